This design comes from an exercise in tuning for a short achievable clock period and few clock cycles per item on the open sky130 flow, not from production work. Only simulation tests tie the RTL to the original design; equivalence was not proved. Runs are listed by start time; runs that overlapped did not see each other's results, and the first one shown may already differ from the original design. Not every run is shown, and edits may drop behaviour that the tests do not exercise. The clock cells of runs 4 to 12 come from the design's own scripts or RTL, not from TritonCTS. The clock port is modelled as an ideal driver, which makes a skipped or thinned clock tree look cheaper than it is; a real chip needs a root buffer or a tree. Power and IR drop assume default switching activity.

[flow/config.mk]
export PLATFORM = sky130hd
export DESIGN_NAME = min_buffer_queue_counter
export DESIGN_NICKNAME = min_buffer_queue_counter
export VERILOG_FILES = /design/flow/design.v
export SDC_FILE = /design/flow/constraint.sdc
export NUM_CORES = 4
export LEC_CHECK = 0
export CAP_MARGIN = 20
export CORE_MARGIN = 2
export CORE_UTILIZATION = 40
export SLEW_MARGIN = 20
[flow/constraint.sdc]
create_clock -name core_clock -period 6.5 [get_ports {clk}]
set_input_delay 1.3000 -clock core_clock [delete_from_list [all_inputs] [get_ports {clk}]]
set_output_delay 1.3000 -clock core_clock [all_outputs]
set_load 0.01 [all_outputs]
[flow/design.v]
package mbqc_pkg;
  localparam int DEF_MAX_QUEUES = 64;
  localparam int TRAIN_W     = 16;
  localparam int QIDX_W      = 6;
  localparam int QUSED_W     = 7;
  localparam int IN_TDATA_W  = 16;
  localparam int OUT_TDATA_W = 16;
  localparam int OUT_PAD_W   = OUT_TDATA_W - QIDX_W - QUSED_W;
  localparam int QIDX_LSB  = 0;
  localparam int QUSED_LSB = QIDX_W;
  localparam int RES_W = 1 + QUSED_W + QIDX_W;
endpackage
module mbqc_ctrl (
  input  logic                             clk,
  input  logic                             rst_n,
  input  logic                             in_tvalid,
  output logic                             in_tready,
  input  logic [mbqc_pkg::IN_TDATA_W-1:0]  in_tdata,
  input  logic                             in_tlast,
  output logic                             item_valid,
  output logic [mbqc_pkg::TRAIN_W-1:0]     item_num,
  output logic                             item_last,
  input  logic [mbqc_pkg::RES_W-1:0]       res,
  output logic                             out_valid,
  input  logic                             out_tready,
  output logic [mbqc_pkg::RES_W-1:0]       out_res
);
  localparam int DEPTH = 3;
  logic                       ready_r;
  logic                       item_valid_r;
  logic [mbqc_pkg::TRAIN_W-1:0] item_num_r;
  logic                       item_last_r;
  logic [DEPTH-1:0]           fv_r;               
  logic [mbqc_pkg::RES_W-1:0] slot_r [DEPTH];
  logic             take;
  logic             pop;
  logic [DEPTH-1:0] fv_pop;
  logic [DEPTH-1:0] fv_nxt;
  always_comb begin
    take   = rst_n && in_tvalid && ready_r;
    pop    = fv_r[0] && out_tready;
    fv_pop = pop ? (fv_r >> 1) : fv_r;
    fv_nxt = item_valid_r ? {fv_pop[DEPTH-2:0], 1'b1} : fv_pop;
  end
  always_ff @(posedge clk) begin
    item_num_r <= in_tdata[mbqc_pkg::TRAIN_W-1:0];
    item_last_r <= in_tlast;
    for (int k = 0; k < DEPTH; k++) begin
      if (item_valid_r && !fv_pop[k] && (k == 0 || fv_pop[k == 0 ? 0 : k - 1])) begin
        slot_r[k] <= res;
      end else if (pop) begin
        slot_r[k] <= (k == DEPTH - 1) ? slot_r[k] : slot_r[k == DEPTH - 1 ? k : k + 1];
      end
    end
    if (!rst_n) begin
      ready_r      <= 1'b1;
      item_valid_r <= 1'b0;
      fv_r         <= '0;
    end else begin
      item_valid_r <= take;
      fv_r         <= fv_nxt;
      ready_r      <= take ? !fv_nxt[DEPTH-2] : !fv_nxt[DEPTH-1];
    end
  end
  assign in_tready  = ready_r;
  assign item_valid = item_valid_r;
  assign item_num   = item_num_r;
  assign item_last  = item_last_r;
  assign out_valid  = fv_r[0];
  assign out_res    = slot_r[0];
endmodule
module mbqc_dp #(
  parameter int MAX_QUEUES = mbqc_pkg::DEF_MAX_QUEUES
) (
  input  logic                               clk,
  input  logic                               rst_n,
  input  logic                               item_valid,
  input  logic [mbqc_pkg::TRAIN_W-1:0]       item_num,
  input  logic                               item_last,
  output logic [mbqc_pkg::RES_W-1:0]         res
);
  localparam int NQ = MAX_QUEUES;
  logic [mbqc_pkg::TRAIN_W-1:0] tail_r [NQ];
  logic [NQ-1:0]                valid_r;
  logic [NQ-1:0] above;      
  logic [NQ-1:0] prev_abv;   
  logic [NQ-1:0] wr;         
  logic [NQ-1:0] valid_nxt;  
  logic          clear;
  function automatic logic [6:0] therm_count(input logic [NQ-1:0] t);
    logic [6:0] c;
    for (int k = 0; k < 7; k++) begin
      c[k] = 1'b0;
      for (int i = 0; (2 * i + 1) * (1 << k) <= NQ; i++) begin
        if ((2 * i + 2) * (1 << k) <= NQ)
          c[k] = c[k] | (t[(2 * i + 1) * (1 << k) - 1] & ~t[(2 * i + 2) * (1 << k) - 1]);
        else
          c[k] = c[k] | t[(2 * i + 1) * (1 << k) - 1];
      end
    end
    therm_count = c;
  endfunction
  always_comb begin
    for (int j = 0; j < NQ; j++) begin
      above[j] = valid_r[j] && (tail_r[j] > item_num);
    end
    prev_abv  = {above[NQ-2:0], 1'b1};
    wr        = prev_abv & ~above & {NQ{item_valid}};
    valid_nxt = valid_r | prev_abv;
    clear     = !rst_n || (item_valid && item_last);
  end
  always_ff @(posedge clk) begin
    for (int j = 0; j < NQ; j++) begin
      if (wr[j]) tail_r[j] <= item_num;
    end
    if (clear) begin
      valid_r <= '0;
    end else if (item_valid) begin
      valid_r <= valid_nxt;
    end
  end
  logic [6:0] n_above;
  logic [6:0] n_used;
  assign n_above = therm_count(above);
  assign n_used  = therm_count(valid_nxt);
  assign res     = {above[NQ-1], n_used, n_above[5:0]};
endmodule
module min_buffer_queue_counter #(
  parameter int MAX_QUEUES = mbqc_pkg::DEF_MAX_QUEUES
) (
  input  logic                             clk,
  input  logic                             rst_n,
  input  logic                             in_tvalid,
  output logic                             in_tready,
  input  logic [mbqc_pkg::IN_TDATA_W-1:0]  in_tdata,    
  input  logic                             in_tlast,    
  output logic                             out_tvalid,
  input  logic                             out_tready,
  output logic [mbqc_pkg::OUT_TDATA_W-1:0] out_tdata,   
  output logic                             out_tuser    
);
  logic                         item_valid;
  logic [mbqc_pkg::TRAIN_W-1:0] item_num;
  logic                         item_last;
  logic [mbqc_pkg::RES_W-1:0]   res;
  logic [mbqc_pkg::RES_W-1:0]   out_res;
  mbqc_ctrl u_ctrl (
    .clk        (clk),
    .rst_n      (rst_n),
    .in_tvalid  (in_tvalid),
    .in_tready  (in_tready),
    .in_tdata   (in_tdata),
    .in_tlast   (in_tlast),
    .item_valid (item_valid),
    .item_num   (item_num),
    .item_last  (item_last),
    .res        (res),
    .out_valid  (out_tvalid),
    .out_tready (out_tready),
    .out_res    (out_res)
  );
  mbqc_dp #(
    .MAX_QUEUES (MAX_QUEUES)
  ) u_dp (
    .clk        (clk),
    .rst_n      (rst_n),
    .item_valid (item_valid),
    .item_num   (item_num),
    .item_last  (item_last),
    .res        (res)
  );
  assign out_tdata = {{mbqc_pkg::OUT_PAD_W{1'b0}},
                      out_res[mbqc_pkg::QUSED_W+mbqc_pkg::QIDX_W-1:0]};
  assign out_tuser = out_res[mbqc_pkg::RES_W-1];
endmodule
[flow/run.sh]
#!/bin/bash
# synth_recipe.tcl (not shown) runs the flow's synth.tcl, then flattens the netlist and writes it again
# the make line also repeats each setting of config.mk as NAME=value (left out here)
make -C /OpenROAD-flow-scripts/flow DESIGN_CONFIG=/design/flow/config.mk WORK_HOME=/design/flow/orfs CLKGATE_MAP_FILE= SYNTH_SCRIPT=/design/flow/synth_recipe.tcl finish
==> summary.txt, run 1 <==
sequential fraction of the synthesis area: 57.08%
Tot GR Track Use: 23.15%
clk sink count: 1,152
Die Span Y: 388.4 um
share of cells above drive strength 1: 7.848%
PostCTS Resize Cnt: 0
antenna violations before repair: 8
Detailed Route WL: 176,300 um
Syn Area/Cell: 13.31 um2
Slew Limit Fails: 0
Crit Path Class: reg2reg
worst path arrival time: 5330 ps
Startpoint Class: register
Synth Warn #: 4
Post-synth EDFFs: 1,066
Crit. End Element: register
Post-route DRC: 0
R2R depth: 10
power per cell area: 241.9 nW/um2
worst-path fanout max: 35
Tmin final: 4860 ps
CTS tree: done
total global routing overflow: 0
highest-count cells in the layout ignoring fill and taps: 1,066 x edfxtp_1, 1,024 x ha_1, 465 x a21oi_1
total chip power: 0.01619 W
DIE WIDTH: 388.4 um
Hold-fix buffers, CTS: 0
clock root cell: clkbuf_16
Hold Slack: 475.5 ps
f_max: 205.7 MHz
Worst Hold Class: reg2reg
global-route wire length before repair: 257,900 um
Async S/R FF share, synth: 0%
FF+latch area: 33,800 um2
synthesized area: 59,100 um2
CTS max path bufs: 3
I/O Pins: 40
CTS Buf Count: 121
Std-Cell Rows: 141
H-tree depth: 3
nets@finish: 5,741
Max-Slew Margin vs Limit: 25.97%
status: complete, no violations
setup ws final: 1640 ps
vias: 39,910
CP required: 6970 ps
max capacitance violation total: 0
via-per-instance ratio: 5.924
vias in the first global route: 39,260
Post-CTS Setup Bufs: 0
gpl congestion: 0.8938
register-to-register setup slack: 1640 ps
dpl ws: 1705 ps
initial core utilization: 40.17%
multi-input logic area: 24,810 um2
hold path depth: 2
most common cell after layout, fill and taps aside: edfxtp_1
fillcell total: 13,170
die area: 150,800 um2
unrepaired setup endpoints after global routing: no
Synth Instances: 4,441
fin util: 45.49%
setup violators final: 0
Reg clk slew, reported paths: 60 ps
drt wl/cell: 26.17 um
worst skew pair latency: 780 ps
largest net degree at the start of global routing: 49
final clock skew: 43.27 ps
Yosys cell types: 81
DP HPWL: 110,000 um
core box area: 147,100 um2
Leakage: 25.32 nW
first-pass detailed-route iteration total: 6
Least-Margin Pin Slew: 1110 ps
Seq cells post-synth: 1,152
antenna-violating nets left: 0
Max VDD drop: 0.2043 mV
area grow syn2layout: 13.24%
ys flop type: edfxtp_1
Final Cycle Share: 74.78%
Port Buffers: 36
Starting DRT DRC Count: 3,740
Fin. Hold Viols: 0
Setup TNS: 0 ps
## critical path, stage by stage, from the launching register on
cell and delay, ps:
dfxtp_4 700, inv_4 450, buf_4 420, ha_1 380
nand4_1 180, a2111o_1 420, a31oi_1 750, nand2b_1 230
o221ai_1 120, nor4b_1 630, a31oi_1 170
## worst paths after layout
kind	end	start
worst min-delay path	u_dp.valid_r[0]	u_dp.valid_r[0]
worst max register to register	u_ctrl.slot_r[0][0]	u_ctrl.item_num_r[15]
worst max-delay path	u_ctrl.slot_r[0][0]	u_ctrl.item_num_r[15]
worst min register to register	u_dp.valid_r[0]	u_dp.valid_r[0]
## report_power, final
part | total (W) | switching (W) | internal [W]
logic | 0.00111 | 0.000760 | 0.000346
registers | 0.00820 | 0.0000850 | 0.00811
clock network | 0.00689 | 0.00298 | 0.00391
total | 0.0162 | 0.00382 | 0.0124
## area by class of cell
cell class,count,area share (%)
antenna,3,0.01122
clock buffer,192,5.451
clock inverter,39,0.4374
inverter,151,0.9029
multi-input combinational,3114,37.07
sequential,1152,50.50
tap,1930,3.608
timing repair buffer,156,2.026
## sequential cells by signal, indices dropped and copies added, names as in the netlist
register	flops
u_ctrl.fv_r	3
u_ctrl.item_last_r	1
u_ctrl.item_num_r	16
u_ctrl.item_valid_r	1
u_ctrl.ready_r	1
u_ctrl.slot_r	42
u_dp.tail_r	1024
u_dp.valid_r	64
## synth_stat cells, drive strengths merged, types with 15 or more instances
| master | n | area share [%] |
|---|---|---|
| edfxtp | 1066 | 54 |
| ha | 1024 | 22 |
| a21oi | 465 | 3.9 |
| nand2 | 314 | 2.0 |
| nand4 | 205 | 2.2 |
| nor2 | 171 | 1.1 |
| o21ai | 155 | 1.3 |
| inv | 151 | 0.96 |
| dfxtp | 86 | 2.9 |
| a21o | 65 | 0.83 |
| nor2b | 64 | 0.68 |
| o211ai | 62 | 0.79 |
| nor3 | 58 | 0.49 |
| nand3 | 52 | 0.44 |
| nor4 | 40 | 0.47 |
| a31oi | 35 | 0.37 |
| a21boi | 28 | 0.36 |
| nand2b | 25 | 0.26 |
| a211oi | 23 | 0.29 |
| and3 | 20 | 0.21 |
| clkbuf | 20 | 0.13 |
| o41ai | 20 | 0.30 |
| o21a | 18 | 0.23 |
| and4 | 17 | 0.25 |
| a2111o | 15 | 0.29 |
## through the flow
step	instance area (um2)	cells
4_1_cts	66910	6734
3_3_place_gp	62940	6501
6_report	66930	6737
3_5_place_dp	62970	6503
2_1_floorplan	59110	4443
5_1_grt	66920	6734
## kinds of logic (layout without fill, tap and decap cells)
kind of cell	Yosys count	in the layout	share of synthesized area (%)
muxes	1	1	0.01694
DFF	1152	1152	57.08
and+or+nand+nor	1023	1023	8.745
buffers and inverters	177	538	1.143
adders and majority gates	1024	1024	21.68
AOI/OAI and AO/OA	1063	1063	11.33
other	1	6	0.006345
## metal layers
layer	part of all wire, %	GRT usage (%)	up-vias
met2	47	38.53	1392
met5	0.0074	0	-
met4	3.6	8.369	2
li1	-	-	18230
met3	6.5	3.108	340
met1	43	30.92	19950
Testbench counts, summed over its fixed seeds: cycles 12,016, items 12,000.
==> run 2, diff against run 1 <==
--- a/flow/design.v
+++ b/flow/design.v
@@ -20,18 +20,19 @@
   output logic                             item_valid,
   output logic [mbqc_pkg::TRAIN_W-1:0]     item_num,
   output logic                             item_last,
+  input  logic                             res_valid,
   input  logic [mbqc_pkg::RES_W-1:0]       res,
   output logic                             out_valid,
   input  logic                             out_tready,
   output logic [mbqc_pkg::RES_W-1:0]       out_res
 );
-  localparam int DEPTH = 3;
-  logic                       ready_r;
-  logic                       item_valid_r;
+  localparam int DEPTH = 4;
+  logic                         ready_r;
+  logic                         item_valid_r;
   logic [mbqc_pkg::TRAIN_W-1:0] item_num_r;
-  logic                       item_last_r;
-  logic [DEPTH-1:0]           fv_r;               
-  logic [mbqc_pkg::RES_W-1:0] slot_r [DEPTH];
+  logic                         item_last_r;
+  logic [DEPTH-1:0]             fv_r;               
+  logic [mbqc_pkg::RES_W-1:0]   slot_r [DEPTH];
   logic             take;
   logic             pop;
   logic [DEPTH-1:0] fv_pop;
@@ -40,16 +41,16 @@
     take   = rst_n && in_tvalid && ready_r;
     pop    = fv_r[0] && out_tready;
     fv_pop = pop ? (fv_r >> 1) : fv_r;
-    fv_nxt = item_valid_r ? {fv_pop[DEPTH-2:0], 1'b1} : fv_pop;
+    fv_nxt = res_valid ? {fv_pop[DEPTH-2:0], 1'b1} : fv_pop;
   end
   always_ff @(posedge clk) begin
-    item_num_r <= in_tdata[mbqc_pkg::TRAIN_W-1:0];
+    item_num_r  <= in_tdata[mbqc_pkg::TRAIN_W-1:0];
     item_last_r <= in_tlast;
     for (int k = 0; k < DEPTH; k++) begin
-      if (item_valid_r && !fv_pop[k] && (k == 0 || fv_pop[k == 0 ? 0 : k - 1])) begin
+      if (res_valid && !fv_pop[k] && (k == 0 || fv_pop[k == 0 ? 0 : k - 1])) begin
         slot_r[k] <= res;
-      end else if (pop) begin
-        slot_r[k] <= (k == DEPTH - 1) ? slot_r[k] : slot_r[k == DEPTH - 1 ? k : k + 1];
+      end else if (pop && k < DEPTH - 1) begin
+        slot_r[k] <= slot_r[k == DEPTH - 1 ? k : k + 1];
       end
     end
     if (!rst_n) begin
@@ -59,7 +60,11 @@
     end else begin
       item_valid_r <= take;
       fv_r         <= fv_nxt;
-      ready_r      <= take ? !fv_nxt[DEPTH-2] : !fv_nxt[DEPTH-1];
+      case ({take, item_valid_r})
+        2'b11:   ready_r <= !fv_nxt[DEPTH-3];
+        2'b00:   ready_r <= !fv_nxt[DEPTH-1];
+        default: ready_r <= !fv_nxt[DEPTH-2];
+      endcase
     end
   end
   assign in_tready  = ready_r;
@@ -77,11 +82,20 @@
   input  logic                               item_valid,
   input  logic [mbqc_pkg::TRAIN_W-1:0]       item_num,
   input  logic                               item_last,
+  output logic                               res_valid,
   output logic [mbqc_pkg::RES_W-1:0]         res
 );
   localparam int NQ = MAX_QUEUES;
   logic [mbqc_pkg::TRAIN_W-1:0] tail_r [NQ];
   logic [NQ-1:0]                valid_r;
+  logic                         p_valid_r;
+  logic [mbqc_pkg::TRAIN_W-1:0] p_num_r;
+  logic                         p_last_r;
+  logic [NQ-1:0]                gt_r;       
+  logic                         gt_prev_r;  
+  logic [NQ-1:0]                wr_r;       
+  logic [NQ-1:0] gt_c;       
+  logic          gt_prev_c;  
   logic [NQ-1:0] above;      
   logic [NQ-1:0] prev_abv;   
   logic [NQ-1:0] wr;         
@@ -102,28 +116,43 @@
   endfunction
   always_comb begin
     for (int j = 0; j < NQ; j++) begin
-      above[j] = valid_r[j] && (tail_r[j] > item_num);
+      gt_c[j] = tail_r[j] > item_num;
+    end
+    gt_prev_c = p_num_r > item_num;
+    for (int j = 0; j < NQ; j++) begin
+      above[j] = valid_r[j] && (wr_r[j] ? gt_prev_r : gt_r[j]);
     end
     prev_abv  = {above[NQ-2:0], 1'b1};
-    wr        = prev_abv & ~above & {NQ{item_valid}};
+    wr        = prev_abv & ~above & {NQ{p_valid_r}};
     valid_nxt = valid_r | prev_abv;
-    clear     = !rst_n || (item_valid && item_last);
+    clear     = !rst_n || (p_valid_r && p_last_r);
   end
   always_ff @(posedge clk) begin
+    p_num_r   <= item_num;
+    p_last_r  <= item_last;
+    gt_r      <= gt_c;
+    gt_prev_r <= gt_prev_c;
+    wr_r      <= wr;
     for (int j = 0; j < NQ; j++) begin
-      if (wr[j]) tail_r[j] <= item_num;
+      if (wr[j]) tail_r[j] <= p_num_r;
+    end
+    if (!rst_n) begin
+      p_valid_r <= 1'b0;
+    end else begin
+      p_valid_r <= item_valid;
     end
     if (clear) begin
       valid_r <= '0;
-    end else if (item_valid) begin
+    end else if (p_valid_r) begin
       valid_r <= valid_nxt;
     end
   end
   logic [6:0] n_above;
   logic [6:0] n_used;
-  assign n_above = therm_count(above);
-  assign n_used  = therm_count(valid_nxt);
-  assign res     = {above[NQ-1], n_used, n_above[5:0]};
+  assign n_above   = therm_count(above);
+  assign n_used    = therm_count(valid_nxt);
+  assign res       = {above[NQ-1], n_used, n_above[5:0]};
+  assign res_valid = p_valid_r;
 endmodule
 module min_buffer_queue_counter #(
   parameter int MAX_QUEUES = mbqc_pkg::DEF_MAX_QUEUES
@@ -142,6 +171,7 @@
   logic                         item_valid;
   logic [mbqc_pkg::TRAIN_W-1:0] item_num;
   logic                         item_last;
+  logic                         res_valid;
   logic [mbqc_pkg::RES_W-1:0]   res;
   logic [mbqc_pkg::RES_W-1:0]   out_res;
   mbqc_ctrl u_ctrl (
@@ -154,6 +184,7 @@
     .item_valid (item_valid),
     .item_num   (item_num),
     .item_last  (item_last),
+    .res_valid  (res_valid),
     .res        (res),
     .out_valid  (out_tvalid),
     .out_tready (out_tready),
@@ -167,6 +198,7 @@
     .item_valid (item_valid),
     .item_num   (item_num),
     .item_last  (item_last),
+    .res_valid  (res_valid),
     .res        (res)
   );
   assign out_tdata = {{mbqc_pkg::OUT_PAD_W{1'b0}},
--- a/flow/config.mk
+++ b/flow/config.mk
@@ -5,7 +5,9 @@
 export SDC_FILE = /design/flow/constraint.sdc
 export NUM_CORES = 4
 export LEC_CHECK = 0
+export ABC_CLOCK_PERIOD_IN_PS = 2000
 export CAP_MARGIN = 20
 export CORE_MARGIN = 2
 export CORE_UTILIZATION = 40
+export SETUP_SLACK_MARGIN = 4.2
 export SLEW_MARGIN = 20
==> run 2 against run 1 <==
Net effect:
- still clean on timing, DRC and antenna
- die area rose by 7.7%
- fmax up 66%
- setup slack improved by 1900 ps
- combinational power grew 49%
- sequential power increased by 13%
- final cell count is 8.2% higher
- critical path type unchanged
==> summary.txt, run 2 <==
Synth top cells by count: 1,080 x edfxtp_1, 1,042 x ha_1, 336 x a21oi_1, 234 x dfxtp_1, 233 x a21o_1 (was 1,066 x edfxtp_1, 1,024 x ha_1, 465 x a21oi_1, 314 x nand2_1, 204 x nand4_1)
core box area: 158,200 um2 (was 147,100 um2)
Slew Limit Fails: 0 (unchanged)
Yosys cell types: 63 (was 81)
worst setup path startpoint: u_dp.gt_prev_r (was u_ctrl.item_num_r[15])
initial core utilization: 40.27% (was 40.17%)
Max-Slew Margin vs Limit: 32.76% (was 25.97%)
Hold-fix buffers, CTS: 0 (unchanged)
max capacitance violation total: 0 (unchanged)
register-to-register setup slack: 3580 ps (was 1640 ps)
synthesized area: 63,710 um2 (was 59,100 um2)
CP required: 7040 ps (was 6970 ps)
worst skew pair latency: 800 ps (was 780 ps)
antenna-violating nets left: 0 (unchanged)
antenna violations before repair: 18 (was 8)
peak per-stage delay on the critical path: 510 ps (was 750 ps)
fillcell total: 13,360 (was 13,170)
Synth Instances: 4,634 (was 4,441)
Post-route DRC: 0 (unchanged)
worst path arrival time: 3460 ps (was 5330 ps)
status: complete, no violations (unchanged)
CTS max path bufs: 3 (unchanged)
Fin. Hold Viols: 0 (unchanged)
Worst Hold Class: reg2reg (unchanged)
Die Span Y: 403.1 um (was 388.4 um)
highest-count cells in the layout ignoring fill and taps: 1,080 x edfxtp_1, 915 x ha_1, 280 x a21oi_1 (was 1,066 x edfxtp_1, 1,024 x ha_1, 465 x a21oi_1)
Post-synth EDFFs: 1,080 (was 1,066)
I/O Pins: 40 (unchanged)
DIE WIDTH: 403.1 um (was 388.4 um)
largest net degree at the start of global routing: 65 (was 49)
leading area contributor after synthesis: edfxtp_1 (unchanged)
most common cell after layout, fill and taps aside: edfxtp_1 (unchanged)
Syn Area/Cell: 13.75 um2 (was 13.31 um2)
R2R depth: 10 (unchanged)
Tot GR Track Use: 25.03% (was 23.15%)
unrepaired setup endpoints after global routing: yes (was no)
Async S/R FF share, synth: 0% (unchanged)
Leakage: 30.60 nW (was 25.32 nW)
H-tree depth: 4 (was 3)
vias: 43,120 (was 39,910)
post-synth top area share: 50.90% (was 54.16%)
Startpoint Class: register (unchanged)
Setup TNS: 0 ps (unchanged)
nets@finish: 6,168 (was 5,741)
clk sink count: 1,314 (was 1,152)
max reg flops: 1,024 (unchanged)
Synth area leaders: edfxtp_1 51%, ha_1 20%, dfxtp_1 7.4%, a21o_1 2.7%, a21oi_1 2.6% (was edfxtp_1 54%, ha_1 22%, a21oi_1 3.9%, dfxtp_1 2.9%, nand4_1 2.2%)
Critical Path, Cell by Cell: buf_8, buf_4, buf_16, mux2_2, nand2_2, nor3_1, a211oi_1, nand4_1, or4_4, mux2_4 (was inv_4, buf_4, ha_1, nand4_1, a2111o_1, a31oi_1, nand2b_1, o221ai_1, nor4b_1, a31oi_1)
ys flop type: edfxtp_1 (unchanged)
area grow syn2layout: 24.17% (was 13.24%)
final clock skew: 37.86 ps (was 43.27 ps)
Largest Register: u_dp.tail_r (unchanged)
first-pass detailed-route iteration total: 6 (unchanged)
drt wl/cell: 28.77 um (was 26.17 um)
sequential fraction of the synthesis area: 58.25% (was 57.08%)
Detailed Route WL: 209,800 um (was 176,300 um)
vias in the first global route: 41,570 (was 39,260)
global-route wire length before repair: 293,000 um (was 257,900 um)
share of cells above drive strength 1: 22.02% (was 7.848%)
power per cell area: 243.0 nW/um2 (was 241.9 nW/um2)
Crit. End Element: register (unchanged)
CTS Buf Count: 143 (was 121)
gpl congestion: 1.003 (was 0.8938)
setup violators final: 0 (unchanged)
die area: 162,500 um2 (was 150,800 um2)
Final Cycle Share: 44.96% (was 74.78%)
Crit Path Class: reg2reg (unchanged)
Reg clk slew, reported paths: 60 ps (about the same)
via-per-instance ratio: 5.913 (was 5.924)
Starting DRT DRC Count: 4,670 (was 3,740)
clock root cell: clkbuf_16 (unchanged)
Least-Margin Pin Slew: 1009 ps (was 1110 ps)
Critical-path top delay cell: or4_4 (was a31oi_1)
worst-path fanout max: 7 (was 35)
Max VDD drop: 0.2356 mV (was 0.2043 mV)
Seq cells post-synth: 1,314 (was 1,152)
Worst Setup EP: u_ctrl.slot_r[0][6] (was u_ctrl.slot_r[0][0])
Tmin final: 2923 ps (was 4860 ps)
CTS tree: done (unchanged)
total chip power: 0.01922 W (was 0.01619 W)
reg-to-reg startpoint: u_dp.gt_prev_r (was u_ctrl.item_num_r[15])
most common cell in the netlist: edfxtp_1 (unchanged)
worst r2r dst: u_ctrl.slot_r[0][6] (was u_ctrl.slot_r[0][0])
Std-Cell Rows: 146 (was 141)
f_max: 342.2 MHz (was 205.7 MHz)
Port Buffers: 36 (unchanged)
Synth Warn #: 4 (unchanged)
DP HPWL: 104,700 um (was 110,000 um)
total global routing overflow: 0 (unchanged)
run 2: power breakdown:
part	switching [W]	leakage (nW)	internal (W)
Sequential	0.000146	11.7	0.00914
Clock	0.00344	2.29	0.00484
Combinational	0.000982	16.6	0.000672
run 2: through the flow:
stage	std cells	utilization, %	setup slack (ps)	hold WS [ps]	cell area (um2)
3_5_place_dp	6788	42.73	2666	326.2	67590
2_1_floorplan	4636	-	3693	309.6	63930
5_1_grt	7291	50.01	3616	339.9	79110
4_1_cts	7224	48.79	3657	340.1	77190
3_3_place_gp	6787	42.72	2727	314.6	67580
6_report	7292	50.01	3577	335.3	79110
run 2: area by class of cell:
type	instances	area, um2	area share [%]
Sequential cell	1314	37220	47.05
Antenna cell	1	2.502	0.003163
Multi-Input combinational cell	3174	29390	37.14
Timing Repair Buffer	356	4688	5.926
Inverter	113	483.0	0.6105
Clock buffer	191	3995	5.050
Clock inverter	68	721.9	0.9126
Timing Repair inverter	3	22.52	0.02847
Tap cell	2072	2592	3.277
run 2: how the worst min path moves through the flow:
stage                            start            end  cells after the start
floorplan           u_ctrl.item_last_r  u_dp.p_last_r                      0
global placement    u_ctrl.item_last_r  u_dp.p_last_r                      0
detailed placement  u_ctrl.item_last_r  u_dp.p_last_r                      0
CTS                 u_ctrl.item_last_r  u_dp.p_last_r                      0
global route        u_ctrl.item_last_r  u_dp.p_last_r                      0
finish              u_ctrl.item_last_r  u_dp.p_last_r                      0
run 2: what timing repair did:
action                     4_1_cts  5_1_grt
setup endpoints to repair     1057      246
setup buffers                  143       60
pin swaps                      210      188
gates cloned                    34        7
gates resized for setup        591      238
run 2: layer usage:
metal / routed length (um) / up-vias / GRT usage, %
met4: 8700 / 10 / 9.291
li1: - / 19240 / -
met1: 89660 / 21660 / 34.61
met2: 95060 / 1821 / 39.80
met3: 16310 / 390 / 3.869
met5: 67 / - / 0
run 2: cells by family after synthesis:
| group | after synthesis | share of synthesized area, % |
|---|---|---|
| fa+ha+maj | 1042 | 20.46 |
| mux | 74 | 1.267 |
| buf+inv | 151 | 0.9505 |
| other cells | 1 | 0.005886 |
| simple gates | 1026 | 8.790 |
| compound gates | 1026 | 10.27 |
| flops | 1314 | 58.25 |
run 2: worst max-delay path, delay by kind of cell, from the launching register on:
family                 cells  cell delay (ps)
AND/OR/NAND/NOR            4             1020
multiplexers               2              570
buffers and inverters      3              440
flip-flops                 1              380
AO/OA/AOI/OAI              1              240
Testbench counts for the RTL of run 2, summed over its fixed seeds: cycles 12,024, items 12,000.
==> run 3, diff against run 2 <==
--- a/flow/design.v
+++ b/flow/design.v
@@ -20,59 +20,71 @@
   output logic                             item_valid,
   output logic [mbqc_pkg::TRAIN_W-1:0]     item_num,
   output logic                             item_last,
+  input  logic                             place_valid,
   input  logic                             res_valid,
   input  logic [mbqc_pkg::RES_W-1:0]       res,
   output logic                             out_valid,
   input  logic                             out_tready,
   output logic [mbqc_pkg::RES_W-1:0]       out_res
 );
-  localparam int DEPTH = 4;
+  localparam int DEPTH = 8;
+  localparam int PW    = 3;
   logic                         ready_r;
   logic                         item_valid_r;
   logic [mbqc_pkg::TRAIN_W-1:0] item_num_r;
   logic                         item_last_r;
-  logic [DEPTH-1:0]             fv_r;               
   logic [mbqc_pkg::RES_W-1:0]   slot_r [DEPTH];
-  logic             take;
-  logic             pop;
-  logic [DEPTH-1:0] fv_pop;
-  logic [DEPTH-1:0] fv_nxt;
+  logic [PW:0]                  rd_r;
+  logic [PW:0]                  wr_r;
+  logic                         out_valid_r;
+  logic [mbqc_pkg::RES_W-1:0]   out_res_r;
+  logic [PW:0]                  count;
+  logic [PW:0]                  total;
+  logic                         take;
+  logic                         pop;
+  logic [PW-1:0]                rd_nxt;
+  logic [mbqc_pkg::RES_W-1:0]   head_hold;
+  logic [mbqc_pkg::RES_W-1:0]   head_pop;
+  logic                         valid_hold;
+  logic                         valid_pop;
   always_comb begin
-    take   = rst_n && in_tvalid && ready_r;
-    pop    = fv_r[0] && out_tready;
-    fv_pop = pop ? (fv_r >> 1) : fv_r;
-    fv_nxt = res_valid ? {fv_pop[DEPTH-2:0], 1'b1} : fv_pop;
+    count      = wr_r - rd_r;
+    total      = count + (PW+1)'(item_valid_r) + (PW+1)'(place_valid) + (PW+1)'(res_valid);
+    take       = rst_n && in_tvalid && ready_r;
+    pop        = out_valid_r && out_tready;
+    rd_nxt     = rd_r[PW-1:0] + PW'(1);
+    head_hold  = (count != '0) ? slot_r[rd_r[PW-1:0]] : res;
+    valid_hold = (count != '0) || res_valid;
+    head_pop   = (count > (PW+1)'(1)) ? slot_r[rd_nxt] : res;
+    valid_pop  = (count > (PW+1)'(1)) || res_valid;
   end
   always_ff @(posedge clk) begin
     item_num_r  <= in_tdata[mbqc_pkg::TRAIN_W-1:0];
     item_last_r <= in_tlast;
-    for (int k = 0; k < DEPTH; k++) begin
-      if (res_valid && !fv_pop[k] && (k == 0 || fv_pop[k == 0 ? 0 : k - 1])) begin
-        slot_r[k] <= res;
-      end else if (pop && k < DEPTH - 1) begin
-        slot_r[k] <= slot_r[k == DEPTH - 1 ? k : k + 1];
-      end
-    end
+    if (res_valid) begin
+      slot_r[wr_r[PW-1:0]] <= res;
+    end
+    out_res_r <= pop ? head_pop : head_hold;
     if (!rst_n) begin
       ready_r      <= 1'b1;
       item_valid_r <= 1'b0;
-      fv_r         <= '0;
+      rd_r         <= '0;
+      wr_r         <= '0;
+      out_valid_r  <= 1'b0;
     end else begin
       item_valid_r <= take;
-      fv_r         <= fv_nxt;
-      case ({take, item_valid_r})
-        2'b11:   ready_r <= !fv_nxt[DEPTH-3];
-        2'b00:   ready_r <= !fv_nxt[DEPTH-1];
-        default: ready_r <= !fv_nxt[DEPTH-2];
-      endcase
+      if (res_valid) wr_r <= wr_r + (PW+1)'(1);
+      if (pop) rd_r <= rd_r + (PW+1)'(1);
+      out_valid_r  <= pop ? valid_pop : valid_hold;
+      ready_r      <= total <= (PW+1)'(DEPTH - 2);
     end
   end
   assign in_tready  = ready_r;
   assign item_valid = item_valid_r;
   assign item_num   = item_num_r;
   assign item_last  = item_last_r;
-  assign out_valid  = fv_r[0];
-  assign out_res    = slot_r[0];
+  assign out_valid  = out_valid_r;
+  assign out_res    = out_res_r;
 endmodule
 module mbqc_dp #(
   parameter int MAX_QUEUES = mbqc_pkg::DEF_MAX_QUEUES
@@ -82,25 +94,28 @@
   input  logic                               item_valid,
   input  logic [mbqc_pkg::TRAIN_W-1:0]       item_num,
   input  logic                               item_last,
+  output logic                               place_valid,
   output logic                               res_valid,
   output logic [mbqc_pkg::RES_W-1:0]         res
 );
   localparam int NQ = MAX_QUEUES;
   logic [mbqc_pkg::TRAIN_W-1:0] tail_r [NQ];
-  logic [NQ-1:0]                valid_r;
+  logic [NQ-1:0]                used_r;     
+  logic                         clr_r;      
   logic                         p_valid_r;
   logic [mbqc_pkg::TRAIN_W-1:0] p_num_r;
   logic                         p_last_r;
   logic [NQ-1:0]                gt_r;       
   logic                         gt_prev_r;  
+  logic                         r_valid_r;
   logic [NQ-1:0]                wr_r;       
   logic [NQ-1:0] gt_c;       
   logic          gt_prev_c;  
+  logic [NQ-1:0] in_use;     
   logic [NQ-1:0] above;      
   logic [NQ-1:0] prev_abv;   
   logic [NQ-1:0] wr;         
-  logic [NQ-1:0] valid_nxt;  
-  logic          clear;
+  logic [NQ-1:0] used_nxt;   
   function automatic logic [6:0] therm_count(input logic [NQ-1:0] t);
     logic [6:0] c;
     for (int k = 0; k < 7; k++) begin
@@ -114,18 +129,26 @@
     end
     therm_count = c;
   endfunction
+  function automatic logic [5:0] onehot_index(input logic [NQ-1:0] h);
+    logic [5:0] x;
+    x = '0;
+    for (int j = 0; j < NQ; j++) begin
+      x = x | (h[j] ? 6'(j) : 6'd0);
+    end
+    onehot_index = x;
+  endfunction
   always_comb begin
     for (int j = 0; j < NQ; j++) begin
       gt_c[j] = tail_r[j] > item_num;
     end
     gt_prev_c = p_num_r > item_num;
-    for (int j = 0; j < NQ; j++) begin
-      above[j] = valid_r[j] && (wr_r[j] ? gt_prev_r : gt_r[j]);
-    end
-    prev_abv  = {above[NQ-2:0], 1'b1};
-    wr        = prev_abv & ~above & {NQ{p_valid_r}};
-    valid_nxt = valid_r | prev_abv;
-    clear     = !rst_n || (p_valid_r && p_last_r);
+    in_use    = clr_r ? '0 : used_r;
+    for (int j = 0; j < NQ; j++) begin
+      above[j] = in_use[j] && (wr_r[j] ? gt_prev_r : gt_r[j]);
+    end
+    prev_abv = {above[NQ-2:0], 1'b1};
+    wr       = prev_abv & ~above & {NQ{p_valid_r}};
+    used_nxt = in_use | prev_abv;
   end
   always_ff @(posedge clk) begin
     p_num_r   <= item_num;
@@ -136,23 +159,22 @@
     for (int j = 0; j < NQ; j++) begin
       if (wr[j]) tail_r[j] <= p_num_r;
     end
+    if (p_valid_r) begin
+      used_r <= used_nxt;
+    end
     if (!rst_n) begin
       p_valid_r <= 1'b0;
+      r_valid_r <= 1'b0;
+      clr_r     <= 1'b1;
     end else begin
       p_valid_r <= item_valid;
-    end
-    if (clear) begin
-      valid_r <= '0;
-    end else if (p_valid_r) begin
-      valid_r <= valid_nxt;
-    end
-  end
-  logic [6:0] n_above;
-  logic [6:0] n_used;
-  assign n_above   = therm_count(above);
-  assign n_used    = therm_count(valid_nxt);
-  assign res       = {above[NQ-1], n_used, n_above[5:0]};
-  assign res_valid = p_valid_r;
+      r_valid_r <= p_valid_r;
+      if (p_valid_r) clr_r <= p_last_r;
+    end
+  end
+  assign res         = {~|wr_r, therm_count(used_r), onehot_index(wr_r)};
+  assign res_valid   = r_valid_r;
+  assign place_valid = p_valid_r;
 endmodule
 module min_buffer_queue_counter #(
   parameter int MAX_QUEUES = mbqc_pkg::DEF_MAX_QUEUES
@@ -171,6 +193,7 @@
   logic                         item_valid;
   logic [mbqc_pkg::TRAIN_W-1:0] item_num;
   logic                         item_last;
+  logic                         place_valid;
   logic                         res_valid;
   logic [mbqc_pkg::RES_W-1:0]   res;
   logic [mbqc_pkg::RES_W-1:0]   out_res;
@@ -184,6 +207,7 @@
     .item_valid (item_valid),
     .item_num   (item_num),
     .item_last  (item_last),
+    .place_valid(place_valid),
     .res_valid  (res_valid),
     .res        (res),
     .out_valid  (out_tvalid),
@@ -198,6 +222,7 @@
     .item_valid (item_valid),
     .item_num   (item_num),
     .item_last  (item_last),
+    .place_valid(place_valid),
     .res_valid  (res_valid),
     .res        (res)
   );
==> run 3 against run 2 <==
Net effect:
- combinational power is 19% higher
- first-iteration DRC count is 13% lower
- still clean
- synthesized cell count is 2.4% higher
- flip-flop and latch count is 79 higher
- critical endpoint is now out_tdata[7]
- sequential share of layout area is 2.0 points higher
- register-to-register slack better by 510 ps
- non-clock buffer count is 109 lower
- clock skew is 1.4 ps lower
- wire length is 3.4% lower
- clock power is 4.3% higher
==> summary.txt, run 3 <==
status: complete, no violations (unchanged)
Synth top cells by count: 1,199 x edfxtp_1, 1,047 x ha_1, 258 x o21ai_0, 213 x a21oi_1, 202 x a21o_1 (was 1,080 x edfxtp_1, 1,042 x ha_1, 336 x a21oi_1, 234 x dfxtp_1, 233 x a21o_1)
Finished Layout Cells: 7,458 (was 7,292)
Std-Cell Rows: 151 (was 146)
most common cell in the netlist: edfxtp_1 (unchanged)
ys flop type: edfxtp_1 (unchanged)
antenna-violating nets left: 0 (unchanged)
Reg clk slew, reported paths: 60 ps (about the same)
WP buf/inv: 1 (was 3)
leading area contributor after synthesis: edfxtp_1 (unchanged)
Fin. Hold Viols: 0 (unchanged)
Post-route DRC: 0 (unchanged)
sequential fraction of the synthesis area: 58.64% (was 58.25%)
Yosys cell types: 51 (was 63)
Synth area leaders: edfxtp_1 53%, ha_1 19%, dfxtp_1 5.7%, a21o_1 2.2%, o21a_1 2.0% (was edfxtp_1 51%, ha_1 20%, dfxtp_1 7.4%, a21o_1 2.7%, a21oi_1 2.6%)
worst path arrival time: 1260 ps (was 3460 ps)
max reg flops: 1,024 (unchanged)
H-tree depth: 4 (unchanged)
post-synth top area share: 52.93% (was 50.90%)
f_max: 390.1 MHz (was 342.2 MHz)
FF+latch area: 40,020 um2 (was 37,220 um2)
most common cell after layout, fill and taps aside: edfxtp_1 (unchanged)
Post-synth EDFFs: 1,199 (was 1,080)
worst skew pair latency: 820 ps (was 800 ps)
CTS tree: done (unchanged)
Setup TNS: 0 ps (unchanged)
Async S/R FF share, synth: 0% (unchanged)
fillcell total: 14,370 (was 13,360)
Hold-fix buffers, CTS: 0 (unchanged)
Synth Instances: 4,747 (was 4,634)
Slew Limit Fails: 0 (unchanged)
nets@finish: 6,175 (was 6,168)
Max Used Layer: met4 (was met5)
Synth Warn #: 3 (was 4)
M1 WL: 85,730 um (was 89,660 um)
largest net degree at the start of global routing: 77 (was 65)
Crit. End Element: output pin (was register)
DP HPWL: 110,500 um (was 104,700 um)
max capacitance violation total: 0 (unchanged)
Tot GR Track Use: 22.80% (was 25.03%)
Detailed Route WL: 202,600 um (was 209,800 um)
Starting DRT DRC Count: 4,040 (was 4,670)
I/O Pins: 40 (unchanged)
final clock skew: 36.47 ps (was 37.86 ps)
Least-Margin Pin Slew: 1128 ps (was 1009 ps)
share of cells above drive strength 1: 16.53% (was 22.02%)
peak per-stage delay on the critical path: 350 ps (was 510 ps)
synthesized area: 68,030 um2 (was 63,710 um2)
CTS Buf Count: 155 (was 143)
area grow syn2layout: 19.87% (was 24.17%)
Leakage: 30.73 nW (was 30.60 nW)
clk sink count: 1,393 (was 1,314)
antenna violations before repair: 12 (was 18)
Max-Slew Margin vs Limit: 24.72% (was 32.76%)
Crit Path Class: reg2out (was reg2reg)
highest-count cells in the layout ignoring fill and taps: 1,199 x edfxtp_1, 926 x ha_1, 202 x a21o_1 (was 1,080 x edfxtp_1, 915 x ha_1, 280 x a21oi_1)
clock root cell: clkbuf_16 (unchanged)
total global routing overflow: 0 (unchanged)
DIE WIDTH: 416.4 um (was 403.1 um)
CTS max path bufs: 3 (unchanged)
power per cell area: 252.8 nW/um2 (was 243.0 nW/um2)
Die Span Y: 416.4 um (was 403.1 um)
vias: 43,250 (was 43,120)
Critical-path top delay cell: dfxtp_2 (was or4_4)
initial core utilization: 40.23% (was 40.27%)
first-pass detailed-route iteration total: 5 (was 6)
global-route wire length before repair: 288,600 um (was 293,000 um)
instance area at placement: 72,100 um2 (was 67,590 um2)
die area: 173,400 um2 (was 162,500 um2)
core box area: 169,100 um2 (was 158,200 um2)
Max VDD drop: 0.2505 mV (was 0.2356 mV)
Tmin final: 2564 ps (was 2923 ps)
Syn Area/Cell: 14.33 um2 (was 13.75 um2)
Placed Instances: 7,004 (was 6,788)
Final Cycle Share: 39.44% (was 44.96%)
gpl congestion: 0.9226 (was 1.003)
via-per-instance ratio: 5.798 (was 5.913)
WL met3: 11,490 um (was 16,310 um)
Seq cells post-synth: 1,393 (was 1,314)
CP top delay family: flip-flops (was simple AND/OR/NAND/NOR gates)
met2 wire length: 99,030 um (was 95,060 um)
CP required: 5200 ps (was 7040 ps)
Critical Path, Cell by Cell: buf_6 (was buf_8, buf_4, buf_16, mux2_2, nand2_2, nor3_1, a211oi_1, nand4_1, or4_4, mux2_4)
Port Buffers: 36 (unchanged)
Startpoint Class: register (unchanged)
drt wl/cell: 27.16 um (was 28.77 um)
vias in the first global route: 42,860 (was 41,570)
unrepaired setup endpoints after global routing: yes (unchanged)
worst-path fanout max: 1 (was 7)
Largest Register: u_dp.tail_r (unchanged)
multi-input logic area: 29,620 um2 (was 29,390 um2)
Worst Hold Class: reg2reg (unchanged)
post-route cell area: 81,550 um2 (was 79,110 um2)
setup violators final: 0 (unchanged)
run 3: kinds of logic (layout without fill, tap and decap cells):
| logic type | after synthesis | count (layout) | synth area share (%) |
|---|---|---|---|
| other cells | 1 | 5 | 0.005512 |
| compound gates | 1033 | 1034 | 9.739 |
| simple gates | 876 | 876 | 7.570 |
| xor+xnor | 11 | 11 | 0.1416 |
| buf+inv | 234 | 722 | 1.341 |
| mux | 149 | 149 | 3.222 |
| flops | 1393 | 1393 | 58.64 |
| fa+ha+maj | 1050 | 1050 | 19.35 |
run 3: where the power goes:
part           internal, W  leakage, nW  switching [W]  total, W
sequential         0.00981         12.4       0.000199    0.0100
combinational     0.000838         15.9        0.00113   0.00197
clock              0.00484         2.42        0.00380   0.00864
total               0.0155         30.7        0.00513    0.0206
run 3: path summary, 6_finish.rpt:
check / from / to / slack (ps) / depth (start not counted)
setup reg to reg: u_dp.wr_r[19] / u_ctrl.out_res_r[4] / 4090 / 6
setup / recovery: u_ctrl.out_res_r[7] / out_tdata[7] / 3940 / 1
hold reg to reg: u_ctrl.item_last_r / u_dp.p_last_r / 330 / 0
hold / removal: u_ctrl.item_last_r / u_dp.p_last_r / 330 / 0
run 3: layout make-up:
class,instances,share of cell area (%)
flip-flops and latches,1393,49.08
multi-input cells,3123,36.33
clock buffers,206,5.139
repair buffers,247,4.111
well taps,2218,3.403
clock inverters,85,0.9851
inverters,180,0.9114
repair inverters,4,0.03682
diodes,2,0.006137
run 3: layer usage:
layer / global-route usage (%) / vias up
li1: - / 19640
met1: 29.82 / 21910
met2: 39.35 / 1406
met3: 2.875 / 285
met4: 7.112 / 0
met5: 0 / -
run 3: what timing repair did:
item                                    in CTS  in global routing
endpoints found under the setup margin    1202                607
hold endpoints to repair                     0                  0
cloned                                      14                  4
gates resized for setup                    292                271
pin swaps                                   38                119
setup buffers                               96                 47
run 3: stage by stage:
stage | hold WS (ps) | setup slack (ps) | total power, W | util, %
6_report | 329.9 | 3936 | 0.02062 | 48.23
5_1_grt | 345.3 | 3893 | 0.02131 | 48.22
4_1_cts | 332.7 | 3885 | 0.02063 | 47.06
3_5_place_dp | 319.8 | 3085 | 0.01183 | 42.64
3_3_place_gp | 315.0 | 2982 | 0.01179 | 42.61
2_1_floorplan | 309.6 | 3871 | 0.01109 | -
Testbench counts for the RTL of run 3, summed over its fixed seeds: cycles 12,032, items 12,000.
==> run 4, diff against run 3 <==
--- a/flow/design.v
+++ b/flow/design.v
@@ -20,7 +20,6 @@
   output logic                             item_valid,
   output logic [mbqc_pkg::TRAIN_W-1:0]     item_num,
   output logic                             item_last,
-  input  logic                             place_valid,
   input  logic                             res_valid,
   input  logic [mbqc_pkg::RES_W-1:0]       res,
   output logic                             out_valid,
@@ -36,10 +35,10 @@
   logic [mbqc_pkg::RES_W-1:0]   slot_r [DEPTH];
   logic [PW:0]                  rd_r;
   logic [PW:0]                  wr_r;
+  logic [PW:0]                  occ_r;              
   logic                         out_valid_r;
   logic [mbqc_pkg::RES_W-1:0]   out_res_r;
   logic [PW:0]                  count;
-  logic [PW:0]                  total;
   logic                         take;
   logic                         pop;
   logic [PW-1:0]                rd_nxt;
@@ -49,7 +48,6 @@
   logic                         valid_pop;
   always_comb begin
     count      = wr_r - rd_r;
-    total      = count + (PW+1)'(item_valid_r) + (PW+1)'(place_valid) + (PW+1)'(res_valid);
     take       = rst_n && in_tvalid && ready_r;
     pop        = out_valid_r && out_tready;
     rd_nxt     = rd_r[PW-1:0] + PW'(1);
@@ -70,13 +68,15 @@
       item_valid_r <= 1'b0;
       rd_r         <= '0;
       wr_r         <= '0;
+      occ_r        <= '0;
       out_valid_r  <= 1'b0;
     end else begin
       item_valid_r <= take;
       if (res_valid) wr_r <= wr_r + (PW+1)'(1);
       if (pop) rd_r <= rd_r + (PW+1)'(1);
       out_valid_r  <= pop ? valid_pop : valid_hold;
-      ready_r      <= total <= (PW+1)'(DEPTH - 2);
+      occ_r        <= occ_r + (PW+1)'(take) - (PW+1)'(pop);
+      ready_r      <= occ_r <= (PW+1)'(DEPTH - 2);
     end
   end
   assign in_tready  = ready_r;
@@ -94,23 +94,31 @@
   input  logic                               item_valid,
   input  logic [mbqc_pkg::TRAIN_W-1:0]       item_num,
   input  logic                               item_last,
-  output logic                               place_valid,
   output logic                               res_valid,
   output logic [mbqc_pkg::RES_W-1:0]         res
 );
   localparam int NQ = MAX_QUEUES;
+  localparam int HW = mbqc_pkg::TRAIN_W / 2;
   logic [mbqc_pkg::TRAIN_W-1:0] tail_r [NQ];
   logic [NQ-1:0]                used_r;     
   logic                         clr_r;      
   logic                         p_valid_r;
   logic [mbqc_pkg::TRAIN_W-1:0] p_num_r;
   logic                         p_last_r;
-  logic [NQ-1:0]                gt_r;       
-  logic                         gt_prev_r;  
+  logic [NQ-1:0]                hgt_r;      
+  logic [NQ-1:0]                heq_r;      
+  logic [NQ-1:0]                lgt_r;      
+  logic                         gt1_r;      
+  logic                         gt2_r;      
   logic                         r_valid_r;
   logic [NQ-1:0]                wr_r;       
-  logic [NQ-1:0] gt_c;       
-  logic          gt_prev_c;  
+  logic [NQ-1:0]                wr2_r;      
+  logic [mbqc_pkg::TRAIN_W-1:0] w_num_r;    
+  logic                         res_valid_r;
+  logic [mbqc_pkg::RES_W-1:0]   res_r;
+  logic [NQ-1:0] hgt_c;
+  logic [NQ-1:0] heq_c;
+  logic [NQ-1:0] lgt_c;
   logic [NQ-1:0] in_use;     
   logic [NQ-1:0] above;      
   logic [NQ-1:0] prev_abv;   
@@ -139,42 +147,52 @@
   endfunction
   always_comb begin
     for (int j = 0; j < NQ; j++) begin
-      gt_c[j] = tail_r[j] > item_num;
-    end
-    gt_prev_c = p_num_r > item_num;
-    in_use    = clr_r ? '0 : used_r;
-    for (int j = 0; j < NQ; j++) begin
-      above[j] = in_use[j] && (wr_r[j] ? gt_prev_r : gt_r[j]);
+      hgt_c[j] = tail_r[j][mbqc_pkg::TRAIN_W-1:HW] > item_num[mbqc_pkg::TRAIN_W-1:HW];
+      heq_c[j] = tail_r[j][mbqc_pkg::TRAIN_W-1:HW] == item_num[mbqc_pkg::TRAIN_W-1:HW];
+      lgt_c[j] = tail_r[j][HW-1:0] > item_num[HW-1:0];
+    end
+    in_use = clr_r ? '0 : used_r;
+    for (int j = 0; j < NQ; j++) begin
+      above[j] = in_use[j] && (wr_r[j]  ? gt1_r :
+                               wr2_r[j] ? gt2_r :
+                                          (hgt_r[j] || (heq_r[j] && lgt_r[j])));
     end
     prev_abv = {above[NQ-2:0], 1'b1};
     wr       = prev_abv & ~above & {NQ{p_valid_r}};
     used_nxt = in_use | prev_abv;
   end
   always_ff @(posedge clk) begin
-    p_num_r   <= item_num;
-    p_last_r  <= item_last;
-    gt_r      <= gt_c;
-    gt_prev_r <= gt_prev_c;
-    wr_r      <= wr;
-    for (int j = 0; j < NQ; j++) begin
-      if (wr[j]) tail_r[j] <= p_num_r;
+    p_num_r  <= item_num;
+    p_last_r <= item_last;
+    hgt_r    <= hgt_c;
+    heq_r    <= heq_c;
+    lgt_r    <= lgt_c;
+    gt1_r    <= p_num_r > item_num;
+    gt2_r    <= w_num_r > item_num;
+    wr_r     <= wr;
+    wr2_r    <= wr_r;
+    w_num_r  <= p_num_r;
+    for (int j = 0; j < NQ; j++) begin
+      if (wr_r[j]) tail_r[j] <= w_num_r;
     end
     if (p_valid_r) begin
       used_r <= used_nxt;
     end
+    res_r <= {~|wr_r, therm_count(used_r), onehot_index(wr_r)};
     if (!rst_n) begin
-      p_valid_r <= 1'b0;
-      r_valid_r <= 1'b0;
-      clr_r     <= 1'b1;
+      p_valid_r   <= 1'b0;
+      r_valid_r   <= 1'b0;
+      res_valid_r <= 1'b0;
+      clr_r       <= 1'b1;
     end else begin
-      p_valid_r <= item_valid;
-      r_valid_r <= p_valid_r;
+      p_valid_r   <= item_valid;
+      r_valid_r   <= p_valid_r;
+      res_valid_r <= r_valid_r;
       if (p_valid_r) clr_r <= p_last_r;
     end
   end
-  assign res         = {~|wr_r, therm_count(used_r), onehot_index(wr_r)};
-  assign res_valid   = r_valid_r;
-  assign place_valid = p_valid_r;
+  assign res       = res_r;
+  assign res_valid = res_valid_r;
 endmodule
 module min_buffer_queue_counter #(
   parameter int MAX_QUEUES = mbqc_pkg::DEF_MAX_QUEUES
@@ -193,7 +211,6 @@
   logic                         item_valid;
   logic [mbqc_pkg::TRAIN_W-1:0] item_num;
   logic                         item_last;
-  logic                         place_valid;
   logic                         res_valid;
   logic [mbqc_pkg::RES_W-1:0]   res;
   logic [mbqc_pkg::RES_W-1:0]   out_res;
@@ -207,7 +224,6 @@
     .item_valid (item_valid),
     .item_num   (item_num),
     .item_last  (item_last),
-    .place_valid(place_valid),
     .res_valid  (res_valid),
     .res        (res),
     .out_valid  (out_tvalid),
@@ -222,7 +238,6 @@
     .item_valid (item_valid),
     .item_num   (item_num),
     .item_last  (item_last),
-    .place_valid(place_valid),
     .res_valid  (res_valid),
     .res        (res)
   );
==> flow/flow/run.sh (new file) <==
#!/bin/bash
# The standard layout (standard.sh), except for the clock tree: flow/mktree.tcl, sourced by
# ORFS's CTS step as its PRE_CTS_TCL hook, builds a balanced two-level tree of clkbuf_16 (the
# clock port drives four quadrant buffers, each drives eighteen leaf buffers, each drives a
# cluster of nearby flip-flops) in place of TritonCTS's three-level tree.
set -euo pipefail
export PRE_CTS_TCL="$PWD/flow/mktree.tcl"
bash standard.sh > flow_make.log 2>&1
==> flow/flow/mktree.tcl (new file) <==
# Manual two-level clock tree: the clock port drives four quadrant buffers, each drives the
# leaf buffers of its quadrant, each leaf buffer drives a cluster of nearby flip-flop clock pins.
# Expects the design loaded and placed; mt_build splits the sinks into four quadrants, each into
# leaf_cols x leaf_rows clusters of about equal size.
proc mt_centroid {pts} {
  set sx 0; set sy 0; set n 0
  foreach p $pts { set sx [expr {$sx + [lindex $p 1]}]; set sy [expr {$sy + [lindex $p 2]}]; incr n }
  return [list [expr {$sx / $n}] [expr {$sy / $n}]]
}
# split a list of {obj x y} into k nearly equal groups along coordinate idx (1=x, 2=y)
proc mt_split {pts k idx} {
  set s [lsort -real -index $idx $pts]
  set n [llength $s]
  set out {}
  for {set i 0} {$i < $k} {incr i} {
    set a [expr {($n * $i) / $k}]
    set b [expr {($n * ($i + 1)) / $k - 1}]
    lappend out [lrange $s $a $b]
  }
  return $out
}
proc mt_build {clk_port_net leaf_cols leaf_rows buf_cell} {
  set block [ord::get_db_block]
  set db [ord::get_db]
  set master [$db findMaster $buf_cell]
  set net [$block findNet $clk_port_net]
  set pts {}
  foreach it [$net getITerms] {
    set inst [$it getInst]
    set bb [$inst getBBox]
    set x [expr {([$bb xMin] + [$bb xMax]) / 2}]
    set y [expr {([$bb yMin] + [$bb yMax]) / 2}]
    lappend pts [list $it $x $y]
  }
  puts "mktree: [llength $pts] sinks"
  set quads {}
  foreach half [mt_split $pts 2 1] {
    foreach q [mt_split $half 2 2] { lappend quads $q }
  }
  set qi 0
  set nleaf 0
  foreach q $quads {
    set leaves {}
    foreach col [mt_split $q $leaf_cols 1] {
      foreach grp [mt_split $col $leaf_rows 2] {
        lassign [mt_centroid $grp] cx cy
        set name "clkbuf_m_leaf_${qi}_[llength $leaves]"
        set inst [odb::dbInst_create $block $master $name]
        set lnet [odb::dbNet_create $block "clknet_m_leaf_${qi}_[llength $leaves]"]
        $lnet setSigType CLOCK
        foreach p $grp {
          set it [lindex $p 0]
          $it disconnect
          $it connect $lnet
        }
        [$inst findITerm X] connect $lnet
        set w [[$inst getMaster] getWidth]
        set h [[$inst getMaster] getHeight]
        $inst setLocation [expr {int($cx - $w / 2)}] [expr {int($cy - $h / 2)}]
        $inst setPlacementStatus PLACED
        lappend leaves [list $inst $cx $cy]
        incr nleaf
      }
    }
    lassign [mt_centroid $leaves] qx qy
    set qinst [odb::dbInst_create $block $master "clkbuf_m_root_${qi}"]
    set qnet [odb::dbNet_create $block "clknet_m_root_${qi}"]
    $qnet setSigType CLOCK
    foreach l $leaves { [[lindex $l 0] findITerm A] connect $qnet }
    [$qinst findITerm X] connect $qnet
    [$qinst findITerm A] connect $net
    set w [[$qinst getMaster] getWidth]
    set h [[$qinst getMaster] getHeight]
    $qinst setLocation [expr {int($qx - $w / 2)}] [expr {int($qy - $h / 2)}]
    $qinst setPlacementStatus PLACED
    incr qi
  }
  puts "mktree: $qi root buffers, $nleaf leaf buffers"
}

# Used as PRE_CTS_TCL: ORFS's cts.tcl then calls this in place of TritonCTS, and goes on as
# usual (detailed placement, timing repair) with the tree built here.
proc clock_tree_synthesis { args } {
  mt_build clk 3 6 sky130_fd_sc_hd__clkbuf_16
  set_propagated_clock [all_clocks]
}
==> flow/standard.sh (new file) <==
#!/bin/bash
# synth_recipe.tcl (not shown) runs the flow's synth.tcl, then flattens the netlist and writes it again
# the make line also repeats each setting of config.mk as NAME=value (left out here)
make -C /OpenROAD-flow-scripts/flow DESIGN_CONFIG=/design/flow/config.mk WORK_HOME=/design/flow/orfs CLKGATE_MAP_FILE= SYNTH_SCRIPT=/design/flow/synth_recipe.tcl "${@:-finish}"
--- a/flow/config.mk
+++ b/flow/config.mk
@@ -8,6 +8,6 @@
 export ABC_CLOCK_PERIOD_IN_PS = 2000
 export CAP_MARGIN = 20
 export CORE_MARGIN = 2
-export CORE_UTILIZATION = 40
-export SETUP_SLACK_MARGIN = 4.2
+export CORE_UTILIZATION = 60
+export SETUP_SLACK_MARGIN = 4.5
 export SLEW_MARGIN = 20
removed: flow/run.sh
==> run 4 against run 3 <==
Net effect:
- sequential share of layout area is 3.2 points higher
- combinational power rose by 25%
- total power fell by 7.4%
- fmax up 11%
- highest routed layer is now met5
- register-to-register slack improved by 200 ps
==> summary.txt, run 4 <==
status: complete, no violations (unchanged)
part of the power in registers: 60.4% (was 48.5%)
Startpoint Class: register (unchanged)
Synth area leaders: edfxtp_1 49%, ha_1 18%, dfxtp_1 11%, a21oi_1 3.0%, o21ai_0 2.4% (was edfxtp_1 53%, ha_1 19%, dfxtp_1 5.7%, a21o_1 2.2%, o21a_1 2.0%)
Setup TNS: 0 ps (unchanged)
Synth Warn #: 3 (unchanged)
DIE WIDTH: 354.3 um (was 416.4 um)
Std-Cell Rows: 128 (was 151)
initial core utilization: 60.49% (was 40.23%)
drt wl/cell: 28.79 um (was 27.16 um)
Crit. End Element: output pin (unchanged)
Slew Limit Fails: 0 (unchanged)
nets@finish: 6,784 (was 6,175)
peak per-stage delay on the critical path: 370 ps (was 350 ps)
via-per-instance ratio: 6.378 (was 5.798)
FF+latch area: 44,670 um2 (was 40,020 um2)
sw power: 0.004670 W (was 0.005128 W)
die area: 125,500 um2 (was 173,400 um2)
antenna-violating nets left: 0 (unchanged)
Synth Instances: 5,383 (was 4,747)
Critical-path top delay cell: dfxtp_2 (unchanged)
Syn Area/Cell: 13.68 um2 (was 14.33 um2)
CP top delay family: flip-flops (unchanged)
antenna violations before repair: 9 (was 12)
Starting DRT DRC Count: 4,804 (was 4,040)
Detailed Route WL: 210,800 um (was 202,600 um)
leading area contributor after synthesis: edfxtp_1 (unchanged)
dpl ws: 3059 ps (was 3085 ps)
Final Cycle Share: 35.45% (was 39.44%)
Hold Slack: 352.4 ps (was 329.9 ps)
Tmin final: 2304 ps (was 2564 ps)
Post-synth EDFFs: 1,199 (unchanged)
WP buf/inv: 1 (unchanged)
Synth top cells by count: 1,199 x edfxtp_1, 1,066 x ha_1, 438 x a21oi_1, 422 x dfxtp_1, 355 x o21ai_0 (was 1,199 x edfxtp_1, 1,047 x ha_1, 258 x o21ai_0, 213 x a21oi_1, 202 x a21o_1)
Async S/R FF share, synth: 0% (unchanged)
Largest Register: u_dp.tail_r (unchanged)
Hold-fix buffers, CTS: 0 (unchanged)
sequential fraction of the synthesis area: 60.37% (was 58.64%)
Seq cells post-synth: 1,621 (was 1,393)
highest-count cells in the layout ignoring fill and taps: 1,199 x edfxtp_1, 871 x ha_1, 344 x a21oi_1 (was 1,199 x edfxtp_1, 926 x ha_1, 202 x a21o_1)
Critical Path, Cell by Cell: buf_6 (unchanged)
global-route wire length before repair: 297,000 um (was 288,600 um)
final clock skew: 28.00 ps (was 36.47 ps)
max capacitance violation total: 0 (unchanged)
Crit Path Class: reg2out (unchanged)
Port Buffers: 36 (unchanged)
worst path arrival time: 1000 ps (was 1260 ps)
worst skew pair latency: 540 ps (was 820 ps)
combinational power share: 13.0% (was 9.5%)
setup ws final: 4196 ps (was 3936 ps)
core box area: 121,700 um2 (was 169,100 um2)
unrepaired setup endpoints after global routing: yes (unchanged)
Die Span Y: 354.3 um (was 416.4 um)
worst-path fanout max: 2 (was 1)
I/O Pins: 40 (unchanged)
Leakage: 32.52 nW (was 30.73 nW)
Max VDD drop: 0.2510 mV (was 0.2505 mV)
multi-input logic area: 31,300 um2 (was 29,620 um2)
Post-route DRC: 0 (unchanged)
share of cells above drive strength 1: 16.32% (was 16.53%)
total chip power: 0.01910 W (was 0.02062 W)
Max-Slew Margin vs Limit: 25.52% (was 24.72%)
gpl congestion: 0.9410 (was 0.9226)
vias in the first global route: 45,170 (was 42,860)
CP required: 5200 ps (about the same)
f_max: 434.0 MHz (was 390.1 MHz)
first-pass detailed-route iteration total: 6 (was 5)
Tot GR Track Use: 32.15% (was 22.80%)
most common cell in the netlist: edfxtp_1 (unchanged)
max reg flops: 1,024 (unchanged)
most common cell after layout, fill and taps aside: edfxtp_1 (unchanged)
internal power: 0.01443 W (was 0.01549 W)
Reg clk slew, reported paths: 100 ps (was 60 ps)
ys flop type: edfxtp_1 (unchanged)
area grow syn2layout: 16.00% (was 19.87%)
switching fraction of total power: 24.46% (was 24.87%)
fillcell total: 8,312 (was 14,370)
clock share of power: 26.7% (was 41.9%)
Yosys cell types: 54 (was 51)
post-synth top area share: 48.90% (was 52.93%)
synthesized area: 73,630 um2 (was 68,030 um2)
DP HPWL: 111,800 um (was 110,500 um)
Worst Hold Class: reg2reg (unchanged)
Least-Margin Pin Slew: 1116 ps (was 1128 ps)
setup violators final: 0 (unchanged)
largest net degree at the start of global routing: 68 (was 77)
vias: 46,700 (was 43,250)
Fin. Hold Viols: 0 (unchanged)
power per cell area: 223.6 nW/um2 (was 252.8 nW/um2)
total global routing overflow: 0 (unchanged)
## run 4: layout make-up
class | instances | share of cell area, %
Inverter | 299 | 1.393
Buffer | 76 | 2.227
Tap cell | 1625 | 2.380
Antenna cell | 4 | 0.01172
Sequential cell | 1621 | 52.29
Timing Repair inverter | 1 | 0.008790
Timing Repair Buffer | 288 | 5.041
Multi-Input combinational cell | 3408 | 36.64
## run 4: cell families after synthesis
| logic type | Yosys count | share of synthesized area [%] |
|---|---|---|
| AO/OA/AOI/OAI | 1199 | 9.557 |
| flip-flops | 1621 | 60.37 |
| XOR/XNOR | 12 | 0.1631 |
| multiplexers | 85 | 2.107 |
| adder cells (fa/ha/maj) | 1068 | 18.17 |
| buffers and inverters | 357 | 1.925 |
| other | 1 | 0.005093 |
| AND/OR/NAND/NOR | 1040 | 7.703 |
## run 4: power groups by stage
stage	Combinational (W)	Sequential, W	Clock, W
after floorplan	0.00110	0.0117	0
after global placement	0.00171	0.0118	0
after detailed placement	0.00176	0.0118	0
after CTS	0.00220	0.0115	0.00514
after global routing	0.00265	0.0115	0.00547
final	0.00247	0.0115	0.00510
## run 4: worst paths after layout
check / startpoint / to / slack [ps] / cells past startpoint
setup reg to reg: u_ctrl.item_num_r[9] / u_dp.hgt_r[57] / 4290 / 12
setup / recovery: u_ctrl.ready_r / in_tready / 4200 / 1
hold / removal: u_dp.p_num_r[0] / u_dp.w_num_r[0] / 350 / 0
hold reg to reg: u_dp.p_num_r[0] / u_dp.w_num_r[0] / 350 / 0
## run 4: stage by stage
step                util, %  cells  area [um2]
floorplan                 -   5385       73910
global placement      62.93   7051       76590
detailed placement    62.94   7052       76610
CTS                   67.51   7235       82180
global route          70.16   7318       85400
finish                70.17   7322       85410
## run 4: timing repair
action,CTS,global route
endpoints found under the setup margin,374,267
setup buffers,75,73
gates cloned,32,10
pin swaps,138,311
gates resized for setup,534,452
## run 4: metal layers
metal / up-vias / wire length, um / global-route usage (%)
li1: 21090 / - / -
met1: 23370 / 87750 / 45.42
met2: 1860 / 99340 / 53.68
met3: 382 / 15630 / 3.280
met4: 2 / 8046 / 8.237
met5: - / 12 / 0
Testbench counts for the RTL of run 4, summed over its fixed seeds: cycles 12,040, items 12,000.
==> run 5, diff against run 4 <==
==> flow/flow/run.sh (replaced) <==
#!/bin/bash
# The standard layout (standard.sh), except for the clock tree: flow/mktree.tcl, sourced by
# ORFS's CTS step as its PRE_CTS_TCL hook, builds a balanced two-level tree of clkbuf_16 (the
# clock port drives four quadrant buffers, each drives sixteen leaf buffers, each drives a
# cluster of nearby flip-flops) in place of TritonCTS's three-level tree.
set -euo pipefail
export PRE_CTS_TCL="$PWD/flow/mktree.tcl"
bash standard.sh > flow_make.log 2>&1
--- a/flow/flow/mktree.tcl
+++ b/flow/flow/mktree.tcl
@@ -81,6 +81,6 @@
 # Used as PRE_CTS_TCL: ORFS's cts.tcl then calls this in place of TritonCTS, and goes on as
 # usual (detailed placement, timing repair) with the tree built here.
 proc clock_tree_synthesis { args } {
-  mt_build clk 3 6 sky130_fd_sc_hd__clkbuf_16
+  mt_build clk 2 8 sky130_fd_sc_hd__clkbuf_16
   set_propagated_clock [all_clocks]
 }
==> run 5 against run 4 <==
Net effect:
- still clean on timing, DRC and antenna
- flip-flop and latch count is the same
- cell area about the same
- synthesized area did not move
- sequential share of layout area about the same
- die area unchanged
- setup slack improved by 25 ps
- clock power shrank 5.1%
- global-route usage about the same
- fmax grew 1.1%
- final cell count down 0.18%
- synthesized cell count unchanged
==> summary.txt, run 5 <==
status: complete, no violations (unchanged)
Synth top cells by count: 1,199 x edfxtp_1, 1,066 x ha_1, 438 x a21oi_1, 422 x dfxtp_1, 355 x o21ai_0 (unchanged)
CP required: 5200 ps (about the same)
Slew Limit Fails: 0 (unchanged)
ys flop type: edfxtp_1 (unchanged)
highest-count cells in the layout ignoring fill and taps: 1,199 x edfxtp_1, 864 x ha_1, 343 x a21oi_1 (was 1,199 x edfxtp_1, 871 x ha_1, 344 x a21oi_1)
power per cell area: 221.0 nW/um2 (was 223.6 nW/um2)
antenna-violating nets left: 0 (unchanged)
most common cell in the netlist: edfxtp_1 (unchanged)
gpl congestion: 0.9410 (unchanged)
Std-Cell Rows: 128 (unchanged)
max capacitance violation total: 0 (unchanged)
Max-Slew Margin vs Limit: 26.18% (was 25.52%)
DP HPWL: 111,800 um (unchanged)
Syn Area/Cell: 13.68 um2 (unchanged)
fillcell total: 8,298 (was 8,312)
core box area: 121,700 um2 (unchanged)
f_max: 438.7 MHz (was 434.0 MHz)
post-synth top area share: 48.90% (unchanged)
Crit. End Element: output pin (unchanged)
Fin. Hold Viols: 0 (unchanged)
global-route wire length before repair: 297,000 um (about the same)
Crit Path Class: reg2out (unchanged)
unrepaired setup endpoints after global routing: yes (unchanged)
Critical Path, Cell by Cell: buf_6 (unchanged)
Critical-path top delay cell: dfxtp_2 (unchanged)
initial core utilization: 60.49% (unchanged)
Startpoint Class: register (unchanged)
Largest Register: u_dp.tail_r (unchanged)
FF+latch area: 44,660 um2 (was 44,670 um2)
area grow syn2layout: 15.91% (was 16.00%)
final clock skew: 27.21 ps (was 28.00 ps)
vias in the first global route: 45,220 (was 45,170)
Least-Margin Pin Slew: 1106 ps (was 1116 ps)
Seq cells post-synth: 1,621 (unchanged)
Yosys cell types: 54 (unchanged)
Worst Hold Class: reg2reg (unchanged)
antenna violations before repair: 11 (was 9)
DIE WIDTH: 354.3 um (unchanged)
worst-path fanout max: 2 (unchanged)
Post-synth EDFFs: 1,199 (unchanged)
Synth Warn #: 3 (unchanged)
dpl ws: 3059 ps (unchanged)
CP top delay family: flip-flops (unchanged)
largest net degree at the start of global routing: 68 (unchanged)
Tmin final: 2280 ps (was 2304 ps)
Synth area leaders: edfxtp_1 49%, ha_1 18%, dfxtp_1 11%, a21oi_1 3.0%, o21ai_0 2.4% (unchanged)
Die Span Y: 354.3 um (unchanged)
multi-input logic area: 31,440 um2 (was 31,300 um2)
Port Buffers: 36 (unchanged)
total global routing overflow: 0 (unchanged)
Synth Instances: 5,383 (unchanged)
I/O Pins: 40 (unchanged)
drt wl/cell: 28.91 um (was 28.79 um)
Detailed Route WL: 211,300 um (was 210,800 um)
synthesized area: 73,630 um2 (unchanged)
via-per-instance ratio: 6.388 (was 6.378)
peak per-stage delay on the critical path: 390 ps (was 370 ps)
leading area contributor after synthesis: edfxtp_1 (unchanged)
Starting DRT DRC Count: 5,061 (was 4,804)
most common cell after layout, fill and taps aside: edfxtp_1 (unchanged)
Tot GR Track Use: 32.14% (was 32.15%)
WP buf/inv: 1 (unchanged)
Max VDD drop: 0.2258 mV (was 0.2510 mV)
Post-route DRC: 0 (unchanged)
Reg clk slew, reported paths: 110 ps (was 100 ps)
Leakage: 32.43 nW (was 32.52 nW)
worst path arrival time: 980 ps (was 1000 ps)
die area: 125,500 um2 (unchanged)
max reg flops: 1,024 (unchanged)
Hold Slack: 353.9 ps (was 352.4 ps)
setup violators final: 0 (unchanged)
Setup TNS: 0 ps (unchanged)
vias: 46,690 (was 46,700)
Final Cycle Share: 35.07% (was 35.45%)
sequential fraction of the synthesis area: 60.37% (unchanged)
setup ws final: 4220 ps (was 4196 ps)
worst skew pair latency: 500 ps (was 540 ps)
Async S/R FF share, synth: 0% (unchanged)
nets@finish: 6,771 (was 6,784)
share of cells above drive strength 1: 16.44% (was 16.32%)
first-pass detailed-route iteration total: 5 (was 6)
-- run 5: cell counts after synthesis --
Identical to the previous run, type by type.
-- run 5: cells by family (layout without fill, tap and decap cells) --
logic type      after synthesis  in the layout  synth area share, %
other cells                   1              7             0.005093
mux                          85             85                2.107
simple gates               1040           1040                7.703
compound gates             1199           1200                9.557
fa+ha+maj                  1068           1068                18.17
flops                      1621           1621                60.37
buf+inv                     357            651                1.925
xor+xnor                     12             12               0.1631
-- run 5: per-stage QoR --
step | util [%] | std cells | instance area (um2) | total power (W)
2_1_floorplan | - | 5385 | 73910 | 0.01275
3_3_place_gp | 62.93 | 7051 | 76590 | 0.01347
3_5_place_dp | 62.94 | 7052 | 76610 | 0.01351
4_1_cts | 67.57 | 7230 | 82250 | 0.01856
5_1_grt | 70.11 | 7305 | 85330 | 0.01945
6_report | 70.12 | 7309 | 85340 | 0.01886
-- run 5: worst paths after layout --
| path | from | endpoint | slack (ps) | cells past startpoint |
|---|---|---|---|---|
| max | u_ctrl.ready_r | in_tready | 4220 | 1 |
| min | u_dp.p_num_r[2] | u_dp.w_num_r[2] | 350 | 0 |
| max reg2reg | u_ctrl.item_num_r[9] | u_dp.hgt_r[59] | 4320 | 11 |
| min reg2reg | u_dp.p_num_r[2] | u_dp.w_num_r[2] | 350 | 0 |
-- run 5: layer usage --
metal | up-vias | track usage [%] | share of wire [%]
li1 | 21050 | - | -
met1 | 23370 | 46.15 | 42
met2 | 1920 | 53.79 | 47
met3 | 347 | 2.432 | 7.6
met4 | 2 | 7.610 | 3.6
met5 | - | 0 | 0.0062
-- run 5: where the power goes --
| group | switching [W] | leakage [nW] | internal [W] |
|---|---|---|---|
| Clock | 0.00297 | 0.838 | 0.00187 |
| Sequential | 0.000255 | 14.3 | 0.0113 |
| Combinational | 0.00139 | 17.3 | 0.00110 |
-- run 5: area by class of cell --
type | instances | share of cell area [%]
sequential | 1621 | 52.33
multi-input combinational | 3408 | 36.84
timing repair buffer | 283 | 5.030
tap | 1625 | 2.382
buffer | 68 | 1.994
inverter | 299 | 1.394
antenna | 4 | 0.01173
timing repair inverter | 1 | 0.008796
-- run 5: what timing repair did --
item / 4_1_cts / 5_1_grt
hold buffers: 0 / 0
setup buffers: 76 / 63
cloned: 34 / 12
resized for setup: 584 / 432
pin swaps: 181 / 305
setup endpoints to repair: 388 / 283
==> run 6, diff against run 5 <==
--- a/flow/design.v
+++ b/flow/design.v
@@ -35,10 +35,10 @@
   logic [mbqc_pkg::RES_W-1:0]   slot_r [DEPTH];
   logic [PW:0]                  rd_r;
   logic [PW:0]                  wr_r;
+  logic [PW:0]                  cnt_r;              
   logic [PW:0]                  occ_r;              
   logic                         out_valid_r;
   logic [mbqc_pkg::RES_W-1:0]   out_res_r;
-  logic [PW:0]                  count;
   logic                         take;
   logic                         pop;
   logic [PW-1:0]                rd_nxt;
@@ -47,14 +47,13 @@
   logic                         valid_hold;
   logic                         valid_pop;
   always_comb begin
-    count      = wr_r - rd_r;
     take       = rst_n && in_tvalid && ready_r;
     pop        = out_valid_r && out_tready;
     rd_nxt     = rd_r[PW-1:0] + PW'(1);
-    head_hold  = (count != '0) ? slot_r[rd_r[PW-1:0]] : res;
-    valid_hold = (count != '0) || res_valid;
-    head_pop   = (count > (PW+1)'(1)) ? slot_r[rd_nxt] : res;
-    valid_pop  = (count > (PW+1)'(1)) || res_valid;
+    head_hold  = (cnt_r != '0) ? slot_r[rd_r[PW-1:0]] : res;
+    valid_hold = (cnt_r != '0) || res_valid;
+    head_pop   = (cnt_r > (PW+1)'(1)) ? slot_r[rd_nxt] : res;
+    valid_pop  = (cnt_r > (PW+1)'(1)) || res_valid;
   end
   always_ff @(posedge clk) begin
     item_num_r  <= in_tdata[mbqc_pkg::TRAIN_W-1:0];
@@ -69,6 +68,7 @@
       rd_r         <= '0;
       wr_r         <= '0;
       occ_r        <= '0;
+      cnt_r        <= '0;
       out_valid_r  <= 1'b0;
     end else begin
       item_valid_r <= take;
@@ -76,6 +76,7 @@
       if (pop) rd_r <= rd_r + (PW+1)'(1);
       out_valid_r  <= pop ? valid_pop : valid_hold;
       occ_r        <= occ_r + (PW+1)'(take) - (PW+1)'(pop);
+      cnt_r        <= cnt_r + (PW+1)'(res_valid) - (PW+1)'(pop);
       ready_r      <= occ_r <= (PW+1)'(DEPTH - 2);
     end
   end
--- a/flow/flow/mktree.tcl
+++ b/flow/flow/mktree.tcl
@@ -78,9 +78,42 @@
   puts "mktree: $qi root buffers, $nleaf leaf buffers"
 }
 
+# Move each flip-flop that drives an output port's buffer next to that buffer, so the wire it
+# drives is short; the detailed placement after the tree is built makes the placement legal.
+proc mt_pull_output_flops {} {
+  set block [ord::get_db_block]
+  foreach bt [$block getBTerms] {
+    if {[$bt getIoType] ne "OUTPUT"} continue
+    set net [$bt getNet]
+    if {$net eq "NULL"} continue
+    foreach it [$net getITerms] {
+      if {![$it isOutputSignal]} continue
+      set buf [$it getInst]
+      set a [$buf findITerm A]
+      if {$a eq "NULL" || $a eq ""} continue
+      set anet [$a getNet]
+      if {$anet eq "NULL"} continue
+      foreach it2 [$anet getITerms] {
+        if {![$it2 isOutputSignal]} continue
+        set ff [$it2 getInst]
+        if {![string match "*df*" [[$ff getMaster] getName]]} continue
+        lassign [$buf getLocation] bx by
+        set w [[$ff getMaster] getWidth]
+        set die [$block getDieArea]
+        set x [expr {$bx - $w}]
+        if {$x < [$die xMin] + 10000} { set x [expr {$bx + [[$buf getMaster] getWidth]}] }
+        puts "mktree: [$ff getName] moved next to [$buf getName]"
+        $ff setLocation $x $by
+        $ff setPlacementStatus PLACED
+      }
+    }
+  }
+}
+
 # Used as PRE_CTS_TCL: ORFS's cts.tcl then calls this in place of TritonCTS, and goes on as
 # usual (detailed placement, timing repair) with the tree built here.
 proc clock_tree_synthesis { args } {
+  mt_pull_output_flops
   mt_build clk 2 8 sky130_fd_sc_hd__clkbuf_16
   set_propagated_clock [all_clocks]
 }
==> run 6 against run 5 <==
Net effect:
- still clean on timing, DRC and antenna
- fmax rose by 1.6%
- clock skew is 5.7 ps lower
- clock power about the same
- wire length decreased by 3.6%
- hold slack worse by 17 ps
- core utilization down 2.2 points
- die area rose by 0.29%
- critical path depth unchanged
- critical endpoint is now out_tvalid
- largest cell class unchanged
==> summary.txt, run 6 <==
Std-Cell Rows: 128 (unchanged)
Seq cells post-synth: 1,623 (was 1,621)
Crit. End Element: output pin (unchanged)
vias in the first global route: 44,370 (was 45,220)
Placed Instances: 6,849 (was 7,052)
initial core utilization: 60.51% (was 60.49%)
Max-Slew Margin vs Limit: 28.56% (was 26.18%)
Hold-fix buffers, CTS: 0 (unchanged)
Max VDD drop: 0.2174 mV (was 0.2258 mV)
power per cell area: 226.8 nW/um2 (was 221.0 nW/um2)
Critical-path top delay cell: dfxtp_4 (was dfxtp_2)
Async S/R FF share, synth: 0% (unchanged)
setup ws final: 4255 ps (was 4220 ps)
Finished Layout Cells: 7,050 (was 7,309)
Max Used Layer: met5 (unchanged)
Post-synth EDFFs: 1,199 (unchanged)
worst skew pair latency: 490 ps (was 500 ps)
highest-count cells in the layout ignoring fill and taps: 1,199 x edfxtp_1, 950 x ha_1, 332 x dfxtp_1 (was 1,199 x edfxtp_1, 864 x ha_1, 343 x a21oi_1)
antenna violations before repair: 17 (was 11)
via-per-instance ratio: 6.460 (was 6.388)
Largest Register: u_dp.tail_r (unchanged)
I/O Pins: 40 (unchanged)
share of cells above drive strength 1: 12.85% (was 16.44%)
Synth Warn #: 3 (unchanged)
gpl congestion: 0.9507 (was 0.9410)
Slew Limit Fails: 0 (unchanged)
synthesized area: 73,850 um2 (was 73,630 um2)
Critical Path, Cell by Cell: buf_6 (unchanged)
worst path arrival time: 940 ps (was 980 ps)
peak per-stage delay on the critical path: 350 ps (was 390 ps)
Yosys cell types: 57 (was 54)
Fin. Hold Viols: 0 (unchanged)
most common cell in the netlist: edfxtp_1 (unchanged)
core box area: 122,000 um2 (was 121,700 um2)
global-route wire length before repair: 285,500 um (was 297,000 um)
Starting DRT DRC Count: 5,203 (was 5,061)
final clock skew: 21.48 ps (was 27.21 ps)
die area: 125,900 um2 (was 125,500 um2)
Setup TNS: 0 ps (unchanged)
worst-path fanout max: 2 (unchanged)
DIE WIDTH: 354.8 um (was 354.3 um)
Tot GR Track Use: 30.72% (was 32.14%)
CP required: 5200 ps (about the same)
n_diodes: 0 (was 4)
max reg flops: 1,024 (unchanged)
dpl ws: 3079 ps (was 3059 ps)
ys flop type: edfxtp_1 (unchanged)
WP buf/inv: 1 (unchanged)
drt wl/cell: 28.89 um (was 28.91 um)
Synth top cells by count: 1,199 x edfxtp_1, 1,068 x ha_1, 424 x dfxtp_1, 326 x a21oi_1, 247 x inv_1 (was 1,199 x edfxtp_1, 1,066 x ha_1, 438 x a21oi_1, 422 x dfxtp_1, 355 x o21ai_0)
Crit Path Class: reg2out (unchanged)
met2 wire length: 94,160 um (was 98,850 um)
Syn Area/Cell: 14.25 um2 (was 13.68 um2)
Reg clk slew, reported paths: 100 ps (was 110 ps)
sequential fraction of the synthesis area: 60.25% (was 60.37%)
max capacitance violation total: 0 (unchanged)
f_max: 445.5 MHz (was 438.7 MHz)
total global routing overflow: 0 (unchanged)
nets@finish: 6,518 (was 6,771)
CP top delay family: flip-flops (unchanged)
Post-route DRC: 0 (unchanged)
unrepaired setup endpoints after global routing: yes (unchanged)
Synth Instances: 5,183 (was 5,383)
Port Buffers: 36 (unchanged)
leading area contributor after synthesis: edfxtp_1 (unchanged)
Final Cycle Share: 34.53% (was 35.07%)
first-pass detailed-route iteration total: 6 (was 5)
most common cell after layout, fill and taps aside: edfxtp_1 (unchanged)
largest net degree at the start of global routing: 127 (was 68)
status: complete, no violations (unchanged)
DP HPWL: 107,500 um (was 111,800 um)
total chip power: 0.01880 W (was 0.01886 W)
Leakage: 31.99 nW (was 32.43 nW)
setup violators final: 0 (unchanged)
Least-Margin Pin Slew: 1070 ps (was 1106 ps)
Startpoint Class: register (unchanged)
Tmin final: 2245 ps (was 2280 ps)
WL met3: 15,540 um (was 16,050 um)
Detailed Route WL: 203,700 um (was 211,300 um)
M1 WL: 88,340 um (was 88,760 um)
post-synth top area share: 48.76% (was 48.90%)
vias: 45,540 (was 46,690)
Worst Hold Class: reg2reg (unchanged)
area grow syn2layout: 12.25% (was 15.91%)
Synth area leaders: edfxtp_1 49%, ha_1 18%, dfxtp_1 11%, a21o_1 2.2%, a21oi_1 2.2% (was edfxtp_1 49%, ha_1 18%, dfxtp_1 11%, a21oi_1 3.0%, o21ai_0 2.4%)
antenna-violating nets left: 0 (unchanged)
Die Span Y: 354.8 um (was 354.3 um)
-- run 6: cell count changes in the layout (fill, tap and decap cells not counted), sizes merged, moves of 52 or more --
cell    change
o21bai     +66
o21ai     -164
nand4      +66
a21oi     -114
o22ai      +71
buf        -56
nand3     -148
nand2b     -52
-- run 6: repair_timing --
item,4_1_cts,5_1_grt
setup buffers,65,33
pin swaps,21,116
endpoints found under the setup margin,349,204
cloned,20,15
resized for setup,289,204
-- run 6: cell families after synthesis --
logic type / count (synthesis) / share of synthesized area [%]
other: 1 / 0.005078
AO/OA/AOI/OAI: 1133 / 9.751
multiplexers: 135 / 2.899
AND/OR/NAND/NOR: 909 / 7.089
adder cells (fa/ha/maj): 1070 / 18.15
XOR/XNOR: 8 / 0.1051
buffers and inverters: 304 / 1.752
flip-flops: 1623 / 60.25
-- run 6: path summary, 6_finish.rpt --
path | startpoint | endpoint | slack, ps | depth (start not counted)
setup / recovery | u_ctrl.out_valid_r | out_tvalid | 4260 | 1
hold reg to reg | u_ctrl.item_last_r | u_dp.p_last_r | 340 | 0
hold / removal | u_ctrl.item_last_r | u_dp.p_last_r | 340 | 0
setup reg to reg | u_ctrl.item_num_r[9] | u_dp.hgt_r[29] | 4420 | 9
-- run 6: per-layer routing --
layer  vias up  GRT usage [%]
li1      20570              -
met3       311          2.867
met5         -              0
met4         8          7.263
met1     22880          44.78
met2      1779          50.30
-- run 6: final cells by class --
type / instances / area [um2]
Tap cell: 1625 / 2033
Timing Repair inverter: 2 / 15.01
Fill cell: 8515 / 39140
Multi-Input combinational cell: 3259 / 30250
Inverter: 248 / 991.0
Sequential cell: 1623 / 44680
Timing Repair Buffer: 225 / 3218
Buffer: 68 / 1702
-- run 6: through the flow --
stage,utilization [%],cell area [um2],hold WS (ps)
finish,67.92,82890,336.9
global route,67.92,82890,348.4
CTS,66.34,80960,338.9
detailed placement,63.21,77140,314.3
global placement,63.21,77140,311.9
floorplan,-,74510,309.6
-- run 6: worst reg2reg max path, stage by stage (launching register included) --
cell	delay, ps
dfxtp_4	370
clkinvlp_4	80
buf_12	160
buf_4	360
ha_1	330
nor2b_1	130
o21a_1	160
o21a_1	160
o21bai_1	140
a21oi_1	80
-- run 6: power breakdown --
part | total, W | switching (W) | internal (W)
Combinational | 0.00252 | 0.00143 | 0.00109
Clock | 0.00484 | 0.00297 | 0.00187
Sequential | 0.0114 | 0.000177 | 0.0113
Testbench counts for the RTL of run 6, summed over its fixed seeds: cycles 12,040, items 12,000.
==> run 7, diff against run 6 <==
--- a/flow/design.v
+++ b/flow/design.v
@@ -146,11 +146,30 @@
     end
     onehot_index = x;
   endfunction
+  function automatic logic greater8(input logic [7:0] a, input logic [7:0] b);
+    logic [7:0] g1, e1;
+    logic [3:0] g2, e2;
+    logic [1:0] g4, e4;
+    g1 = a & ~b;
+    e1 = ~(a ^ b);
+    for (int i = 0; i < 4; i++) begin
+      g2[i] = g1[2*i+1] | (e1[2*i+1] & g1[2*i]);
+      e2[i] = e1[2*i+1] & e1[2*i];
+    end
+    for (int i = 0; i < 2; i++) begin
+      g4[i] = g2[2*i+1] | (e2[2*i+1] & g2[2*i]);
+      e4[i] = e2[2*i+1] & e2[2*i];
+    end
+    greater8 = g4[1] | (e4[1] & g4[0]);
+  endfunction
+  function automatic logic greater16(input logic [15:0] a, input logic [15:0] b);
+    greater16 = greater8(a[15:8], b[15:8]) | ((a[15:8] == b[15:8]) & greater8(a[7:0], b[7:0]));
+  endfunction
   always_comb begin
     for (int j = 0; j < NQ; j++) begin
-      hgt_c[j] = tail_r[j][mbqc_pkg::TRAIN_W-1:HW] > item_num[mbqc_pkg::TRAIN_W-1:HW];
+      hgt_c[j] = greater8(tail_r[j][mbqc_pkg::TRAIN_W-1:HW], item_num[mbqc_pkg::TRAIN_W-1:HW]);
       heq_c[j] = tail_r[j][mbqc_pkg::TRAIN_W-1:HW] == item_num[mbqc_pkg::TRAIN_W-1:HW];
-      lgt_c[j] = tail_r[j][HW-1:0] > item_num[HW-1:0];
+      lgt_c[j] = greater8(tail_r[j][HW-1:0], item_num[HW-1:0]);
     end
     in_use = clr_r ? '0 : used_r;
     for (int j = 0; j < NQ; j++) begin
@@ -168,8 +187,8 @@
     hgt_r    <= hgt_c;
     heq_r    <= heq_c;
     lgt_r    <= lgt_c;
-    gt1_r    <= p_num_r > item_num;
-    gt2_r    <= w_num_r > item_num;
+    gt1_r    <= greater16(p_num_r, item_num);
+    gt2_r    <= greater16(w_num_r, item_num);
     wr_r     <= wr;
     wr2_r    <= wr_r;
     w_num_r  <= p_num_r;
==> run 7 against run 6 <==
Net effect:
- global-route usage is 0.84 points higher
- total power down 0.67%
- final cell count shrank 5.9%
- sequential share of layout area grew 0.71 points
- die area fell by 3.6%
- sequential power about the same
- hold slack improved by 12 ps
- cell area is 1.4% lower
- wire length shrank 1.8%
==> summary.txt, run 7 <==
sequential fraction of the synthesis area: 62.52% (was 60.25%)
Crit. End Element: output pin (unchanged)
ys flop type: edfxtp_1 (unchanged)
Leakage: 29.83 nW (was 31.99 nW)
Synth top cells by count: 1,199 x edfxtp_1, 1,002 x ha_1, 424 x dfxtp_1, 274 x a21oi_1, 194 x o21ai_0 (was 1,199 x edfxtp_1, 1,068 x ha_1, 424 x dfxtp_1, 326 x a21oi_1, 247 x inv_1)
Placed Instances: 6,388 (was 6,849)
Post-route DRC: 0 (unchanged)
largest net degree at the start of global routing: 79 (was 127)
sw power: 0.004499 W (was 0.004570 W)
total global routing overflow: 0 (unchanged)
drt wl/cell: 30.14 um (was 28.89 um)
most common cell after layout, fill and taps aside: edfxtp_1 (unchanged)
worst path arrival time: 940 ps (about the same)
FF+latch area: 44,650 um2 (was 44,680 um2)
via-per-instance ratio: 6.639 (was 6.460)
global-route wire length before repair: 280,900 um (was 285,500 um)
DP HPWL: 104,900 um (was 107,500 um)
fin util: 69.33% (was 67.92%)
CP required: 5200 ps (about the same)
unrepaired setup endpoints after global routing: yes (unchanged)
first-pass detailed-route iteration total: 5 (was 6)
Yosys cell types: 55 (was 57)
gpl congestion: 0.9403 (was 0.9507)
share of cells above drive strength 1: 16.58% (was 12.85%)
switching fraction of total power: 24.09% (was 24.31%)
internal power: 0.01418 W (was 0.01423 W)
core box area: 117,900 um2 (was 122,000 um2)
worst skew pair latency: 490 ps (about the same)
peak per-stage delay on the critical path: 350 ps (about the same)
Hold-fix buffers, CTS: 0 (unchanged)
mux contribution to synthesized area: 1.997% (was 2.899%)
largest family of logic cells by synthesized area: adder cells (unchanged)
Worst Hold Class: reg2reg (unchanged)
highest-count cells in the layout ignoring fill and taps: 1,199 x edfxtp_1, 834 x ha_1, 356 x dfxtp_1 (was 1,199 x edfxtp_1, 950 x ha_1, 332 x dfxtp_1)
Startpoint Class: register (unchanged)
Finished Layout Cells: 6,637 (was 7,050)
multi-input logic area: 29,010 um2 (was 30,250 um2)
Std-Cell Rows: 126 (was 128)
antenna-violating nets left: 0 (unchanged)
Synth area leaders: edfxtp_1 51%, ha_1 18%, dfxtp_1 12%, a21oi_1 1.9%, mux4_2 1.8% (was edfxtp_1 49%, ha_1 18%, dfxtp_1 11%, a21o_1 2.2%, a21oi_1 2.2%)
Die Span Y: 348.4 um (was 354.8 um)
setup violators final: 0 (unchanged)
final clock skew: 24.03 ps (was 21.48 ps)
Setup TNS: 0 ps (unchanged)
vias: 44,060 (was 45,540)
post-synth top area share: 50.59% (was 48.76%)
compound-cell area share of the yosys netlist: 10.24% (was 9.751%)
fillcell total: 7,876 (was 8,515)
Crit Path Class: reg2out (unchanged)
power per cell area: 228.4 nW/um2 (was 226.8 nW/um2)
Max-Slew Margin vs Limit: 27.81% (was 28.56%)
part of the power in registers: 61.7% (was 60.9%)
vias in the first global route: 42,450 (was 44,370)
combinational power share: 12.5% (was 13.4%)
Synth Warn #: 3 (unchanged)
Tmin final: 2239 ps (was 2245 ps)
status: complete, no violations (unchanged)
DIE WIDTH: 348.4 um (was 354.8 um)
clock share of power: 25.9% (was 25.7%)
Tot GR Track Use: 31.56% (was 30.72%)
most common cell in the netlist: edfxtp_1 (unchanged)
Detailed Route WL: 200,100 um (was 203,700 um)
Critical Path, Cell by Cell: buf_6 (unchanged)
antenna violations before repair: 11 (was 17)
max reg flops: 1,024 (unchanged)
initial core utilization: 60.35% (was 60.51%)
Port Buffers: 36 (unchanged)
Final Cycle Share: 34.44% (was 34.53%)
Slew Limit Fails: 0 (unchanged)
I/O Pins: 40 (unchanged)
Async S/R FF share, synth: 0% (unchanged)
max capacitance violation total: 0 (unchanged)
die area: 121,400 um2 (was 125,900 um2)
post-synthesis simple-gate area fraction: 6.424% (was 7.089%)
adder-cell area share of the yosys netlist: 17.67% (was 18.15%)
Least-Margin Pin Slew: 1083 ps (was 1070 ps)
Syn Area/Cell: 14.85 um2 (was 14.25 um2)
synthesized area: 71,170 um2 (was 73,850 um2)
CP top delay family: flip-flops (unchanged)
WP buf/inv: 1 (unchanged)
post-route cell area: 81,760 um2 (was 82,890 um2)
worst-path fanout max: 2 (unchanged)
Fin. Hold Viols: 0 (unchanged)
Seq cells post-synth: 1,623 (unchanged)
Synth Instances: 4,793 (was 5,183)
Starting DRT DRC Count: 4,676 (was 5,203)
f_max: 446.7 MHz (was 445.5 MHz)
instance area at placement: 74,530 um2 (was 77,140 um2)
Post-synth EDFFs: 1,199 (unchanged)
area grow syn2layout: 14.88% (was 12.25%)
Max VDD drop: 0.2294 mV (was 0.2174 mV)
XOR/XNOR share of the synthesized area: 0.1213% (was 0.1050%)
nets@finish: 6,122 (was 6,518)
Reg clk slew, reported paths: 90 ps (was 100 ps)
Largest Register: u_dp.tail_r (unchanged)
total chip power: 0.01867 W (was 0.01880 W)
Critical-path top delay cell: dfxtp_4 (unchanged)
leading area contributor after synthesis: edfxtp_1 (unchanged)
-- run 7: cell count changes after synthesis, moves of 106 or more --
cell     previous run  this run
a211o_1             0       124
a21o_1            221        91
nor3_1             10       116
inv_1             247        97
nor2b_1           154         4
nand4_1           227        97
-- run 7: timing repair --
| action | in CTS | in global routing |
|---|---|---|
| endpoints found under the setup margin | 419 | 239 |
| cloned | 21 | 11 |
| hold endpoints to repair | 0 | 0 |
| pin swaps | 57 | 177 |
| setup buffers | 75 | 68 |
| gates resized for setup | 399 | 307 |
-- run 7: per-layer routing --
metal / vias to the layer above / wire, um / track usage (%)
met2: 1781 / 93880 / 52.80
met5: - / 32 / 0
met4: 4 / 7678 / 8.788
met1: 22340 / 84080 / 44.84
met3: 352 / 14380 / 2.334
li1: 19590 / - / -
-- run 7: final cells by class --
cell class / count / share of cell area [%]
flip-flops and latches: 1623 / 54.61
multi-input cells: 3010 / 35.49
repair buffers: 291 / 4.868
well taps: 1536 / 2.351
plain buffers: 68 / 2.081
inverters: 99 / 0.5479
repair inverters: 4 / 0.03826
diodes: 6 / 0.01836
-- run 7: path summary, 6_finish.rpt --
path	from	endpoint	slack (ps)	cells past startpoint
worst max-delay path	u_ctrl.out_valid_r	out_tvalid	4260	1
worst min-delay path	u_dp.p_num_r[0]	u_dp.w_num_r[0]	350	0
worst max register to register	u_ctrl.item_num_r[11]	u_dp.hgt_r[5]	4280	10
worst min register to register	u_dp.p_num_r[0]	u_dp.w_num_r[0]	350	0
-- run 7: metrics by stage --
step | setup slack [ps] | hold slack [ps]
global placement | 3085 | 333.9
finish | 4261 | 348.6
floorplan | 3913 | 309.6
detailed placement | 3093 | 334.0
CTS | 4246 | 348.7
global route | 4207 | 359.1
-- run 7: power by group through the flow --
stage / registers, W / logic [W] / clock network (W)
floorplan: 0.0117 / 0.00119 / 0
global placement: 0.0118 / 0.00175 / 0
detailed placement: 0.0118 / 0.00179 / 0
CTS: 0.0115 / 0.00208 / 0.00484
global route: 0.0115 / 0.00251 / 0.00522
finish: 0.0115 / 0.00233 / 0.00483
-- run 7: logic make-up (layout without fill, tap and decap cells) --
family,after synthesis,after routing
flops,1623,1623
compound gates,1095,1095
fa+ha+maj,1004,1004
simple gates,827,827
buf+inv,162,462
mux,72,72
xor+xnor,9,9
other cells,1,9
Testbench counts for the RTL of run 7, summed over its fixed seeds: cycles 12,040, items 12,000.
==> run 8, diff against run 7 <==
--- a/flow/design.v
+++ b/flow/design.v
@@ -19,6 +19,7 @@
   input  logic                             in_tlast,
   output logic                             item_valid,
   output logic [mbqc_pkg::TRAIN_W-1:0]     item_num,
+  output logic [4*mbqc_pkg::TRAIN_W-1:0]   item_cmp,   
   output logic                             item_last,
   input  logic                             res_valid,
   input  logic [mbqc_pkg::RES_W-1:0]       res,
@@ -31,6 +32,9 @@
   logic                         ready_r;
   logic                         item_valid_r;
   logic [mbqc_pkg::TRAIN_W-1:0] item_num_r;
+  logic [mbqc_pkg::TRAIN_W-1:0] item_inv_r;
+  logic [mbqc_pkg::TRAIN_W-1:0] item_clr_r;
+  logic [mbqc_pkg::TRAIN_W-1:0] item_clr_inv_r;
   logic                         item_last_r;
   logic [mbqc_pkg::RES_W-1:0]   slot_r [DEPTH];
   logic [PW:0]                  rd_r;
@@ -42,6 +46,10 @@
   logic                         take;
   logic                         pop;
   logic [PW-1:0]                rd_nxt;
+  logic [PW:0]                  occ_up;
+  logic [PW:0]                  occ_dn;
+  logic [PW:0]                  cnt_up;
+  logic [PW:0]                  cnt_dn;
   logic [mbqc_pkg::RES_W-1:0]   head_hold;
   logic [mbqc_pkg::RES_W-1:0]   head_pop;
   logic                         valid_hold;
@@ -50,6 +58,10 @@
     take       = rst_n && in_tvalid && ready_r;
     pop        = out_valid_r && out_tready;
     rd_nxt     = rd_r[PW-1:0] + PW'(1);
+    occ_up     = occ_r + (PW+1)'(1);
+    occ_dn     = occ_r - (PW+1)'(1);
+    cnt_up     = cnt_r + (PW+1)'(1);
+    cnt_dn     = cnt_r - (PW+1)'(1);
     head_hold  = (cnt_r != '0) ? slot_r[rd_r[PW-1:0]] : res;
     valid_hold = (cnt_r != '0) || res_valid;
     head_pop   = (cnt_r > (PW+1)'(1)) ? slot_r[rd_nxt] : res;
@@ -57,6 +69,14 @@
   end
   always_ff @(posedge clk) begin
     item_num_r  <= in_tdata[mbqc_pkg::TRAIN_W-1:0];
+    item_inv_r  <= ~in_tdata[mbqc_pkg::TRAIN_W-1:0];
+    if (!rst_n) begin
+      item_clr_r     <= '0;
+      item_clr_inv_r <= '1;
+    end else begin
+      item_clr_r     <= in_tdata[mbqc_pkg::TRAIN_W-1:0];
+      item_clr_inv_r <= ~in_tdata[mbqc_pkg::TRAIN_W-1:0];
+    end
     item_last_r <= in_tlast;
     if (res_valid) begin
       slot_r[wr_r[PW-1:0]] <= res;
@@ -75,14 +95,23 @@
       if (res_valid) wr_r <= wr_r + (PW+1)'(1);
       if (pop) rd_r <= rd_r + (PW+1)'(1);
       out_valid_r  <= pop ? valid_pop : valid_hold;
-      occ_r        <= occ_r + (PW+1)'(take) - (PW+1)'(pop);
-      cnt_r        <= cnt_r + (PW+1)'(res_valid) - (PW+1)'(pop);
+      case ({take, pop})
+        2'b10:   occ_r <= occ_up;
+        2'b01:   occ_r <= occ_dn;
+        default: occ_r <= occ_r;
+      endcase
+      case ({res_valid, pop})
+        2'b10:   cnt_r <= cnt_up;
+        2'b01:   cnt_r <= cnt_dn;
+        default: cnt_r <= cnt_r;
+      endcase
       ready_r      <= occ_r <= (PW+1)'(DEPTH - 2);
     end
   end
   assign in_tready  = ready_r;
   assign item_valid = item_valid_r;
   assign item_num   = item_num_r;
+  assign item_cmp   = {~item_clr_inv_r, item_clr_r, ~item_inv_r, item_num_r};
   assign item_last  = item_last_r;
   assign out_valid  = out_valid_r;
   assign out_res    = out_res_r;
@@ -94,6 +123,7 @@
   input  logic                               rst_n,
   input  logic                               item_valid,
   input  logic [mbqc_pkg::TRAIN_W-1:0]       item_num,
+  input  logic [4*mbqc_pkg::TRAIN_W-1:0]     item_cmp,    
   input  logic                               item_last,
   output logic                               res_valid,
   output logic [mbqc_pkg::RES_W-1:0]         res
@@ -117,6 +147,7 @@
   logic [mbqc_pkg::TRAIN_W-1:0] w_num_r;    
   logic                         res_valid_r;
   logic [mbqc_pkg::RES_W-1:0]   res_r;
+  logic [mbqc_pkg::TRAIN_W-1:0] num_j;
   logic [NQ-1:0] hgt_c;
   logic [NQ-1:0] heq_c;
   logic [NQ-1:0] lgt_c;
@@ -167,9 +198,10 @@
   endfunction
   always_comb begin
     for (int j = 0; j < NQ; j++) begin
-      hgt_c[j] = greater8(tail_r[j][mbqc_pkg::TRAIN_W-1:HW], item_num[mbqc_pkg::TRAIN_W-1:HW]);
-      heq_c[j] = tail_r[j][mbqc_pkg::TRAIN_W-1:HW] == item_num[mbqc_pkg::TRAIN_W-1:HW];
-      lgt_c[j] = greater8(tail_r[j][HW-1:0], item_num[HW-1:0]);
+      num_j    = item_cmp[mbqc_pkg::TRAIN_W*((4*j)/NQ) +: mbqc_pkg::TRAIN_W];
+      hgt_c[j] = greater8(tail_r[j][mbqc_pkg::TRAIN_W-1:HW], num_j[mbqc_pkg::TRAIN_W-1:HW]);
+      heq_c[j] = tail_r[j][mbqc_pkg::TRAIN_W-1:HW] == num_j[mbqc_pkg::TRAIN_W-1:HW];
+      lgt_c[j] = greater8(tail_r[j][HW-1:0], num_j[HW-1:0]);
     end
     in_use = clr_r ? '0 : used_r;
     for (int j = 0; j < NQ; j++) begin
@@ -230,6 +262,7 @@
 );
   logic                         item_valid;
   logic [mbqc_pkg::TRAIN_W-1:0] item_num;
+  logic [4*mbqc_pkg::TRAIN_W-1:0] item_cmp;
   logic                         item_last;
   logic                         res_valid;
   logic [mbqc_pkg::RES_W-1:0]   res;
@@ -243,6 +276,7 @@
     .in_tlast   (in_tlast),
     .item_valid (item_valid),
     .item_num   (item_num),
+    .item_cmp   (item_cmp),
     .item_last  (item_last),
     .res_valid  (res_valid),
     .res        (res),
@@ -257,6 +291,7 @@
     .rst_n      (rst_n),
     .item_valid (item_valid),
     .item_num   (item_num),
+    .item_cmp   (item_cmp),
     .item_last  (item_last),
     .res_valid  (res_valid),
     .res        (res)
==> flow/flow/run.sh (replaced) <==
#!/bin/bash
# The standard layout (standard.sh), except for the clock tree: flow/mktree.tcl, sourced by
# ORFS's CTS step as its PRE_CTS_TCL hook, builds a balanced two-level tree of clkbuf_16 in
# place of TritonCTS's three-level tree: the clock port drives four quadrant buffers, each
# drives sixteen leaf buffers (one for each strip of its quadrant), each drives the
# flip-flops of its strip. It also moves the flip-flops that drive output ports next to their
# port buffers.
set -euo pipefail
export PRE_CTS_TCL="$PWD/flow/mktree.tcl"
bash standard.sh > flow_make.log 2>&1
--- a/flow/flow/mktree.tcl
+++ b/flow/flow/mktree.tcl
@@ -114,6 +114,6 @@
 # usual (detailed placement, timing repair) with the tree built here.
 proc clock_tree_synthesis { args } {
   mt_pull_output_flops
-  mt_build clk 2 8 sky130_fd_sc_hd__clkbuf_16
+  mt_build clk 1 16 sky130_fd_sc_hd__clkbuf_16
   set_propagated_clock [all_clocks]
 }
==> run 8 against run 7 <==
Net effect:
- critical path depth increased by 8
- total power fell by 3.2%
- sequential power about the same
- hold slack gained 6.7 ps
- fmax fell by 3.2%
==> summary.txt, run 8 <==
setup ws final: 4188 ps (was 4261 ps)
Crit. End Element: register (was output pin)
Yosys cell types: 53 (was 55)
Post-route DRC: 0 (unchanged)
status: complete, no violations (unchanged)
Max-Slew Margin vs Limit: 24.89% (was 27.81%)
setup violators final: 0 (unchanged)
synthesized area: 72,190 um2 (was 71,170 um2)
n_diodes: 0 (was 6)
core box area: 119,700 um2 (was 117,900 um2)
Seq cells post-synth: 1,671 (was 1,623)
Setup TNS: 0 ps (unchanged)
drt wl/cell: 27.89 um (was 30.14 um)
worst path arrival time: 2710 ps (was 940 ps)
peak per-stage delay on the critical path: 250 ps (was 350 ps)
vias in the first global route: 42,260 (was 42,450)
Synth Warn #: 3 (unchanged)
Tmin final: 2312 ps (was 2239 ps)
Critical Path, Cell by Cell: buf_16, and3_4, inv_2, ha_4, ha_4, a21o_1, a21oi_2, mux2i_1, mux2i_1 (was buf_6)
global-route wire length before repair: 274,900 um (was 280,900 um)
Syn Area/Cell: 14.76 um2 (was 14.85 um2)
antenna-violating nets left: 0 (unchanged)
max capacitance violation total: 0 (unchanged)
worst-path fanout max: 3 (was 2)
die area: 123,100 um2 (was 121,400 um2)
leading area contributor after synthesis: edfxtp_1 (unchanged)
Placed Instances: 6,569 (was 6,388)
Synth top cells by count: 1,199 x edfxtp_1, 999 x ha_1, 472 x dfxtp_1, 280 x a21oi_1, 190 x o21ai_0 (was 1,199 x edfxtp_1, 1,002 x ha_1, 424 x dfxtp_1, 274 x a21oi_1, 194 x o21ai_0)
most common cell in the netlist: edfxtp_1 (unchanged)
power per cell area: 227.8 nW/um2 (was 228.4 nW/um2)
Worst Hold Class: reg2reg (unchanged)
DP HPWL: 112,000 um (was 104,900 um)
vias: 43,210 (was 44,060)
worst skew pair latency: 470 ps (was 490 ps)
gpl congestion: 0.9185 (was 0.9403)
final clock skew: 23.55 ps (was 24.03 ps)
most common cell after layout, fill and taps aside: edfxtp_1 (unchanged)
Max VDD drop: 0.1888 mV (was 0.2294 mV)
Fin. Hold Viols: 0 (unchanged)
antenna violations before repair: 8 (was 11)
Detailed Route WL: 187,800 um (was 200,100 um)
CP top delay family: multiplexers (was flip-flops)
Port Buffers: 36 (unchanged)
Crit Path Class: in2reg (was reg2out)
nets@finish: 6,146 (was 6,122)
largest net degree at the start of global routing: 83 (was 79)
Post-synth EDFFs: 1,199 (unchanged)
dpl ws: 3027 ps (was 3093 ps)
share of cells above drive strength 1: 11.48% (was 16.58%)
via-per-instance ratio: 6.416 (was 6.639)
Starting DRT DRC Count: 4,330 (was 4,676)
Hold-fix buffers, CTS: 0 (unchanged)
Synth Instances: 4,889 (was 4,793)
CP required: 6900 ps (was 5200 ps)
max reg flops: 1,024 (unchanged)
DIE WIDTH: 350.9 um (was 348.4 um)
unrepaired setup endpoints after global routing: yes (unchanged)
Least-Margin Pin Slew: 1125 ps (was 1083 ps)
f_max: 432.5 MHz (was 446.7 MHz)
area grow syn2layout: 9.937% (was 14.88%)
post-route cell area: 79,360 um2 (was 81,760 um2)
Slew Limit Fails: 0 (unchanged)
instance area at placement: 75,430 um2 (was 74,530 um2)
Finished Layout Cells: 6,735 (was 6,637)
Synth area leaders: edfxtp_1 50%, ha_1 17%, dfxtp_1 13%, a21oi_1 1.9%, mux4_2 1.7% (was edfxtp_1 51%, ha_1 18%, dfxtp_1 12%, a21oi_1 1.9%, mux4_2 1.8%)
Async S/R FF share, synth: 0% (unchanged)
Final Cycle Share: 35.57% (was 34.44%)
post-synth top area share: 49.88% (was 50.59%)
initial core utilization: 60.33% (was 60.35%)
Tot GR Track Use: 30.29% (was 31.56%)
Leakage: 29.50 nW (was 29.83 nW)
sequential fraction of the synthesis area: 62.97% (was 62.52%)
Startpoint Class: input pin (was register)
Critical-path top delay cell: mux2i_1 (was dfxtp_4)
highest-count cells in the layout ignoring fill and taps: 1,199 x edfxtp_1, 973 x ha_1, 400 x dfxtp_1 (was 1,199 x edfxtp_1, 834 x ha_1, 356 x dfxtp_1)
Reg clk slew, reported paths: 110 ps (was 90 ps)
Die Span Y: 350.9 um (was 348.4 um)
first-pass detailed-route iteration total: 6 (was 5)
I/O Pins: 40 (unchanged)
Largest Register: u_dp.tail_r (unchanged)
WP buf/inv: 2 (was 1)
total global routing overflow: 0 (unchanged)
Std-Cell Rows: 127 (was 126)
ys flop type: edfxtp_1 (unchanged)
## run 8: changes by cell type after synthesis, sizes merged, moves of 10 or more
cell / delta
inv: +38
a21o: +36
dfxtp: +48
nand4: +40
clkbuf: +10
and2: +17
nand4b: -30
nand2: -18
## run 8: cells by family after synthesis
| kind of cell | count (synthesis) | synth area share [%] |
|---|---|---|
| AOI/OAI and AO/OA | 1114 | 10.25 |
| xor gates and xnor gates | 11 | 0.1335 |
| adders and majority gates | 1000 | 17.34 |
| buffers and inverters | 203 | 1.108 |
| DFF | 1671 | 62.97 |
| muxes | 76 | 2.025 |
| other | 1 | 0.005195 |
| and+or+nand+nor | 813 | 6.165 |
## run 8: through the flow
stage,power [W],util (%),hold WS (ps)
final,0.01808,66.32,355.3
after global routing,0.01867,66.32,368.0
after CTS,0.01804,65.61,354.2
after detailed placement,0.01315,63.04,330.9
after global placement,0.01312,63.04,316.3
after floorplan,0.01257,-,309.6
## run 8: area by class of cell
cell class,count,area [um2]
Inverter,137,570.5
Sequential cell,1671,45620
Fill cell,8537,40290
Buffer,68,1702
Timing Repair Buffer,230,2509
Tap cell,1612,2017
Multi-Input combinational cell,3017,26940
## run 8: report_power, final
group          internal (W)  switching (W)
Combinational      0.000503       0.000821
Sequential           0.0115       0.000194
Clock               0.00189        0.00317
## run 8: final timing paths
check                                           from              end  slack [ps]  depth (start not counted)
worst max-delay path                           rst_n  u_ctrl.occ_r[3]        4190                          9
worst min-delay path                 u_dp.p_num_r[0]  u_dp.w_num_r[0]         360                          0
worst max register to register  u_ctrl.item_num_r[2]       u_dp.gt2_r        4350                          6
worst min register to register       u_dp.p_num_r[0]  u_dp.w_num_r[0]         360                          0
## run 8: metal layers
metal / global-route usage [%] / wire, um / up-vias
li1: - / - / 19650
met4: 8.058 / 6102 / 4
met5: 0 / 23 / -
met2: 48.18 / 84570 / 1557
met3: 2.142 / 11880 / 261
met1: 45.43 / 85260 / 21740
## run 8: repair_timing
action,4_1_cts,5_1_grt
cloned,3,1
resized for setup,230,149
setup buffers,77,17
pin swaps,32,41
endpoints found under the setup margin,390,179
## run 8: worst register-to-register path: cells and delay by family (launching register included)
kind	cells	cell delay, ps
fa+ha+maj	1	330
compound gates	3	570
flops	1	370
simple gates	1	530
buf+inv	1	240
Testbench counts for the RTL of run 8, summed over its fixed seeds: cycles 12,040, items 12,000.
==> run 9, diff against run 8 <==
--- a/flow/design.v
+++ b/flow/design.v
@@ -56,7 +56,7 @@
   logic                         valid_pop;
   always_comb begin
     take       = rst_n && in_tvalid && ready_r;
-    pop        = out_valid_r && out_tready;
+    pop        = (cnt_r != '0) && out_tready;
     rd_nxt     = rd_r[PW-1:0] + PW'(1);
     occ_up     = occ_r + (PW+1)'(1);
     occ_dn     = occ_r - (PW+1)'(1);
==> flow/flow/run.sh (replaced) <==
#!/bin/bash
# The standard layout (standard.sh), except for the clock tree: flow/mktree.tcl, sourced by
# ORFS's CTS step as its PRE_CTS_TCL hook, builds a balanced two-level buffer tree in place of
# TritonCTS's three-level tree: the clock port drives four quadrant buffers (buf_16), each
# drives sixteen leaf buffers (clkbuf_16, one for each strip of its quadrant), each drives the
# flip-flops of its strip. It also moves the flip-flops that drive output ports next to their
# port buffers.
set -euo pipefail
export PRE_CTS_TCL="$PWD/flow/mktree.tcl"
bash standard.sh > flow_make.log 2>&1
--- a/flow/flow/mktree.tcl
+++ b/flow/flow/mktree.tcl
@@ -19,10 +19,11 @@
   }
   return $out
 }
-proc mt_build {clk_port_net leaf_cols leaf_rows buf_cell} {
+proc mt_build {clk_port_net leaf_cols leaf_rows buf_cell root_cell} {
   set block [ord::get_db_block]
   set db [ord::get_db]
   set master [$db findMaster $buf_cell]
+  set rmaster [$db findMaster $root_cell]
   set net [$block findNet $clk_port_net]
   set pts {}
   foreach it [$net getITerms] {
@@ -63,7 +64,7 @@
       }
     }
     lassign [mt_centroid $leaves] qx qy
-    set qinst [odb::dbInst_create $block $master "clkbuf_m_root_${qi}"]
+    set qinst [odb::dbInst_create $block $rmaster "clkbuf_m_root_${qi}"]
     set qnet [odb::dbNet_create $block "clknet_m_root_${qi}"]
     $qnet setSigType CLOCK
     foreach l $leaves { [[lindex $l 0] findITerm A] connect $qnet }
@@ -114,6 +115,6 @@
 # usual (detailed placement, timing repair) with the tree built here.
 proc clock_tree_synthesis { args } {
   mt_pull_output_flops
-  mt_build clk 1 16 sky130_fd_sc_hd__clkbuf_16
+  mt_build clk 1 16 sky130_fd_sc_hd__clkbuf_16 sky130_fd_sc_hd__buf_16
   set_propagated_clock [all_clocks]
 }
==> run 9 against run 8 <==
Net effect:
- still clean
- sequential power barely moved
- wire length is 0.18% lower
- setup slack got worse by 19 ps
- register-to-register slack lost 120 ps
- total power up 7.1%
- combinational power rose by 91%
- fmax down 0.80%
- global-route usage decreased by 0.23 points
- critical path depth shrank 1
- via count is essentially flat
==> summary.txt, run 9 <==
Max-Slew Margin vs Limit: 21.32% (was 24.89%)
Seq cells post-synth: 1,671 (unchanged)
vias: 43,250 (was 43,210)
hold path depth: 0 (unchanged)
worst setup path startpoint: rst_n (unchanged)
Synth area leaders: edfxtp_1 50%, ha_1 17%, dfxtp_1 13%, a21oi_1 1.9%, mux4_2 1.7% (unchanged)
ys flop type: edfxtp_1 (unchanged)
Least-Margin Pin Slew: 1180 ps (was 1125 ps)
final clock skew: 19.02 ps (was 23.55 ps)
met1 Usage GRT: 44.76% (was 45.43%)
Post-synth EDFFs: 1,199 (unchanged)
CP required: 6870 ps (was 6900 ps)
Tot GR Track Use: 30.06% (was 30.29%)
Hold Startpoint: u_ctrl.item_last_r (was u_dp.p_num_r[0])
initial core utilization: 60.38% (was 60.33%)
Setup TNS: 0 ps (unchanged)
routing usage on met3: 2.559% (was 2.142%)
most common cell after layout, fill and taps aside: edfxtp_1 (unchanged)
Yosys cell types: 59 (was 53)
worst skew pair latency: 440 ps (was 470 ps)
status: complete, no violations (unchanged)
post-synth top area share: 49.77% (was 49.88%)
Post-route DRC: 0 (unchanged)
Largest Register: u_dp.tail_r (unchanged)
Startpoint Class: input pin (unchanged)
DP HPWL: 113,000 um (was 112,000 um)
worst-path fanout max: 3 (unchanged)
leading area contributor after synthesis: edfxtp_1 (unchanged)
Slew Limit Fails: 0 (unchanged)
Fin. Hold Viols: 0 (unchanged)
I/O Pins: 40 (unchanged)
Hold EP: u_dp.p_last_r (was u_dp.w_num_r[0])
FF+latch area: 45,590 um2 (was 45,620 um2)
first-pass detailed-route iteration total: 5 (was 6)
area grow syn2layout: 9.308% (was 9.937%)
total chip power: 0.01937 W (was 0.01808 W)
setup violators final: 0 (unchanged)
Tmin final: 2331 ps (was 2312 ps)
Detailed Route WL: 187,500 um (was 187,800 um)
Synth Warn #: 3 (unchanged)
fillcell total: 8,602 (was 8,537)
unrepaired setup endpoints after global routing: yes (unchanged)
worst r2r dst: u_ctrl.occ_r[3] (was u_dp.gt2_r)
Crit Path Class: in2reg (unchanged)
Final Cycle Share: 35.86% (was 35.57%)
multi-input logic area: 27,030 um2 (was 26,940 um2)
total global routing overflow: 0 (unchanged)
synthesized area: 72,350 um2 (was 72,190 um2)
die area: 123,400 um2 (was 123,100 um2)
Max VDD drop: 0.3045 mV (was 0.1888 mV)
Reg clk slew, reported paths: 110 ps (about the same)
via-per-instance ratio: 6.419 (was 6.416)
Std-Cell Rows: 127 (unchanged)
Port Buffers: 36 (unchanged)
antenna violations before repair: 10 (was 8)
sequential fraction of the synthesis area: 62.83% (was 62.97%)
R2R depth: 10 (was 6)
Synth top cells by count: 1,199 x edfxtp_1, 999 x ha_1, 472 x dfxtp_1, 278 x a21oi_1, 207 x o21ai_0 (was 1,199 x edfxtp_1, 999 x ha_1, 472 x dfxtp_1, 280 x a21oi_1, 190 x o21ai_0)
max capacitance violation total: 0 (unchanged)
power per cell area: 244.9 nW/um2 (was 227.8 nW/um2)
M2 GR Usage: 48.67% (was 48.18%)
gpl congestion: 0.8896 (was 0.9185)
Synth Instances: 4,914 (was 4,889)
nets@finish: 6,146 (unchanged)
Hold-fix buffers, CTS: 0 (unchanged)
worst path arrival time: 2700 ps (was 2710 ps)
Most Crowded Layer GR: met2 (unchanged)
drt wl/cell: 27.83 um (was 27.89 um)
antenna-violating nets left: 0 (unchanged)
max reg flops: 1,024 (unchanged)
Crit. End Element: register (unchanged)
Worst Hold Class: reg2reg (unchanged)
share of cells above drive strength 1: 11.56% (was 11.48%)
Leakage: 29.20 nW (was 29.50 nW)
core box area: 119,800 um2 (was 119,700 um2)
f_max: 429.0 MHz (was 432.5 MHz)
largest net degree at the start of global routing: 67 (was 83)
highest-count cells in the layout ignoring fill and taps: 1,199 x edfxtp_1, 962 x ha_1, 404 x dfxtp_1 (was 1,199 x edfxtp_1, 973 x ha_1, 400 x dfxtp_1)
global-route wire length before repair: 273,100 um (was 274,900 um)
Async S/R FF share, synth: 0% (unchanged)
vias in the first global route: 42,280 (was 42,260)
most common cell in the netlist: edfxtp_1 (unchanged)
Syn Area/Cell: 14.72 um2 (was 14.76 um2)
Starting DRT DRC Count: 4,311 (was 4,330)
Die Span Y: 351.2 um (was 350.9 um)
register-to-register setup slack: 4230 ps (was 4350 ps)
DIE WIDTH: 351.2 um (was 350.9 um)
reg-to-reg startpoint: u_ctrl.cnt_r[1] (was u_ctrl.item_num_r[2])
[run 9: cells by family after synthesis]
logic type / Yosys count / share of synthesized area (%)
DFF: 1671 / 62.83
muxes: 75 / 2.013
other: 1 / 0.005183
buffers and inverters: 206 / 1.188
and+or+nand+nor: 836 / 6.264
xor gates and xnor gates: 10 / 0.1314
AOI/OAI and AO/OA: 1115 / 10.27
adders and majority gates: 1000 / 17.30
[run 9: area by class of cell]
| cell class | count | area share [%] |
|---|---|---|
| Timing Repair Buffer | 206 | 2.683 |
| Sequential cell | 1671 | 57.65 |
| Buffer | 68 | 2.164 |
| Multi-Input combinational cell | 3039 | 34.17 |
| Antenna cell | 2 | 0.006329 |
| Inverter | 139 | 0.7673 |
| Tap cell | 1612 | 2.550 |
[run 9: per-stage QoR]
stage	utilization, %	area (um2)	instances	hold slack [ps]	setup WS [ps]
2_1_floorplan	-	72650	4916	309.6	3898
3_3_place_gp	62.99	75460	6593	321.5	3132
3_5_place_dp	63.00	75480	6594	313.9	3074
4_1_cts	65.23	78160	6720	341.3	4122
5_1_grt	66.00	79080	6735	352.1	4100
6_report	66.00	79080	6737	342.2	4169
[run 9: layer usage]
layer	share of wire, %	vias to the layer above
met2	46	1464
met5	0	-
met1	45	21870
li1	-	19680
met4	2.4	0
met3	6.3	235
[run 9: worst max path at each step]
stage                                 end  slack (ps)  cells after the start
after floorplan           u_ctrl.occ_r[3]        3900                      7
after global placement    u_ctrl.occ_r[3]        3130                      8
after detailed placement  u_ctrl.occ_r[3]        3070                      8
after CTS                 u_ctrl.occ_r[3]        4120                      9
after global routing      u_ctrl.occ_r[3]        4100                      8
final                     u_ctrl.occ_r[3]        4170                      8
[run 9: what timing repair did]
action                                  CTS  global route
endpoints found under the setup margin  280           144
cloned                                    2             2
hold endpoints to repair                  0             0
setup buffers                            56            12
gates resized for setup                 182           158
pin swaps                                18            80
[run 9: worst max-delay path, cell delays in order]
cell     delay, ps
buf_8           70
and3_4         180
inv_4           40
ha_4           160
ha_1           330
a21oi_2        180
mux2i_1        230
mux2i_1        190
[run 9: power breakdown]
part | switching (W) | total, W | internal (W) | leakage [nW]
clock network | 0.00317 | 0.00509 | 0.00192 | 0.839
logic | 0.00140 | 0.00252 | 0.00112 | 13.6
registers | 0.000176 | 0.0118 | 0.0116 | 14.7
total | 0.00475 | 0.0194 | 0.0146 | 29.2
Testbench counts for the RTL of run 9, summed over its fixed seeds: cycles 12,040, items 12,000.
==> run 10, diff against run 9 <==
--- a/flow/design.v
+++ b/flow/design.v
@@ -41,31 +41,36 @@
   logic [PW:0]                  wr_r;
   logic [PW:0]                  cnt_r;              
   logic [PW:0]                  occ_r;              
+  logic                         pop_r;              
   logic                         out_valid_r;
   logic [mbqc_pkg::RES_W-1:0]   out_res_r;
   logic                         take;
-  logic                         pop;
+  logic                         held;               
+  logic                         held2;              
   logic [PW-1:0]                rd_nxt;
-  logic [PW:0]                  occ_up;
-  logic [PW:0]                  occ_dn;
-  logic [PW:0]                  cnt_up;
-  logic [PW:0]                  cnt_dn;
   logic [mbqc_pkg::RES_W-1:0]   head_hold;
   logic [mbqc_pkg::RES_W-1:0]   head_pop;
   logic                         valid_hold;
   logic                         valid_pop;
+  logic [mbqc_pkg::RES_W-1:0]   res_rdy;
+  logic                         valid_rdy;
+  logic [PW:0]                  cnt_keep;
+  logic [PW:0]                  cnt_rdy;
+  logic [PW:0]                  rd_rdy;
   always_comb begin
     take       = rst_n && in_tvalid && ready_r;
-    pop        = (cnt_r != '0) && out_tready;
+    held       = cnt_r != '0;
+    held2      = cnt_r > (PW+1)'(1);
     rd_nxt     = rd_r[PW-1:0] + PW'(1);
-    occ_up     = occ_r + (PW+1)'(1);
-    occ_dn     = occ_r - (PW+1)'(1);
-    cnt_up     = cnt_r + (PW+1)'(1);
-    cnt_dn     = cnt_r - (PW+1)'(1);
-    head_hold  = (cnt_r != '0) ? slot_r[rd_r[PW-1:0]] : res;
-    valid_hold = (cnt_r != '0) || res_valid;
-    head_pop   = (cnt_r > (PW+1)'(1)) ? slot_r[rd_nxt] : res;
-    valid_pop  = (cnt_r > (PW+1)'(1)) || res_valid;
+    head_hold  = held ? slot_r[rd_r[PW-1:0]] : res;
+    valid_hold = held || res_valid;
+    head_pop   = held2 ? slot_r[rd_nxt] : res;
+    valid_pop  = held2 || res_valid;
+    res_rdy    = held ? head_pop : head_hold;
+    valid_rdy  = held ? valid_pop : valid_hold;
+    cnt_keep   = cnt_r + (PW+1)'(res_valid);
+    cnt_rdy    = held ? cnt_keep - (PW+1)'(1) : cnt_keep;
+    rd_rdy     = held ? rd_r + (PW+1)'(1) : rd_r;
   end
   always_ff @(posedge clk) begin
     item_num_r  <= in_tdata[mbqc_pkg::TRAIN_W-1:0];
@@ -81,7 +86,7 @@
     if (res_valid) begin
       slot_r[wr_r[PW-1:0]] <= res;
     end
-    out_res_r <= pop ? head_pop : head_hold;
+    out_res_r <= out_tready ? res_rdy : head_hold;
     if (!rst_n) begin
       ready_r      <= 1'b1;
       item_valid_r <= 1'b0;
@@ -89,23 +94,17 @@
       wr_r         <= '0;
       occ_r        <= '0;
       cnt_r        <= '0;
+      pop_r        <= 1'b0;
       out_valid_r  <= 1'b0;
     end else begin
       item_valid_r <= take;
       if (res_valid) wr_r <= wr_r + (PW+1)'(1);
-      if (pop) rd_r <= rd_r + (PW+1)'(1);
-      out_valid_r  <= pop ? valid_pop : valid_hold;
-      case ({take, pop})
-        2'b10:   occ_r <= occ_up;
-        2'b01:   occ_r <= occ_dn;
-        default: occ_r <= occ_r;
-      endcase
-      case ({res_valid, pop})
-        2'b10:   cnt_r <= cnt_up;
-        2'b01:   cnt_r <= cnt_dn;
-        default: cnt_r <= cnt_r;
-      endcase
-      ready_r      <= occ_r <= (PW+1)'(DEPTH - 2);
+      rd_r         <= out_tready ? rd_rdy : rd_r;
+      cnt_r        <= out_tready ? cnt_rdy : cnt_keep;
+      out_valid_r  <= out_tready ? valid_rdy : valid_hold;
+      pop_r        <= out_tready && held;
+      occ_r        <= occ_r + (PW+1)'(item_valid_r) - (PW+1)'(pop_r);
+      ready_r      <= occ_r + (PW+1)'(item_valid_r) <= (PW+1)'(DEPTH - 2);
     end
   end
   assign in_tready  = ready_r;
==> run 10 against run 9 <==
Net effect:
- largest power group unchanged
- highest routed layer is now met5
- critical path type is now reg2out
- global-route usage fell by 0.60 points
- synthesized area fell by 0.28%
- via count fell by 1.3%
==> summary.txt, run 10 <==
status: complete, no violations (unchanged)
final clock skew: 23.13 ps (was 19.02 ps)
leading area contributor after synthesis: edfxtp_1 (unchanged)
Post-synth EDFFs: 1,199 (unchanged)
Startpoint Class: register (was input pin)
register-to-register setup slack: 4390 ps (was 4230 ps)
Reg clk slew, reported paths: 110 ps (about the same)
worst path arrival time: 880 ps (was 2700 ps)
first-pass detailed-route iteration total: 8 (was 5)
Fin. Hold Viols: 0 (unchanged)
antenna-violating nets left: 0 (unchanged)
total global routing overflow: 0 (unchanged)
reg-to-reg startpoint: u_ctrl.item_num_r[11] (was u_ctrl.cnt_r[1])
Largest Register: u_dp.tail_r (unchanged)
worst skew pair latency: 450 ps (was 440 ps)
Seq cells post-synth: 1,672 (was 1,671)
via-per-instance ratio: 6.370 (was 6.419)
Port Buffers: 36 (unchanged)
post-synth top area share: 49.90% (was 49.77%)
Post-route DRC: 0 (unchanged)
Tmin final: 2185 ps (was 2331 ps)
Worst Hold Class: reg2reg (unchanged)
peak per-stage delay on the critical path: 340 ps (was 330 ps)
max capacitance violation total: 0 (unchanged)
dpl ws: 3610 ps (was 3074 ps)
DIE WIDTH: 350.8 um (was 351.2 um)
R2R depth: 7 (was 10)
Synth Warn #: 3 (unchanged)
hold path depth: 0 (unchanged)
antenna violations before repair: 7 (was 10)
Tot GR Track Use: 29.46% (was 30.06%)
gpl congestion: 0.9127 (was 0.8896)
post-route cell area: 78,540 um2 (was 79,080 um2)
area grow syn2layout: 8.865% (was 9.308%)
CP top delay family: flip-flops (was adder cells)
share of cells above drive strength 1: 10.64% (was 11.56%)
Slew Limit Fails: 0 (unchanged)
Syn Area/Cell: 14.77 um2 (was 14.72 um2)
Detailed Route WL: 183,300 um (was 187,500 um)
Final Cycle Share: 33.61% (was 35.86%)
nets@finish: 6,108 (was 6,146)
Leakage: 29.14 nW (was 29.20 nW)
worst-path fanout max: 2 (was 3)
Synth area leaders: edfxtp_1 50%, ha_1 17%, dfxtp_1 13%, a21oi_1 1.9%, mux4_2 1.7% (unchanged)
Die Span Y: 350.8 um (was 351.2 um)
most common cell after layout, fill and taps aside: edfxtp_1 (unchanged)
die area: 123,000 um2 (was 123,400 um2)
f_max: 457.7 MHz (was 429.0 MHz)
sequential fraction of the synthesis area: 63.03% (was 62.83%)
drt wl/cell: 27.36 um (was 27.83 um)
setup violators final: 0 (unchanged)
Least-Margin Pin Slew: 1182 ps (was 1180 ps)
Placed Instances: 6,558 (was 6,594)
Critical Path, Cell by Cell: buf_6 (was buf_8, and3_4, inv_4, ha_4, ha_1, a21oi_2, mux2i_1, mux2i_1)
Hold EP: u_dp.p_last_r (unchanged)
Crit. End Element: output pin (was register)
instance area at placement: 75,080 um2 (was 75,480 um2)
worst r2r dst: u_dp.gt1_r (was u_ctrl.occ_r[3])
max reg flops: 1,024 (unchanged)
I/O Pins: 40 (unchanged)
core box area: 119,700 um2 (was 119,800 um2)
Setup TNS: 0 ps (unchanged)
setup ws final: 4315 ps (was 4169 ps)
CP required: 5200 ps (was 6870 ps)
power per cell area: 242.1 nW/um2 (was 244.9 nW/um2)
Synth top cells by count: 1,199 x edfxtp_1, 999 x ha_1, 473 x dfxtp_1, 277 x a21oi_1, 189 x o21ai_0 (was 1,199 x edfxtp_1, 999 x ha_1, 472 x dfxtp_1, 278 x a21oi_1, 207 x o21ai_0)
vias in the first global route: 41,430 (was 42,280)
unrepaired setup endpoints after global routing: yes (unchanged)
global-route wire length before repair: 268,700 um (was 273,100 um)
Max-Slew Margin vs Limit: 21.10% (was 21.32%)
Yosys cell types: 57 (was 59)
Critical-path top delay cell: dfxtp_2 (was ha_1)
synthesized area: 72,150 um2 (was 72,350 um2)
Starting DRT DRC Count: 4,203 (was 4,311)
Hold Startpoint: u_ctrl.item_last_r (unchanged)
highest-count cells in the layout ignoring fill and taps: 1,199 x edfxtp_1, 977 x ha_1, 407 x dfxtp_1 (was 1,199 x edfxtp_1, 962 x ha_1, 404 x dfxtp_1)
Max VDD drop: 0.2934 mV (was 0.3045 mV)
Finished Layout Cells: 6,701 (was 6,737)
largest net degree at the start of global routing: 79 (was 67)
initial core utilization: 60.30% (was 60.38%)
Async S/R FF share, synth: 0% (unchanged)
DP HPWL: 111,700 um (was 113,000 um)
ys flop type: edfxtp_1 (unchanged)
Synth Instances: 4,885 (was 4,914)
WP buf/inv: 1 (was 2)
most common cell in the netlist: edfxtp_1 (unchanged)
Std-Cell Rows: 127 (unchanged)
Hold Slack: 342.4 ps (was 342.2 ps)
vias: 42,690 (was 43,250)
Crit Path Class: reg2out (was in2reg)
## run 10: changes by cell type after synthesis, sizes merged, moves of 6 or more
| cell | previous run | this run |
|---|---|---|
| a21o | 103 | 119 |
| and2b | 6 | 0 |
| nand2 | 156 | 146 |
| nand2b | 56 | 50 |
| nand4 | 132 | 139 |
| nor2 | 153 | 169 |
| nor2b | 9 | 1 |
| o21ai | 207 | 189 |
| xnor2 | 2 | 9 |
## run 10: logic make-up (layout without fill, tap and decap cells)
logic type                 after synthesis  after routing  synth area share [%]
AOI/OAI and AO/OA                     1102           1102                 10.18
xor gates and xnor gates                13             13                0.1578
adders and majority gates              999            999                 17.32
buffers and inverters                  201            400                 1.146
DFF                                   1672           1672                 63.03
muxes                                   73             73                 1.984
other                                    1              6              0.005198
and+or+nand+nor                        824            824                 6.174
## run 10: how the worst max path moves through the flow
stage | startpoint | to | slack, ps | cells after the start
floorplan | u_dp.w_num_r[10] | u_dp.gt2_r | 4030 | 4
global placement | out_tready | u_ctrl.out_res_r[12] | 3600 | 5
detailed placement | out_tready | u_ctrl.out_res_r[12] | 3610 | 5
CTS | u_ctrl.out_res_r[0] | out_tdata[0] | 4300 | 1
global route | u_ctrl.out_res_r[1] | out_tdata[1] | 4270 | 1
finish | u_ctrl.ready_r | in_tready | 4320 | 1
## run 10: what timing repair did
item | in CTS | in global routing
setup buffers | 56 | 12
resized for setup | 182 | 123
pin swaps | 18 | 50
hold buffers | 0 | 0
endpoints found under the setup margin | 412 | 136
cloned | 1 | 3
## run 10: report_power, final
| part | internal (W) | switching [W] | total [W] | leakage, nW |
|---|---|---|---|---|
| clock network | 0.00192 | 0.00315 | 0.00506 | 0.839 |
| logic | 0.000908 | 0.00121 | 0.00212 | 13.6 |
| registers | 0.0116 | 0.000239 | 0.0118 | 14.7 |
## run 10: layout make-up
| cell class | count | area [um2] |
|---|---|---|
| sequential | 1672 | 45610 |
| multi-input combinational | 3014 | 26650 |
| fill | 8644 | 41110 |
| timing repair buffer | 194 | 1962 |
| inverter | 138 | 586.8 |
| tap | 1612 | 2017 |
| antenna | 3 | 7.507 |
| buffer | 68 | 1712 |
## run 10: stage by stage
stage               utilization (%)  power (W)
finish                        65.64    0.01901
floorplan                         -    0.01316
global placement              62.75    0.01385
detailed placement            62.75    0.01388
global route                  65.64    0.01972
CTS                           65.07    0.01893
## run 10: layer usage
metal  part of all wire [%]  track usage (%)  up-vias
met4                    2.4            5.921        2
li1                       -                -    19570
met1                     46            44.59    21550
met5                 0.0071                0        -
met3                    5.9            2.015      204
met2                     46            47.41     1361
Testbench counts for the RTL of run 10, summed over its fixed seeds: cycles 12,040, items 12,000.
==> run 11, diff against run 10 <==
--- a/flow/config.mk
+++ b/flow/config.mk
@@ -8,6 +8,6 @@
 export ABC_CLOCK_PERIOD_IN_PS = 2000
 export CAP_MARGIN = 20
 export CORE_MARGIN = 2
-export CORE_UTILIZATION = 60
+export CORE_UTILIZATION = 70
 export SETUP_SLACK_MARGIN = 4.5
 export SLEW_MARGIN = 20
==> run 11 against run 10 <==
Net effect:
- combinational power grew 2%
- core utilization up 11 points
- hold slack improved by 10 ps
- final cell count down 3.2%
- fmax fell by 0.75%
- synthesized area did not move
==> summary.txt, run 11 <==
global-route wire length before repair: 270,700 um (was 268,700 um)
share of cells above drive strength 1: 11.17% (was 10.64%)
Slew Limit Fails: 0 (unchanged)
sequential fraction of the synthesis area: 63.03% (unchanged)
synthesized area: 72,150 um2 (unchanged)
XOR/XNOR share of the synthesized area: 0.1578% (unchanged)
post-synthesis simple-gate area fraction: 6.174% (unchanged)
worst skew pair latency: 440 ps (was 450 ps)
Crit path depth: 1 (unchanged)
Yosys cell types: 57 (unchanged)
I/O Pins: 40 (unchanged)
Die Span Y: 325.0 um (was 350.8 um)
core box area: 102,000 um2 (was 119,700 um2)
Finished Layout Cells: 6,484 (was 6,701)
register-to-register setup slack: 4300 ps (was 4390 ps)
Setup TNS: 0 ps (unchanged)
peak per-stage delay on the critical path: 340 ps (about the same)
Final Cycle Share: 33.87% (was 33.61%)
reg-to-reg startpoint: u_ctrl.item_num_r[5] (was u_ctrl.item_num_r[11])
worst setup path startpoint: u_ctrl.out_res_r[2] (was u_ctrl.ready_r)
Post-route DRC: 0 (unchanged)
Starting DRT DRC Count: 4,870 (was 4,203)
Syn Area/Cell: 14.77 um2 (unchanged)
die area: 105,700 um2 (was 123,000 um2)
via-per-instance ratio: 6.841 (was 6.370)
Hold Slack: 352.7 ps (was 342.4 ps)
adder-cell area share of the yosys netlist: 17.32% (unchanged)
f_max: 454.3 MHz (was 457.7 MHz)
Largest Register: u_dp.tail_r (unchanged)
Synth area leaders: edfxtp_1 50%, ha_1 17%, dfxtp_1 13%, a21oi_1 1.9%, mux4_2 1.7% (unchanged)
vias: 44,360 (was 42,690)
Seq cells post-synth: 1,672 (unchanged)
Tmin final: 2201 ps (was 2185 ps)
Startpoint Class: register (unchanged)
CP required: 5200 ps (about the same)
most common cell after layout, fill and taps aside: edfxtp_1 (unchanged)
most common cell in the netlist: edfxtp_1 (unchanged)
Synth Instances: 4,885 (unchanged)
highest-count cells in the layout ignoring fill and taps: 1,199 x edfxtp_1, 984 x ha_1, 394 x dfxtp_1 (was 1,199 x edfxtp_1, 977 x ha_1, 407 x dfxtp_1)
Crit Path Class: reg2out (unchanged)
power per cell area: 242.6 nW/um2 (was 242.1 nW/um2)
worst r2r dst: u_dp.gt2_r (was u_dp.gt1_r)
mux contribution to synthesized area: 1.984% (unchanged)
Reg clk slew, reported paths: 110 ps (about the same)
Port Buffers: 36 (unchanged)
ys flop type: edfxtp_1 (unchanged)
first-pass detailed-route iteration total: 6 (was 8)
max capacitance violation total: 0 (unchanged)
status: complete, no violations (unchanged)
Least-Margin Pin Slew: 1190 ps (was 1182 ps)
Tot GR Track Use: 34.01% (was 29.46%)
R2R depth: 6 (was 7)
Max-Slew Margin vs Limit: 20.56% (was 21.10%)
area grow syn2layout: 8.796% (was 8.865%)
Std-Cell Rows: 117 (was 127)
drt wl/cell: 28.25 um (was 27.36 um)
initial core utilization: 70.71% (was 60.30%)
gpl congestion: 0.9165 (was 0.9127)
fillcell total: 6,126 (was 8,644)
Leakage: 29.33 nW (was 29.14 nW)
Worst Hold Class: reg2reg (unchanged)
DP HPWL: 110,500 um (was 111,700 um)
worst-path fanout max: 1 (was 2)
Fin. Hold Viols: 0 (unchanged)
Critical Path, Cell by Cell: buf_2 (was buf_6)
Placed Instances: 6,314 (was 6,558)
nets@finish: 6,135 (was 6,108)
Detailed Route WL: 183,200 um (was 183,300 um)
CP top delay family: flip-flops (unchanged)
final clock skew: 22.80 ps (was 23.13 ps)
Crit. End Element: output pin (unchanged)
worst path arrival time: 900 ps (was 880 ps)
post-synth top area share: 49.90% (unchanged)
compound-cell area share of the yosys netlist: 10.18% (unchanged)
largest family of logic cells by synthesized area: adder cells (unchanged)
DIE WIDTH: 325.0 um (was 350.8 um)
Worst Setup EP: out_tdata[2] (was in_tready)
Critical-path top delay cell: dfxtp_1 (was dfxtp_2)
setup violators final: 0 (unchanged)
largest net degree at the start of global routing: 70 (was 79)
antenna-violating nets left: 0 (unchanged)
Post-synth EDFFs: 1,199 (unchanged)
Async S/R FF share, synth: 0% (unchanged)
vias in the first global route: 43,700 (was 41,430)
leading area contributor after synthesis: edfxtp_1 (unchanged)
antenna violations before repair: 4 (was 7)
WP buf/inv: 1 (unchanged)
Synth top cells by count: 1,199 x edfxtp_1, 999 x ha_1, 473 x dfxtp_1, 277 x a21oi_1, 189 x o21ai_0 (unchanged)
unrepaired setup endpoints after global routing: yes (unchanged)
total global routing overflow: 0 (unchanged)
max reg flops: 1,024 (unchanged)
Max VDD drop: 0.2387 mV (was 0.2934 mV)
Synth Warn #: 3 (unchanged)
run 11: cell counts after synthesis:
Identical to the previous run, type by type.
run 11: layout make-up:
type	instances	area (um2)	area share [%]
sequential	1672	45630	58.13
antenna	3	7.507	0.009564
timing repair buffer	221	2323	2.960
inverter	138	614.3	0.7827
buffer	68	1712	2.181
multi-input combinational	3014	26500	33.76
tap	1368	1712	2.181
run 11: how the worst min path moves through the flow:
stage	from	endpoint	slack (ps)	cells after the start
2_1_floorplan	u_ctrl.item_last_r	u_dp.p_last_r	310	0
3_3_place_gp	u_ctrl.item_last_r	u_dp.p_last_r	320	0
3_5_place_dp	u_ctrl.item_last_r	u_dp.p_last_r	320	0
4_1_cts	u_ctrl.item_last_r	u_dp.p_last_r	350	0
5_1_grt	u_ctrl.item_last_r	u_dp.p_last_r	360	0
6_report	u_ctrl.item_last_r	u_dp.p_last_r	350	0
run 11: logic make-up after synthesis:
logic type	after synthesis
compound gates	1102
flops	1672
simple gates	824
mux	73
xor+xnor	13
fa+ha+maj	999
buf+inv	201
other cells	1
run 11: timing repair:
item                                    4_1_cts  5_1_grt
gates resized for setup                     171      136
endpoints found under the setup margin      283      128
pin swaps                                     6       27
cloned                                        0        3
hold buffers                                  0        0
setup buffers                                74       22
run 11: through the flow:
stage	util, %	setup WS, ps	power [W]	instance area, um2
after detailed placement	73.28	3314	0.01386	74770
final	76.93	4299	0.01904	78490
after CTS	76.14	4299	0.01880	77690
after global routing	76.92	4238	0.01965	78490
after global placement	73.23	3389	0.01379	74720
after floorplan	-	4026	0.01316	72270
run 11: per-layer routing:
| layer | part of all wire (%) | wire length (um) | track usage, % |
|---|---|---|---|
| met1 | 42 | 77760 | 50.88 |
| met2 | 46 | 83880 | 54.29 |
| met3 | 8.4 | 15360 | 2.616 |
| met4 | 3.4 | 6169 | 9.823 |
| met5 | 0.016 | 29 | 0 |
run 11: where the power goes:
group	internal (W)	switching (W)	leakage (nW)
registers	0.0116	0.000242	14.7
clock network	0.00192	0.00313	0.839
logic	0.000925	0.00124	13.8
==> run 12, diff against run 11 <==
--- a/flow/design.v
+++ b/flow/design.v
@@ -29,7 +29,8 @@
 );
   localparam int DEPTH = 8;
   localparam int PW    = 3;
-  logic                         ready_r;
+  logic                         ready_r;            
+  logic                         full_r;             
   logic                         item_valid_r;
   logic [mbqc_pkg::TRAIN_W-1:0] item_num_r;
   logic [mbqc_pkg::TRAIN_W-1:0] item_inv_r;
@@ -58,7 +59,7 @@
   logic [PW:0]                  cnt_rdy;
   logic [PW:0]                  rd_rdy;
   always_comb begin
-    take       = rst_n && in_tvalid && ready_r;
+    take       = rst_n && in_tvalid && !full_r;
     held       = cnt_r != '0;
     held2      = cnt_r > (PW+1)'(1);
     rd_nxt     = rd_r[PW-1:0] + PW'(1);
@@ -89,6 +90,7 @@
     out_res_r <= out_tready ? res_rdy : head_hold;
     if (!rst_n) begin
       ready_r      <= 1'b1;
+      full_r       <= 1'b0;
       item_valid_r <= 1'b0;
       rd_r         <= '0;
       wr_r         <= '0;
@@ -105,6 +107,7 @@
       pop_r        <= out_tready && held;
       occ_r        <= occ_r + (PW+1)'(item_valid_r) - (PW+1)'(pop_r);
       ready_r      <= occ_r + (PW+1)'(item_valid_r) <= (PW+1)'(DEPTH - 2);
+      full_r       <= occ_r + (PW+1)'(item_valid_r) > (PW+1)'(DEPTH - 2);
     end
   end
   assign in_tready  = ready_r;
@@ -138,8 +141,10 @@
   logic [NQ-1:0]                hgt_r;      
   logic [NQ-1:0]                heq_r;      
   logic [NQ-1:0]                lgt_r;      
-  logic                         gt1_r;      
-  logic                         gt2_r;      
+  logic [2:0]                   gt1_r;      
+  logic [2:0]                   gt2_r;      
+  logic                         gt1;
+  logic                         gt2;
   logic                         r_valid_r;
   logic [NQ-1:0]                wr_r;       
   logic [NQ-1:0]                wr2_r;      
@@ -192,8 +197,8 @@
     end
     greater8 = g4[1] | (e4[1] & g4[0]);
   endfunction
-  function automatic logic greater16(input logic [15:0] a, input logic [15:0] b);
-    greater16 = greater8(a[15:8], b[15:8]) | ((a[15:8] == b[15:8]) & greater8(a[7:0], b[7:0]));
+  function automatic logic [2:0] halves_cmp(input logic [15:0] a, input logic [15:0] b);
+    halves_cmp = {greater8(a[15:8], b[15:8]), a[15:8] == b[15:8], greater8(a[7:0], b[7:0])};
   endfunction
   always_comb begin
     for (int j = 0; j < NQ; j++) begin
@@ -203,9 +208,11 @@
       lgt_c[j] = greater8(tail_r[j][HW-1:0], num_j[HW-1:0]);
     end
     in_use = clr_r ? '0 : used_r;
+    gt1    = gt1_r[2] || (gt1_r[1] && gt1_r[0]);
+    gt2    = gt2_r[2] || (gt2_r[1] && gt2_r[0]);
     for (int j = 0; j < NQ; j++) begin
-      above[j] = in_use[j] && (wr_r[j]  ? gt1_r :
-                               wr2_r[j] ? gt2_r :
+      above[j] = in_use[j] && (wr_r[j]  ? gt1 :
+                               wr2_r[j] ? gt2 :
                                           (hgt_r[j] || (heq_r[j] && lgt_r[j])));
     end
     prev_abv = {above[NQ-2:0], 1'b1};
@@ -218,8 +225,8 @@
     hgt_r    <= hgt_c;
     heq_r    <= heq_c;
     lgt_r    <= lgt_c;
-    gt1_r    <= greater16(p_num_r, item_num);
-    gt2_r    <= greater16(w_num_r, item_num);
+    gt1_r    <= halves_cmp(p_num_r, item_num);
+    gt2_r    <= halves_cmp(w_num_r, item_num);
     wr_r     <= wr;
     wr2_r    <= wr_r;
     w_num_r  <= p_num_r;
--- a/flow/config.mk
+++ b/flow/config.mk
@@ -8,6 +8,6 @@
 export ABC_CLOCK_PERIOD_IN_PS = 2000
 export CAP_MARGIN = 20
 export CORE_MARGIN = 2
-export CORE_UTILIZATION = 70
+export CORE_UTILIZATION = 60
 export SETUP_SLACK_MARGIN = 4.5
 export SLEW_MARGIN = 20
==> run 12 against run 11 <==
Net effect:
- via count fell by 2.8%
- first-iteration DRC count shrank 8.6%
- largest cell class unchanged
- sequential share of layout area up 0.69 points
- clock skew down 4.2 ps
- synthesized cell count up 1.7%
- still clean on timing, DRC and antenna
- core utilization fell by 11 points
==> summary.txt, run 12 <==
DP HPWL: 110,300 um (was 110,500 um)
gpl congestion: 0.9268 (was 0.9165)
reg-to-reg startpoint: u_dp.used_r[52] (was u_ctrl.item_num_r[5])
first-pass detailed-route iteration total: 6 (unchanged)
peak per-stage delay on the critical path: 340 ps (about the same)
drt wl/cell: 27.41 um (was 28.25 um)
Post-synth EDFFs: 1,199 (unchanged)
Synth area leaders: edfxtp_1 50%, ha_1 17%, dfxtp_1 13%, nand2_1 2.6%, a21oi_1 2.4% (was edfxtp_1 50%, ha_1 17%, dfxtp_1 13%, a21oi_1 1.9%, mux4_2 1.7%)
fillcell total: 8,560 (was 6,126)
initial core utilization: 60.61% (was 70.71%)
power per cell area: 250.8 nW/um2 (was 242.6 nW/um2)
Hold-fix buffers, CTS: 0 (unchanged)
Tot GR Track Use: 30.10% (was 34.01%)
Critical Path, Cell by Cell: buf_6 (was buf_2)
worst r2r dst: u_dp.res_r[6] (was u_dp.gt2_r)
nets@finish: 6,194 (was 6,135)
die area: 122,400 um2 (was 105,700 um2)
highest-count cells in the layout ignoring fill and taps: 1,199 x edfxtp_1, 998 x ha_1, 489 x nand2_1 (was 1,199 x edfxtp_1, 984 x ha_1, 394 x dfxtp_1)
Slew Limit Fails: 0 (unchanged)
most common cell in the netlist: edfxtp_1 (unchanged)
Critical-path top delay cell: dfxtp_2 (was dfxtp_1)
register-to-register setup slack: 4490 ps (was 4300 ps)
Syn Area/Cell: 14.45 um2 (was 14.77 um2)
Synth top cells by count: 1,199 x edfxtp_1, 999 x ha_1, 489 x nand2_1, 478 x dfxtp_1, 341 x a21oi_1 (was 1,199 x edfxtp_1, 999 x ha_1, 473 x dfxtp_1, 277 x a21oi_1, 189 x o21ai_0)
antenna-violating nets left: 0 (unchanged)
status: complete, no violations (unchanged)
Max-Slew Margin vs Limit: 22.34% (was 20.56%)
core box area: 118,400 um2 (was 102,000 um2)
worst setup path startpoint: u_ctrl.out_valid_r (was u_ctrl.out_res_r[2])
Max VDD drop: 0.2341 mV (was 0.2387 mV)
area grow syn2layout: 8.261% (was 8.796%)
sequential fraction of the synthesis area: 63.51% (was 63.03%)
Setup TNS: 0 ps (unchanged)
leading area contributor after synthesis: edfxtp_1 (unchanged)
Worst Setup EP: out_tvalid (was out_tdata[2])
Synth Instances: 4,967 (was 4,885)
Startpoint Class: register (unchanged)
Async S/R FF share, synth: 0% (unchanged)
Reg clk slew, reported paths: 120 ps (was 110 ps)
ys flop type: edfxtp_1 (unchanged)
Fin. Hold Viols: 0 (unchanged)
most common cell after layout, fill and taps aside: edfxtp_1 (unchanged)
largest net degree at the start of global routing: 65 (was 70)
Port Buffers: 36 (unchanged)
Synth Warn #: 3 (unchanged)
vias: 43,100 (was 44,360)
Final Cycle Share: 33.78% (was 33.87%)
antenna violations before repair: 9 (was 4)
WP buf/inv: 1 (unchanged)
Detailed Route WL: 185,800 um (was 183,200 um)
final clock skew: 18.63 ps (was 22.80 ps)
f_max: 455.5 MHz (was 454.3 MHz)
Seq cells post-synth: 1,677 (was 1,672)
DIE WIDTH: 349.8 um (was 325.0 um)
worst skew pair latency: 440 ps (about the same)
setup violators final: 0 (unchanged)
Starting DRT DRC Count: 4,452 (was 4,870)
Post-route DRC: 0 (unchanged)
dpl ws: 3344 ps (was 3314 ps)
unrepaired setup endpoints after global routing: yes (unchanged)
Std-Cell Rows: 126 (was 117)
CP required: 5200 ps (about the same)
Crit path depth: 1 (unchanged)
Crit. End Element: output pin (unchanged)
Leakage: 29.71 nW (was 29.33 nW)
Tmin final: 2195 ps (was 2201 ps)
worst path arrival time: 900 ps (about the same)
R2R depth: 4 (was 6)
CP top delay family: flip-flops (unchanged)
global-route wire length before repair: 271,600 um (was 270,700 um)
Least-Margin Pin Slew: 1164 ps (was 1190 ps)
total global routing overflow: 0 (unchanged)
share of cells above drive strength 1: 8.043% (was 11.17%)
fin util: 65.62% (was 76.93%)
worst-path fanout max: 1 (unchanged)
Worst Hold Class: reg2reg (unchanged)
Yosys cell types: 54 (was 57)
Crit Path Class: reg2out (unchanged)
synthesized area: 71,760 um2 (was 72,150 um2)
setup ws final: 4305 ps (was 4299 ps)
Largest Register: u_dp.tail_r (unchanged)
post-synth top area share: 50.17% (was 49.90%)
vias in the first global route: 42,000 (was 43,700)
via-per-instance ratio: 6.360 (was 6.841)
I/O Pins: 40 (unchanged)
max reg flops: 1,024 (unchanged)
Die Span Y: 349.8 um (was 325.0 um)
max capacitance violation total: 0 (unchanged)
## run 12: changes by cell type after synthesis, moves of 63 or more
cell / change
o21a_1: -64
nor3_1: -63
nand3_1: +65
a21o_1: +81
a41oi_1: +66
o31ai_1: -65
a21oi_1: +64
nand2_1: +343
## run 12: cells by family (layout without fill, tap and decap cells)
group	Yosys count	in the layout	share of synthesized area, %
compound gates	1020	1020	9.143
buf+inv	151	354	0.8404
mux	72	72	1.981
xor+xnor	13	13	0.1587
other cells	1	8	0.005226
simple gates	1034	1034	6.946
flops	1677	1677	63.51
fa+ha+maj	999	999	17.42
## run 12: area by class of cell
cell class / instances / area (um2) / area share [%]
sequential: 1677 / 45700 / 58.82
buffer: 68 / 1712 / 2.203
tap: 1600 / 2002 / 2.577
timing repair buffer: 190 / 1918 / 2.469
inverter: 96 / 414.1 / 0.5331
antenna: 5 / 12.51 / 0.01611
multi-input combinational: 3141 / 25930 / 33.38
## run 12: where the power goes
group,switching [W],internal [W]
Combinational,0.00139,0.00105
Sequential,0.000283,0.0117
Clock,0.00319,0.00192
Total,0.00486,0.0146
## run 12: how the worst min path moves through the flow
stage	from	endpoint	slack, ps	depth (start not counted)
global placement	u_ctrl.item_last_r	u_dp.p_last_r	310	0
finish	u_ctrl.item_last_r	u_dp.p_last_r	350	0
detailed placement	u_ctrl.item_last_r	u_dp.p_last_r	320	0
CTS	u_ctrl.item_last_r	u_dp.p_last_r	350	0
floorplan	u_ctrl.item_last_r	u_dp.p_last_r	310	0
global route	u_ctrl.item_last_r	u_dp.p_last_r	350	0
## run 12: metrics by stage
stage                     area, um2  hold slack (ps)  power [W]  instances
final                         77690            348.9    0.01948       6777
after detailed placement      74800            324.7    0.01426       6655
after global placement        74800            312.5    0.01420       6655
after global routing          77680            352.2    0.02015       6772
after CTS                     77150            351.2    0.01930       6752
after floorplan               71790            309.6    0.01341       4969
## run 12: what timing repair did
| action | in CTS | in global routing |
|---|---|---|
| setup endpoints to repair | 287 | 143 |
| pin swaps | 3 | 10 |
| gates resized for setup | 145 | 78 |
| cloned | 0 | 3 |
| setup buffers | 29 | 17 |
## run 12: layer usage
layer  vias up  GRT usage, %  part of all wire [%]
li1      19720             -                     -
met1     21680         45.22                    45
met2      1487         48.98                    46
met3       210         2.307                   6.4
met4         4         5.278                   2.0
met5         -             0                 0.018
Testbench counts for the RTL of run 12, summed over its fixed seeds: cycles 12,040, items 12,000.

[afterwards: timing with drivers on the ports]
How much do the figures lean on ideal ports? The routed layouts below were timed once more, with nothing changed but the port constraints.
Step 1 assumes that a clkbuf_16 drives the clock port and a buf_2 every other input.
Step 2 times the ports against the registers' clock, not the clock port: input delays grow and output delays shrink by t, the midpoint of the rising clock arrivals with the driver on.
a / b / c = ideal ports / drivers / drivers and shift; a / b = the first two.
| run | shift t [ns] | slack for setup (ns) | worst setup path at the end | slew at the worst register clock pin (ns) |
|---|---|---|---|---|
| run 1 | 0.833 | 1.640 / 1.640 / 1.640 | register to register | 0.07 / 0.07 |
| run 2 | 0.869 | 3.577 / 3.577 / 3.504 | input to register | 0.07 / 0.07 |
| run 3 | 0.881 | 3.936 / 3.853 / 3.531 | input to register | 0.06 / 0.06 |
| run 4 | 0.701 | 4.196 / 4.015 / 3.838 | input to register | 0.10 / 0.10 |
| run 5 | 0.669 | 4.220 / 4.035 / 3.825 | input to register | 0.11 / 0.11 |
| run 6 | 0.657 | 4.255 / 4.083 / 3.828 | input to register | 0.11 / 0.11 |
| run 7 | 0.643 | 4.261 / 4.098 / 3.803 | input to register | 0.11 / 0.11 |
| run 8 | 0.620 | 4.188 / 4.107 / 3.494 | input to register | 0.12 / 0.12 |
| run 9 | 0.599 | 4.169 / 4.148 / 3.682 | input to register | 0.12 / 0.12 |
| run 10 | 0.609 | 4.315 / 4.140 / 4.067 | input to register | 0.11 / 0.11 |
| run 11 | 0.602 | 4.299 / 4.123 / 4.065 | input to register | 0.11 / 0.11 |
| run 12 | 0.609 | 4.305 / 4.125 / 4.045 | input to register | 0.12 / 0.12 |
After both steps setup and hold are still met in every run listed. For run 8, which loses most, drivers alone change the setup slack by -0.081 ns; drivers and shift together by -0.694 ns.
